Background: an optimization exercise with open tools, aiming at small area, a short achievable clock period and few clock cycles per item. Do not read the settings as production practice.
At most, simulation tests tie the RTL to the original design; equivalence was not proved.
Runs are listed by start time; runs that overlapped did not see each other's results, and the first one shown may already differ from the original design.
Some runs may be left out. An edit can pass the tests and still lose a function that they never use.
Function not checked in runs 4 and 5: the RTL went through the layout flow alone.

==> flow/design.v <==
`timescale 1ns / 1ps
`default_nettype none
package serp_pkg;
  localparam logic [31:0] Phi = 32'h9E3779B9;
  localparam int unsigned NumRounds = 32;
  localparam int unsigned NumRkeys = 33;
  localparam logic [2:0] RegKey0 = 3'd0;
  localparam logic [2:0] RegKey1 = 3'd1;
  localparam logic [2:0] RegKey2 = 3'd2;
  localparam logic [2:0] RegKey3 = 3'd3;
  localparam logic [2:0] RegKlen = 3'd4;
  typedef enum logic [2:0] {
    ST_IDLE,
    ST_KINIT,
    ST_KEXP,
    ST_ENC,
    ST_DEC,
    ST_DONE
  } state_e;
  typedef struct packed {
    logic       load;       
    logic       kinit;      
    logic       kstep;      
    logic       rstep;      
    logic [5:0] idx;        
    logic       last;       
    logic [5:0] nidx;       
    logic       ndec;       
  } serp_cmd_t;
endpackage
`default_nettype wire
`timescale 1ns / 1ps
`default_nettype none
import serp_pkg::*;
module serp_ctrl (
  input  wire logic      clk_i,
  input  wire logic      rst_ni,
  input  wire logic      start_i,
  input  wire logic      mode_i,
  input  wire logic      key_wr_i,
  input  wire logic      out_free_i,
  output serp_pkg::serp_cmd_t cmd_o,
  output logic           busy_o,
  output logic           done_o
);
  serp_pkg::state_e state_q, state_d;
  logic [5:0] cnt_q, cnt_d;
  logic       kval_q, kval_d;
  logic       dec_q, dec_d;
  always_comb begin
    state_d = state_q;
    cnt_d   = cnt_q;
    kval_d  = kval_q;
    dec_d   = dec_q;
    if (key_wr_i) kval_d = 1'b0;
    unique case (state_q)
      ST_IDLE: begin
        if (start_i) begin
          dec_d   = mode_i;
          state_d = kval_q ? (mode_i ? ST_DEC : ST_ENC) : ST_KINIT;
          cnt_d   = (kval_q && mode_i) ? 6'd32 : 6'd0;
        end
      end
      ST_KINIT: begin
        state_d = ST_KEXP;
        cnt_d   = 6'd0;
      end
      ST_KEXP: begin
        cnt_d = cnt_q + 6'd1;
        if (cnt_q == 6'd32) begin
          kval_d  = 1'b1;
          state_d = dec_q ? ST_DEC : ST_ENC;
          cnt_d   = dec_q ? 6'd32 : 6'd0;
        end
      end
      ST_ENC: begin
        cnt_d = cnt_q + 6'd1;
        if (cnt_q == 6'd31) state_d = ST_DONE;
      end
      ST_DEC: begin
        cnt_d = cnt_q - 6'd1;
        if (cnt_q == 6'd1) state_d = ST_DONE;
      end
      ST_DONE: begin
        if (out_free_i) state_d = ST_IDLE;
      end
      default: state_d = ST_IDLE;
    endcase
  end
  always_comb begin
    cmd_o  = '0;
    busy_o = (state_q != ST_IDLE);
    done_o = 1'b0;
    cmd_o.idx  = cnt_q;
    cmd_o.nidx = cnt_d;
    cmd_o.ndec = dec_d;
    unique case (state_q)
      ST_IDLE:  cmd_o.load  = start_i;
      ST_KINIT: cmd_o.kinit = 1'b1;
      ST_KEXP:  cmd_o.kstep = 1'b1;
      ST_ENC: begin
        cmd_o.rstep = 1'b1;
        cmd_o.last  = (cnt_q == 6'd31);
      end
      ST_DEC: begin
        cmd_o.rstep = 1'b1;
        cmd_o.last  = (cnt_q == 6'd1);
      end
      ST_DONE: done_o = out_free_i;
      default: cmd_o = '0;
    endcase
  end
  always_ff @(posedge clk_i or negedge rst_ni) begin
    if (!rst_ni) begin
      state_q <= ST_IDLE;
      cnt_q   <= '0;
      kval_q  <= 1'b0;
      dec_q   <= 1'b0;
    end else begin
      state_q <= state_d;
      cnt_q   <= cnt_d;
      kval_q  <= kval_d;
      dec_q   <= dec_d;
    end
  end
endmodule
`default_nettype wire
`timescale 1ns / 1ps
`default_nettype none
import serp_pkg::*;
module serp_dp (
  input  wire logic         clk_i,
  input  wire logic         dec_i,
  input  wire logic [127:0] blk_i,
  input  wire logic [255:0] key_i,
  input  wire logic [1:0]   klen_i,
  input  serp_pkg::serp_cmd_t cmd_i,
  output logic [127:0]      res_o
);
  function automatic logic [3:0] sbox_f(input logic [2:0] s, input logic [3:0] v);
    unique case ({s, v})
      7'h00: sbox_f = 4'h3;
      7'h01: sbox_f = 4'h8;
      7'h02: sbox_f = 4'hf;
      7'h03: sbox_f = 4'h1;
      7'h04: sbox_f = 4'ha;
      7'h05: sbox_f = 4'h6;
      7'h06: sbox_f = 4'h5;
      7'h07: sbox_f = 4'hb;
      7'h08: sbox_f = 4'he;
      7'h09: sbox_f = 4'hd;
      7'h0a: sbox_f = 4'h4;
      7'h0b: sbox_f = 4'h2;
      7'h0c: sbox_f = 4'h7;
      7'h0d: sbox_f = 4'h0;
      7'h0e: sbox_f = 4'h9;
      7'h0f: sbox_f = 4'hc;
      7'h10: sbox_f = 4'hf;
      7'h11: sbox_f = 4'hc;
      7'h12: sbox_f = 4'h2;
      7'h13: sbox_f = 4'h7;
      7'h14: sbox_f = 4'h9;
      7'h15: sbox_f = 4'h0;
      7'h16: sbox_f = 4'h5;
      7'h17: sbox_f = 4'ha;
      7'h18: sbox_f = 4'h1;
      7'h19: sbox_f = 4'hb;
      7'h1a: sbox_f = 4'he;
      7'h1b: sbox_f = 4'h8;
      7'h1c: sbox_f = 4'h6;
      7'h1d: sbox_f = 4'hd;
      7'h1e: sbox_f = 4'h3;
      7'h1f: sbox_f = 4'h4;
      7'h20: sbox_f = 4'h8;
      7'h21: sbox_f = 4'h6;
      7'h22: sbox_f = 4'h7;
      7'h23: sbox_f = 4'h9;
      7'h24: sbox_f = 4'h3;
      7'h25: sbox_f = 4'hc;
      7'h26: sbox_f = 4'ha;
      7'h27: sbox_f = 4'hf;
      7'h28: sbox_f = 4'hd;
      7'h29: sbox_f = 4'h1;
      7'h2a: sbox_f = 4'he;
      7'h2b: sbox_f = 4'h4;
      7'h2c: sbox_f = 4'h0;
      7'h2d: sbox_f = 4'hb;
      7'h2e: sbox_f = 4'h5;
      7'h2f: sbox_f = 4'h2;
      7'h30: sbox_f = 4'h0;
      7'h31: sbox_f = 4'hf;
      7'h32: sbox_f = 4'hb;
      7'h33: sbox_f = 4'h8;
      7'h34: sbox_f = 4'hc;
      7'h35: sbox_f = 4'h9;
      7'h36: sbox_f = 4'h6;
      7'h37: sbox_f = 4'h3;
      7'h38: sbox_f = 4'hd;
      7'h39: sbox_f = 4'h1;
      7'h3a: sbox_f = 4'h2;
      7'h3b: sbox_f = 4'h4;
      7'h3c: sbox_f = 4'ha;
      7'h3d: sbox_f = 4'h7;
      7'h3e: sbox_f = 4'h5;
      7'h3f: sbox_f = 4'he;
      7'h40: sbox_f = 4'h1;
      7'h41: sbox_f = 4'hf;
      7'h42: sbox_f = 4'h8;
      7'h43: sbox_f = 4'h3;
      7'h44: sbox_f = 4'hc;
      7'h45: sbox_f = 4'h0;
      7'h46: sbox_f = 4'hb;
      7'h47: sbox_f = 4'h6;
      7'h48: sbox_f = 4'h2;
      7'h49: sbox_f = 4'h5;
      7'h4a: sbox_f = 4'h4;
      7'h4b: sbox_f = 4'ha;
      7'h4c: sbox_f = 4'h9;
      7'h4d: sbox_f = 4'he;
      7'h4e: sbox_f = 4'h7;
      7'h4f: sbox_f = 4'hd;
      7'h50: sbox_f = 4'hf;
      7'h51: sbox_f = 4'h5;
      7'h52: sbox_f = 4'h2;
      7'h53: sbox_f = 4'hb;
      7'h54: sbox_f = 4'h4;
      7'h55: sbox_f = 4'ha;
      7'h56: sbox_f = 4'h9;
      7'h57: sbox_f = 4'hc;
      7'h58: sbox_f = 4'h0;
      7'h59: sbox_f = 4'h3;
      7'h5a: sbox_f = 4'he;
      7'h5b: sbox_f = 4'h8;
      7'h5c: sbox_f = 4'hd;
      7'h5d: sbox_f = 4'h6;
      7'h5e: sbox_f = 4'h7;
      7'h5f: sbox_f = 4'h1;
      7'h60: sbox_f = 4'h7;
      7'h61: sbox_f = 4'h2;
      7'h62: sbox_f = 4'hc;
      7'h63: sbox_f = 4'h5;
      7'h64: sbox_f = 4'h8;
      7'h65: sbox_f = 4'h4;
      7'h66: sbox_f = 4'h6;
      7'h67: sbox_f = 4'hb;
      7'h68: sbox_f = 4'he;
      7'h69: sbox_f = 4'h9;
      7'h6a: sbox_f = 4'h1;
      7'h6b: sbox_f = 4'hf;
      7'h6c: sbox_f = 4'hd;
      7'h6d: sbox_f = 4'h3;
      7'h6e: sbox_f = 4'ha;
      7'h6f: sbox_f = 4'h0;
      7'h70: sbox_f = 4'h1;
      7'h71: sbox_f = 4'hd;
      7'h72: sbox_f = 4'hf;
      7'h73: sbox_f = 4'h0;
      7'h74: sbox_f = 4'he;
      7'h75: sbox_f = 4'h8;
      7'h76: sbox_f = 4'h2;
      7'h77: sbox_f = 4'hb;
      7'h78: sbox_f = 4'h7;
      7'h79: sbox_f = 4'h4;
      7'h7a: sbox_f = 4'hc;
      7'h7b: sbox_f = 4'ha;
      7'h7c: sbox_f = 4'h9;
      7'h7d: sbox_f = 4'h3;
      7'h7e: sbox_f = 4'h5;
      7'h7f: sbox_f = 4'h6;
      default: sbox_f = 4'h0;
    endcase
  endfunction
  function automatic logic [3:0] sbox_i(input logic [2:0] s, input logic [3:0] v);
    unique case ({s, v})
      7'h00: sbox_i = 4'hd;
      7'h01: sbox_i = 4'h3;
      7'h02: sbox_i = 4'hb;
      7'h03: sbox_i = 4'h0;
      7'h04: sbox_i = 4'ha;
      7'h05: sbox_i = 4'h6;
      7'h06: sbox_i = 4'h5;
      7'h07: sbox_i = 4'hc;
      7'h08: sbox_i = 4'h1;
      7'h09: sbox_i = 4'he;
      7'h0a: sbox_i = 4'h4;
      7'h0b: sbox_i = 4'h7;
      7'h0c: sbox_i = 4'hf;
      7'h0d: sbox_i = 4'h9;
      7'h0e: sbox_i = 4'h8;
      7'h0f: sbox_i = 4'h2;
      7'h10: sbox_i = 4'h5;
      7'h11: sbox_i = 4'h8;
      7'h12: sbox_i = 4'h2;
      7'h13: sbox_i = 4'he;
      7'h14: sbox_i = 4'hf;
      7'h15: sbox_i = 4'h6;
      7'h16: sbox_i = 4'hc;
      7'h17: sbox_i = 4'h3;
      7'h18: sbox_i = 4'hb;
      7'h19: sbox_i = 4'h4;
      7'h1a: sbox_i = 4'h7;
      7'h1b: sbox_i = 4'h9;
      7'h1c: sbox_i = 4'h1;
      7'h1d: sbox_i = 4'hd;
      7'h1e: sbox_i = 4'ha;
      7'h1f: sbox_i = 4'h0;
      7'h20: sbox_i = 4'hc;
      7'h21: sbox_i = 4'h9;
      7'h22: sbox_i = 4'hf;
      7'h23: sbox_i = 4'h4;
      7'h24: sbox_i = 4'hb;
      7'h25: sbox_i = 4'he;
      7'h26: sbox_i = 4'h1;
      7'h27: sbox_i = 4'h2;
      7'h28: sbox_i = 4'h0;
      7'h29: sbox_i = 4'h3;
      7'h2a: sbox_i = 4'h6;
      7'h2b: sbox_i = 4'hd;
      7'h2c: sbox_i = 4'h5;
      7'h2d: sbox_i = 4'h8;
      7'h2e: sbox_i = 4'ha;
      7'h2f: sbox_i = 4'h7;
      7'h30: sbox_i = 4'h0;
      7'h31: sbox_i = 4'h9;
      7'h32: sbox_i = 4'ha;
      7'h33: sbox_i = 4'h7;
      7'h34: sbox_i = 4'hb;
      7'h35: sbox_i = 4'he;
      7'h36: sbox_i = 4'h6;
      7'h37: sbox_i = 4'hd;
      7'h38: sbox_i = 4'h3;
      7'h39: sbox_i = 4'h5;
      7'h3a: sbox_i = 4'hc;
      7'h3b: sbox_i = 4'h2;
      7'h3c: sbox_i = 4'h4;
      7'h3d: sbox_i = 4'h8;
      7'h3e: sbox_i = 4'hf;
      7'h3f: sbox_i = 4'h1;
      7'h40: sbox_i = 4'h5;
      7'h41: sbox_i = 4'h0;
      7'h42: sbox_i = 4'h8;
      7'h43: sbox_i = 4'h3;
      7'h44: sbox_i = 4'ha;
      7'h45: sbox_i = 4'h9;
      7'h46: sbox_i = 4'h7;
      7'h47: sbox_i = 4'he;
      7'h48: sbox_i = 4'h2;
      7'h49: sbox_i = 4'hc;
      7'h4a: sbox_i = 4'hb;
      7'h4b: sbox_i = 4'h6;
      7'h4c: sbox_i = 4'h4;
      7'h4d: sbox_i = 4'hf;
      7'h4e: sbox_i = 4'hd;
      7'h4f: sbox_i = 4'h1;
      7'h50: sbox_i = 4'h8;
      7'h51: sbox_i = 4'hf;
      7'h52: sbox_i = 4'h2;
      7'h53: sbox_i = 4'h9;
      7'h54: sbox_i = 4'h4;
      7'h55: sbox_i = 4'h1;
      7'h56: sbox_i = 4'hd;
      7'h57: sbox_i = 4'he;
      7'h58: sbox_i = 4'hb;
      7'h59: sbox_i = 4'h6;
      7'h5a: sbox_i = 4'h5;
      7'h5b: sbox_i = 4'h3;
      7'h5c: sbox_i = 4'h7;
      7'h5d: sbox_i = 4'hc;
      7'h5e: sbox_i = 4'ha;
      7'h5f: sbox_i = 4'h0;
      7'h60: sbox_i = 4'hf;
      7'h61: sbox_i = 4'ha;
      7'h62: sbox_i = 4'h1;
      7'h63: sbox_i = 4'hd;
      7'h64: sbox_i = 4'h5;
      7'h65: sbox_i = 4'h3;
      7'h66: sbox_i = 4'h6;
      7'h67: sbox_i = 4'h0;
      7'h68: sbox_i = 4'h4;
      7'h69: sbox_i = 4'h9;
      7'h6a: sbox_i = 4'he;
      7'h6b: sbox_i = 4'h7;
      7'h6c: sbox_i = 4'h2;
      7'h6d: sbox_i = 4'hc;
      7'h6e: sbox_i = 4'h8;
      7'h6f: sbox_i = 4'hb;
      7'h70: sbox_i = 4'h3;
      7'h71: sbox_i = 4'h0;
      7'h72: sbox_i = 4'h6;
      7'h73: sbox_i = 4'hd;
      7'h74: sbox_i = 4'h9;
      7'h75: sbox_i = 4'he;
      7'h76: sbox_i = 4'hf;
      7'h77: sbox_i = 4'h8;
      7'h78: sbox_i = 4'h5;
      7'h79: sbox_i = 4'hc;
      7'h7a: sbox_i = 4'hb;
      7'h7b: sbox_i = 4'h7;
      7'h7c: sbox_i = 4'ha;
      7'h7d: sbox_i = 4'h1;
      7'h7e: sbox_i = 4'h4;
      7'h7f: sbox_i = 4'h2;
      default: sbox_i = 4'h0;
    endcase
  endfunction
  function automatic logic [127:0] slice(input logic [2:0] s, input logic inv,
                                         input logic [127:0] x);
    logic [127:0] y;
    logic [3:0] n;
    logic [3:0] o;
    begin
      y = '0;
      for (int b = 0; b < 32; b++) begin
        n = {x[96+b], x[64+b], x[32+b], x[b]};
        o = inv ? sbox_i(s, n) : sbox_f(s, n);
        y[b] = o[0]; y[32+b] = o[1]; y[64+b] = o[2]; y[96+b] = o[3];
      end
      slice = y;
    end
  endfunction
  function automatic logic [31:0] rl(input logic [31:0] x, input int unsigned n);
    rl = (x << n) | (x >> (32 - n));
  endfunction
  function automatic logic [127:0] lin_fwd(input logic [127:0] v);
    logic [31:0] a, b, c, d;
    begin
      a = v[31:0]; b = v[63:32]; c = v[95:64]; d = v[127:96];
      a = rl(a, 13); c = rl(c, 3);
      b = b ^ a ^ c; d = d ^ c ^ (a << 3);
      b = rl(b, 1); d = rl(d, 7);
      a = a ^ b ^ d; c = c ^ d ^ (b << 7);
      a = rl(a, 5); c = rl(c, 22);
      lin_fwd = {d, c, b, a};
    end
  endfunction
  function automatic logic [127:0] lin_inv(input logic [127:0] v);
    logic [31:0] a, b, c, d;
    begin
      a = v[31:0]; b = v[63:32]; c = v[95:64]; d = v[127:96];
      c = rl(c, 10); a = rl(a, 27);
      c = c ^ d ^ (b << 7); a = a ^ b ^ d;
      d = rl(d, 25); b = rl(b, 31);
      d = d ^ c ^ (a << 3); b = b ^ a ^ c;
      c = rl(c, 29); a = rl(a, 19);
      lin_inv = {d, c, b, a};
    end
  endfunction
  logic [31:0]  win_q [8];
  logic [127:0] rk_mem [NumRkeys-1];
  logic [127:0] rk_top_q;
  logic [127:0] rk_q;
  logic [127:0] x_q, x_d;
  logic         dec_q;
  logic [127:0] grp, t;
  logic [31:0]  w [4];
  logic [2:0]   sb;
  logic [5:0]   ki;
  logic [5:0]   nra;
  logic [4:0]   raddr;
  logic [3:0]   nw;
  always_comb begin
    w[0] = rl(win_q[0] ^ win_q[3] ^ win_q[5] ^ win_q[7] ^ Phi ^
              {24'd0, cmd_i.idx, 2'd0}, 11);
    w[1] = rl(win_q[1] ^ win_q[4] ^ win_q[6] ^ w[0] ^ Phi ^
              {24'd0, cmd_i.idx, 2'd1}, 11);
    w[2] = rl(win_q[2] ^ win_q[5] ^ win_q[7] ^ w[1] ^ Phi ^
              {24'd0, cmd_i.idx, 2'd2}, 11);
    w[3] = rl(win_q[3] ^ win_q[6] ^ w[0] ^ w[2] ^ Phi ^
              {24'd0, cmd_i.idx, 2'd3}, 11);
    grp = slice(3'(3'd3 - cmd_i.idx[2:0]), 1'b0, {w[3], w[2], w[1], w[0]});
  end
  always_comb begin
    nw = (klen_i == 2'd0) ? 4'd4 : (klen_i == 2'd1) ? 4'd6 : 4'd8;
  end
  always_ff @(posedge clk_i) begin
    if (cmd_i.kinit) begin
      for (int i = 0; i < 8; i++) begin
        win_q[i] <= (4'(i) < nw) ? key_i[32*i +: 32] : ((4'(i) == nw) ? 32'd1 : 32'd0);
      end
    end else if (cmd_i.kstep) begin
      for (int i = 0; i < 4; i++) begin
        win_q[i]   <= win_q[i+4];
        win_q[i+4] <= w[i];
      end
      if (cmd_i.idx == 6'd32) rk_top_q <= grp;
      else rk_mem[cmd_i.idx[4:0]] <= grp;
    end
  end
  assign nra   = cmd_i.ndec ? (cmd_i.nidx - 6'd1) : cmd_i.nidx;
  assign raddr = nra[4:0];
  always_ff @(posedge clk_i) begin
    rk_q <= rk_mem[raddr];
  end
  assign ki = cmd_i.idx;
  assign sb = dec_q ? 3'(ki - 6'd1) : ki[2:0];
  always_comb begin
    t = '0;
    if (!dec_q) begin
      t   = slice(sb, 1'b0, x_q ^ rk_q);
      x_d = cmd_i.last ? (t ^ rk_top_q) : lin_fwd(t);
    end else if (ki == 6'd32) begin
      x_d = slice(3'd7, 1'b1, x_q ^ rk_top_q) ^ rk_q;
    end else begin
      x_d = slice(sb, 1'b1, lin_inv(x_q)) ^ rk_q;
    end
  end
  always_ff @(posedge clk_i) begin
    if (cmd_i.load) begin
      x_q   <= blk_i;
      dec_q <= dec_i;
    end else if (cmd_i.rstep) begin
      x_q <= x_d;
    end
  end
  assign res_o = x_q;
endmodule
`default_nettype wire
`timescale 1ns / 1ps
`default_nettype none
import serp_pkg::*;
module serpent_block_cipher_unit (
  input  wire logic         clk_i,
  input  wire logic         rst_ni,
  input  wire logic         psel_i,
  input  wire logic         penable_i,
  input  wire logic         pwrite_i,
  input  wire logic [5:0]   paddr_i,
  input  wire logic [63:0]  pwdata_i,
  output logic [63:0]       prdata_o,
  output logic              pready_o,
  input  wire logic         s_axis_tvalid_i,
  output logic              s_axis_tready_o,
  input  wire logic [127:0] s_axis_tdata_i,   
  input  wire logic         s_axis_tuser_i,   
  output logic              m_axis_tvalid_o,
  input  wire logic         m_axis_tready_i,
  output logic [127:0]      m_axis_tdata_o    
);
  logic [63:0]  key_q [4];
  logic [1:0]   klen_q;
  logic         wr;
  logic [2:0]   ra;
  logic         busy, done, ovalid_q;
  logic [127:0] res, odata_q;
  serp_pkg::serp_cmd_t cmd;
  assign pready_o = 1'b1;
  assign wr = psel_i && penable_i && pwrite_i;
  assign ra = paddr_i[5:3];
  always_ff @(posedge clk_i or negedge rst_ni) begin
    if (!rst_ni) begin
      for (int i = 0; i < 4; i++) key_q[i] <= '0;
      klen_q <= '0;
    end else if (wr) begin
      unique case (ra)
        RegKey0: key_q[0] <= pwdata_i;
        RegKey1: key_q[1] <= pwdata_i;
        RegKey2: key_q[2] <= pwdata_i;
        RegKey3: key_q[3] <= pwdata_i;
        RegKlen: klen_q   <= pwdata_i[1:0];
        default: ;
      endcase
    end
  end
  always_comb begin
    unique case (ra)
      RegKey0: prdata_o = key_q[0];
      RegKey1: prdata_o = key_q[1];
      RegKey2: prdata_o = key_q[2];
      RegKey3: prdata_o = key_q[3];
      RegKlen: prdata_o = {62'd0, klen_q};
      default: prdata_o = '0;
    endcase
  end
  assign s_axis_tready_o = !busy;
  serp_ctrl u_ctrl (
    .clk_i, .rst_ni,
    .start_i   (s_axis_tvalid_i && !busy),
    .mode_i    (s_axis_tuser_i),
    .key_wr_i  (wr && ra <= RegKlen),
    .out_free_i(!ovalid_q || m_axis_tready_i),
    .cmd_o     (cmd),
    .busy_o    (busy),
    .done_o    (done)
  );
  serp_dp u_dp (
    .clk_i,
    .dec_i (s_axis_tuser_i),
    .blk_i (s_axis_tdata_i),
    .key_i ({key_q[3], key_q[2], key_q[1], key_q[0]}),
    .klen_i(klen_q),
    .cmd_i (cmd),
    .res_o (res)
  );
  always_ff @(posedge clk_i or negedge rst_ni) begin
    if (!rst_ni) begin
      ovalid_q <= 1'b0;
    end else if (done) begin
      ovalid_q <= 1'b1;
    end else if (m_axis_tready_i) begin
      ovalid_q <= 1'b0;
    end
  end
  always_ff @(posedge clk_i) begin
    if (done) odata_q <= res;
  end
  assign m_axis_tvalid_o = ovalid_q;
  assign m_axis_tdata_o  = odata_q;
endmodule
`default_nettype wire
==> flow/run.sh <==
#!/bin/bash
# synth_recipe.tcl (not shown) runs the flow's synth.tcl, then flattens the netlist and writes it again
# the make line also repeats each setting of config.mk as NAME=value (left out here)
make -C /OpenROAD-flow-scripts/flow DESIGN_CONFIG=/design/flow/config.mk WORK_HOME=/design/flow/orfs CLKGATE_MAP_FILE= SYNTH_SCRIPT=/design/flow/synth_recipe.tcl finish
==> flow/config.mk <==
export PLATFORM = sky130hd
export DESIGN_NAME = serpent_block_cipher_unit
export DESIGN_NICKNAME = serpent_block_cipher_unit
export VERILOG_FILES = /design/flow/design.v
export SDC_FILE = /design/flow/constraint.sdc
export NUM_CORES = 8
export LEC_CHECK = 0
export CAP_MARGIN = 20
export CORE_MARGIN = 2
export CORE_UTILIZATION = 30
export PLACE_DENSITY = 0.42
export SLEW_MARGIN = 20
export SYNTH_MEMORY_MAX_BITS = 8192
==> flow/constraint.sdc <==
create_clock -name core_clock -period 10.0 [get_ports {clk_i}]
set_input_delay 2.0000 -clock core_clock [delete_from_list [all_inputs] [get_ports {clk_i}]]
set_output_delay 2.0000 -clock core_clock [all_outputs]
set_load 0.01 [all_outputs]
==> notes.md, run 1 <==
- Area grow syn2layout: 14.6%
- Mux cell area share after synthesis: 2.05%
- Die height: 1.03 mm
- Vias in the first global route: 265000
- Highest Clock Rate: 135 MHz
- Largest net degree at the start of global routing: 147
- Placer Congestion: 0.992
- I/O pin cnt: 401
- Die ar.: 1060000 um2
- TritonCTS buffer count: 612
- Fill cell count: 106000
- RSZ-0062 raised after global routing: no
- Starting density of the core: 30.1%
- CTS tree: done
- Simple-gate share of the synthesized area: 17.2%
- WP buf/inv: 4
- Global Route Usage Sum: 29.7%
- Adder-Cell Fraction of Synth Area: 2.70%
- Ys async rst share: 5.26%
- Period Utilization, post-route: 74.2%
- DR WL/cell: 35.0 um
- Antenna violations before repair: 195
- WL final: 1650 mm
- Worst path arrival time: 8.39 ns
- Die width: 1.03 mm
- WP data required: 10.96 ns
- ANT nets after route: 0
- Worst-Skew Late Latency: 1.19 ns
- Mean Syn Cell Area: 9.53 um2
- Clock skew: 0.104 ns
- Worst path top cell family by delay: XOR/XNOR gates
- Setup TNS: 0 ns
- Resized Gates After CTS: 0
- Largest family of logic cells by synthesized area: compound AO/OA/AOI/OAI gates
- CP most frequent cell: buf_4
- Core Footprint: 1050000 um2
- CTS Hold Bufs: 0
- Syn_nets: 34000
- Drt via density: 6.10
- Clk pin slew, worst setup/hold paths: 0.06 ns
- MaxCap Viol Count: 0
- Min Tclk post-route: 7.42 ns
- Congestion Overflow GR: 0
- Slew HR: 10.3%
- Drt drc: 0
- DR iter-0 viols: 38900
- Mapped cell area: 316000 um2
- Critical path cell sequence: nand2_2, a2111o_2, buf_12, nand3_1, buf_4, buf_4, nor3_1, or4_1, buf_4, xor3_1, xnor2_1, xnor2_1, a22oi_1, o211ai_1
- Hold Slack: 0.461 ns
- Post-CTS setup buffers: 0
- Worst Setup Path Type: reg -> reg
- IO Port Bufs: 396
- Clock tree buffer depth: 5
- 1st-pass router iterations: 9
- Row count: 376
- Global-route wire length before repair: 2240 mm
- Post-synthesis xor/xnor area fraction: 6.09%
- Critical path's slowest cell: dfrtp_2
- CP endpoint kind: flop
- Status: complete, no violations
- Unique masters post-synth: 132
- Hold crit path type: reg -> reg
- CP startpoint kind: flop
- # setup viols final: 0
- #FFs+latches synth: 5135
- Max stage delay on crit path: 1.04 ns
- Synth Instances: 33100
- Placed wire-length estimate: 1090 mm
- Share of post-route cells with drive strength above 1: 10.3%
- Most common cell after layout, fill and taps aside: nand2_1
- Sequential share of the synthesized area: 48.0%
- EDFF count, synth: 4737
- Vias: 288000
- Worst-margin pin slew: 1.34 ns
- Compound-Gate Fraction of Synth Area: 19.6%
- Reg-to-reg slack, setup: 2.58 ns
- Root Buffer: clkbuf_16
- Max-slew violations: 0
- Layout Nets: 33500
- Synth warn: 6
- TritonCTS Sinks: 5135
- H-tree depth: 6
- Most frequent cells in the layout: 6752 x nand2_1, 4737 x edfxtp_1, 2013 x nor2_1
- Worst-path maximum fanout: 40
- Ys flop type: edfxtp_1
- Final Hold Fails: 0
==> final timing paths <==
kind                       cells past startpoint              end              start
max in group asynchronous                      2  u_ctrl.cnt_q[1]             rst_ni
min reg2reg                                    0      odata_q[92]       u_dp.x_q[92]
max                                           14     u_dp.x_q[94]  u_ctrl.state_q[2]
min in group asynchronous                      1     key_q[0][47]             rst_ni
min                                            0      odata_q[92]       u_dp.x_q[92]
max reg2reg                                   14     u_dp.x_q[94]  u_ctrl.state_q[2]
==> routing by layer <==
| layer | vias to the layer above | global-route usage [%] | part of all wire [%] |
|---|---|---|---|
| li1 | 123000 | - | - |
| met1 | 146000 | 40.0 | 42 |
| met2 | 15500 | 42.4 | 41 |
| met3 | 3103 | 7.97 | 10 |
| met4 | 54 | 17.9 | 7.1 |
| met5 | - | 0 | 0.023 |
==> cell usage after synthesis, drive strengths merged (681+ instances only) <==
| library cell | instances | area share (%) |
|---|---|---|
| nand2 | 6781 | 8.1 |
| edfxtp | 4737 | 45 |
| nor2 | 2071 | 2.5 |
| clkbuf | 2002 | 2.4 |
| o21ai | 1878 | 3.0 |
| a21oi | 1867 | 3.0 |
| nand3 | 1433 | 2.3 |
| a311oi | 1136 | 3.2 |
| xnor2 | 1020 | 3.0 |
| buf | 952 | 1.5 |
| a211oi | 856 | 2.1 |
| nor3 | 797 | 1.3 |
| and3 | 739 | 1.5 |
| o211ai | 712 | 1.7 |
| ha | 681 | 2.7 |
==> layout make-up <==
| type | count | area, um2 | area share [%] |
|---|---|---|---|
| repair buffers | 1810 | 16600 | 4.57 |
| multi-input cells | 24700 | 155000 | 42.9 |
| clock buffers | 854 | 16800 | 4.64 |
| well taps | 14000 | 17500 | 4.83 |
| clock inverters | 269 | 2790 | 0.770 |
| flip-flops and latches | 5135 | 152000 | 41.9 |
| diodes | 99 | 248 | 0.0684 |
| inverters | 337 | 1280 | 0.353 |
==> per-stage QoR <==
stage / cell area, um2 / util, % / std cells / setup slack, ns
CTS: 361000 / 34.5 / 47100 / 2.72
global route: 362000 / 34.5 / 47100 / 2.58
finish: 362000 / 34.5 / 47200 / 2.58
floorplan: 316000 / - / 33100 / 1.72
global placement: 342000 / 32.6 / 46000 / 2.54
detailed placement: 342000 / 32.6 / 46000 / 2.54
==> kinds of logic after synthesis <==
group | count (synthesis)
other | 1
AO/OA/AOI/OAI | 9124
flip-flops | 5135
AND/OR/NAND/NOR | 12600
XOR/XNOR | 1790
multiplexers | 481
buffers and inverters | 3291
adder cells (fa/ha/maj) | 681
==> sequential cells by signal, summed over array words and instances (netlist names) <==
register / flops
u_dp.dec_q: 1
u_dp.rk_q: 128
key_q: 256
u_dp.x_q: 128
u_dp.win_q: 256
odata_q: 128
u_ctrl.cnt_q: 6
u_ctrl.state_q: 3
u_ctrl.dec_q: 1
ovalid_q: 1
u_ctrl.kval_q: 1
u_dp.rk_top_q: 128
u_dp.rk_mem: 4096
klen_q: 2
Testbench counts, summed over its fixed seeds: cycles 53,664, items 1,536.
Power of run 1 is not shown: default switching activity piles up to over one toggle a cycle in this logic, so the estimate is an artifact.
==> run 2: changes to the inputs <==
--- a/flow/design.v
+++ b/flow/design.v
@@ -3,6 +3,4 @@
 package serp_pkg;
   localparam logic [31:0] Phi = 32'h9E3779B9;
-  localparam int unsigned NumRounds = 32;
-  localparam int unsigned NumRkeys = 33;
   localparam logic [2:0] RegKey0 = 3'd0;
   localparam logic [2:0] RegKey1 = 3'd1;
@@ -10,22 +8,4 @@
   localparam logic [2:0] RegKey3 = 3'd3;
   localparam logic [2:0] RegKlen = 3'd4;
-  typedef enum logic [2:0] {
-    ST_IDLE,
-    ST_KINIT,
-    ST_KEXP,
-    ST_ENC,
-    ST_DEC,
-    ST_DONE
-  } state_e;
-  typedef struct packed {
-    logic       load;       
-    logic       kinit;      
-    logic       kstep;      
-    logic       rstep;      
-    logic [5:0] idx;        
-    logic       last;       
-    logic [5:0] nidx;       
-    logic       ndec;       
-  } serp_cmd_t;
 endpackage
 `default_nettype wire
@@ -34,93 +14,51 @@
 import serp_pkg::*;
 module serp_ctrl (
-  input  wire logic      clk_i,
-  input  wire logic      rst_ni,
-  input  wire logic      start_i,
-  input  wire logic      mode_i,
-  input  wire logic      key_wr_i,
-  input  wire logic      out_free_i,
-  output serp_pkg::serp_cmd_t cmd_o,
-  output logic           busy_o,
-  output logic           done_o
+  input  wire logic [255:0] key_i,     
+  input  wire logic [1:0]   klen_i,
+  input  wire logic [255:0] e_i,       
+  input  wire logic         dec_i,
+  output logic [255:0]      u_o,
+  output logic [127:0]      k_o
 );
-  serp_pkg::state_e state_q, state_d;
-  logic [5:0] cnt_q, cnt_d;
-  logic       kval_q, kval_d;
-  logic       dec_q, dec_d;
-  always_comb begin
-    state_d = state_q;
-    cnt_d   = cnt_q;
-    kval_d  = kval_q;
-    dec_d   = dec_q;
-    if (key_wr_i) kval_d = 1'b0;
-    unique case (state_q)
-      ST_IDLE: begin
-        if (start_i) begin
-          dec_d   = mode_i;
-          state_d = kval_q ? (mode_i ? ST_DEC : ST_ENC) : ST_KINIT;
-          cnt_d   = (kval_q && mode_i) ? 6'd32 : 6'd0;
-        end
-      end
-      ST_KINIT: begin
-        state_d = ST_KEXP;
-        cnt_d   = 6'd0;
-      end
-      ST_KEXP: begin
-        cnt_d = cnt_q + 6'd1;
-        if (cnt_q == 6'd32) begin
-          kval_d  = 1'b1;
-          state_d = dec_q ? ST_DEC : ST_ENC;
-          cnt_d   = dec_q ? 6'd32 : 6'd0;
-        end
-      end
-      ST_ENC: begin
-        cnt_d = cnt_q + 6'd1;
-        if (cnt_q == 6'd31) state_d = ST_DONE;
-      end
-      ST_DEC: begin
-        cnt_d = cnt_q - 6'd1;
-        if (cnt_q == 6'd1) state_d = ST_DONE;
-      end
-      ST_DONE: begin
-        if (out_free_i) state_d = ST_IDLE;
-      end
-      default: state_d = ST_IDLE;
+  function automatic logic [3:0] sbox3(input logic [3:0] v);
+    unique case (v)
+      4'h0: sbox3 = 4'h0;
+      4'h1: sbox3 = 4'hf;
+      4'h2: sbox3 = 4'hb;
+      4'h3: sbox3 = 4'h8;
+      4'h4: sbox3 = 4'hc;
+      4'h5: sbox3 = 4'h9;
+      4'h6: sbox3 = 4'h6;
+      4'h7: sbox3 = 4'h3;
+      4'h8: sbox3 = 4'hd;
+      4'h9: sbox3 = 4'h1;
+      4'ha: sbox3 = 4'h2;
+      4'hb: sbox3 = 4'h4;
+      4'hc: sbox3 = 4'ha;
+      4'hd: sbox3 = 4'h7;
+      4'he: sbox3 = 4'h5;
+      4'hf: sbox3 = 4'he;
+      default: sbox3 = 4'h0;
     endcase
-  end
+  endfunction
+  function automatic logic [31:0] rl(input logic [31:0] x, input int unsigned n);
+    rl = (x << n) | (x >> (32 - n));
+  endfunction
+  logic [31:0]  p [8];    
+  logic [31:0]  w [4];    
+  logic [127:0] g;
+  logic [3:0]   nw;
   always_comb begin
-    cmd_o  = '0;
-    busy_o = (state_q != ST_IDLE);
-    done_o = 1'b0;
-    cmd_o.idx  = cnt_q;
-    cmd_o.nidx = cnt_d;
-    cmd_o.ndec = dec_d;
-    unique case (state_q)
-      ST_IDLE:  cmd_o.load  = start_i;
-      ST_KINIT: cmd_o.kinit = 1'b1;
-      ST_KEXP:  cmd_o.kstep = 1'b1;
-      ST_ENC: begin
-        cmd_o.rstep = 1'b1;
-        cmd_o.last  = (cnt_q == 6'd31);
-      end
-      ST_DEC: begin
-        cmd_o.rstep = 1'b1;
-        cmd_o.last  = (cnt_q == 6'd1);
-      end
-      ST_DONE: done_o = out_free_i;
-      default: cmd_o = '0;
-    endcase
-  end
-  always_ff @(posedge clk_i or negedge rst_ni) begin
-    if (!rst_ni) begin
-      state_q <= ST_IDLE;
-      cnt_q   <= '0;
-      kval_q  <= 1'b0;
-      dec_q   <= 1'b0;
-    end else begin
-      state_q <= state_d;
-      cnt_q   <= cnt_d;
-      kval_q  <= kval_d;
-      dec_q   <= dec_d;
-    end
+    nw = (klen_i == 2'd0) ? 4'd4 : (klen_i == 2'd1) ? 4'd6 : 4'd8;
+    for (int i = 0; i < 8; i++)
+      p[i] = (4'(i) < nw) ? key_i[32*i +: 32] : ((4'(i) == nw) ? 32'd1 : 32'd0);
+    w[0] = rl(p[0] ^ p[3] ^ p[5] ^ p[7] ^ Phi ^ 32'd0, 11);
+    w[1] = rl(p[1] ^ p[4] ^ p[6] ^ w[0] ^ Phi ^ 32'd1, 11);
+    w[2] = rl(p[2] ^ p[5] ^ p[7] ^ w[1] ^ Phi ^ 32'd2, 11);
+    w[3] = rl(p[3] ^ p[6] ^ w[0] ^ w[2] ^ Phi ^ 32'd3, 11);
+    u_o = dec_i ? e_i : {w[3], w[2], w[1], w[0], p[7], p[6], p[5], p[4]};
+    g   = dec_i ? e_i[255:128] : {w[3], w[2], w[1], w[0]};
+    for (int b = 0; b < 32; b++)
+      {k_o[96+b], k_o[64+b], k_o[32+b], k_o[b]} = sbox3({g[96+b], g[64+b], g[32+b], g[b]});
   end
 endmodule
@@ -129,12 +67,14 @@
 `default_nettype none
 import serp_pkg::*;
-module serp_dp (
-  input  wire logic         clk_i,
+module serp_dp #(
+  parameter int unsigned M = 0
+) (
   input  wire logic         dec_i,
-  input  wire logic [127:0] blk_i,
-  input  wire logic [255:0] key_i,
-  input  wire logic [1:0]   klen_i,
-  input  serp_pkg::serp_cmd_t cmd_i,
-  output logic [127:0]      res_o
+  input  wire logic         done_i,
+  input  wire logic [1:0]   lap_i,
+  input  wire logic [127:0] x_i,
+  input  wire logic [255:0] u_i,
+  output logic [127:0]      y_o,
+  output logic [255:0]      u_o
 );
   function automatic logic [3:0] sbox_f(input logic [2:0] s, input logic [3:0] v);
@@ -446,72 +386,50 @@
     end
   endfunction
-  logic [31:0]  win_q [8];
-  logic [127:0] rk_mem [NumRkeys-1];
-  logic [127:0] rk_top_q;
-  logic [127:0] rk_q;
-  logic [127:0] x_q, x_d;
-  logic         dec_q;
-  logic [127:0] grp, t;
-  logic [31:0]  w [4];
-  logic [2:0]   sb;
-  logic [5:0]   ki;
-  logic [5:0]   nra;
-  logic [4:0]   raddr;
-  logic [3:0]   nw;
-  always_comb begin
-    w[0] = rl(win_q[0] ^ win_q[3] ^ win_q[5] ^ win_q[7] ^ Phi ^
-              {24'd0, cmd_i.idx, 2'd0}, 11);
-    w[1] = rl(win_q[1] ^ win_q[4] ^ win_q[6] ^ w[0] ^ Phi ^
-              {24'd0, cmd_i.idx, 2'd1}, 11);
-    w[2] = rl(win_q[2] ^ win_q[5] ^ win_q[7] ^ w[1] ^ Phi ^
-              {24'd0, cmd_i.idx, 2'd2}, 11);
-    w[3] = rl(win_q[3] ^ win_q[6] ^ w[0] ^ w[2] ^ Phi ^
-              {24'd0, cmd_i.idx, 2'd3}, 11);
-    grp = slice(3'(3'd3 - cmd_i.idx[2:0]), 1'b0, {w[3], w[2], w[1], w[0]});
-  end
+  localparam logic [2:0] SE0 = 3'(2 * M);        
+  localparam logic [2:0] SE1 = 3'(2 * M + 1);
+  localparam logic [2:0] SD0 = 3'(7 - 2 * M);    
+  localparam logic [2:0] SD1 = 3'(6 - 2 * M);
+  localparam logic [2:0] KE0 = 3'(2 - 2 * M);    
+  localparam logic [2:0] KE1 = 3'(1 - 2 * M);
+  localparam logic [2:0] KD0 = 3'(2 * M + 4);    
+  localparam logic [2:0] KD1 = 3'(2 * M + 5);
+  localparam bit         LastStage = (M == 3);
+  logic [31:0]  s  [16];    
+  logic [31:0]  sb [16];    
+  logic [7:0]   je, id;
+  logic         last;
+  logic [127:0] ke0, ke1, kd0, kd1;
+  logic [127:0] a1, a2, a3, ye;
+  logic [127:0] d1, d2, d3, yd;
+  logic [255:0] ne, nd;
+  assign last = LastStage && (lap_i == 2'd3);
+  assign je = 8'({lap_i, 5'd0}) + 8'(8 * M + 4);      
+  assign id = 8'(124 - 8 * M) - 8'({lap_i, 5'd0});   
   always_comb begin
-    nw = (klen_i == 2'd0) ? 4'd4 : (klen_i == 2'd1) ? 4'd6 : 4'd8;
-  end
-  always_ff @(posedge clk_i) begin
-    if (cmd_i.kinit) begin
-      for (int i = 0; i < 8; i++) begin
-        win_q[i] <= (4'(i) < nw) ? key_i[32*i +: 32] : ((4'(i) == nw) ? 32'd1 : 32'd0);
-      end
-    end else if (cmd_i.kstep) begin
-      for (int i = 0; i < 4; i++) begin
-        win_q[i]   <= win_q[i+4];
-        win_q[i+4] <= w[i];
-      end
-      if (cmd_i.idx == 6'd32) rk_top_q <= grp;
-      else rk_mem[cmd_i.idx[4:0]] <= grp;
+    for (int t = 0; t < 8; t++) s[t] = u_i[32*t +: 32];
+    for (int t = 0; t < 8; t++)
+      s[8+t] = rl(s[t] ^ s[t+3] ^ s[t+5] ^ s[t+7] ^ Phi ^ {24'd0, 8'(je + 8'(t))}, 11);
+    for (int t = 0; t < 8; t++) sb[8+t] = u_i[32*t +: 32];
+    for (int k = 7; k >= 0; k--)
+      sb[k] = rl(sb[k+8], 21) ^ sb[k+3] ^ sb[k+5] ^ sb[k+7] ^ Phi ^ {24'd0, 8'(id + 8'(k))};
+    for (int t = 0; t < 8; t++) begin
+      ne[32*t +: 32] = s[8+t];
+      nd[32*t +: 32] = sb[t];
     end
   end
-  assign nra   = cmd_i.ndec ? (cmd_i.nidx - 6'd1) : cmd_i.nidx;
-  assign raddr = nra[4:0];
-  always_ff @(posedge clk_i) begin
-    rk_q <= rk_mem[raddr];
-  end
-  assign ki = cmd_i.idx;
-  assign sb = dec_q ? 3'(ki - 6'd1) : ki[2:0];
-  always_comb begin
-    t = '0;
-    if (!dec_q) begin
-      t   = slice(sb, 1'b0, x_q ^ rk_q);
-      x_d = cmd_i.last ? (t ^ rk_top_q) : lin_fwd(t);
-    end else if (ki == 6'd32) begin
-      x_d = slice(3'd7, 1'b1, x_q ^ rk_top_q) ^ rk_q;
-    end else begin
-      x_d = slice(sb, 1'b1, lin_inv(x_q)) ^ rk_q;
-    end
-  end
-  always_ff @(posedge clk_i) begin
-    if (cmd_i.load) begin
-      x_q   <= blk_i;
-      dec_q <= dec_i;
-    end else if (cmd_i.rstep) begin
-      x_q <= x_d;
-    end
-  end
-  assign res_o = x_q;
+  assign ke0 = slice(KE0, 1'b0, {s[11], s[10], s[9], s[8]});
+  assign ke1 = slice(KE1, 1'b0, {s[15], s[14], s[13], s[12]});
+  assign kd0 = slice(KD0, 1'b0, {sb[11], sb[10], sb[9], sb[8]});
+  assign kd1 = slice(KD1, 1'b0, {sb[7], sb[6], sb[5], sb[4]});
+  assign a1 = slice(SE0, 1'b0, x_i);
+  assign a2 = lin_fwd(a1) ^ ke0;
+  assign a3 = slice(SE1, 1'b0, a2);
+  assign ye = (last ? a3 : lin_fwd(a3)) ^ ke1;
+  assign d1 = slice(SD0, 1'b1, x_i) ^ kd0;
+  assign d2 = lin_inv(d1);
+  assign d3 = slice(SD1, 1'b1, d2) ^ kd1;
+  assign yd = last ? d3 : lin_inv(d3);
+  assign y_o = done_i ? x_i : (dec_i ? yd : ye);
+  assign u_o = dec_i ? nd : ne;
 endmodule
 `default_nettype wire
@@ -539,12 +457,10 @@
   logic [63:0]  key_q [4];
   logic [1:0]   klen_q;
-  logic         wr;
+  logic         wr, key_wr;
   logic [2:0]   ra;
-  logic         busy, done, ovalid_q;
-  logic [127:0] res, odata_q;
-  serp_pkg::serp_cmd_t cmd;
   assign pready_o = 1'b1;
   assign wr = psel_i && penable_i && pwrite_i;
   assign ra = paddr_i[5:3];
+  assign key_wr = wr && (ra <= RegKlen);
   always_ff @(posedge clk_i or negedge rst_ni) begin
     if (!rst_ni) begin
@@ -572,35 +488,107 @@
     endcase
   end
-  assign s_axis_tready_o = !busy;
+  logic         v_q    [4];    
+  logic         pc_q   [4];    
+  logic         dec_q  [4];
+  logic         done_q [4];    
+  logic [1:0]   lap_q  [4];
+  logic [2:0]   tag_q  [4];    
+  logic [127:0] x_q    [4];
+  logic [255:0] u_q    [4];
+  logic [127:0] y      [4];
+  logic [255:0] un     [4];
+  logic [255:0] e_q;           
+  logic         e_val_q, pc_busy_q;
+  logic [2:0]   itag_q, otag_q;
+  logic         ovalid_q;
+  logic [127:0] odata_q;
+  logic [255:0] u_in;
+  logic [127:0] k_in;
+  logic         last3, comp3, pc_comp, ready3, exit3, cont3, free0;
+  logic         accept, launch, ent_dec;
+  for (genvar m = 0; m < 4; m++) begin : g_stage
+    serp_dp #(.M(m)) u_dp (
+      .dec_i (dec_q[m]),
+      .done_i(done_q[m]),
+      .lap_i (lap_q[m]),
+      .x_i   (x_q[m]),
+      .u_i   (u_q[m]),
+      .y_o   (y[m]),
+      .u_o   (un[m])
+    );
+  end
+  assign ent_dec = s_axis_tuser_i && e_val_q;
   serp_ctrl u_ctrl (
-    .clk_i, .rst_ni,
-    .start_i   (s_axis_tvalid_i && !busy),
-    .mode_i    (s_axis_tuser_i),
-    .key_wr_i  (wr && ra <= RegKlen),
-    .out_free_i(!ovalid_q || m_axis_tready_i),
-    .cmd_o     (cmd),
-    .busy_o    (busy),
-    .done_o    (done)
-  );
-  serp_dp u_dp (
-    .clk_i,
-    .dec_i (s_axis_tuser_i),
-    .blk_i (s_axis_tdata_i),
     .key_i ({key_q[3], key_q[2], key_q[1], key_q[0]}),
     .klen_i(klen_q),
-    .cmd_i (cmd),
-    .res_o (res)
+    .e_i   (e_q),
+    .dec_i (ent_dec),
+    .u_o   (u_in),
+    .k_o   (k_in)
   );
+  assign last3   = (lap_q[3] == 2'd3);
+  assign comp3   = v_q[3] && !done_q[3] && last3;
+  assign pc_comp = comp3 && pc_q[3];
+  assign ready3  = v_q[3] && !pc_q[3] && (done_q[3] || last3);
+  assign exit3   = ready3 && (tag_q[3] == otag_q) && (!ovalid_q || m_axis_tready_i);
+  assign cont3   = v_q[3] && !exit3 && !pc_comp && !(key_wr && pc_q[3]);
+  assign free0   = !cont3;
+  assign s_axis_tready_o = free0 && (e_val_q || !s_axis_tuser_i);
+  assign accept = s_axis_tvalid_i && s_axis_tready_o;
+  assign launch = free0 && !accept && !e_val_q && !pc_busy_q && !key_wr;
   always_ff @(posedge clk_i or negedge rst_ni) begin
     if (!rst_ni) begin
-      ovalid_q <= 1'b0;
-    end else if (done) begin
-      ovalid_q <= 1'b1;
-    end else if (m_axis_tready_i) begin
-      ovalid_q <= 1'b0;
+      for (int m = 0; m < 4; m++) v_q[m] <= 1'b0;
+      e_val_q   <= 1'b0;
+      pc_busy_q <= 1'b0;
+      itag_q    <= '0;
+      otag_q    <= '0;
+      ovalid_q  <= 1'b0;
+    end else begin
+      for (int m = 0; m < 3; m++) v_q[m+1] <= v_q[m] && !(key_wr && pc_q[m]);
+      v_q[0] <= cont3 || accept || launch;
+      if (accept) itag_q <= itag_q + 3'd1;
+      if (exit3) otag_q <= otag_q + 3'd1;
+      if (exit3) ovalid_q <= 1'b1;
+      else if (m_axis_tready_i) ovalid_q <= 1'b0;
+      if (key_wr) begin
+        e_val_q   <= 1'b0;
+        pc_busy_q <= 1'b0;
+      end else begin
+        if (comp3 && !dec_q[3]) e_val_q <= 1'b1;
+        if (launch) pc_busy_q <= 1'b1;
+        else if (pc_comp) pc_busy_q <= 1'b0;
+      end
     end
   end
   always_ff @(posedge clk_i) begin
-    if (done) odata_q <= res;
+    for (int m = 0; m < 3; m++) begin
+      pc_q[m+1]   <= pc_q[m];
+      dec_q[m+1]  <= dec_q[m];
+      done_q[m+1] <= done_q[m];
+      lap_q[m+1]  <= lap_q[m];
+      tag_q[m+1]  <= tag_q[m];
+      x_q[m+1]    <= y[m];
+      u_q[m+1]    <= un[m];
+    end
+    if (cont3) begin
+      pc_q[0]   <= pc_q[3];
+      dec_q[0]  <= dec_q[3];
+      done_q[0] <= done_q[3] || last3;
+      lap_q[0]  <= lap_q[3] + 2'd1;
+      tag_q[0]  <= tag_q[3];
+      x_q[0]    <= y[3];
+      u_q[0]    <= un[3];
+    end else begin
+      pc_q[0]   <= !accept;
+      dec_q[0]  <= ent_dec;
+      done_q[0] <= 1'b0;
+      lap_q[0]  <= 2'd0;
+      tag_q[0]  <= itag_q;
+      x_q[0]    <= s_axis_tdata_i ^ k_in;
+      u_q[0]    <= u_in;
+    end
+    if (comp3 && !dec_q[3] && !e_val_q) e_q <= un[3];
+    if (exit3) odata_q <= y[3];
   end
   assign m_axis_tvalid_o = ovalid_q;
==> notes.md, run 2 <==
- Status: failed layout checks
- SO Faults: capacitance limit, slew limit
- Layout Nets: 46300 (+38%)
- MaxCap Viol Count: 14 (+14)
- Reg2reg start: x_q[3][98]
- Critical path's slowest cell: dfxtp_1
- ANT nets after route: 0 (unchanged)
- IO Port Bufs: 396 (unchanged)
- Die width: 1.07 mm (+4.2%)
- CP endpoint kind: flop
- CTS tree: done
- #FFs+latches synth: 2479 (-52%)
- Die ar.: 1150000 um2 (+8.7%)
- Placed wire-length estimate: 2610 mm (+140%)
- Top-area cell type share of the netlist area: 24.3% (-21 points)
- Resized Gates After CTS: 0 (unchanged)
- Max stage delay on crit path: 1.04 ns (about the same)
- Drt via density: 5.94 (-2.7%)
- Setup TNS: 0 ns (unchanged)
- Critical path startpoint: x_q[3][98]
- Area occupied by multi-input gates: 281000 um2 (+81%)
- Hold EP: tag_q[3][1]
- Antenna violations before repair: 730 (+270%)
- I/O pin cnt: 401 (unchanged)
- Clk pin slew, worst setup/hold paths: 0.06 ns (about the same)
- Sequential share of the synthesized area: 16.0% (-32 points)
- Slew HR: -31.4% (-42 points)
- Hold crit path type: reg -> reg
- Worst path arrival time: 10.37 ns (+1.98 ns)
- TritonCTS Sinks: 2479 (-52%)
- Area grow syn2layout: 18.1%
- Clock tree buffer depth: 5 (unchanged)
- Global Route Usage Sum: 49.1% (+19 points)
- Period Utilization, post-route: 93.2% (+19 points)
- Mapped cell area: 343000 um2 (+8.7%)
- Worst Setup Path Type: reg -> reg
- Syn_nets: 44800 (+32%)
- Congestion Overflow GR: 0 (unchanged)
- Ys async rst share: 10.9% (+5.7 points)
- Mean Syn Cell Area: 7.83 um2 (-18%)
- Max-slew violations: 182 (+182)
- Vias: 375000 (+30%)
- Reg-to-reg slack, setup: 0.68 ns (-1.90 ns)
- EDFF count, synth: 384 (-92%)
- Clock skew: 0.176 ns (+0.0714 ns)
- Cell taking the most area after synthesis: xnor2_1
- Ys flop type: dfxtp_1
- TritonCTS buffer count: 351 (-43%)
- Core Footprint: 1140000 um2 (+9.0%)
- Most common cell after layout, fill and taps aside: xnor2_1
- Die height: 1.07 mm (+4.2%)
- Starting density of the core: 30.0% (-0.074 points)
- Global-route wire length before repair: 3610 mm (+61%)
- Most frequent cells after synthesis: 9520 x xnor2_1, 3771 x nand2_1, 3646 x xor2_1, 3477 x nor2_1, 3013 x o21ai_0
- Placer Congestion: 1.15 (+16%)
- WP data required: 11.05 ns (+0.09 ns)
- Vias in the first global route: 311000 (+17%)
- DR iter-0 viols: 66100 (+70%)
- Worst-Skew Late Latency: 1.20 ns (about the same)
- R2R cell count: 25 (+11)
- CTS Hold Bufs: 0 (unchanged)
- Largest net degree at the start of global routing: 163 (+11%)
- Hold path depth: 0 (unchanged)
- H-tree depth: 5 (-1)
- Worst-margin pin slew: 1.97 ns (+0.635 ns)
- Highest Clock Rate: 107 MHz (-20%)
- Final Hold Fails: 0 (unchanged)
- Synth Instances: 43800 (+32%)
- Drt drc: 0 (unchanged)
- Unique masters post-synth: 138 (+4.5%)
- Row count: 393 (+4.5%)
- Hold path start: tag_q[2][1]
- Synth warn: 36 (+30)
- Min Tclk post-route: 9.32 ns (+1.90 ns)
- Worst r2r dst: g_stage[0].u_dp.a1[52]
- Worst-path maximum fanout: 18 (-55%)
- Max FFs per register: 1024 (-75%)
- WL final: 2980 mm (+80%)
- Most common cell in the synthesized netlist: xnor2_1
- Register area: 54900 um2 (-64%)
- Fill cell count: 120000 (+13%)
- Root Buffer: clkbuf_16
- DR WL/cell: 47.1 um (+35%)
- RSZ-0062 raised after global routing: no
- Most frequent cells in the layout: 9109 x xnor2_1, 3770 x nand2_1, 3574 x xor2_1
- # setup viols final: 0 (unchanged)
- Post-CTS setup buffers: 0 (unchanged)
- Share of post-route cells with drive strength above 1: 13.1% (+2.8 points)
- Largest cells by area after synthesis: xnor2_1 24%, dfxtp_1 11%, xor2_1 9.3%
- CP startpoint kind: flop
- 1st-pass router iterations: 10 (+1)
## run 2: changes by cell type in the layout (fill, tap and decap cells not counted), moves of 873 or more
cell      delta
nor2_1    +1447
a311oi_1  -1064
nand2_1   -2982
diode_2   +2339
xor2_1    +3106
nand3_1    -873
inv_1      +973
edfxtp_1  -4353
dfxtp_1   +1684
buf_4     +1681
a21oi_1    +933
xnor2_1   +8297
## run 2: final cells by class
| cell class | count | area share, % |
|---|---|---|
| clock buffers | 454 | 2.42 |
| well taps | 15200 | 4.69 |
| inverters | 1274 | 1.19 |
| diodes | 2438 | 1.50 |
| multi-input cells | 37700 | 69.2 |
| flip-flops and latches | 2479 | 13.5 |
| repair buffers | 3431 | 6.86 |
| clock inverters | 184 | 0.555 |
## run 2: worst max path at each step
| stage | to | slack, ns |
|---|---|---|
| 2_1_floorplan | e_q[0] | 1.08 |
| 3_3_place_gp | g_stage[0].u_dp.a1[48] | 1.19 |
| 3_5_place_dp | g_stage[0].u_dp.a1[48] | 1.20 |
| 4_1_cts | g_stage[0].u_dp.a1[48] | 1.15 |
| 5_1_grt | g_stage[0].u_dp.a1[20] | 0.76 |
| 6_report | g_stage[0].u_dp.a1[52] | 0.68 |
## run 2: critical path: cells and delay by family (launching register included)
family	cells	cell delay, ns
AOI/OAI and AO/OA	2	0.16
xor gates and xnor gates	7	2.31
adders and majority gates	2	0.65
buffers and inverters	6	1.82
DFF	1	1.04
muxes	4	1.50
and+or+nand+nor	4	1.65
## run 2: kinds of logic (layout without fill, tap and decap cells)
kind of cell | Yosys count | count (layout) | synth area share, %
AOI/OAI and AO/OA | 10100 | 10100 | 18.3
xor gates and xnor gates | 13900 | 13900 | 38.2
adders and majority gates | 957 | 957 | 3.36
buffers and inverters | 3604 | 5343 | 4.12
DFF | 2479 | 2479 | 16.0
muxes | 1516 | 1516 | 5.01
other | 1 | 2439 | 0.00109
and+or+nand+nor | 11200 | 11200 | 15.0
## run 2: metal layers
layer | routed length (um) | track usage (%) | up-vias
met5 | 1870 | 0.0205 | -
met4 | 340000 | 46.6 | 220
met3 | 393000 | 20.1 | 5701
met2 | 1080000 | 61.7 | 28300
met1 | 1170000 | 61.7 | 186000
li1 | - | - | 155000
## run 2: metrics by stage
step,cell area [um2],cells,utilization [%],setup WS [ns],hold slack [ns]
after global placement,385000,60100,33.7,1.19,0.311
after floorplan,343000,43800,-,1.08,0.310
after CTS,398000,60700,34.8,1.15,0.276
after detailed placement,386000,60100,33.8,1.20,0.312
final,406000,63200,35.5,0.681,0.287
after global routing,404000,62400,35.3,0.756,0.290
Testbench counts for the RTL of run 2, summed over its fixed seeds: cycles 7,147, items 1,536.
Power of run 2 is left out for the same reason.
==> run 3: changes to the inputs <==
--- a/flow/config.mk
+++ b/flow/config.mk
@@ -6,8 +6,10 @@
 export NUM_CORES = 8
 export LEC_CHECK = 0
+export ABC_CLOCK_PERIOD_IN_PS = 5000
 export CAP_MARGIN = 20
 export CORE_MARGIN = 2
 export CORE_UTILIZATION = 30
 export PLACE_DENSITY = 0.42
+export SETUP_SLACK_MARGIN = 4.5
 export SLEW_MARGIN = 20
 export SYNTH_MEMORY_MAX_BITS = 8192
==> notes.md, run 3 <==
- Status: failed layout checks
- SO Faults: capacitance limit, slew limit
- WP data required: 11.01 ns (-0.04 ns)
- Root Buffer: clkbuf_16
- # setup viols final: 0 (unchanged)
- RSZ-0062 raised after global routing: yes
- Period Utilization, post-route: 69.5% (-24 points)
- Critical path cell sequence: xnor3_2, xnor2_1, buf_4, xnor2_1, nor2_1, a211oi_2, xnor2_2, buf_6, xor3_1, nor2_2, xnor2_2, nand2_1, o21ai_2, mux2_4, mux2i_4, inv_2, ha_4, or4_4, and3_4
- Synth Instances: 43800 (unchanged)
- Largest family of logic cells by synthesized area: XOR/XNOR gates
- Drt via density: 5.99 (+0.86%)
- DP Area: 388000 um2 (+0.64%)
- Simple-gate share of the synthesized area: 15.0% (unchanged)
- Most common cell in the synthesized netlist: xnor2_1
- Most frequent cells in the layout: 6512 x xnor2_1, 5361 x buf_4, 3713 x nand2_1
- Highest Clock Rate: 144 MHz (+34%)
- Largest cells by area after synthesis: xnor2_1 24%, dfxtp_1 11%, xor2_1 9.3%
- Mapped cell area: 343000 um2 (unchanged)
- Clock skew: 0.198 ns (+0.0220 ns)
- WL final: 3150 mm (+5.6%)
- MaxCap Viol Count: 12 (-2)
- 1st-pass router iterations: 19 (+9)
- Most common cell after layout, fill and taps aside: xnor2_1
- Top-area cell type share of the netlist area: 24.3% (unchanged)
- TritonCTS Sinks: 2479 (unchanged)
- Design area: 511000 um2 (+26%)
- DR iter-0 viols: 66000 (-0.083%)
- Critical path's slowest cell: a211oi_2
- Largest net degree at the start of global routing: 141 (-13%)
- TritonCTS buffer count: 352 (+0.28%)
- ANT nets after route: 0 (unchanged)
- Synth warn: 36 (unchanged)
- Min Tclk post-route: 6.95 ns (-2.36 ns)
- Worst path arrival time: 7.97 ns (-2.40 ns)
- Adder-Cell Fraction of Synth Area: 3.36% (unchanged)
- DR WL/cell: 47.0 um (-0.34%)
- Slew HR: -54.9% (-23 points)
- Worst path top cell family by delay: XOR/XNOR gates
- Die ar.: 1150000 um2 (unchanged)
- Compound-Gate Fraction of Synth Area: 18.3% (unchanged)
- CTS Hold Bufs: 0 (unchanged)
- Layout Nets: 50300 (+8.6%)
- Worst-margin pin slew: 2.32 ns (+0.352 ns)
- Row count: 393 (unchanged)
- Syn_nets: 44800 (unchanged)
- Placed wire-length estimate: 2660 mm (+2.2%)
- I/O pin cnt: 401 (unchanged)
- IO Port Bufs: 396 (unchanged)
- Area grow syn2layout: 48.9%
- CTS tree: done
- Ys async rst share: 10.9% (unchanged)
- Global-route wire length before repair: 3800 mm (+5.3%)
- Worst-Skew Late Latency: 1.27 ns (+0.07 ns)
- Post-placement setup slack: 1.13 ns (-0.0746 ns)
- Max FFs per register: 1024 (unchanged)
- Final worst slack: 3.05 ns (+2.36 ns)
- Mux cell area share after synthesis: 5.01% (unchanged)
- Die width: 1.07 mm (unchanged)
- Share of post-route cells with drive strength above 1: 34.9% (+22 points)
- Starting density of the core: 30.0% (unchanged)
- Max stage delay on crit path: 1.05 ns (about the same)
- Mean Syn Cell Area: 7.83 um2 (unchanged)
- Max-slew violations: 105 (-42%)
- Global Route Usage Sum: 51.6% (+2.5 points)
- Sequential share of the synthesized area: 16.0% (unchanged)
- Clock tree buffer depth: 5 (unchanged)
- Die height: 1.07 mm (unchanged)
- #FFs+latches synth: 2479 (unchanged)
- Ys flop type: dfxtp_1
- Final Util: 44.7% (+9.2 points)
- Placer Congestion: 1.16 (+1.3%)
- Congestion Overflow GR: 0 (unchanged)
- Core Footprint: 1140000 um2 (unchanged)
- Setup TNS: 0 ns (unchanged)
- Hold crit path type: reg -> reg
- Vias: 401000 (+6.9%)
- Post-synthesis xor/xnor area fraction: 38.2% (unchanged)
- Drt drc: 0 (unchanged)
- WP buf/inv: 3 (-3)
- CP endpoint kind: flop
- Vias in the first global route: 335000 (+7.8%)
- Clk pin slew, worst setup/hold paths: 0.06 ns (about the same)
- Cell taking the most area after synthesis: xnor2_1
- Worst-path maximum fanout: 7 (-11)
- CP startpoint kind: flop
- Worst Setup Path Type: reg -> reg
- EDFF count, synth: 384 (unchanged)
- Antenna violations before repair: 699 (-4.2%)
- Final Hold Fails: 0 (unchanged)
- Most frequent cells after synthesis: 9520 x xnor2_1, 3771 x nand2_1, 3646 x xor2_1, 3477 x nor2_1, 3013 x o21ai_0
- Unique masters post-synth: 138 (unchanged)
- H-tree depth: 5 (unchanged)
## run 3: logic make-up (layout without fill, tap and decap cells)
logic type	Yosys count	in the layout
xor+xnor	13900	14000
mux	1516	1516
fa+ha+maj	957	957
other cells	1	2225
simple gates	11200	11200
compound gates	10100	10100
flops	2479	2479
buf+inv	3604	9309
## run 3: stage by stage
step,hold WS [ns],std cells
6_report,0.285,67000
3_5_place_dp,0.312,60100
5_1_grt,0.309,66300
4_1_cts,0.282,63300
3_3_place_gp,0.312,60000
2_1_floorplan,0.310,43800
## run 3: per-layer routing
metal,up-vias,wire length (um),global-route usage [%]
met1,200000,1160000,62.7
met4,202,389000,50.4
li1,163000,-,-
met5,-,4250,0.575
met3,7243,470000,24.5
met2,31400,1120000,64.3
## run 3: final timing paths
kind | startpoint | end | slack [ns] | depth (start not counted)
worst min-delay path | pc_q[0] | pc_q[1] | 0.29 | 0
worst max register to register | u_q[3][201] | g_stage[0].u_dp.a1[8] | 3.05 | 19
worst max-delay path | u_q[3][201] | g_stage[0].u_dp.a1[8] | 3.05 | 19
worst min register to register | pc_q[0] | pc_q[1] | 0.29 | 0
min in group asynchronous | rst_ni | key_q[1][15] | 0.82 | 1
max in group asynchronous | rst_ni | key_q[1][39] | 6.89 | 3
## run 3: area by class of cell
class                   instances  area, um2
repair buffers               7395      69500
flip-flops and latches       2479      57600
diodes                       2224       5570
fillers                    112000     632000
clock inverters               193       2410
clock buffers                 447       9760
multi-input cells           37800     342000
inverters                    1274       5350
well taps                   15200      19000
## run 3: what timing repair did
item	in CTS	in global routing
endpoints found under the setup margin	936	777
setup buffers	2517	1477
pin swaps	1710	1545
cloned	35	12
resized for setup	8972	3286
Power of run 3 is left out for the same reason.
==> run 4: changes to the inputs <==
--- a/flow/design.v
+++ b/flow/design.v
@@ -73,7 +73,9 @@
   input  wire logic         done_i,
   input  wire logic [1:0]   lap_i,
+  input  wire logic [4:0]   sel_i,     
   input  wire logic [127:0] x_i,
   input  wire logic [255:0] u_i,
   output logic [127:0]      y_o,
+  output logic [127:0]      r_o,       
   output logic [255:0]      u_o
 );
@@ -398,10 +400,8 @@
   logic [31:0]  sb [16];    
   logic [7:0]   je, id;
-  logic         last;
   logic [127:0] ke0, ke1, kd0, kd1;
   logic [127:0] a1, a2, a3, ye;
   logic [127:0] d1, d2, d3, yd;
   logic [255:0] ne, nd;
-  assign last = LastStage && (lap_i == 2'd3);
   assign je = 8'({lap_i, 5'd0}) + 8'(8 * M + 4);      
   assign id = 8'(124 - 8 * M) - 8'({lap_i, 5'd0});   
@@ -425,10 +425,14 @@
   assign a2 = lin_fwd(a1) ^ ke0;
   assign a3 = slice(SE1, 1'b0, a2);
-  assign ye = (last ? a3 : lin_fwd(a3)) ^ ke1;
+  assign ye = lin_fwd(a3) ^ ke1;
   assign d1 = slice(SD0, 1'b1, x_i) ^ kd0;
   assign d2 = lin_inv(d1);
   assign d3 = slice(SD1, 1'b1, d2) ^ kd1;
-  assign yd = last ? d3 : lin_inv(d3);
-  assign y_o = done_i ? x_i : (dec_i ? yd : ye);
+  assign yd = lin_inv(d3);
+  always_comb begin
+    y_o = ({128{sel_i[0]}} & ye) | ({128{sel_i[2]}} & yd) | ({128{sel_i[4]}} & x_i);
+    if (LastStage) y_o = y_o | ({128{sel_i[1]}} & (a3 ^ ke1)) | ({128{sel_i[3]}} & d3);
+  end
+  assign r_o = LastStage ? (done_i ? x_i : (dec_i ? d3 : (a3 ^ ke1))) : '0;
   assign u_o = dec_i ? nd : ne;
 endmodule
@@ -497,4 +501,6 @@
   logic [255:0] u_q    [4];
   logic [127:0] y      [4];
+  logic [127:0] r      [4];
+  logic [4:0]   sel    [4];
   logic [255:0] un     [4];
   logic [255:0] e_q;           
@@ -505,14 +511,27 @@
   logic [255:0] u_in;
   logic [127:0] k_in;
-  logic         last3, comp3, pc_comp, ready3, exit3, cont3, free0;
+  logic         exit3, cont3, free0;
+  logic         rdy3_q, pcc3_q, comp3_q, tagok3_q;    
   logic         accept, launch, ent_dec;
+  for (genvar m = 0; m < 4; m++) begin : g_sel
+    logic go, lst;
+    assign go  = (m == 3) ? cont3 : 1'b1;
+    assign lst = (m == 3) && (lap_q[m] == 2'd3);
+    assign sel[m] = {go &&  done_q[m],
+                     go && !done_q[m] &&  dec_q[m] &&  lst,
+                     go && !done_q[m] &&  dec_q[m] && !lst,
+                     go && !done_q[m] && !dec_q[m] &&  lst,
+                     go && !done_q[m] && !dec_q[m] && !lst};
+  end
   for (genvar m = 0; m < 4; m++) begin : g_stage
     serp_dp #(.M(m)) u_dp (
       .dec_i (dec_q[m]),
       .done_i(done_q[m]),
+      .sel_i (sel[m]),
       .lap_i (lap_q[m]),
       .x_i   (x_q[m]),
       .u_i   (u_q[m]),
       .y_o   (y[m]),
+      .r_o   (r[m]),
       .u_o   (un[m])
     );
@@ -527,12 +546,8 @@
     .k_o   (k_in)
   );
-  assign last3   = (lap_q[3] == 2'd3);
-  assign comp3   = v_q[3] && !done_q[3] && last3;
-  assign pc_comp = comp3 && pc_q[3];
-  assign ready3  = v_q[3] && !pc_q[3] && (done_q[3] || last3);
-  assign exit3   = ready3 && (tag_q[3] == otag_q) && (!ovalid_q || m_axis_tready_i);
-  assign cont3   = v_q[3] && !exit3 && !pc_comp && !(key_wr && pc_q[3]);
-  assign free0   = !cont3;
-  assign s_axis_tready_o = free0 && (e_val_q || !s_axis_tuser_i);
+  assign exit3 = rdy3_q && tagok3_q && (!ovalid_q || m_axis_tready_i);
+  assign cont3 = v_q[3] && !exit3 && !pcc3_q && !(key_wr && pc_q[3]);
+  assign free0 = !cont3;
+  assign s_axis_tready_o = (!v_q[3] || pcc3_q || exit3) && (e_val_q || !s_axis_tuser_i);
   assign accept = s_axis_tvalid_i && s_axis_tready_o;
   assign launch = free0 && !accept && !e_val_q && !pc_busy_q && !key_wr;
@@ -545,5 +560,13 @@
       otag_q    <= '0;
       ovalid_q  <= 1'b0;
+      rdy3_q    <= 1'b0;
+      pcc3_q    <= 1'b0;
+      comp3_q   <= 1'b0;
+      tagok3_q  <= 1'b0;
     end else begin
+      rdy3_q   <= v_q[2] && !pc_q[2] && (done_q[2] || lap_q[2] == 2'd3);
+      pcc3_q   <= v_q[2] && pc_q[2] && !done_q[2] && lap_q[2] == 2'd3 && !key_wr;
+      comp3_q  <= v_q[2] && !done_q[2] && lap_q[2] == 2'd3;
+      tagok3_q <= (tag_q[2] == (exit3 ? otag_q + 3'd1 : otag_q));
       for (int m = 0; m < 3; m++) v_q[m+1] <= v_q[m] && !(key_wr && pc_q[m]);
       v_q[0] <= cont3 || accept || launch;
@@ -556,7 +579,7 @@
         pc_busy_q <= 1'b0;
       end else begin
-        if (comp3 && !dec_q[3]) e_val_q <= 1'b1;
+        if (comp3_q && !dec_q[3]) e_val_q <= 1'b1;
         if (launch) pc_busy_q <= 1'b1;
-        else if (pc_comp) pc_busy_q <= 1'b0;
+        else if (pcc3_q) pc_busy_q <= 1'b0;
       end
     end
@@ -575,8 +598,7 @@
       pc_q[0]   <= pc_q[3];
       dec_q[0]  <= dec_q[3];
-      done_q[0] <= done_q[3] || last3;
+      done_q[0] <= done_q[3] || lap_q[3] == 2'd3;
       lap_q[0]  <= lap_q[3] + 2'd1;
       tag_q[0]  <= tag_q[3];
-      x_q[0]    <= y[3];
       u_q[0]    <= un[3];
     end else begin
@@ -586,9 +608,9 @@
       lap_q[0]  <= 2'd0;
       tag_q[0]  <= itag_q;
-      x_q[0]    <= s_axis_tdata_i ^ k_in;
       u_q[0]    <= u_in;
     end
-    if (comp3 && !dec_q[3] && !e_val_q) e_q <= un[3];
-    if (exit3) odata_q <= y[3];
+    x_q[0] <= y[3] | ({128{!cont3}} & (s_axis_tdata_i ^ k_in));
+    if (comp3_q && !dec_q[3] && !e_val_q) e_q <= un[3];
+    if (exit3) odata_q <= r[3];
   end
   assign m_axis_tvalid_o = ovalid_q;
==> flow/flow/run.sh (new file) <==
#!/bin/bash
# Layout flow: the standard synthesis, then the combinational logic mapped
# again onto the cells (flip-flops kept as they are, names and cell types
# unchanged), then the standard layout from floorplan to finish.
# Each tool writes its full output to a log of its own in the work folder.
set -euo pipefail
WORK=$(pwd)
FLOWDIR=$WORK/flow
R=$WORK/orfs/results/$FLOW_PLATFORM/serpent_block_cipher_unit/base
YOSYS=${YOSYS_EXE:-$FLOW_HOME/../tools/install/yosys/bin/yosys}
[ -x "$YOSYS" ] || YOSYS=yosys

bash standard.sh synth > $WORK/log_synth.txt 2>&1

cp $R/1_2_yosys.v $WORK/std_synth.v
LIB=$FLOW_HOME/platforms/$FLOW_PLATFORM/lib/sky130_fd_sc_hd__tt_025C_1v80.lib \
IN=$WORK/std_synth.v OUT=$WORK/remapped.v TOP=$FLOW_TOP SCRIPT=$FLOWDIR/remap.abc \
  "$YOSYS" -c $FLOWDIR/remap.tcl > $WORK/log_remap.txt 2>&1

cp $WORK/remapped.v $R/1_2_yosys.v
rm -f $R/1_synth.odb
bash standard.sh finish > $WORK/log_finish.txt 2>&1
==> flow/flow/remap.abc (new file) <==
&get -n
&st
&dch -f
&nf -D 3500
&put
topo
stime -c
buffer -c
upsize -c
dnsize -c
==> flow/flow/remap.tcl (new file) <==
# Map the combinational logic of the standard synthesis netlist again.
# Flip-flops and tie cells stay as they are (blackboxes keep their instance
# names and cell types); every other cell is read as its liberty function.
yosys -import
set lib $::env(LIB)
read_liberty -ignore_miss_func $lib
blackbox sky130_fd_sc_hd__df* sky130_fd_sc_hd__edf* sky130_fd_sc_hd__sdf* sky130_fd_sc_hd__sedf* sky130_fd_sc_hd__dl* sky130_fd_sc_hd__conb_1
read_verilog $::env(IN)
hierarchy -check -top $::env(TOP)
flatten
opt_clean
set fh [open abc.constr w]
puts $fh "set_driving_cell sky130_fd_sc_hd__buf_1"
puts $fh "set_load 5"
close $fh
abc -liberty $lib -constr abc.constr -D 3500 -script $::env(SCRIPT) \
  -dont_use *lpflow* -dont_use *probe* -dont_use *clkdly* -dont_use *dlygate* \
  -dont_use *sdlclkp* -dont_use *dlclkp*
opt_clean -purge
# cell definitions again (as blackboxes) so that the checks see every port
read_liberty -lib -overwrite -ignore_miss_func $lib
hilomap -singleton -hicell sky130_fd_sc_hd__conb_1 HI -locell sky130_fd_sc_hd__conb_1 LO
splitnets
opt_clean -purge
insbuf -buf sky130_fd_sc_hd__buf_4 A X
check -assert
tee -o remap_stat.txt stat -liberty $lib
write_verilog -noattr -noexpr -nohex -nodec $::env(OUT)
==> flow/standard.sh (new file) <==
#!/bin/bash
# synth_recipe.tcl (not shown) runs the flow's synth.tcl, then flattens the netlist and writes it again
# the make line also repeats each setting of config.mk as NAME=value (left out here)
make -C /OpenROAD-flow-scripts/flow DESIGN_CONFIG=/design/flow/config.mk WORK_HOME=/design/flow/orfs CLKGATE_MAP_FILE= SYNTH_SCRIPT=/design/flow/synth_recipe.tcl "${@:-finish}"
--- a/flow/config.mk
+++ b/flow/config.mk
@@ -6,5 +6,4 @@
 export NUM_CORES = 8
 export LEC_CHECK = 0
-export ABC_CLOCK_PERIOD_IN_PS = 5000
 export CAP_MARGIN = 20
 export CORE_MARGIN = 2
removed: flow/run.sh
==> notes.md, run 4 <==
- Highest Clock Rate: 165 MHz (+15%)
- Core Footprint: 1060000 um2 (-7.4%)
- Worst-Skew Late Latency: 1.24 ns (-0.03 ns)
- H-tree depth: 5 (unchanged)
- Clk pin slew, worst setup/hold paths: 0.06 ns (about the same)
- Worst-margin pin slew: 2.22 ns (-0.103 ns)
- Critical path cell sequence: buf_12, nor2b_4, xnor2_4, xnor2_2, xnor3_2, xnor3_2, xnor3_2, buf_6, nor3_1, a211oi_4, xnor2_4, buf_12, xor2_4, xnor2_2, o211ai_1, a21oi_1, buf_6, o31a_1, xnor2_1
- Mapped cell area: 318000 um2 (-7.3%)
- Area grow syn2layout: 42.8%
- CP most frequent cell: xnor3_2
- Max FFs per register: 1024 (unchanged)
- Largest net degree at the start of global routing: 150 (+6.4%)
- Synth Instances: 40600 (-7.4%)
- CTS tree: done
- Global-route wire length before repair: 3630 mm (-4.3%)
- Worst r2r dst: g_stage[0].u_dp.a1[72]
- MaxCap Viol Count: 7 (-5)
- CP startpoint kind: flop
- DR WL/cell: 49.5 um (+5.3%)
- Syn_nets: 40800 (-9.0%)
- Congestion Overflow GR: 0 (unchanged)
- Die width: 1.03 mm (-3.7%)
- Worst path top cell family by delay: XOR/XNOR gates
- Placed wire-length estimate: 2560 mm (-3.7%)
- WL final: 3020 mm (-4.0%)
- CP endpoint kind: flop
- ANT nets after route: 0 (unchanged)
- Die ar.: 1070000 um2 (-7.3%)
- Row count: 378 (-3.8%)
- RSZ-0062 raised after global routing: yes
- Most frequent cells in the layout: 6975 x xnor2_1, 4004 x buf_4, 3682 x nand2_1
- DR iter-0 viols: 58300 (-12%)
- Placer Congestion: 1.19 (+2.4%)
- Antenna violations before repair: 670 (-4.1%)
- WP buf/inv: 4 (+1)
- Starting density of the core: 30.1% (about the same)
- R2R cell count: 19 (unchanged)
- Mean Syn Cell Area: 7.84 um2 (about the same)
- Critical path's slowest cell: o211ai_1
- Hold crit path type: reg -> reg
- Hold EP: tag_q[2][0]
- Reg-to-reg slack, setup: 3.93 ns (+0.88 ns)
- Fill cell count: 105000 (-6.4%)
- Die height: 1.03 mm (-3.7%)
- Layout Nets: 44700 (-11%)
- Root Buffer: clkbuf_16
- WP data required: 11.09 ns (+0.08 ns)
- Clock tree buffer depth: 5 (unchanged)
- Drt drc: 0 (unchanged)
- Setup TNS: 0 ns (unchanged)
- Worst Setup Path Type: reg -> reg
- Hold Slack: 0.327 ns (+0.0414 ns)
- Max-slew violations: 77 (-27%)
- Max stage delay on crit path: 0.90 ns (-0.15 ns)
- Slew HR: -48.0% (+6.9 points)
- Synth warn: 39 (+8.3%)
- Clock skew: 0.192 ns (-0.00550 ns)
- IO Port Bufs: 396 (unchanged)
- Hold path start: tag_q[1][0]
- Share of post-route cells with drive strength above 1: 30.1% (-4.7 points)
- Reg2reg start: u_q[3][95]
- TritonCTS Sinks: 2483 (+0.16%)
- Vias: 369000 (-8.1%)
- Worst path arrival time: 7.16 ns (-0.81 ns)
- TritonCTS buffer count: 339 (-3.7%)
- Most common cell after layout, fill and taps aside: xnor2_1
- Vias in the first global route: 310000 (-7.5%)
- SO Faults: capacitance limit, slew limit
- Final Hold Fails: 0 (unchanged)
- Period Utilization, post-route: 60.7% (-8.8 points)
- Min Tclk post-route: 6.07 ns (-0.884 ns)
- Status: failed layout checks
- Worst-path maximum fanout: 7 (unchanged)
- Hold path depth: 0 (unchanged)
- Drt via density: 6.03 (+0.76%)
- I/O pin cnt: 401 (unchanged)
- # setup viols final: 0 (unchanged)
- Global Route Usage Sum: 53.7% (+2.1 points)
- 1st-pass router iterations: 14 (-5)
==> run 4: repair_timing <==
item                       in CTS  in global routing
hold buffers                    0                  0
pin swaps                    1015               1124
gates resized for setup      6384               2860
setup endpoints to repair     894                619
setup buffers                1396               1181
gates cloned                   12                 11
==> run 4: final cells by class <==
cell class | count | area (um2) | area share [%]
flip-flops and latches | 2483 | 57000 | 12.5
diodes | 2297 | 5750 | 1.27
repair buffers | 5399 | 51000 | 11.2
clock inverters | 162 | 2030 | 0.448
inverters | 686 | 2730 | 0.601
multi-input cells | 35500 | 309000 | 68.0
well taps | 14100 | 17600 | 3.87
clock buffers | 449 | 9500 | 2.09
==> run 4: worst max path at each step <==
stage | from | endpoint | slack [ns] | cells past startpoint
floorplan | m_axis_tready_i | s_axis_tready_o | 3.13 | 4
global placement | x_q[1][116] | x_q[2][53] | 1.38 | 15
detailed placement | x_q[3][63] | g_stage[0].u_dp.a1[8] | 1.82 | 19
CTS | paddr_i[4] | prdata_o[1] | 4.05 | 7
global route | x_q[1][71] | x_q[2][0] | 4.10 | 17
finish | u_q[3][95] | g_stage[0].u_dp.a1[72] | 3.93 | 19
==> run 4: metal layers <==
metal / global-route usage, % / up-vias / share of wire, %
li1: - / 147000 / -
met2: 70.5 / 29800 / 37
met3: 28.0 / 8625 / 15
met5: 1.02 / - / 0.17
met4: 56.7 / 266 / 13
met1: 59.1 / 183000 / 35
==> run 4: per-stage QoR <==
| stage | std cells | instance area, um2 | util [%] | worst slack, ns |
|---|---|---|---|---|
| 5_1_grt | 60100 | 452000 | 42.7 | 4.10 |
| 4_1_cts | 57600 | 420000 | 39.7 | 4.05 |
| 3_3_place_gp | 55500 | 356000 | 33.7 | 1.38 |
| 2_1_floorplan | 40600 | 319000 | - | 3.13 |
| 3_5_place_dp | 55500 | 357000 | 33.8 | 1.82 |
| 6_report | 61100 | 454000 | 42.9 | 3.93 |
Power of run 4 is left out for the same reason.
==> run 5: changes to the inputs <==
--- a/flow/design.v
+++ b/flow/design.v
@@ -46,5 +46,6 @@
   endfunction
   logic [31:0]  p [8];    
-  logic [31:0]  w [4];    
+  logic [31:0]  w [12];   
+  logic [31:0]  f57, f02, f13, f24;
   logic [127:0] g;
   logic [3:0]   nw;
@@ -53,9 +54,23 @@
     for (int i = 0; i < 8; i++)
       p[i] = (4'(i) < nw) ? key_i[32*i +: 32] : ((4'(i) == nw) ? 32'd1 : 32'd0);
-    w[0] = rl(p[0] ^ p[3] ^ p[5] ^ p[7] ^ Phi ^ 32'd0, 11);
+    f57  = p[5] ^ p[7];
+    w[0] = rl(p[0] ^ p[3] ^ f57 ^ Phi ^ 32'd0, 11);
     w[1] = rl(p[1] ^ p[4] ^ p[6] ^ w[0] ^ Phi ^ 32'd1, 11);
-    w[2] = rl(p[2] ^ p[5] ^ p[7] ^ w[1] ^ Phi ^ 32'd2, 11);
-    w[3] = rl(p[3] ^ p[6] ^ w[0] ^ w[2] ^ Phi ^ 32'd3, 11);
-    u_o = dec_i ? e_i : {w[3], w[2], w[1], w[0], p[7], p[6], p[5], p[4]};
+    w[2] = rl(p[2] ^ f57 ^ w[1] ^ Phi ^ 32'd2, 11);
+    f02  = w[0] ^ w[2];
+    w[3] = rl(p[3] ^ p[6] ^ f02 ^ Phi ^ 32'd3, 11);
+    f13  = w[1] ^ w[3];
+    w[4] = rl(p[4] ^ p[7] ^ f13 ^ Phi ^ 32'd4, 11);
+    w[5] = rl(p[5] ^ f02 ^ w[4] ^ Phi ^ 32'd5, 11);
+    w[6] = rl(p[6] ^ f13 ^ w[5] ^ Phi ^ 32'd6, 11);
+    f24  = w[2] ^ w[4];
+    w[7] = rl(p[7] ^ f24 ^ w[6] ^ Phi ^ 32'd7, 11);
+    f57  = w[5] ^ w[7];
+    w[8] = rl(w[0] ^ w[3] ^ f57 ^ Phi ^ 32'd8, 11);
+    w[9] = rl(w[1] ^ w[4] ^ w[6] ^ w[8] ^ Phi ^ 32'd9, 11);
+    w[10] = rl(w[2] ^ f57 ^ w[9] ^ Phi ^ 32'd10, 11);
+    f02  = w[8] ^ w[10];
+    w[11] = rl(w[3] ^ w[6] ^ f02 ^ Phi ^ 32'd11, 11);
+    u_o = dec_i ? e_i : {w[11], w[10], w[9], w[8], w[7], w[6], w[5], w[4]};
     g   = dec_i ? e_i[255:128] : {w[3], w[2], w[1], w[0]};
     for (int b = 0; b < 32; b++)
@@ -404,13 +419,38 @@
   logic [127:0] d1, d2, d3, yd;
   logic [255:0] ne, nd;
-  assign je = 8'({lap_i, 5'd0}) + 8'(8 * M + 4);      
+  assign je = 8'({lap_i, 5'd0}) + 8'(8 * M + 12);     
   assign id = 8'(124 - 8 * M) - 8'({lap_i, 5'd0});   
+  logic [31:0] ce [8], cd [8];
+  logic [31:0] f57, f02, f13, f24, d24, d13, d57;
   always_comb begin
+    for (int t = 0; t < 8; t++) begin
+      ce[t] = Phi ^ {24'd0, 8'(je + 8'(t))};
+      cd[t] = Phi ^ {24'd0, 8'(id + 8'(t))};
+    end
     for (int t = 0; t < 8; t++) s[t] = u_i[32*t +: 32];
-    for (int t = 0; t < 8; t++)
-      s[8+t] = rl(s[t] ^ s[t+3] ^ s[t+5] ^ s[t+7] ^ Phi ^ {24'd0, 8'(je + 8'(t))}, 11);
+    f57   = s[5] ^ s[7];
+    s[8]  = rl(s[0] ^ s[3] ^ f57 ^ ce[0], 11);
+    s[9]  = rl(s[1] ^ s[4] ^ s[6] ^ s[8] ^ ce[1], 11);
+    s[10] = rl(s[2] ^ f57 ^ s[9] ^ ce[2], 11);
+    f02   = s[8] ^ s[10];
+    s[11] = rl(s[3] ^ s[6] ^ f02 ^ ce[3], 11);
+    f13   = s[9] ^ s[11];
+    s[12] = rl(s[4] ^ s[7] ^ f13 ^ ce[4], 11);
+    s[13] = rl(s[5] ^ f02 ^ s[12] ^ ce[5], 11);
+    s[14] = rl(s[6] ^ f13 ^ s[13] ^ ce[6], 11);
+    f24   = s[10] ^ s[12];
+    s[15] = rl(s[7] ^ f24 ^ s[14] ^ ce[7], 11);
     for (int t = 0; t < 8; t++) sb[8+t] = u_i[32*t +: 32];
-    for (int k = 7; k >= 0; k--)
-      sb[k] = rl(sb[k+8], 21) ^ sb[k+3] ^ sb[k+5] ^ sb[k+7] ^ Phi ^ {24'd0, 8'(id + 8'(k))};
+    d24   = sb[10] ^ sb[12];
+    d13   = sb[9] ^ sb[11];
+    sb[7] = rl(sb[15], 21) ^ d24 ^ sb[14] ^ cd[7];
+    sb[6] = rl(sb[14], 21) ^ d13 ^ sb[13] ^ cd[6];
+    sb[5] = rl(sb[13], 21) ^ sb[8] ^ d24 ^ cd[5];
+    sb[4] = rl(sb[12], 21) ^ sb[7] ^ d13 ^ cd[4];
+    sb[3] = rl(sb[11], 21) ^ sb[6] ^ sb[8] ^ sb[10] ^ cd[3];
+    d57   = sb[5] ^ sb[7];
+    sb[2] = rl(sb[10], 21) ^ d57 ^ sb[9] ^ cd[2];
+    sb[1] = rl(sb[9], 21) ^ sb[4] ^ sb[6] ^ sb[8] ^ cd[1];
+    sb[0] = rl(sb[8], 21) ^ sb[3] ^ d57 ^ cd[0];
     for (int t = 0; t < 8; t++) begin
       ne[32*t +: 32] = s[8+t];
@@ -418,6 +458,6 @@
     end
   end
-  assign ke0 = slice(KE0, 1'b0, {s[11], s[10], s[9], s[8]});
-  assign ke1 = slice(KE1, 1'b0, {s[15], s[14], s[13], s[12]});
+  assign ke0 = slice(KE0, 1'b0, {s[3], s[2], s[1], s[0]});
+  assign ke1 = slice(KE1, 1'b0, {s[7], s[6], s[5], s[4]});
   assign kd0 = slice(KD0, 1'b0, {sb[11], sb[10], sb[9], sb[8]});
   assign kd1 = slice(KD1, 1'b0, {sb[7], sb[6], sb[5], sb[4]});
@@ -611,5 +651,5 @@
     end
     x_q[0] <= y[3] | ({128{!cont3}} & (s_axis_tdata_i ^ k_in));
-    if (comp3_q && !dec_q[3] && !e_val_q) e_q <= un[3];
+    if (comp3_q && !dec_q[3] && !e_val_q) e_q <= u_q[3];
     if (exit3) odata_q <= r[3];
   end
--- a/flow/flow/remap.tcl
+++ b/flow/flow/remap.tcl
@@ -16,5 +16,5 @@
 abc -liberty $lib -constr abc.constr -D 3500 -script $::env(SCRIPT) \
   -dont_use *lpflow* -dont_use *probe* -dont_use *clkdly* -dont_use *dlygate* \
-  -dont_use *sdlclkp* -dont_use *dlclkp*
+  -dont_use *sdlclkp* -dont_use *dlclkp* -dont_use *a222oi*
 opt_clean -purge
 # cell definitions again (as blackboxes) so that the checks see every port
--- a/flow/config.mk
+++ b/flow/config.mk
@@ -6,9 +6,9 @@
 export NUM_CORES = 8
 export LEC_CHECK = 0
-export CAP_MARGIN = 20
+export CAP_MARGIN = 40
 export CORE_MARGIN = 2
-export CORE_UTILIZATION = 30
-export PLACE_DENSITY = 0.42
+export CORE_UTILIZATION = 40
+export PLACE_DENSITY = 0.55
 export SETUP_SLACK_MARGIN = 4.5
-export SLEW_MARGIN = 20
+export SLEW_MARGIN = 40
 export SYNTH_MEMORY_MAX_BITS = 8192
==> notes.md, run 5 <==
- Status: did not finish
- Halt Stage: 5_1_grt
- First Err: [ERROR GRT-0116] Global routing finished with congestion. Check the congestion regions in the DRC Viewer.
- Die width: 899 um (-13%)
- Congestion Overflow GR: 18
- Global-route wire length before repair: 3700 mm
- Die height: 899 um (-13%)
- TritonCTS buffer count: 354 (+4.4%)
- Vias in the first global route: 350000
- IO Port Bufs: 396 (unchanged)
- Syn_nets: 41800 (+2.4%)
- Root Buffer: clkbuf_16
- H-tree depth: 5 (unchanged)
- Largest net degree at the start of global routing: 169
- Synth warn: 47 (+21%)
- Starting density of the core: 40.2% (+10 points)
- Global Route Usage Sum: 69.7%
- Synth Instances: 41600 (+2.4%)
- Placer Congestion: 1.38 (+16%)
- Clock tree buffer depth: 4 (-1)
- Mapped cell area: 321000 um2 (+0.79%)
- I/O pin cnt: 401 (unchanged)
- Mean Syn Cell Area: 7.71 um2 (-1.6%)
- Row count: 328 (-13%)
- Placed wire-length estimate: 2300 mm (-10%)
- CTS Hold Bufs: 0 (unchanged)
## run 5: how the worst min path moves through the flow
stage / from / end / cells past startpoint
global placement: tag_q[1][0] / tag_q[2][0] / 0
floorplan: tag_q[0][0] / tag_q[1][0] / 0
CTS: tag_q[0][2] / tag_q[1][2] / 0
detailed placement: tag_q[1][0] / tag_q[2][0] / 0
## run 5: what timing repair did
| item | in CTS |
|---|---|
| gates cloned | 9 |
| setup buffers | 790 |
| pin swaps | 560 |
| gates resized for setup | 2962 |
| setup endpoints to repair | 959 |
## run 5: per-stage QoR
| step | cells | utilization (%) | setup WS [ns] | hold WS [ns] | cell area [um2] |
|---|---|---|---|---|---|
| floorplan | 41600 | - | 3.31 | 0.310 | 321000 |
| CTS | 53800 | 49.4 | 4.28 | 0.325 | 394000 |
| detailed placement | 52400 | 44.8 | 1.89 | 0.312 | 357000 |
| global placement | 52200 | 43.4 | 1.14 | 0.310 | 347000 |
## run 5: routing by layer
| layer | GRT overflow | GRT usage [%] |
|---|---|---|
| met1 | 0 | 72.2 |
| met2 | 3 | 81.8 |
| met3 | 2 | 56.5 |
| met4 | 13 | 67.1 |
| met5 | 0 | 30.5 |
==> run 6: changes to the inputs <==
==> flow/design.v (replaced) <==
`timescale 1ns / 1ps
`default_nettype none
package serp_pkg;
  localparam logic [31:0] Phi = 32'h9E3779B9;
  localparam logic [2:0] RegKey0 = 3'd0;
  localparam logic [2:0] RegKey1 = 3'd1;
  localparam logic [2:0] RegKey2 = 3'd2;
  localparam logic [2:0] RegKey3 = 3'd3;
  localparam logic [2:0] RegKlen = 3'd4;
endpackage
`default_nettype wire
`timescale 1ns / 1ps
`default_nettype none
import serp_pkg::*;
module serp_ctrl (
  input  wire logic [255:0] key_i,     
  input  wire logic [1:0]   klen_i,
  input  wire logic [255:0] e_i,       
  output logic [255:0]      ue_o,      
  output logic [127:0]      ke_o,      
  output logic [127:0]      kd_o       
);
  localparam logic [63:0] SBOX3_TAB = 64'he57a421d369c8bf0;
  function automatic logic [3:0] sbox3(input logic [3:0] v);
    sbox3 = SBOX3_TAB[4*v +: 4];
  endfunction
  function automatic logic [31:0] rl(input logic [31:0] x, input int unsigned n);
    rl = (x << n) | (x >> (32 - n));
  endfunction
  logic [31:0]  p [8];    
  logic [31:0]  w [12];   
  logic [31:0]  f57, f02, f13, f24;
  logic [3:0]   nw;
  always_comb begin
    nw = (klen_i == 2'd0) ? 4'd4 : (klen_i == 2'd1) ? 4'd6 : 4'd8;
    for (int i = 0; i < 8; i++)
      p[i] = (4'(i) < nw) ? key_i[32*i +: 32] : ((4'(i) == nw) ? 32'd1 : 32'd0);
    f57  = p[5] ^ p[7];
    w[0] = rl(p[0] ^ p[3] ^ f57 ^ Phi ^ 32'd0, 11);
    w[1] = rl(p[1] ^ p[4] ^ p[6] ^ w[0] ^ Phi ^ 32'd1, 11);
    w[2] = rl(p[2] ^ f57 ^ w[1] ^ Phi ^ 32'd2, 11);
    f02  = w[0] ^ w[2];
    w[3] = rl(p[3] ^ p[6] ^ f02 ^ Phi ^ 32'd3, 11);
    f13  = w[1] ^ w[3];
    w[4] = rl(p[4] ^ p[7] ^ f13 ^ Phi ^ 32'd4, 11);
    w[5] = rl(p[5] ^ f02 ^ w[4] ^ Phi ^ 32'd5, 11);
    w[6] = rl(p[6] ^ f13 ^ w[5] ^ Phi ^ 32'd6, 11);
    f24  = w[2] ^ w[4];
    w[7] = rl(p[7] ^ f24 ^ w[6] ^ Phi ^ 32'd7, 11);
    f57  = w[5] ^ w[7];
    w[8] = rl(w[0] ^ w[3] ^ f57 ^ Phi ^ 32'd8, 11);
    w[9] = rl(w[1] ^ w[4] ^ w[6] ^ w[8] ^ Phi ^ 32'd9, 11);
    w[10] = rl(w[2] ^ f57 ^ w[9] ^ Phi ^ 32'd10, 11);
    f02  = w[8] ^ w[10];
    w[11] = rl(w[3] ^ w[6] ^ f02 ^ Phi ^ 32'd11, 11);
    ue_o = {w[11], w[10], w[9], w[8], w[7], w[6], w[5], w[4]};
    for (int b = 0; b < 32; b++) begin
      {ke_o[96+b], ke_o[64+b], ke_o[32+b], ke_o[b]} =
          sbox3({w[3][b], w[2][b], w[1][b], w[0][b]});
      {kd_o[96+b], kd_o[64+b], kd_o[32+b], kd_o[b]} =
          sbox3({e_i[224+b], e_i[192+b], e_i[160+b], e_i[128+b]});
    end
  end
endmodule
`default_nettype wire
`timescale 1ns / 1ps
`default_nettype none
import serp_pkg::*;
module serp_enc_stage #(
  parameter int unsigned M = 0
) (
  input  wire logic         done_i,
  input  wire logic [1:0]   lap_i,
  input  wire logic [2:0]   sel_i,     
  input  wire logic [127:0] x_i,
  input  wire logic [255:0] u_i,
  output logic [127:0]      y_o,
  output logic [127:0]      r_o,       
  output logic [255:0]      u_o
);
  localparam logic [511:0] SBOX_F_TAB = {
    64'h6539ac47b28e0fd1,
    64'h0a3df19eb6485c27,
    64'h176d8e30c9a4b25f,
    64'hd7e9a4526b0c38f1,
    64'he57a421d369c8bf0,
    64'h25b04e1dfac39768,
    64'h43d68eb1a50972cf,
    64'hc90724deb56a1f83};
  function automatic logic [3:0] sbox_f(input logic [2:0] s, input logic [3:0] v);
    sbox_f = SBOX_F_TAB[64*s + 4*v +: 4];
  endfunction
  function automatic logic [31:0] rl(input logic [31:0] x, input int unsigned n);
    rl = (x << n) | (x >> (32 - n));
  endfunction
  function automatic logic [127:0] slice_f(input logic [2:0] s, input logic [127:0] x);
    logic [3:0] o;
    for (int b = 0; b < 32; b++) begin
      o = sbox_f(s, {x[96+b], x[64+b], x[32+b], x[b]});
      {slice_f[96+b], slice_f[64+b], slice_f[32+b], slice_f[b]} = o;
    end
  endfunction
  function automatic logic [127:0] lin_fwd(input logic [127:0] v);
    logic [31:0] a, b, c, d;
    begin
      a = v[31:0]; b = v[63:32]; c = v[95:64]; d = v[127:96];
      a = rl(a, 13); c = rl(c, 3);
      b = b ^ a ^ c; d = d ^ c ^ (a << 3);
      b = rl(b, 1); d = rl(d, 7);
      a = a ^ b ^ d; c = c ^ d ^ (b << 7);
      a = rl(a, 5); c = rl(c, 22);
      lin_fwd = {d, c, b, a};
    end
  endfunction
  localparam logic [2:0] SE0 = 3'(2 * M);
  localparam logic [2:0] SE1 = 3'(2 * M + 1);
  localparam logic [2:0] KE0 = 3'(2 - 2 * M);
  localparam logic [2:0] KE1 = 3'(1 - 2 * M);
  localparam bit         LastStage = (M == 3);
  logic [31:0]  s [16];    
  logic [31:0]  ce [8];
  logic [31:0]  f57, f02, f13, f24;
  logic [7:0]   je;
  logic [127:0] ke0, ke1, a1, a2, a3;
  assign je = 8'({lap_i, 5'd0}) + 8'(8 * M + 12);    
  always_comb begin
    for (int t = 0; t < 8; t++) begin
      ce[t] = Phi ^ {24'd0, 8'(je + 8'(t))};
      s[t]  = u_i[32*t +: 32];
    end
    f57   = s[5] ^ s[7];
    s[8]  = rl(s[0] ^ s[3] ^ f57 ^ ce[0], 11);
    s[9]  = rl(s[1] ^ s[4] ^ s[6] ^ s[8] ^ ce[1], 11);
    s[10] = rl(s[2] ^ f57 ^ s[9] ^ ce[2], 11);
    f02   = s[8] ^ s[10];
    s[11] = rl(s[3] ^ s[6] ^ f02 ^ ce[3], 11);
    f13   = s[9] ^ s[11];
    s[12] = rl(s[4] ^ s[7] ^ f13 ^ ce[4], 11);
    s[13] = rl(s[5] ^ f02 ^ s[12] ^ ce[5], 11);
    s[14] = rl(s[6] ^ f13 ^ s[13] ^ ce[6], 11);
    f24   = s[10] ^ s[12];
    s[15] = rl(s[7] ^ f24 ^ s[14] ^ ce[7], 11);
    for (int t = 0; t < 8; t++) u_o[32*t +: 32] = s[8+t];
  end
  assign ke0 = slice_f(KE0, u_i[127:0]);
  assign ke1 = slice_f(KE1, u_i[255:128]);
  assign a1 = slice_f(SE0, x_i);
  assign a2 = lin_fwd(a1) ^ ke0;
  assign a3 = slice_f(SE1, a2);
  always_comb begin
    y_o = ({128{sel_i[0]}} & (lin_fwd(a3) ^ ke1)) | ({128{sel_i[2]}} & x_i);
    if (LastStage) y_o = y_o | ({128{sel_i[1]}} & (a3 ^ ke1));
  end
  assign r_o = LastStage ? (done_i ? x_i : (a3 ^ ke1)) : '0;
endmodule
module serp_dec_stage #(
  parameter int unsigned M = 0
) (
  input  wire logic         done_i,
  input  wire logic [1:0]   lap_i,
  input  wire logic [2:0]   sel_i,     
  input  wire logic [127:0] x_i,
  input  wire logic [255:0] u_i,
  output logic [127:0]      y_o,
  output logic [127:0]      r_o,       
  output logic [255:0]      u_o
);
  localparam logic [511:0] SBOX_F_TAB = {
    64'h6539ac47b28e0fd1,
    64'h0a3df19eb6485c27,
    64'h176d8e30c9a4b25f,
    64'hd7e9a4526b0c38f1,
    64'he57a421d369c8bf0,
    64'h25b04e1dfac39768,
    64'h43d68eb1a50972cf,
    64'hc90724deb56a1f83};
  function automatic logic [3:0] sbox_f(input logic [2:0] s, input logic [3:0] v);
    sbox_f = SBOX_F_TAB[64*s + 4*v +: 4];
  endfunction
  localparam logic [511:0] SBOX_I_TAB = {
    64'h241a7bc58fe9d603,
    64'hb8c27e940635d1af,
    64'h0ac7356bed1492f8,
    64'h1df46bc2e79a3805,
    64'h1f842c53d6eb7a90,
    64'h7a85d63021eb4f9c,
    64'h0ad1974b3c6fe285,
    64'h289f74e1c56a0b3d};
  function automatic logic [3:0] sbox_i(input logic [2:0] s, input logic [3:0] v);
    sbox_i = SBOX_I_TAB[64*s + 4*v +: 4];
  endfunction
  function automatic logic [31:0] rl(input logic [31:0] x, input int unsigned n);
    rl = (x << n) | (x >> (32 - n));
  endfunction
  function automatic logic [127:0] slice_f(input logic [2:0] s, input logic [127:0] x);
    logic [3:0] o;
    for (int b = 0; b < 32; b++) begin
      o = sbox_f(s, {x[96+b], x[64+b], x[32+b], x[b]});
      {slice_f[96+b], slice_f[64+b], slice_f[32+b], slice_f[b]} = o;
    end
  endfunction
  function automatic logic [127:0] slice_i(input logic [2:0] s, input logic [127:0] x);
    logic [3:0] o;
    for (int b = 0; b < 32; b++) begin
      o = sbox_i(s, {x[96+b], x[64+b], x[32+b], x[b]});
      {slice_i[96+b], slice_i[64+b], slice_i[32+b], slice_i[b]} = o;
    end
  endfunction
  function automatic logic [127:0] lin_inv(input logic [127:0] v);
    logic [31:0] a, b, c, d;
    begin
      a = v[31:0]; b = v[63:32]; c = v[95:64]; d = v[127:96];
      c = rl(c, 10); a = rl(a, 27);
      c = c ^ d ^ (b << 7); a = a ^ b ^ d;
      d = rl(d, 25); b = rl(b, 31);
      d = d ^ c ^ (a << 3); b = b ^ a ^ c;
      c = rl(c, 29); a = rl(a, 19);
      lin_inv = {d, c, b, a};
    end
  endfunction
  localparam logic [2:0] SD0 = 3'(7 - 2 * M);
  localparam logic [2:0] SD1 = 3'(6 - 2 * M);
  localparam logic [2:0] KD0 = 3'(2 * M + 4);
  localparam logic [2:0] KD1 = 3'(2 * M + 5);
  localparam bit         LastStage = (M == 3);
  logic [31:0]  sb [16];   
  logic [31:0]  cd [8];
  logic [31:0]  d24, d13, d57;
  logic [7:0]   id;
  logic [127:0] kd0, kd1, d1, d2, d3;
  assign id = 8'(124 - 8 * M) - 8'({lap_i, 5'd0});   
  always_comb begin
    for (int t = 0; t < 8; t++) begin
      cd[t]    = Phi ^ {24'd0, 8'(id + 8'(t))};
      sb[8+t]  = u_i[32*t +: 32];
    end
    d24   = sb[10] ^ sb[12];
    d13   = sb[9] ^ sb[11];
    sb[7] = rl(sb[15], 21) ^ d24 ^ sb[14] ^ cd[7];
    sb[6] = rl(sb[14], 21) ^ d13 ^ sb[13] ^ cd[6];
    sb[5] = rl(sb[13], 21) ^ sb[8] ^ d24 ^ cd[5];
    sb[4] = rl(sb[12], 21) ^ sb[7] ^ d13 ^ cd[4];
    sb[3] = rl(sb[11], 21) ^ sb[6] ^ sb[8] ^ sb[10] ^ cd[3];
    d57   = sb[5] ^ sb[7];
    sb[2] = rl(sb[10], 21) ^ d57 ^ sb[9] ^ cd[2];
    sb[1] = rl(sb[9], 21) ^ sb[4] ^ sb[6] ^ sb[8] ^ cd[1];
    sb[0] = rl(sb[8], 21) ^ sb[3] ^ d57 ^ cd[0];
    for (int t = 0; t < 8; t++) u_o[32*t +: 32] = sb[t];
  end
  assign kd0 = slice_f(KD0, u_i[127:0]);
  assign kd1 = slice_f(KD1, {sb[7], sb[6], sb[5], sb[4]});
  assign d1 = slice_i(SD0, x_i) ^ kd0;
  assign d2 = lin_inv(d1);
  assign d3 = slice_i(SD1, d2) ^ kd1;
  always_comb begin
    y_o = ({128{sel_i[0]}} & lin_inv(d3)) | ({128{sel_i[2]}} & x_i);
    if (LastStage) y_o = y_o | ({128{sel_i[1]}} & d3);
  end
  assign r_o = LastStage ? (done_i ? x_i : d3) : '0;
endmodule
`default_nettype wire
`timescale 1ns / 1ps
`default_nettype none
import serp_pkg::*;
module serpent_block_cipher_unit (
  input  wire logic         clk_i,
  input  wire logic         rst_ni,
  input  wire logic         psel_i,
  input  wire logic         penable_i,
  input  wire logic         pwrite_i,
  input  wire logic [5:0]   paddr_i,
  input  wire logic [63:0]  pwdata_i,
  output logic [63:0]       prdata_o,
  output logic              pready_o,
  input  wire logic         s_axis_tvalid_i,
  output logic              s_axis_tready_o,
  input  wire logic [127:0] s_axis_tdata_i,   
  input  wire logic         s_axis_tuser_i,   
  output logic              m_axis_tvalid_o,
  input  wire logic         m_axis_tready_i,
  output logic [127:0]      m_axis_tdata_o    
);
  logic [63:0]  key_q [4];
  logic [1:0]   klen_q;
  logic         wr, key_wr;
  logic [2:0]   ra;
  assign pready_o = 1'b1;
  assign wr = psel_i && penable_i && pwrite_i;
  assign ra = paddr_i[5:3];
  assign key_wr = wr && (ra <= RegKlen);
  always_ff @(posedge clk_i or negedge rst_ni) begin
    if (!rst_ni) begin
      for (int i = 0; i < 4; i++) key_q[i] <= '0;
      klen_q <= '0;
    end else if (wr) begin
      unique case (ra)
        RegKey0: key_q[0] <= pwdata_i;
        RegKey1: key_q[1] <= pwdata_i;
        RegKey2: key_q[2] <= pwdata_i;
        RegKey3: key_q[3] <= pwdata_i;
        RegKlen: klen_q   <= pwdata_i[1:0];
        default: ;
      endcase
    end
  end
  always_comb begin
    unique case (ra)
      RegKey0: prdata_o = key_q[0];
      RegKey1: prdata_o = key_q[1];
      RegKey2: prdata_o = key_q[2];
      RegKey3: prdata_o = key_q[3];
      RegKlen: prdata_o = {62'd0, klen_q};
      default: prdata_o = '0;
    endcase
  end
  logic         ve_q [4], pce_q [4], donee_q [4];
  logic [1:0]   lape_q [4];
  logic [3:0]   tage_q [4];
  logic [127:0] xe_q [4];
  logic [255:0] ue_q [4];
  logic         vd_q [4], doned_q [4];
  logic [1:0]   lapd_q [4];
  logic [3:0]   tagd_q [4];
  logic [127:0] xd_q [4];
  logic [255:0] ud_q [4];
  logic [127:0] ye [4], re [4], yd [4], rd [4];
  logic [255:0] une [4], und [4];
  logic [2:0]   sele [4], seld [4];
  logic [255:0] e_q;           
  logic         e_val_q, pc_busy_q;
  logic [3:0]   itag_q, otag_q;
  logic         ovalid_q;
  logic [127:0] odata_q;
  logic [255:0] ue_in;
  logic [127:0] ke_in, kd_in;
  logic         rdye3_q, pcce3_q, tagoke3_q, compe2;
  logic         rdyd3_q, tagokd3_q;
  logic         ofree, exite, exitd, conte, contd, freee, freed;
  logic         acce, accd, launch;
  for (genvar m = 0; m < 4; m++) begin : g_sel
    logic goe, god, lste, lstd;
    assign goe  = (m == 3) ? conte : 1'b1;
    assign god  = (m == 3) ? contd : 1'b1;
    assign lste = (m == 3) && (lape_q[m] == 2'd3);
    assign lstd = (m == 3) && (lapd_q[m] == 2'd3);
    assign sele[m] = {goe && donee_q[m], goe && !donee_q[m] && lste, goe && !donee_q[m] && !lste};
    assign seld[m] = {god && doned_q[m], god && !doned_q[m] && lstd, god && !doned_q[m] && !lstd};
  end
  for (genvar m = 0; m < 4; m++) begin : g_stage
    serp_enc_stage #(.M(m)) u_enc (
      .done_i(donee_q[m]),
      .lap_i (lape_q[m]),
      .sel_i (sele[m]),
      .x_i   (xe_q[m]),
      .u_i   (ue_q[m]),
      .y_o   (ye[m]),
      .r_o   (re[m]),
      .u_o   (une[m])
    );
    serp_dec_stage #(.M(m)) u_dec (
      .done_i(doned_q[m]),
      .lap_i (lapd_q[m]),
      .sel_i (seld[m]),
      .x_i   (xd_q[m]),
      .u_i   (ud_q[m]),
      .y_o   (yd[m]),
      .r_o   (rd[m]),
      .u_o   (und[m])
    );
  end
  serp_ctrl u_ctrl (
    .key_i ({key_q[3], key_q[2], key_q[1], key_q[0]}),
    .klen_i(klen_q),
    .e_i   (e_q),
    .ue_o  (ue_in),
    .ke_o  (ke_in),
    .kd_o  (kd_in)
  );
  assign compe2 = ve_q[2] && !donee_q[2] && lape_q[2] == 2'd3;
  assign ofree = !ovalid_q || m_axis_tready_i;
  assign exite = rdye3_q && tagoke3_q && ofree;
  assign exitd = rdyd3_q && tagokd3_q && ofree;
  assign conte = ve_q[3] && !exite && !pcce3_q && !(key_wr && pce_q[3]);
  assign contd = vd_q[3] && !exitd;
  assign freee = !ve_q[3] || pcce3_q || exite;
  assign freed = !contd;
  assign s_axis_tready_o = s_axis_tuser_i ? (freed && e_val_q) : freee;
  assign acce   = s_axis_tvalid_i && !s_axis_tuser_i && freee;
  assign accd   = s_axis_tvalid_i && s_axis_tuser_i && freed && e_val_q;
  assign launch = !conte && !acce && !e_val_q && !pc_busy_q && !key_wr;
  always_ff @(posedge clk_i or negedge rst_ni) begin
    if (!rst_ni) begin
      for (int m = 0; m < 4; m++) begin
        ve_q[m] <= 1'b0;
        vd_q[m] <= 1'b0;
      end
      e_val_q   <= 1'b0;
      pc_busy_q <= 1'b0;
      itag_q    <= '0;
      otag_q    <= '0;
      ovalid_q  <= 1'b0;
      rdye3_q   <= 1'b0;
      pcce3_q   <= 1'b0;
      tagoke3_q <= 1'b0;
      rdyd3_q   <= 1'b0;
      tagokd3_q <= 1'b0;
    end else begin
      for (int m = 0; m < 3; m++) begin
        ve_q[m+1] <= ve_q[m] && !(key_wr && pce_q[m]);
        vd_q[m+1] <= vd_q[m];
      end
      ve_q[0] <= conte || acce || launch;
      vd_q[0] <= contd || accd;
      rdye3_q   <= ve_q[2] && !pce_q[2] && (donee_q[2] || lape_q[2] == 2'd3);
      pcce3_q   <= ve_q[2] && pce_q[2] && !donee_q[2] && lape_q[2] == 2'd3 && !key_wr;
      tagoke3_q <= (tage_q[2] == ((exite || exitd) ? otag_q + 4'd1 : otag_q));
      rdyd3_q   <= vd_q[2] && (doned_q[2] || lapd_q[2] == 2'd3);
      tagokd3_q <= (tagd_q[2] == ((exite || exitd) ? otag_q + 4'd1 : otag_q));
      if (acce || accd) itag_q <= itag_q + 4'd1;
      if (exite || exitd) otag_q <= otag_q + 4'd1;
      if (exite || exitd) ovalid_q <= 1'b1;
      else if (m_axis_tready_i) ovalid_q <= 1'b0;
      if (key_wr) begin
        e_val_q   <= 1'b0;
        pc_busy_q <= 1'b0;
      end else begin
        if (compe2) e_val_q <= 1'b1;
        if (launch) pc_busy_q <= 1'b1;
        else if (pcce3_q) pc_busy_q <= 1'b0;
      end
    end
  end
  always_ff @(posedge clk_i) begin
    for (int m = 0; m < 3; m++) begin
      pce_q[m+1]   <= pce_q[m];
      donee_q[m+1] <= donee_q[m];
      lape_q[m+1]  <= lape_q[m];
      tage_q[m+1]  <= tage_q[m];
      xe_q[m+1]    <= ye[m];
      ue_q[m+1]    <= une[m];
      doned_q[m+1] <= doned_q[m];
      lapd_q[m+1]  <= lapd_q[m];
      tagd_q[m+1]  <= tagd_q[m];
      xd_q[m+1]    <= yd[m];
      ud_q[m+1]    <= und[m];
    end
    if (conte) begin
      pce_q[0]   <= pce_q[3];
      donee_q[0] <= donee_q[3] || lape_q[3] == 2'd3;
      lape_q[0]  <= lape_q[3] + 2'd1;
      tage_q[0]  <= tage_q[3];
      ue_q[0]    <= une[3];
    end else begin
      pce_q[0]   <= !acce;
      donee_q[0] <= 1'b0;
      lape_q[0]  <= 2'd0;
      tage_q[0]  <= itag_q;
      ue_q[0]    <= ue_in;
    end
    xe_q[0] <= ye[3] | ({128{!conte}} & (s_axis_tdata_i ^ ke_in));
    if (contd) begin
      doned_q[0] <= doned_q[3] || lapd_q[3] == 2'd3;
      lapd_q[0]  <= lapd_q[3] + 2'd1;
      tagd_q[0]  <= tagd_q[3];
      ud_q[0]    <= und[3];
    end else begin
      doned_q[0] <= 1'b0;
      lapd_q[0]  <= 2'd0;
      tagd_q[0]  <= itag_q;
      ud_q[0]    <= e_q;
    end
    xd_q[0] <= yd[3] | ({128{!contd}} & (s_axis_tdata_i ^ kd_in));
    if (compe2 && !e_val_q) e_q <= une[2];
    if (exite || exitd) odata_q <= exite ? re[3] : rd[3];
  end
  assign m_axis_tvalid_o = ovalid_q;
  assign m_axis_tdata_o  = odata_q;
endmodule
`default_nettype wire
--- a/flow/config.mk
+++ b/flow/config.mk
@@ -8,7 +8,7 @@
 export CAP_MARGIN = 40
 export CORE_MARGIN = 2
-export CORE_UTILIZATION = 40
-export PLACE_DENSITY = 0.55
-export SETUP_SLACK_MARGIN = 4.5
+export CORE_UTILIZATION = 30
+export PLACE_DENSITY = 0.42
+export SETUP_SLACK_MARGIN = 5.0
 export SLEW_MARGIN = 40
 export SYNTH_MEMORY_MAX_BITS = 8192
==> notes.md, run 6 <==
- Starting density of the core: 30.1% (-10 points)
- Placer Congestion: 1.53 (+10%)
- Halt Stage: 5_1_grt
- Die height: 1.08 mm (+20%)
- Synth warn: 66 (+40%)
- IO Port Bufs: 396 (unchanged)
- Mapped cell area: 348000 um2 (+8.7%)
- TritonCTS buffer count: 530 (+50%)
- Post-placement setup slack: 2.24 ns (+0.355 ns)
- Row count: 395 (+20%)
- Die width: 1.08 mm (+20%)
- Mean Syn Cell Area: 8.08 um2 (+4.8%)
- I/O pin cnt: 401 (unchanged)
- Clock tree buffer depth: 5 (+1)
- Global Route Usage Sum: 61.3%
- Global-route wire length before repair: 4680 mm
- Status: did not finish
- Synth Instances: 43100 (+3.7%)
- CTS Hold Bufs: 0 (unchanged)
- Congestion Overflow GR: 28
- Placed wire-length estimate: 2710 mm (+18%)
- Root Buffer: clkbuf_16
- Largest net degree at the start of global routing: 152
- Vias in the first global route: 410000
- H-tree depth: 6 (+1)
- First Err: [ERROR GRT-0116] Global routing finished with congestion. Check the congestion regions in the DRC Viewer.
- Syn_nets: 43300 (+3.7%)
-- run 6: worst max path at each step --
stage	to	slack (ns)	cells after the start	from
after CTS	prdata_o[16]	4.59	10	paddr_i[3]
after detailed placement	prdata_o[37]	2.24	8	paddr_i[4]
after global placement	xe_q[0][23]	0.70	13	xe_q[3][87]
after floorplan	prdata_o[11]	4.91	6	paddr_i[5]
-- run 6: per-stage QoR --
step                cell area, um2  std cells
CTS                         440000      60100
detailed placement          390000      58300
floorplan                   348000      43100
global placement            377000      58100
-- run 6: layer usage --
metal	global-route usage (%)	overflow
met5	17.2	0
met4	68.2	10
met3	42.6	0
met2	81.4	18
met1	57.6	0
-- run 6: what timing repair did --
action | in CTS
setup endpoints to repair | 1561
gates resized for setup | 4361
cloned | 24
setup buffers | 831
pin swaps | 704
endpoints found under the hold margin | 0
Testbench counts for the RTL of run 6, summed over its fixed seeds: cycles 5,196, items 1,536.
==> run 7: changes to the inputs <==
--- a/flow/flow/run.sh
+++ b/flow/flow/run.sh
@@ -2,5 +2,7 @@
 # Layout flow: the standard synthesis, then the combinational logic mapped
 # again onto the cells (flip-flops kept as they are, names and cell types
-# unchanged), then the standard layout from floorplan to finish.
+# unchanged), then the standard layout from floorplan to finish, with one
+# more repair of slew, capacitance and setup timing just before detailed
+# routing (flow/pre_drt.tcl).
 # Each tool writes its full output to a log of its own in the work folder.
 set -euo pipefail
@@ -20,3 +22,4 @@
 cp $WORK/remapped.v $R/1_2_yosys.v
 rm -f $R/1_synth.odb
+export PRE_DETAIL_ROUTE_TCL=$FLOWDIR/pre_drt.tcl
 bash standard.sh finish > $WORK/log_finish.txt 2>&1
==> flow/flow/pre_drt.tcl (new file) <==
# Before detailed routing: the global routes (with the antenna fixes) are
# final, so repair slew, capacitance and setup timing once more with their
# parasitics, then legalize and route the changed nets incrementally.
proc env_or {name default} {
  if {[info exists ::env($name)] && $::env($name) ne ""} { return $::env($name) }
  return $default
}
if {[info exists ::env(DONT_USE_CELLS)]} { set_dont_use $::env(DONT_USE_CELLS) }
set_propagated_clock [all_clocks]
estimate_parasitics -global_routing
report_worst_slack -max
global_route -start_incremental
repair_design -slew_margin [env_or SLEW_MARGIN 40] -cap_margin [env_or CAP_MARGIN 40] -verbose
repair_timing -setup -setup_margin [env_or SETUP_SLACK_MARGIN 5.0] -repair_tns 100 -verbose
detailed_placement
check_placement -verbose
global_route -end_incremental
estimate_parasitics -global_routing
report_worst_slack -max
==> notes.md, run 7 <==
- Status: did not finish
- Die height: 1.08 mm (unchanged)
- Global-route wire length before repair: 4680 mm
- Syn_nets: 43300 (unchanged)
- H-tree depth: 6 (unchanged)
- Halt Stage: 5_1_grt
- Placer Congestion: 1.53 (unchanged)
- I/O pin cnt: 401 (unchanged)
- Synth warn: 66 (unchanged)
- Congestion Overflow GR: 28
- Placed wire-length estimate: 2710 mm (unchanged)
- Row count: 395 (unchanged)
- IO Port Bufs: 396 (unchanged)
- Mapped cell area: 348000 um2 (unchanged)
- Post-placement setup slack: 2.24 ns (unchanged)
- Placed Cells incl. Taps: 58300 (unchanged)
- Die width: 1.08 mm (unchanged)
- Root Buffer: clkbuf_16
- CTS Hold Bufs: 0 (unchanged)
- Largest net degree at the start of global routing: 152
- Global Route Usage Sum: 61.3%
- Synth Instances: 43100 (unchanged)
- First Err: [ERROR GRT-0116] Global routing finished with congestion. Check the congestion regions in the DRC Viewer.
- TritonCTS buffer count: 530 (unchanged)
- Clock tree buffer depth: 5 (unchanged)
- Vias in the first global route: 410000
- Starting density of the core: 30.1% (unchanged)
- Mean Syn Cell Area: 8.08 um2 (unchanged)
-- run 7: worst max path at each step --
stage	startpoint	endpoint	slack [ns]	depth (start not counted)
CTS	paddr_i[3]	prdata_o[16]	4.59	10
detailed placement	paddr_i[4]	prdata_o[37]	2.24	8
global placement	xe_q[3][87]	xe_q[0][23]	0.70	13
floorplan	paddr_i[5]	prdata_o[11]	4.91	6
-- run 7: what timing repair did --
action / in CTS
setup endpoints to repair: 1561
pin swaps: 704
hold endpoints to repair: 0
resized for setup: 4361
cloned: 24
setup buffers: 831
-- run 7: per-layer routing --
metal	GRT usage (%)	GRT overflow
met4	68.2	10
met3	42.6	0
met5	17.2	0
met2	81.4	18
met1	57.6	0
-- run 7: per-stage QoR --
stage / area [um2] / util [%]
after floorplan: 348000 / -
after global placement: 377000 / 32.6
after detailed placement: 390000 / 33.7
after CTS: 440000 / 38.0
==> run 8: changes to the inputs <==
--- a/flow/design.v
+++ b/flow/design.v
@@ -334,5 +334,5 @@
   logic [255:0] ue_in;
   logic [127:0] ke_in, kd_in;
-  logic         rdye3_q, pcce3_q, tagoke3_q, compe2;
+  logic         rdye3_q, pcce3_q, compe3_q, tagoke3_q;
   logic         rdyd3_q, tagokd3_q;
   logic         ofree, exite, exitd, conte, contd, freee, freed;
@@ -377,5 +377,4 @@
     .kd_o  (kd_in)
   );
-  assign compe2 = ve_q[2] && !donee_q[2] && lape_q[2] == 2'd3;
   assign ofree = !ovalid_q || m_axis_tready_i;
   assign exite = rdye3_q && tagoke3_q && ofree;
@@ -402,4 +401,5 @@
       rdye3_q   <= 1'b0;
       pcce3_q   <= 1'b0;
+      compe3_q  <= 1'b0;
       tagoke3_q <= 1'b0;
       rdyd3_q   <= 1'b0;
@@ -414,4 +414,5 @@
       rdye3_q   <= ve_q[2] && !pce_q[2] && (donee_q[2] || lape_q[2] == 2'd3);
       pcce3_q   <= ve_q[2] && pce_q[2] && !donee_q[2] && lape_q[2] == 2'd3 && !key_wr;
+      compe3_q  <= ve_q[2] && !donee_q[2] && lape_q[2] == 2'd3;
       tagoke3_q <= (tage_q[2] == ((exite || exitd) ? otag_q + 4'd1 : otag_q));
       rdyd3_q   <= vd_q[2] && (doned_q[2] || lapd_q[2] == 2'd3);
@@ -425,5 +426,5 @@
         pc_busy_q <= 1'b0;
       end else begin
-        if (compe2) e_val_q <= 1'b1;
+        if (compe3_q) e_val_q <= 1'b1;
         if (launch) pc_busy_q <= 1'b1;
         else if (pcce3_q) pc_busy_q <= 1'b0;
@@ -471,5 +472,5 @@
     end
     xd_q[0] <= yd[3] | ({128{!contd}} & (s_axis_tdata_i ^ kd_in));
-    if (compe2 && !e_val_q) e_q <= une[2];
+    if (compe3_q && !e_val_q) e_q <= ue_q[3];
     if (exite || exitd) odata_q <= exite ? re[3] : rd[3];
   end
--- a/flow/flow/run.sh
+++ b/flow/flow/run.sh
@@ -2,7 +2,5 @@
 # Layout flow: the standard synthesis, then the combinational logic mapped
 # again onto the cells (flip-flops kept as they are, names and cell types
-# unchanged), then the standard layout from floorplan to finish, with one
-# more repair of slew, capacitance and setup timing just before detailed
-# routing (flow/pre_drt.tcl).
+# unchanged), then the standard layout from floorplan to finish.
 # Each tool writes its full output to a log of its own in the work folder.
 set -euo pipefail
@@ -22,4 +20,3 @@
 cp $WORK/remapped.v $R/1_2_yosys.v
 rm -f $R/1_synth.odb
-export PRE_DETAIL_ROUTE_TCL=$FLOWDIR/pre_drt.tcl
 bash standard.sh finish > $WORK/log_finish.txt 2>&1
removed: flow/flow/pre_drt.tcl
==> notes.md, run 8 <==
- Critical path cell sequence: o21ai_0, o21ai_0, a21oi_2, xnor2_4, xor2_1, xnor2_2, buf_4, nand2_1, a22oi_1, a31oi_2, xnor2_2, buf_12, xnor2_4, buf_12, xnor2_2, xor2_1, xnor2_1, o21ai_1, buf_4
- 1st-pass router iterations: 10
- Global Route Usage Sum: 52.4%
- I/O pin cnt: 401 (unchanged)
- Setup TNS: 0 ns
- Area grow syn2layout: 29.5%
- Mapped cell area: 346000 um2 (-0.70%)
- WP buf/inv: 4
- Worst-path maximum fanout: 9
- Post-placement setup slack: 2.84 ns (+0.594 ns)
- Global-route wire length before repair: 3870 mm
- Vias: 370000
- Highest Clock Rate: 184 MHz
- Period Utilization, post-route: 54.3%
- Clock skew: 0.137 ns
- Most common cell after layout, fill and taps aside: xnor2_1
- Antenna violations before repair: 599
- Most frequent cells in the layout: 8704 x xnor2_1, 3482 x xor2_1, 3250 x nand2_1
- Clock tree buffer depth: 5 (unchanged)
- Core Footprint: 1150000 um2
- TritonCTS Sinks: 3799
- Met3 wire len: 317 mm
- Row count: 394 (-0.25%)
- M1 WL: 1010 mm
- TritonCTS buffer count: 528 (-0.38%)
- Slew HR: -2.09%
- IO Port Bufs: 396 (unchanged)
- Placer Congestion: 1.20 (-22%)
- Min Tclk post-route: 5.43 ns
- Max-slew violations: 21
- DR iter-0 viols: 58700
- RSZ-0062 raised after global routing: yes
- Worst Setup Path Type: reg -> reg
- H-tree depth: 6 (unchanged)
- Die width: 1.08 mm (-0.35%)
- Die ar.: 1160000 um2
- Reg-to-reg slack, setup: 4.57 ns
- Worst-Skew Late Latency: 1.26 ns
- Synth Instances: 43200 (+0.26%)
- Share of post-route cells with drive strength above 1: 22.5%
- Starting density of the core: 30.1% (about the same)
- DR WL/cell: 51.6 um
- Syn_nets: 43400 (+0.26%)
- SO Faults: capacitance limit, slew limit
- Top layer in use: met5
- CTS tree: done
- Drt drc: 0
- Worst path top cell family by delay: XOR/XNOR gates
- Clk pin slew, worst setup/hold paths: 0.06 ns
- Drt via density: 5.99
- Die height: 1.08 mm (-0.35%)
- Layout Nets: 45100
- Final Hold Fails: 0
- Final Util: 39.0%
- WL final: 3180 mm
- WP data required: 11.09 ns
- Largest net degree at the start of global routing: 185
- Mean Syn Cell Area: 8.00 um2 (-0.96%)
- Hold crit path type: reg -> reg
- CP most frequent cell: xnor2_2
- Vias in the first global route: 325000
- Status: failed layout checks
- MaxCap Viol Count: 2
- Root Buffer: clkbuf_16
- Placed wire-length estimate: 2700 mm (-0.34%)
- Worst path arrival time: 6.51 ns
- Congestion Overflow GR: 0
- Hold Slack: 0.324 ns
- # setup viols final: 0
- Max stage delay on crit path: 0.97 ns
- CP endpoint kind: flop
- Synth warn: 66 (unchanged)
- Worst-margin pin slew: 1.53 ns
- CP startpoint kind: flop
- ANT nets after route: 0
- Critical path's slowest cell: xnor2_4
- CTS Hold Bufs: 0 (unchanged)
- Routed wl met2: 1330 mm
- Final worst slack: 4.57 ns
## run 8: layout make-up
type	instances	area, um2
Antenna cell	1161	2910
Clock buffer	685	14800
Clock inverter	264	3370
Fill cell	117000	702000
Inverter	1242	4720
Multi-Input combinational cell	35900	289000
Sequential cell	3799	83100
Tap cell	15200	19100
Timing Repair Buffer	3464	30800
## run 8: path summary, 6_finish.rpt
| path | cells after the start | endpoint | start |
|---|---|---|---|
| min in group asynchronous | 1 | key_q[3][15] | rst_ni |
| setup reg to reg | 19 | xd_q[3][117] | ud_q[2][4] |
| setup / recovery | 19 | xd_q[3][117] | ud_q[2][4] |
| max in group asynchronous | 3 | key_q[2][19] | rst_ni |
| hold / removal | 0 | tage_q[2][3] | tage_q[1][3] |
| hold reg to reg | 0 | tage_q[2][3] | tage_q[1][3] |
## run 8: repair_timing
action	4_1_cts	5_1_grt
setup buffers	664	455
gates resized for setup	3466	1386
gates cloned	28	5
pin swaps	547	499
setup endpoints to repair	1425	935
## run 8: metal layers
metal,vias to the layer above,track usage (%)
li1,147000,-
met4,88,69.2
met2,29800,77.6
met3,11600,17.5
met5,-,0.803
met1,181000,51.5
## run 8: metrics by stage
stage	area (um2)	cells
final	448000	61700
after global routing	447000	61300
after CTS	431000	60100
after global placement	377000	58400
after floorplan	346000	43200
after detailed placement	388000	58400
Testbench counts for the RTL of run 8, summed over its fixed seeds: cycles 5,228, items 1,536.
Power of run 8 is left out for the same reason.
==> run 9: changes to the inputs <==
--- a/flow/design.v
+++ b/flow/design.v
@@ -21,7 +21,24 @@
   output logic [127:0]      kd_o       
 );
-  localparam logic [63:0] SBOX3_TAB = 64'he57a421d369c8bf0;
   function automatic logic [3:0] sbox3(input logic [3:0] v);
-    sbox3 = SBOX3_TAB[4*v +: 4];
+    unique case (v)
+      4'h0: sbox3 = 4'h0;
+      4'h1: sbox3 = 4'hf;
+      4'h2: sbox3 = 4'hb;
+      4'h3: sbox3 = 4'h8;
+      4'h4: sbox3 = 4'hc;
+      4'h5: sbox3 = 4'h9;
+      4'h6: sbox3 = 4'h6;
+      4'h7: sbox3 = 4'h3;
+      4'h8: sbox3 = 4'hd;
+      4'h9: sbox3 = 4'h1;
+      4'ha: sbox3 = 4'h2;
+      4'hb: sbox3 = 4'h4;
+      4'hc: sbox3 = 4'ha;
+      4'hd: sbox3 = 4'h7;
+      4'he: sbox3 = 4'h5;
+      4'hf: sbox3 = 4'he;
+      default: sbox3 = 4'h0;
+    endcase
   endfunction
   function automatic logic [31:0] rl(input logic [31:0] x, input int unsigned n);
@@ -79,15 +96,136 @@
   output logic [255:0]      u_o
 );
-  localparam logic [511:0] SBOX_F_TAB = {
-    64'h6539ac47b28e0fd1,
-    64'h0a3df19eb6485c27,
-    64'h176d8e30c9a4b25f,
-    64'hd7e9a4526b0c38f1,
-    64'he57a421d369c8bf0,
-    64'h25b04e1dfac39768,
-    64'h43d68eb1a50972cf,
-    64'hc90724deb56a1f83};
   function automatic logic [3:0] sbox_f(input logic [2:0] s, input logic [3:0] v);
-    sbox_f = SBOX_F_TAB[64*s + 4*v +: 4];
+    unique case ({s, v})
+      7'h00: sbox_f = 4'h3;
+      7'h01: sbox_f = 4'h8;
+      7'h02: sbox_f = 4'hf;
+      7'h03: sbox_f = 4'h1;
+      7'h04: sbox_f = 4'ha;
+      7'h05: sbox_f = 4'h6;
+      7'h06: sbox_f = 4'h5;
+      7'h07: sbox_f = 4'hb;
+      7'h08: sbox_f = 4'he;
+      7'h09: sbox_f = 4'hd;
+      7'h0a: sbox_f = 4'h4;
+      7'h0b: sbox_f = 4'h2;
+      7'h0c: sbox_f = 4'h7;
+      7'h0d: sbox_f = 4'h0;
+      7'h0e: sbox_f = 4'h9;
+      7'h0f: sbox_f = 4'hc;
+      7'h10: sbox_f = 4'hf;
+      7'h11: sbox_f = 4'hc;
+      7'h12: sbox_f = 4'h2;
+      7'h13: sbox_f = 4'h7;
+      7'h14: sbox_f = 4'h9;
+      7'h15: sbox_f = 4'h0;
+      7'h16: sbox_f = 4'h5;
+      7'h17: sbox_f = 4'ha;
+      7'h18: sbox_f = 4'h1;
+      7'h19: sbox_f = 4'hb;
+      7'h1a: sbox_f = 4'he;
+      7'h1b: sbox_f = 4'h8;
+      7'h1c: sbox_f = 4'h6;
+      7'h1d: sbox_f = 4'hd;
+      7'h1e: sbox_f = 4'h3;
+      7'h1f: sbox_f = 4'h4;
+      7'h20: sbox_f = 4'h8;
+      7'h21: sbox_f = 4'h6;
+      7'h22: sbox_f = 4'h7;
+      7'h23: sbox_f = 4'h9;
+      7'h24: sbox_f = 4'h3;
+      7'h25: sbox_f = 4'hc;
+      7'h26: sbox_f = 4'ha;
+      7'h27: sbox_f = 4'hf;
+      7'h28: sbox_f = 4'hd;
+      7'h29: sbox_f = 4'h1;
+      7'h2a: sbox_f = 4'he;
+      7'h2b: sbox_f = 4'h4;
+      7'h2c: sbox_f = 4'h0;
+      7'h2d: sbox_f = 4'hb;
+      7'h2e: sbox_f = 4'h5;
+      7'h2f: sbox_f = 4'h2;
+      7'h30: sbox_f = 4'h0;
+      7'h31: sbox_f = 4'hf;
+      7'h32: sbox_f = 4'hb;
+      7'h33: sbox_f = 4'h8;
+      7'h34: sbox_f = 4'hc;
+      7'h35: sbox_f = 4'h9;
+      7'h36: sbox_f = 4'h6;
+      7'h37: sbox_f = 4'h3;
+      7'h38: sbox_f = 4'hd;
+      7'h39: sbox_f = 4'h1;
+      7'h3a: sbox_f = 4'h2;
+      7'h3b: sbox_f = 4'h4;
+      7'h3c: sbox_f = 4'ha;
+      7'h3d: sbox_f = 4'h7;
+      7'h3e: sbox_f = 4'h5;
+      7'h3f: sbox_f = 4'he;
+      7'h40: sbox_f = 4'h1;
+      7'h41: sbox_f = 4'hf;
+      7'h42: sbox_f = 4'h8;
+      7'h43: sbox_f = 4'h3;
+      7'h44: sbox_f = 4'hc;
+      7'h45: sbox_f = 4'h0;
+      7'h46: sbox_f = 4'hb;
+      7'h47: sbox_f = 4'h6;
+      7'h48: sbox_f = 4'h2;
+      7'h49: sbox_f = 4'h5;
+      7'h4a: sbox_f = 4'h4;
+      7'h4b: sbox_f = 4'ha;
+      7'h4c: sbox_f = 4'h9;
+      7'h4d: sbox_f = 4'he;
+      7'h4e: sbox_f = 4'h7;
+      7'h4f: sbox_f = 4'hd;
+      7'h50: sbox_f = 4'hf;
+      7'h51: sbox_f = 4'h5;
+      7'h52: sbox_f = 4'h2;
+      7'h53: sbox_f = 4'hb;
+      7'h54: sbox_f = 4'h4;
+      7'h55: sbox_f = 4'ha;
+      7'h56: sbox_f = 4'h9;
+      7'h57: sbox_f = 4'hc;
+      7'h58: sbox_f = 4'h0;
+      7'h59: sbox_f = 4'h3;
+      7'h5a: sbox_f = 4'he;
+      7'h5b: sbox_f = 4'h8;
+      7'h5c: sbox_f = 4'hd;
+      7'h5d: sbox_f = 4'h6;
+      7'h5e: sbox_f = 4'h7;
+      7'h5f: sbox_f = 4'h1;
+      7'h60: sbox_f = 4'h7;
+      7'h61: sbox_f = 4'h2;
+      7'h62: sbox_f = 4'hc;
+      7'h63: sbox_f = 4'h5;
+      7'h64: sbox_f = 4'h8;
+      7'h65: sbox_f = 4'h4;
+      7'h66: sbox_f = 4'h6;
+      7'h67: sbox_f = 4'hb;
+      7'h68: sbox_f = 4'he;
+      7'h69: sbox_f = 4'h9;
+      7'h6a: sbox_f = 4'h1;
+      7'h6b: sbox_f = 4'hf;
+      7'h6c: sbox_f = 4'hd;
+      7'h6d: sbox_f = 4'h3;
+      7'h6e: sbox_f = 4'ha;
+      7'h6f: sbox_f = 4'h0;
+      7'h70: sbox_f = 4'h1;
+      7'h71: sbox_f = 4'hd;
+      7'h72: sbox_f = 4'hf;
+      7'h73: sbox_f = 4'h0;
+      7'h74: sbox_f = 4'he;
+      7'h75: sbox_f = 4'h8;
+      7'h76: sbox_f = 4'h2;
+      7'h77: sbox_f = 4'hb;
+      7'h78: sbox_f = 4'h7;
+      7'h79: sbox_f = 4'h4;
+      7'h7a: sbox_f = 4'hc;
+      7'h7b: sbox_f = 4'ha;
+      7'h7c: sbox_f = 4'h9;
+      7'h7d: sbox_f = 4'h3;
+      7'h7e: sbox_f = 4'h5;
+      7'h7f: sbox_f = 4'h6;
+      default: sbox_f = 4'h0;
+    endcase
   endfunction
   function automatic logic [31:0] rl(input logic [31:0] x, input int unsigned n);
@@ -166,27 +304,269 @@
   output logic [255:0]      u_o
 );
-  localparam logic [511:0] SBOX_F_TAB = {
-    64'h6539ac47b28e0fd1,
-    64'h0a3df19eb6485c27,
-    64'h176d8e30c9a4b25f,
-    64'hd7e9a4526b0c38f1,
-    64'he57a421d369c8bf0,
-    64'h25b04e1dfac39768,
-    64'h43d68eb1a50972cf,
-    64'hc90724deb56a1f83};
   function automatic logic [3:0] sbox_f(input logic [2:0] s, input logic [3:0] v);
-    sbox_f = SBOX_F_TAB[64*s + 4*v +: 4];
+    unique case ({s, v})
+      7'h00: sbox_f = 4'h3;
+      7'h01: sbox_f = 4'h8;
+      7'h02: sbox_f = 4'hf;
+      7'h03: sbox_f = 4'h1;
+      7'h04: sbox_f = 4'ha;
+      7'h05: sbox_f = 4'h6;
+      7'h06: sbox_f = 4'h5;
+      7'h07: sbox_f = 4'hb;
+      7'h08: sbox_f = 4'he;
+      7'h09: sbox_f = 4'hd;
+      7'h0a: sbox_f = 4'h4;
+      7'h0b: sbox_f = 4'h2;
+      7'h0c: sbox_f = 4'h7;
+      7'h0d: sbox_f = 4'h0;
+      7'h0e: sbox_f = 4'h9;
+      7'h0f: sbox_f = 4'hc;
+      7'h10: sbox_f = 4'hf;
+      7'h11: sbox_f = 4'hc;
+      7'h12: sbox_f = 4'h2;
+      7'h13: sbox_f = 4'h7;
+      7'h14: sbox_f = 4'h9;
+      7'h15: sbox_f = 4'h0;
+      7'h16: sbox_f = 4'h5;
+      7'h17: sbox_f = 4'ha;
+      7'h18: sbox_f = 4'h1;
+      7'h19: sbox_f = 4'hb;
+      7'h1a: sbox_f = 4'he;
+      7'h1b: sbox_f = 4'h8;
+      7'h1c: sbox_f = 4'h6;
+      7'h1d: sbox_f = 4'hd;
+      7'h1e: sbox_f = 4'h3;
+      7'h1f: sbox_f = 4'h4;
+      7'h20: sbox_f = 4'h8;
+      7'h21: sbox_f = 4'h6;
+      7'h22: sbox_f = 4'h7;
+      7'h23: sbox_f = 4'h9;
+      7'h24: sbox_f = 4'h3;
+      7'h25: sbox_f = 4'hc;
+      7'h26: sbox_f = 4'ha;
+      7'h27: sbox_f = 4'hf;
+      7'h28: sbox_f = 4'hd;
+      7'h29: sbox_f = 4'h1;
+      7'h2a: sbox_f = 4'he;
+      7'h2b: sbox_f = 4'h4;
+      7'h2c: sbox_f = 4'h0;
+      7'h2d: sbox_f = 4'hb;
+      7'h2e: sbox_f = 4'h5;
+      7'h2f: sbox_f = 4'h2;
+      7'h30: sbox_f = 4'h0;
+      7'h31: sbox_f = 4'hf;
+      7'h32: sbox_f = 4'hb;
+      7'h33: sbox_f = 4'h8;
+      7'h34: sbox_f = 4'hc;
+      7'h35: sbox_f = 4'h9;
+      7'h36: sbox_f = 4'h6;
+      7'h37: sbox_f = 4'h3;
+      7'h38: sbox_f = 4'hd;
+      7'h39: sbox_f = 4'h1;
+      7'h3a: sbox_f = 4'h2;
+      7'h3b: sbox_f = 4'h4;
+      7'h3c: sbox_f = 4'ha;
+      7'h3d: sbox_f = 4'h7;
+      7'h3e: sbox_f = 4'h5;
+      7'h3f: sbox_f = 4'he;
+      7'h40: sbox_f = 4'h1;
+      7'h41: sbox_f = 4'hf;
+      7'h42: sbox_f = 4'h8;
+      7'h43: sbox_f = 4'h3;
+      7'h44: sbox_f = 4'hc;
+      7'h45: sbox_f = 4'h0;
+      7'h46: sbox_f = 4'hb;
+      7'h47: sbox_f = 4'h6;
+      7'h48: sbox_f = 4'h2;
+      7'h49: sbox_f = 4'h5;
+      7'h4a: sbox_f = 4'h4;
+      7'h4b: sbox_f = 4'ha;
+      7'h4c: sbox_f = 4'h9;
+      7'h4d: sbox_f = 4'he;
+      7'h4e: sbox_f = 4'h7;
+      7'h4f: sbox_f = 4'hd;
+      7'h50: sbox_f = 4'hf;
+      7'h51: sbox_f = 4'h5;
+      7'h52: sbox_f = 4'h2;
+      7'h53: sbox_f = 4'hb;
+      7'h54: sbox_f = 4'h4;
+      7'h55: sbox_f = 4'ha;
+      7'h56: sbox_f = 4'h9;
+      7'h57: sbox_f = 4'hc;
+      7'h58: sbox_f = 4'h0;
+      7'h59: sbox_f = 4'h3;
+      7'h5a: sbox_f = 4'he;
+      7'h5b: sbox_f = 4'h8;
+      7'h5c: sbox_f = 4'hd;
+      7'h5d: sbox_f = 4'h6;
+      7'h5e: sbox_f = 4'h7;
+      7'h5f: sbox_f = 4'h1;
+      7'h60: sbox_f = 4'h7;
+      7'h61: sbox_f = 4'h2;
+      7'h62: sbox_f = 4'hc;
+      7'h63: sbox_f = 4'h5;
+      7'h64: sbox_f = 4'h8;
+      7'h65: sbox_f = 4'h4;
+      7'h66: sbox_f = 4'h6;
+      7'h67: sbox_f = 4'hb;
+      7'h68: sbox_f = 4'he;
+      7'h69: sbox_f = 4'h9;
+      7'h6a: sbox_f = 4'h1;
+      7'h6b: sbox_f = 4'hf;
+      7'h6c: sbox_f = 4'hd;
+      7'h6d: sbox_f = 4'h3;
+      7'h6e: sbox_f = 4'ha;
+      7'h6f: sbox_f = 4'h0;
+      7'h70: sbox_f = 4'h1;
+      7'h71: sbox_f = 4'hd;
+      7'h72: sbox_f = 4'hf;
+      7'h73: sbox_f = 4'h0;
+      7'h74: sbox_f = 4'he;
+      7'h75: sbox_f = 4'h8;
+      7'h76: sbox_f = 4'h2;
+      7'h77: sbox_f = 4'hb;
+      7'h78: sbox_f = 4'h7;
+      7'h79: sbox_f = 4'h4;
+      7'h7a: sbox_f = 4'hc;
+      7'h7b: sbox_f = 4'ha;
+      7'h7c: sbox_f = 4'h9;
+      7'h7d: sbox_f = 4'h3;
+      7'h7e: sbox_f = 4'h5;
+      7'h7f: sbox_f = 4'h6;
+      default: sbox_f = 4'h0;
+    endcase
   endfunction
-  localparam logic [511:0] SBOX_I_TAB = {
-    64'h241a7bc58fe9d603,
-    64'hb8c27e940635d1af,
-    64'h0ac7356bed1492f8,
-    64'h1df46bc2e79a3805,
-    64'h1f842c53d6eb7a90,
-    64'h7a85d63021eb4f9c,
-    64'h0ad1974b3c6fe285,
-    64'h289f74e1c56a0b3d};
   function automatic logic [3:0] sbox_i(input logic [2:0] s, input logic [3:0] v);
-    sbox_i = SBOX_I_TAB[64*s + 4*v +: 4];
+    unique case ({s, v})
+      7'h00: sbox_i = 4'hd;
+      7'h01: sbox_i = 4'h3;
+      7'h02: sbox_i = 4'hb;
+      7'h03: sbox_i = 4'h0;
+      7'h04: sbox_i = 4'ha;
+      7'h05: sbox_i = 4'h6;
+      7'h06: sbox_i = 4'h5;
+      7'h07: sbox_i = 4'hc;
+      7'h08: sbox_i = 4'h1;
+      7'h09: sbox_i = 4'he;
+      7'h0a: sbox_i = 4'h4;
+      7'h0b: sbox_i = 4'h7;
+      7'h0c: sbox_i = 4'hf;
+      7'h0d: sbox_i = 4'h9;
+      7'h0e: sbox_i = 4'h8;
+      7'h0f: sbox_i = 4'h2;
+      7'h10: sbox_i = 4'h5;
+      7'h11: sbox_i = 4'h8;
+      7'h12: sbox_i = 4'h2;
+      7'h13: sbox_i = 4'he;
+      7'h14: sbox_i = 4'hf;
+      7'h15: sbox_i = 4'h6;
+      7'h16: sbox_i = 4'hc;
+      7'h17: sbox_i = 4'h3;
+      7'h18: sbox_i = 4'hb;
+      7'h19: sbox_i = 4'h4;
+      7'h1a: sbox_i = 4'h7;
+      7'h1b: sbox_i = 4'h9;
+      7'h1c: sbox_i = 4'h1;
+      7'h1d: sbox_i = 4'hd;
+      7'h1e: sbox_i = 4'ha;
+      7'h1f: sbox_i = 4'h0;
+      7'h20: sbox_i = 4'hc;
+      7'h21: sbox_i = 4'h9;
+      7'h22: sbox_i = 4'hf;
+      7'h23: sbox_i = 4'h4;
+      7'h24: sbox_i = 4'hb;
+      7'h25: sbox_i = 4'he;
+      7'h26: sbox_i = 4'h1;
+      7'h27: sbox_i = 4'h2;
+      7'h28: sbox_i = 4'h0;
+      7'h29: sbox_i = 4'h3;
+      7'h2a: sbox_i = 4'h6;
+      7'h2b: sbox_i = 4'hd;
+      7'h2c: sbox_i = 4'h5;
+      7'h2d: sbox_i = 4'h8;
+      7'h2e: sbox_i = 4'ha;
+      7'h2f: sbox_i = 4'h7;
+      7'h30: sbox_i = 4'h0;
+      7'h31: sbox_i = 4'h9;
+      7'h32: sbox_i = 4'ha;
+      7'h33: sbox_i = 4'h7;
+      7'h34: sbox_i = 4'hb;
+      7'h35: sbox_i = 4'he;
+      7'h36: sbox_i = 4'h6;
+      7'h37: sbox_i = 4'hd;
+      7'h38: sbox_i = 4'h3;
+      7'h39: sbox_i = 4'h5;
+      7'h3a: sbox_i = 4'hc;
+      7'h3b: sbox_i = 4'h2;
+      7'h3c: sbox_i = 4'h4;
+      7'h3d: sbox_i = 4'h8;
+      7'h3e: sbox_i = 4'hf;
+      7'h3f: sbox_i = 4'h1;
+      7'h40: sbox_i = 4'h5;
+      7'h41: sbox_i = 4'h0;
+      7'h42: sbox_i = 4'h8;
+      7'h43: sbox_i = 4'h3;
+      7'h44: sbox_i = 4'ha;
+      7'h45: sbox_i = 4'h9;
+      7'h46: sbox_i = 4'h7;
+      7'h47: sbox_i = 4'he;
+      7'h48: sbox_i = 4'h2;
+      7'h49: sbox_i = 4'hc;
+      7'h4a: sbox_i = 4'hb;
+      7'h4b: sbox_i = 4'h6;
+      7'h4c: sbox_i = 4'h4;
+      7'h4d: sbox_i = 4'hf;
+      7'h4e: sbox_i = 4'hd;
+      7'h4f: sbox_i = 4'h1;
+      7'h50: sbox_i = 4'h8;
+      7'h51: sbox_i = 4'hf;
+      7'h52: sbox_i = 4'h2;
+      7'h53: sbox_i = 4'h9;
+      7'h54: sbox_i = 4'h4;
+      7'h55: sbox_i = 4'h1;
+      7'h56: sbox_i = 4'hd;
+      7'h57: sbox_i = 4'he;
+      7'h58: sbox_i = 4'hb;
+      7'h59: sbox_i = 4'h6;
+      7'h5a: sbox_i = 4'h5;
+      7'h5b: sbox_i = 4'h3;
+      7'h5c: sbox_i = 4'h7;
+      7'h5d: sbox_i = 4'hc;
+      7'h5e: sbox_i = 4'ha;
+      7'h5f: sbox_i = 4'h0;
+      7'h60: sbox_i = 4'hf;
+      7'h61: sbox_i = 4'ha;
+      7'h62: sbox_i = 4'h1;
+      7'h63: sbox_i = 4'hd;
+      7'h64: sbox_i = 4'h5;
+      7'h65: sbox_i = 4'h3;
+      7'h66: sbox_i = 4'h6;
+      7'h67: sbox_i = 4'h0;
+      7'h68: sbox_i = 4'h4;
+      7'h69: sbox_i = 4'h9;
+      7'h6a: sbox_i = 4'he;
+      7'h6b: sbox_i = 4'h7;
+      7'h6c: sbox_i = 4'h2;
+      7'h6d: sbox_i = 4'hc;
+      7'h6e: sbox_i = 4'h8;
+      7'h6f: sbox_i = 4'hb;
+      7'h70: sbox_i = 4'h3;
+      7'h71: sbox_i = 4'h0;
+      7'h72: sbox_i = 4'h6;
+      7'h73: sbox_i = 4'hd;
+      7'h74: sbox_i = 4'h9;
+      7'h75: sbox_i = 4'he;
+      7'h76: sbox_i = 4'hf;
+      7'h77: sbox_i = 4'h8;
+      7'h78: sbox_i = 4'h5;
+      7'h79: sbox_i = 4'hc;
+      7'h7a: sbox_i = 4'hb;
+      7'h7b: sbox_i = 4'h7;
+      7'h7c: sbox_i = 4'ha;
+      7'h7d: sbox_i = 4'h1;
+      7'h7e: sbox_i = 4'h4;
+      7'h7f: sbox_i = 4'h2;
+      default: sbox_i = 4'h0;
+    endcase
   endfunction
   function automatic logic [31:0] rl(input logic [31:0] x, input int unsigned n);
--- a/flow/config.mk
+++ b/flow/config.mk
@@ -10,5 +10,5 @@
 export CORE_UTILIZATION = 30
 export PLACE_DENSITY = 0.42
-export SETUP_SLACK_MARGIN = 5.0
+export SETUP_SLACK_MARGIN = 4.5
 export SLEW_MARGIN = 40
 export SYNTH_MEMORY_MAX_BITS = 8192
==> notes.md, run 9 <==
- I/O pin cnt: 401 (unchanged)
- Hold Slack: 0.277 ns (-0.0462 ns)
- Drt drc: 0 (unchanged)
- Min Tclk post-route: 5.86 ns (+0.435 ns)
- Hold crit path type: reg -> reg
- # setup viols final: 0 (unchanged)
- Area occupied by multi-input gates: 282000 um2 (-2.7%)
- Period Utilization, post-route: 58.6% (+4.3 points)
- Die width: 1.10 mm (+1.6%)
- Area grow syn2layout: 24.4%
- Synth Instances: 44100 (+1.9%)
- Mapped cell area: 357000 um2 (+3.3%)
- ANT nets after route: 0 (unchanged)
- Mean Syn Cell Area: 8.11 um2 (+1.3%)
- Layout Nets: 45300 (+0.36%)
- Vias: 381000 (+2.9%)
- WP buf/inv: 2 (-2)
- Fill cell count: 121000 (+3.7%)
- Highest Clock Rate: 171 MHz (-7.4%)
- Critical path cell sequence: xnor2_1, xnor2_2, buf_6, xnor2_1, xnor2_2, xnor2_1, buf_4, xnor2_2, xnor2_1, xnor2_1, xnor2_1, xor2_1, o21ai_0, o21ai_1
- Core Footprint: 1190000 um2 (+3.2%)
- Vias in the first global route: 334000 (+2.8%)
- Root Buffer: clkbuf_16
- CP most frequent cell: xnor2_1
- Critical path's slowest cell: dfxtp_1
- 1st-pass router iterations: 22 (+12)
- Die ar.: 1200000 um2 (+3.3%)
- TritonCTS Sinks: 4311 (+13%)
- DR WL/cell: 48.0 um (-6.9%)
- Final Util: 37.5% (-1.5 points)
- Slew HR: 18.9% (+21 points)
- WL final: 3030 mm (-4.8%)
- Worst-margin pin slew: 1.21 ns (-0.321 ns)
- Worst Setup Path Type: reg -> reg
- WP data required: 11.04 ns (-0.05 ns)
- Drt via density: 6.03 (+0.70%)
- Worst path arrival time: 6.90 ns (+0.39 ns)
- IO Port Bufs: 396 (unchanged)
- Global-route wire length before repair: 3740 mm (-3.4%)
- Syn_nets: 44300 (+1.9%)
- Clock tree buffer depth: 5 (unchanged)
- Share of post-route cells with drive strength above 1: 17.0% (-5.5 points)
- Worst-path maximum fanout: 4 (-5)
- Worst path top cell family by delay: XOR/XNOR gates
- H-tree depth: 6 (unchanged)
- Placed Cells incl. Taps: 59800 (+2.4%)
- Congestion Overflow GR: 0 (unchanged)
- CP endpoint kind: flop
- DR iter-0 viols: 61900 (+5.6%)
- Largest net degree at the start of global routing: 193 (+4.3%)
- Most common cell after layout, fill and taps aside: xnor2_1
- Max-slew violations: 0 (-100%)
- Synth warn: 66 (unchanged)
- Die height: 1.10 mm (+1.6%)
- Worst-Skew Late Latency: 1.27 ns (about the same)
- Final Hold Fails: 0 (unchanged)
- Setup TNS: 0 ns (unchanged)
- Starting density of the core: 30.1% (+0.031 points)
- Clock skew: 0.112 ns (-0.0244 ns)
- Register area: 92500 um2 (+11%)
- Antenna violations before repair: 660 (+10%)
- Max stage delay on crit path: 0.79 ns (-0.18 ns)
- Status: complete, no violations
- Clk pin slew, worst setup/hold paths: 0.06 ns (about the same)
- CP startpoint kind: flop
- Final Instance Count excl. Fillers: 63100 (+2.2%)
- Row count: 400 (+1.5%)
- MaxCap Viol Count: 0 (-2)
- Global Route Usage Sum: 48.4% (-3.9 points)
- TritonCTS buffer count: 568 (+7.6%)
- Placed wire-length estimate: 2550 mm (-5.7%)
- CTS tree: done
- RSZ-0062 raised after global routing: yes
- Placer Congestion: 1.23 (+2.7%)
- Most frequent cells in the layout: 8882 x xnor2_1, 3987 x nand2_1, 3709 x xor2_1
## run 9: final timing paths
path                         startpoint           end  slack (ns)  cells after the start
max                        ue_q[3][175]  ue_q[0][231]        4.14                     14
min                        tage_q[0][0]  tage_q[1][0]        0.28                      0
max reg2reg                ue_q[3][175]  ue_q[0][231]        4.14                     14
min reg2reg                tage_q[0][0]  tage_q[1][0]        0.28                      0
max in group asynchronous        rst_ni       vd_q[0]        7.36                      3
min in group asynchronous        rst_ni  key_q[3][11]        0.83                      1
## run 9: final cells by class
| cell class | count | area share, % |
|---|---|---|
| Sequential cell | 4311 | 20.8 |
| Clock buffer | 735 | 3.55 |
| Antenna cell | 1703 | 0.959 |
| Timing Repair Buffer | 2484 | 4.91 |
| Clock inverter | 287 | 0.988 |
| Tap cell | 15900 | 4.47 |
| Inverter | 1097 | 0.932 |
| Multi-Input combinational cell | 36600 | 63.4 |
## run 9: what timing repair did
item	in CTS	in global routing
gates cloned	16	1
setup endpoints to repair	1131	654
pin swaps	193	187
setup buffers	258	219
hold buffers	0	0
hold endpoints to repair	0	0
gates resized for setup	1718	842
## run 9: metal layers
layer / vias up / routed length, um / share of wire (%) / GRT usage (%)
met4: 119 / 482000 / 16 / 60.8
met2: 33600 / 1230000 / 40 / 69.5
li1: 150000 / - / - / -
met3: 12300 / 342000 / 11 / 18.9
met1: 184000 / 976000 / 32 / 48.8
met5: - / 4760 / 0.16 / 2.20
## run 9: stage by stage
stage	worst slack (ns)	area, um2
2_1_floorplan	4.79	357000
3_3_place_gp	2.04	387000
3_5_place_dp	2.65	398000
4_1_cts	4.30	430000
5_1_grt	4.30	443000
6_report	4.14	445000
Testbench counts for the RTL of run 9, summed over its fixed seeds: cycles 5,228, items 1,536.
Power of run 9 is left out for the same reason.
==> run 10: changes to the inputs <==
==> flow/design.v: back to that of run 8 <==
--- a/flow/flow/run.sh
+++ b/flow/flow/run.sh
@@ -2,5 +2,7 @@
 # Layout flow: the standard synthesis, then the combinational logic mapped
 # again onto the cells (flip-flops kept as they are, names and cell types
-# unchanged), then the standard layout from floorplan to finish.
+# unchanged), then the standard layout from floorplan to finish, with one
+# more repair of slew, capacitance and setup timing just before detailed
+# routing (flow/pre_drt.tcl).
 # Each tool writes its full output to a log of its own in the work folder.
 set -euo pipefail
@@ -20,3 +22,4 @@
 cp $WORK/remapped.v $R/1_2_yosys.v
 rm -f $R/1_synth.odb
+export PRE_DETAIL_ROUTE_TCL=$FLOWDIR/pre_drt.tcl
 bash standard.sh finish > $WORK/log_finish.txt 2>&1
==> flow/flow/pre_drt.tcl (new file) <==
# Before detailed routing: the global routes (with the antenna fixes) are
# final, so repair slew, capacitance and setup timing once more with their
# parasitics, then legalize and route the changed nets incrementally.
proc env_or {name default} {
  if {[info exists ::env($name)] && $::env($name) ne ""} { return $::env($name) }
  return $default
}
if {[info exists ::env(DONT_USE_CELLS)]} { set_dont_use $::env(DONT_USE_CELLS) }
set_propagated_clock [all_clocks]
estimate_parasitics -global_routing
report_worst_slack -max
global_route -start_incremental
repair_design -slew_margin [env_or SLEW_MARGIN 40] -cap_margin [env_or CAP_MARGIN 40] -verbose
repair_timing -setup -setup_margin [env_or SETUP_SLACK_MARGIN 5.0] -repair_tns 100 -verbose
detailed_placement
check_placement -verbose
global_route -end_incremental
estimate_parasitics -global_routing
report_worst_slack -max
--- a/flow/config.mk
+++ b/flow/config.mk
@@ -10,5 +10,5 @@
 export CORE_UTILIZATION = 30
 export PLACE_DENSITY = 0.42
-export SETUP_SLACK_MARGIN = 4.5
+export SETUP_SLACK_MARGIN = 5.0
 export SLEW_MARGIN = 40
 export SYNTH_MEMORY_MAX_BITS = 8192
==> notes.md, run 10 <==
- I/O pin cnt: 401 (unchanged)
- Row count: 394 (-1.5%)
- Status: complete, no violations
- MaxCap Viol Count: 0 (unchanged)
- CTS Hold Bufs: 0 (unchanged)
- H-tree depth: 6 (unchanged)
- Congestion Overflow GR: 0 (unchanged)
- IO Port Bufs: 396 (unchanged)
- Vias: 373000 (-2.1%)
- Critical path's slowest cell: xnor2_1
- CTS tree: done
- Hold Slack: 0.325 ns (+0.0478 ns)
- Antenna violations before repair: 599 (-9.2%)
- Placed wire-length estimate: 2700 mm (+6.0%)
- Worst Setup Path Type: reg -> reg
- RSZ-0062 raised after global routing: yes
- Die width: 1.08 mm (-1.6%)
- TritonCTS Sinks: 3799 (-12%)
- Syn_nets: 43400 (-1.9%)
- ANT nets after route: 0 (unchanged)
- Setup TNS: 0 ns (unchanged)
- Final Hold Fails: 0 (unchanged)
- Synth Instances: 43200 (-1.9%)
- Final Instance Count excl. Fillers: 61800 (-2.0%)
- DR WL/cell: 51.5 um (+7.2%)
- CP startpoint kind: flop
- 1st-pass router iterations: 10 (-55%)
- WP data required: 10.98 ns (-0.06 ns)
- Mapped cell area: 346000 um2 (-3.2%)
- Share of post-route cells with drive strength above 1: 22.9% (+5.9 points)
- Hold crit path type: reg -> reg
- Slew HR: 22.4% (+3.4 points)
- CP most frequent cell: xnor2_1
- Worst-path maximum fanout: 9 (+5)
- Drt drc: 0 (unchanged)
- Max-slew violations: 0 (unchanged)
- Starting density of the core: 30.1% (-0.031 points)
- Reg-to-reg slack, setup: 4.60 ns (+0.47 ns)
- Worst-Skew Late Latency: 1.26 ns (about the same)
- # setup viols final: 0 (unchanged)
- Critical path cell sequence: xor2_1, xnor2_2, xor2_1, xnor2_1, xnor2_1, xnor2_1, buf_4, xnor2_1, xnor2_1, xnor2_1
- Area grow syn2layout: 30.1%
- Die height: 1.08 mm (-1.6%)
- Die ar.: 1160000 um2 (-3.2%)
- Layout Nets: 45200 (-0.21%)
- Core Footprint: 1150000 um2 (-3.1%)
- Worst-margin pin slew: 1.15 ns (-0.0575 ns)
- Mean Syn Cell Area: 8.00 um2 (-1.3%)
- Drt via density: 6.03 (about the same)
- Worst path arrival time: 6.38 ns (-0.52 ns)
- Clock skew: 0.141 ns (+0.0285 ns)
- Root Buffer: clkbuf_16
- Max stage delay on crit path: 0.93 ns (+0.14 ns)
- Highest Clock Rate: 185 MHz (+8.6%)
- TritonCTS buffer count: 528 (-7.0%)
- WL final: 3180 mm (+5.0%)
- CP endpoint kind: flop
- Global-route wire length before repair: 3870 mm (+3.5%)
- DR iter-0 viols: 60000 (-3.0%)
- Min Tclk post-route: 5.40 ns (-0.467 ns)
- Placer Congestion: 1.20 (-2.6%)
- Most common cell after layout, fill and taps aside: xnor2_1
- Synth warn: 66 (unchanged)
- Placed Cells incl. Taps: 58400 (-2.3%)
- Most frequent cells in the layout: 8664 x xnor2_1, 3471 x xor2_1, 3248 x nand2_1
- Clk pin slew, worst setup/hold paths: 0.06 ns (about the same)
- Largest net degree at the start of global routing: 185 (-4.1%)
- Clock tree buffer depth: 5 (unchanged)
- Period Utilization, post-route: 54.0% (-4.7 points)
- Final Util: 39.1% (+1.7 points)
- Vias in the first global route: 325000 (-2.7%)
- Global Route Usage Sum: 52.4% (+3.9 points)
## run 10: layout make-up
type | count | area [um2]
repair buffers | 3530 | 31600
multi-input cells | 35900 | 290000
diodes | 1189 | 2980
clock buffers | 685 | 14800
clock inverters | 264 | 3370
fillers | 116000 | 700000
inverters | 1242 | 4720
well taps | 15200 | 19100
flip-flops and latches | 3799 | 83100
## run 10: worst paths after layout
kind | from | to | cells after the start
worst min register to register | tage_q[1][3] | tage_q[2][3] | 0
worst max register to register | ue_q[1][233] | ue_q[2][214] | 10
max in group asynchronous | rst_ni | key_q[2][19] | 3
worst min-delay path | tage_q[1][3] | tage_q[2][3] | 0
min in group asynchronous | rst_ni | key_q[0][37] | 1
worst max-delay path | ue_q[1][233] | ue_q[2][214] | 10
## run 10: critical path, delay by kind of cell (launching register included)
| kind | cells | cell delay, ns |
|---|---|---|
| XOR/XNOR | 9 | 4.06 |
| flip-flops | 1 | 0.82 |
| buffers and inverters | 1 | 0.30 |
## run 10: what timing repair did
item                                    in CTS  in global routing
setup buffers                              664                455
gates cloned                                28                  5
gates resized for setup                   3466               1386
pin swaps                                  547                499
endpoints found under the setup margin    1425                935
endpoints found under the hold margin        0                  0
## run 10: per-stage QoR
step	instance area (um2)	setup WS, ns
finish	450000	4.60
global route	447000	4.37
CTS	431000	4.72
detailed placement	388000	2.84
global placement	377000	1.98
floorplan	346000	4.94
## run 10: routing by layer
layer	GRT usage [%]	vias to the layer above	wire, um
met1	51.5	182000	1000000
met5	0.803	-	1640
met4	69.2	82	523000
met3	17.5	11900	316000
li1	-	147000	-
met2	77.6	30900	1340000
Testbench counts for the RTL of run 10, summed over its fixed seeds: cycles 5,228, items 1,536.
Power of run 10 is left out for the same reason.
==> run 11: changes to the inputs <==
--- a/flow/design.v
+++ b/flow/design.v
@@ -30,5 +30,4 @@
   logic [31:0]  p [8];    
   logic [31:0]  w [12];   
-  logic [31:0]  f57, f02, f13, f24;
   logic [3:0]   nw;
   always_comb begin
@@ -36,22 +35,14 @@
     for (int i = 0; i < 8; i++)
       p[i] = (4'(i) < nw) ? key_i[32*i +: 32] : ((4'(i) == nw) ? 32'd1 : 32'd0);
-    f57  = p[5] ^ p[7];
-    w[0] = rl(p[0] ^ p[3] ^ f57 ^ Phi ^ 32'd0, 11);
-    w[1] = rl(p[1] ^ p[4] ^ p[6] ^ w[0] ^ Phi ^ 32'd1, 11);
-    w[2] = rl(p[2] ^ f57 ^ w[1] ^ Phi ^ 32'd2, 11);
-    f02  = w[0] ^ w[2];
-    w[3] = rl(p[3] ^ p[6] ^ f02 ^ Phi ^ 32'd3, 11);
-    f13  = w[1] ^ w[3];
-    w[4] = rl(p[4] ^ p[7] ^ f13 ^ Phi ^ 32'd4, 11);
-    w[5] = rl(p[5] ^ f02 ^ w[4] ^ Phi ^ 32'd5, 11);
-    w[6] = rl(p[6] ^ f13 ^ w[5] ^ Phi ^ 32'd6, 11);
-    f24  = w[2] ^ w[4];
-    w[7] = rl(p[7] ^ f24 ^ w[6] ^ Phi ^ 32'd7, 11);
-    f57  = w[5] ^ w[7];
-    w[8] = rl(w[0] ^ w[3] ^ f57 ^ Phi ^ 32'd8, 11);
-    w[9] = rl(w[1] ^ w[4] ^ w[6] ^ w[8] ^ Phi ^ 32'd9, 11);
-    w[10] = rl(w[2] ^ f57 ^ w[9] ^ Phi ^ 32'd10, 11);
-    f02  = w[8] ^ w[10];
-    w[11] = rl(w[3] ^ w[6] ^ f02 ^ Phi ^ 32'd11, 11);
+    w[0] = rl((p[0] ^ p[3] ^ p[5] ^ Phi ^ 32'd0) ^ p[7], 11);
+    w[1] = rl((p[1] ^ p[4] ^ p[6] ^ Phi ^ 32'd1) ^ w[0], 11);
+    w[2] = rl((p[2] ^ p[5] ^ p[7] ^ Phi ^ 32'd2) ^ w[1], 11);
+    w[3] = rl((p[3] ^ p[6] ^ w[0] ^ Phi ^ 32'd3) ^ w[2], 11);
+    w[4] = rl((p[4] ^ p[7] ^ w[1] ^ Phi ^ 32'd4) ^ w[3], 11);
+    w[5] = rl((p[5] ^ w[0] ^ w[2] ^ Phi ^ 32'd5) ^ w[4], 11);
+    w[6] = rl((p[6] ^ w[1] ^ w[3] ^ Phi ^ 32'd6) ^ w[5], 11);
+    w[7] = rl((p[7] ^ w[2] ^ w[4] ^ Phi ^ 32'd7) ^ w[6], 11);
+    for (int i = 8; i < 12; i++)
+      w[i] = rl((w[i-8] ^ w[i-5] ^ w[i-3] ^ Phi ^ 32'(i)) ^ w[i-1], 11);
     ue_o = {w[11], w[10], w[9], w[8], w[7], w[6], w[5], w[4]};
     for (int b = 0; b < 32; b++) begin
@@ -120,5 +111,5 @@
   logic [31:0]  s [16];    
   logic [31:0]  ce [8];
-  logic [31:0]  f57, f02, f13, f24;
+  logic [31:0]  f57;
   logic [7:0]   je;
   logic [127:0] ke0, ke1, a1, a2, a3;
@@ -130,15 +121,9 @@
     end
     f57   = s[5] ^ s[7];
-    s[8]  = rl(s[0] ^ s[3] ^ f57 ^ ce[0], 11);
-    s[9]  = rl(s[1] ^ s[4] ^ s[6] ^ s[8] ^ ce[1], 11);
-    s[10] = rl(s[2] ^ f57 ^ s[9] ^ ce[2], 11);
-    f02   = s[8] ^ s[10];
-    s[11] = rl(s[3] ^ s[6] ^ f02 ^ ce[3], 11);
-    f13   = s[9] ^ s[11];
-    s[12] = rl(s[4] ^ s[7] ^ f13 ^ ce[4], 11);
-    s[13] = rl(s[5] ^ f02 ^ s[12] ^ ce[5], 11);
-    s[14] = rl(s[6] ^ f13 ^ s[13] ^ ce[6], 11);
-    f24   = s[10] ^ s[12];
-    s[15] = rl(s[7] ^ f24 ^ s[14] ^ ce[7], 11);
+    s[8]  = rl((s[0] ^ s[3] ^ ce[0]) ^ f57, 11);
+    s[9]  = rl((s[1] ^ s[4] ^ s[6] ^ ce[1]) ^ s[8], 11);
+    s[10] = rl((s[2] ^ f57 ^ ce[2]) ^ s[9], 11);
+    for (int t = 3; t < 8; t++)
+      s[8+t] = rl((s[t] ^ s[t+3] ^ s[t+5] ^ ce[t]) ^ s[t+7], 11);
     for (int t = 0; t < 8; t++) u_o[32*t +: 32] = s[8+t];
   end
==> notes.md, run 11 <==
- Synth Instances: 43100 (-0.24%)
- Congestion Overflow GR: 14
- Mapped cell area: 349000 um2 (+0.81%)
- TritonCTS buffer count: 534 (+1.1%)
- Die width: 1.08 mm (+0.40%)
- DP Area: 392000 um2 (+1.1%)
- Status: did not finish
- Global Route Usage Sum: 62.9%
- Synth warn: 66 (unchanged)
- Halt Stage: 5_1_grt
- I/O pin cnt: 401 (unchanged)
- Die height: 1.08 mm (+0.40%)
- Largest net degree at the start of global routing: 147
- H-tree depth: 6 (unchanged)
- Starting density of the core: 30.0% (-0.037 points)
- Vias in the first global route: 414000
- Syn_nets: 43300 (-0.23%)
- IO Port Bufs: 396 (unchanged)
- First Err: [ERROR GRT-0116] Global routing finished with congestion. Check the congestion regions in the DRC Viewer.
- Mean Syn Cell Area: 8.09 um2 (+1.1%)
- Root Buffer: clkbuf_16
- CTS Hold Bufs: 0 (unchanged)
- Placed wire-length estimate: 2780 mm (+2.7%)
- Row count: 396 (+0.51%)
- Placer Congestion: 1.46 (+22%)
- Clock tree buffer depth: 5 (unchanged)
- Global-route wire length before repair: 4830 mm
run 11: how the worst max path moves through the flow:
| stage | cells past startpoint | start | slack, ns | end |
|---|---|---|---|---|
| 3_5_place_dp | 17 | klen_q[0] | 2.45 | xe_q[0][6] |
| 2_1_floorplan | 6 | paddr_i[5] | 4.90 | prdata_o[13] |
| 4_1_cts | 8 | paddr_i[5] | 4.63 | prdata_o[6] |
| 3_3_place_gp | 15 | xe_q[0][51] | -0.02 | xe_q[1][28] |
run 11: metal layers:
layer | GRT usage (%) | overflow
met5 | 16.6 | 0
met4 | 70.2 | 7
met3 | 43.9 | 1
met2 | 82.9 | 6
met1 | 59.6 | 0
run 11: repair_timing:
action / 4_1_cts
endpoints found under the setup margin: 1523
gates resized for setup: 4780
endpoints found under the hold margin: 0
cloned: 26
setup buffers: 963
pin swaps: 832
run 11: stage by stage:
step	hold WS [ns]	std cells	util, %	worst slack [ns]
3_3_place_gp	0.320	58300	32.5	-0.0160
3_5_place_dp	0.312	58500	33.8	2.45
4_1_cts	0.322	60400	38.5	4.63
2_1_floorplan	0.310	43100	-	4.90
Testbench counts for the RTL of run 11, summed over its fixed seeds: cycles 5,228, items 1,536.
==> run 12: changes to the inputs <==
--- a/flow/flow/pre_drt.tcl
+++ b/flow/flow/pre_drt.tcl
@@ -12,5 +12,5 @@
 global_route -start_incremental
 repair_design -slew_margin [env_or SLEW_MARGIN 40] -cap_margin [env_or CAP_MARGIN 40] -verbose
-repair_timing -setup -setup_margin [env_or SETUP_SLACK_MARGIN 5.0] -repair_tns 100 -verbose
+repair_timing -setup -setup_margin [expr {[env_or SETUP_SLACK_MARGIN 5.0] + 0.3}] -repair_tns 100 -verbose
 detailed_placement
 check_placement -verbose
==> notes.md, run 12 <==
- Vias in the first global route: 414000
- Placed wire-length estimate: 2780 mm (unchanged)
- Status: did not finish
- DP Area: 392000 um2 (unchanged)
- Global Route Usage Sum: 62.9%
- Halt Stage: 5_1_grt
- Global-route wire length before repair: 4830 mm
- Root Buffer: clkbuf_16
- Clock tree buffer depth: 5 (unchanged)
- H-tree depth: 6 (unchanged)
- Mapped cell area: 349000 um2 (unchanged)
- Synth Instances: 43100 (unchanged)
- Mean Syn Cell Area: 8.09 um2 (unchanged)
- Die height: 1.08 mm (unchanged)
- I/O pin cnt: 401 (unchanged)
- TritonCTS buffer count: 534 (unchanged)
- Largest net degree at the start of global routing: 147
- Congestion Overflow GR: 14
- CTS Hold Bufs: 0 (unchanged)
- Row count: 396 (unchanged)
- IO Port Bufs: 396 (unchanged)
- First Err: [ERROR GRT-0116] Global routing finished with congestion. Check the congestion regions in the DRC Viewer.
- Starting density of the core: 30.0% (unchanged)
- Placer Congestion: 1.46 (unchanged)
- Die width: 1.08 mm (unchanged)
- Syn_nets: 43300 (unchanged)
- Synth warn: 66 (unchanged)
==> run 12: timing repair <==
item,in CTS
gates resized for setup,4780
cloned,26
pin swaps,832
setup buffers,963
endpoints found under the setup margin,1523
==> run 12: layer usage <==
metal | GRT overflow | track usage [%]
met1 | 0 | 59.6
met2 | 6 | 82.9
met3 | 1 | 43.9
met4 | 7 | 70.2
met5 | 0 | 16.6
==> run 12: through the flow <==
step | utilization (%) | cells | setup slack (ns)
CTS | 38.5 | 60400 | 4.63
detailed placement | 33.8 | 58500 | 2.45
global placement | 32.5 | 58300 | -0.0160
floorplan | - | 43100 | 4.90
==> run 12: worst min path at each step <==
| stage | from | to | cells past startpoint |
|---|---|---|---|
| floorplan | tagd_q[0][0] | tagd_q[1][0] | 0 |
| global placement | tagd_q[1][0] | tagd_q[2][0] | 0 |
| detailed placement | tagd_q[0][1] | tagd_q[1][1] | 0 |
| CTS | tagd_q[0][1] | tagd_q[1][1] | 0 |
==> run 13: changes to the inputs <==
--- a/flow/design.v
+++ b/flow/design.v
@@ -319,5 +319,5 @@
   logic [255:0] ue_in;
   logic [127:0] ke_in, kd_in;
-  logic         rdye3_q, pcce3_q, compe3_q, tagoke3_q;
+  logic         rdye3_q, pcce3_q, tagoke3_q, compe2;
   logic         rdyd3_q, tagokd3_q;
   logic         ofree, exite, exitd, conte, contd, freee, freed;
@@ -362,4 +362,5 @@
     .kd_o  (kd_in)
   );
+  assign compe2 = ve_q[2] && !donee_q[2] && lape_q[2] == 2'd3;
   assign ofree = !ovalid_q || m_axis_tready_i;
   assign exite = rdye3_q && tagoke3_q && ofree;
@@ -386,5 +387,4 @@
       rdye3_q   <= 1'b0;
       pcce3_q   <= 1'b0;
-      compe3_q  <= 1'b0;
       tagoke3_q <= 1'b0;
       rdyd3_q   <= 1'b0;
@@ -399,5 +399,4 @@
       rdye3_q   <= ve_q[2] && !pce_q[2] && (donee_q[2] || lape_q[2] == 2'd3);
       pcce3_q   <= ve_q[2] && pce_q[2] && !donee_q[2] && lape_q[2] == 2'd3 && !key_wr;
-      compe3_q  <= ve_q[2] && !donee_q[2] && lape_q[2] == 2'd3;
       tagoke3_q <= (tage_q[2] == ((exite || exitd) ? otag_q + 4'd1 : otag_q));
       rdyd3_q   <= vd_q[2] && (doned_q[2] || lapd_q[2] == 2'd3);
@@ -411,5 +410,5 @@
         pc_busy_q <= 1'b0;
       end else begin
-        if (compe3_q) e_val_q <= 1'b1;
+        if (compe2) e_val_q <= 1'b1;
         if (launch) pc_busy_q <= 1'b1;
         else if (pcce3_q) pc_busy_q <= 1'b0;
@@ -457,5 +456,5 @@
     end
     xd_q[0] <= yd[3] | ({128{!contd}} & (s_axis_tdata_i ^ kd_in));
-    if (compe3_q && !e_val_q) e_q <= ue_q[3];
+    if (compe2 && !e_val_q) e_q <= une[2];
     if (exite || exitd) odata_q <= exite ? re[3] : rd[3];
   end
--- a/flow/flow/run.sh
+++ b/flow/flow/run.sh
@@ -4,5 +4,6 @@
 # unchanged), then the standard layout from floorplan to finish, with one
 # more repair of slew, capacitance and setup timing just before detailed
-# routing (flow/pre_drt.tcl).
+# routing (flow/pre_drt.tcl). Global routing holds back 15% of each layer
+# instead of the platform's 20% (flow/fastroute.tcl).
 # Each tool writes its full output to a log of its own in the work folder.
 set -euo pipefail
@@ -23,3 +24,4 @@
 rm -f $R/1_synth.odb
 export PRE_DETAIL_ROUTE_TCL=$FLOWDIR/pre_drt.tcl
+export FASTROUTE_TCL=$FLOWDIR/fastroute.tcl
 bash standard.sh finish > $WORK/log_finish.txt 2>&1
==> flow/flow/fastroute.tcl (new file) <==
# The platform's global routing set-up (platforms/sky130hd/fastroute.tcl),
# with 15% of each routing layer held back instead of 20%.
set_global_routing_layer_adjustment $::env(MIN_ROUTING_LAYER)-$::env(MAX_ROUTING_LAYER) 0.15

set_routing_layers -clock $::env(MIN_CLK_ROUTING_LAYER)-$::env(MAX_ROUTING_LAYER)
set_routing_layers -signal $::env(MIN_ROUTING_LAYER)-$::env(MAX_ROUTING_LAYER)
==> notes.md, run 13 <==
- Placer Congestion: 1.21 (-18%)
- Mean Syn Cell Area: 8.09 um2 (about the same)
- Mapped cell area: 348000 um2 (about the same)
- Global Route Usage Sum: 50.3%
- I/O pin cnt: 401 (unchanged)
- Syn_nets: 43300 (-0.14%)
- Starting density of the core: 30.1% (+0.063 points)
- H-tree depth: 6 (unchanged)
- Largest net degree at the start of global routing: 159
- Placed wire-length estimate: 2740 mm (-1.1%)
- Global-route wire length before repair: 3900 mm
- Worst ep type: primary output
- IO Port Bufs: 396 (unchanged)
- Antenna violations before repair: 647
- Root Buffer: clkbuf_16
- Status: did not finish
- TritonCTS buffer count: 532 (-0.37%)
- Clock tree buffer depth: 5 (unchanged)
- Row count: 395 (-0.25%)
- Congestion Overflow GR: 0
- Halt Stage: 5_2_route
- Vias in the first global route: 333000
- Worst_ep grt: prdata_o[27]
- First Err: [ERROR RSZ-0074] Failed to build tree from global routes for pin '_126604_/Y' and net '_124293_' at grid (313950, 17250): found route to 1 pins, expected 2
- Die height: 1.08 mm (about the same)
- Synth warn: 66 (unchanged)
- Die width: 1.08 mm (about the same)
- Synth Instances: 43100 (-0.14%)
run 13: repair_timing:
action / 4_1_cts / 5_1_grt
gates resized for setup: 4411 / 1506
pin swaps: 753 / 560
gates cloned: 27 / 4
hold buffers: 0 / 0
endpoints found under the setup margin: 1573 / 965
setup buffers: 842 / 537
run 13: per-layer routing:
metal	global-route usage, %
met1	49.7
met2	74.8
met3	14.5
met4	65.9
met5	0.357
run 13: worst min path at each step:
stage,to,cells after the start,slack [ns],startpoint
5_1_grt,tage_q[2][0],0,0.31,tage_q[1][0]
4_1_cts,tagd_q[2][0],0,0.31,tagd_q[1][0]
3_5_place_dp,tage_q[2][3],0,0.31,tage_q[1][3]
3_3_place_gp,tagd_q[1][3],0,0.31,tagd_q[0][3]
2_1_floorplan,tagd_q[1][0],0,0.31,tagd_q[0][0]
run 13: stage by stage:
stage / instances / area (um2) / worst slack, ns / util [%] / hold WS, ns
after global routing: 62100 / 463000 / 4.61 / 40.0 / 0.309
after CTS: 60500 / 445000 / 4.69 / 38.5 / 0.314
after detailed placement: 58700 / 395000 / 2.21 / 34.1 / 0.312
after global placement: 58400 / 380000 / -0.617 / 32.8 / 0.310
after floorplan: 43100 / 349000 / 4.90 / - / 0.310
Testbench counts for the RTL of run 13, summed over its fixed seeds: cycles 5,196, items 1,536.
==> run 14: changes to the inputs <==
==> flow/design.v: back to that of run 8 <==
--- a/flow/flow/run.sh
+++ b/flow/flow/run.sh
@@ -4,6 +4,5 @@
 # unchanged), then the standard layout from floorplan to finish, with one
 # more repair of slew, capacitance and setup timing just before detailed
-# routing (flow/pre_drt.tcl). Global routing holds back 15% of each layer
-# instead of the platform's 20% (flow/fastroute.tcl).
+# routing (flow/pre_drt.tcl).
 # Each tool writes its full output to a log of its own in the work folder.
 set -euo pipefail
@@ -24,4 +23,3 @@
 rm -f $R/1_synth.odb
 export PRE_DETAIL_ROUTE_TCL=$FLOWDIR/pre_drt.tcl
-export FASTROUTE_TCL=$FLOWDIR/fastroute.tcl
 bash standard.sh finish > $WORK/log_finish.txt 2>&1
removed: flow/flow/fastroute.tcl
==> notes.md, run 14 <==
- Status: complete, no violations
- Vias in the first global route: 325000 (-2.4%)
- I/O pin cnt: 401 (unchanged)
- Root Buffer: clkbuf_16
- Starting density of the core: 30.1% (about the same)
- Drt drc: 0
- Reg2reg start: ue_q[2][190]
- Worst-Skew Late Latency: 1.25 ns
- Reg-to-reg slack, setup: 4.93 ns
- Worst-path maximum fanout: 8
- Area grow syn2layout: 36.6%
- Placer Congestion: 1.20 (-0.93%)
- WL final: 3200 mm
- Highest Clock Rate: 189 MHz
- WP data required: 8.00 ns
- Most frequent cells in the layout: 8114 x xnor2_1, 3390 x buf_4, 3237 x xor2_1
- DR WL/cell: 51.0 um
- Worst r2r dst: ue_q[3][213]
- Vias: 382000
- Synth Instances: 43200 (+0.38%)
- DR iter-0 viols: 73400
- Mapped cell area: 346000 um2 (-0.72%)
- Placed wire-length estimate: 2700 mm (-1.5%)
- CP endpoint kind: output pin
- Slew HR: 24.1%
- Antenna violations before repair: 599 (-7.4%)
- CTS tree: done
- Layout Nets: 46100
- Core Footprint: 1150000 um2
- TritonCTS buffer count: 528 (-0.75%)
- Largest net degree at the start of global routing: 185 (+16%)
- Worst-margin pin slew: 1.13 ns
- Clk pin slew, worst setup/hold paths: 0.06 ns
- Critical path cell sequence: buf_12, nor2_4, inv_2, nor2_4, buf_12, buf_16, buf_16, a22oi_2, nand2_2, buf_6
- Max-slew violations: 0
- Hold crit path type: reg -> reg
- Most common cell after layout, fill and taps aside: xnor2_1
- Die height: 1.08 mm (-0.36%)
- ANT nets after route: 0
- CP startpoint kind: input pin
- Congestion Overflow GR: 0 (unchanged)
- Clock skew: 0.133 ns
- Hold path depth: 0
- Min Tclk post-route: 5.30 ns
- Clock tree buffer depth: 5 (unchanged)
- Syn_nets: 43400 (+0.38%)
- Share of post-route cells with drive strength above 1: 27.6%
- MaxCap Viol Count: 0
- Hold EP: tage_q[2][3]
- Die ar.: 1160000 um2
- RSZ-0062 raised after global routing: yes
- Global-route wire length before repair: 3870 mm (-0.71%)
- Final Hold Fails: 0
- CTS Hold Bufs: 0 (unchanged)
- Die width: 1.08 mm (-0.36%)
- IO Port Bufs: 396 (unchanged)
- H-tree depth: 6 (unchanged)
- Global Route Usage Sum: 52.4% (+2.0 points)
- Critical path's slowest cell: buf_12
- Hold path start: tage_q[1][3]
- Mean Syn Cell Area: 8.00 um2 (-1.1%)
- 1st-pass router iterations: 10
- Synth warn: 66 (unchanged)
- Period Utilization, post-route: 53.0%
- Worst Setup Path Type: in -> out
- R2R cell count: 11
- Max stage delay on crit path: 0.17 ns
- Row count: 394 (-0.25%)
- # setup viols final: 0
- Drt via density: 6.10
- Worst path arrival time: 3.30 ns
- TritonCTS Sinks: 3799
- Setup TNS: 0 ns
run 14: area by class of cell:
type	count	area, um2
clock inverter	264	3370
inverter	1242	4750
tap	15200	19100
timing repair buffer	4457	40700
antenna	1180	2950
clock buffer	685	14800
fill	115000	677000
multi-input combinational	35900	303000
sequential	3799	83800
run 14: worst max-delay path by stage:
stage	start	end	slack, ns	depth (start not counted)
floorplan	paddr_i[5]	prdata_o[10]	4.94	6
global placement	xe_q[0][14]	xe_q[1][90]	1.98	13
detailed placement	paddr_i[5]	prdata_o[9]	2.84	6
CTS	paddr_i[3]	prdata_o[15]	4.72	10
global route	ud_q[2][68]	xd_q[3][117]	4.37	19
finish	paddr_i[4]	prdata_o[15]	4.70	10
run 14: timing repair:
item / 4_1_cts / 5_1_grt
setup endpoints to repair: 1425 / 935
hold endpoints to repair: 0 / 0
setup buffers: 664 / 455
pin swaps: 547 / 499
gates cloned: 28 / 5
gates resized for setup: 3466 / 1386
run 14: metal layers:
metal | wire length [um] | vias up | global-route usage (%)
met2 | 1380000 | 33800 | 77.6
met3 | 314000 | 12600 | 17.5
met5 | 1880 | - | 0.803
li1 | - | 149000 | -
met4 | 491000 | 116 | 69.2
met1 | 1010000 | 187000 | 51.5
run 14: worst max-delay path, delay by kind of cell:
family / cells / cell delay (ns)
compound gates: 1 / 0.07
buf+inv: 6 / 0.79
simple gates: 3 / 0.40
run 14: stage by stage:
stage	cell area, um2	utilization [%]	hold WS [ns]	instances	worst slack (ns)
floorplan	346000	-	0.310	43200	4.94
global placement	377000	32.8	0.310	58400	1.98
detailed placement	388000	33.7	0.314	58400	2.84
CTS	431000	37.5	0.325	60100	4.72
global route	447000	38.9	0.329	61300	4.37
finish	473000	41.1	0.327	62700	4.70
Testbench counts for the RTL of run 14, summed over its fixed seeds: cycles 5,228, items 1,536.
Power of run 14 is left out for the same reason.

[afterwards: timing with drivers on the ports]
Ports are ideal in the flow. The routed layouts listed here were re-timed in OpenROAD. Step 1 (the two cells are an assumption about what drives the block):
set clk [get_ports {clk_i}]
set_driving_cell -lib_cell sky130_fd_sc_hd__clkbuf_16 $clk
set_driving_cell -lib_cell sky130_fd_sc_hd__buf_2 [delete_from_list [all_inputs] $clk]
Step 2 moves the port delays by t, midway between the first and last clock arrival at a register: inputs arrive t later, outputs are due t later. That takes back most of the time a late clock gives input paths. a / b / c = ideal / step 1 / step 2; a / b = the first two.
| run | shift t [ns] | setup WS [ns] | cell pins on the clock port's net |
|---|---|---|---|
| run 1 | 1.310 | 2.579 / 2.579 / 2.276 | 1 |
| run 2 | 1.301 | 0.681 / 0.681 / 0.681 | 1 |
| run 3 | 1.356 | 3.045 / 3.045 / 2.358 | 1 |
| run 4 | 1.320 | 3.929 / 3.922 / 3.058 | 1 |
| run 8 | 1.376 | 4.572 / 4.572 / 3.503 | 1 |
| run 9 | 1.422 | 4.138 / 4.138 / 3.166 | 1 |
| run 10 | 1.387 | 4.604 / 4.604 / 3.701 | 1 |
| run 14 | 1.374 | 4.696 / 4.646 / 3.887 | 1 |
The setup slack of run 8, which loses most, moves by 0.000 ns with the drivers and by -1.069 ns with both steps.
